What follows belongs to an exercise in optimizing a design on an open flow for small area, a short achievable clock period and few clock cycles per item; a production flow would make more cautious choices.
Function was checked by simulation only, so behaviour that the tests miss may differ from the original.
Order is by start time. A run may have started before the one above it ended, and the first run may already hold edits.
The series may have gaps, and a smaller design here may also do less where the tests do not look.
The flow treats the clock pin as an ideal source, which a real chip does not have.
No activity file was given, so power comes from the tool's default toggle rates.

$ cat flow/run.sh
#!/bin/bash
# synth_recipe.tcl (not shown) runs the flow's synth.tcl, then flattens the netlist and writes it again
# the make line also repeats each setting of config.mk as NAME=value (left out here)
make -C /OpenROAD-flow-scripts/flow DESIGN_CONFIG=/design/flow/config.mk WORK_HOME=/design/flow/orfs CLKGATE_MAP_FILE= SYNTH_SCRIPT=/design/flow/synth_recipe.tcl finish
$ cat flow/config.mk
export PLATFORM = sky130hd
export DESIGN_NAME = lru_block_cache_directory
export DESIGN_NICKNAME = lru_block_cache_directory
export VERILOG_FILES = /design/flow/design.v
export SDC_FILE = /design/flow/constraint.sdc
export NUM_CORES = 4
export LEC_CHECK = 0
export CAP_MARGIN = 20
export CORE_MARGIN = 2
export CORE_UTILIZATION = 40
export SLEW_MARGIN = 20
$ cat flow/design.v
`timescale 1ns / 1ps
`default_nettype none
package lrud_pkg;
    localparam int WAYS     = 8;
    localparam int TAG_BITS = 32;
    localparam int TAG_W    = (TAG_BITS < 32) ? TAG_BITS : 32;
    localparam int WAY_W    = $clog2(WAYS);
    localparam int AGE_W    = $clog2(WAYS);
    localparam int CNT_W    = $clog2(WAYS + 1);
    localparam int KIND_W   = 2;
    localparam int BLOCK_W  = 32;
    localparam int OWAY_W   = 3;
    localparam int TOTAL_W  = 16;
    localparam int ADDR_W   = 3;
    localparam int DATA_W   = 32;
    localparam int CAP_W    = 4;
    localparam logic [0:0]       REG_WAYS_IN_USE = 1'b0;
    localparam logic [CAP_W-1:0] CAP_RESET       = 4'd8;
    typedef enum logic [KIND_W-1:0] {
        KIND_LOOKUP = 2'd0,
        KIND_INSERT = 2'd1,
        KIND_MARK   = 2'd2
    } t_kind;
    typedef struct packed {
        logic [KIND_W-1:0]  kind;
        logic [BLOCK_W-1:0] block_number;
        logic               insert_dirty;
    } t_req;
    typedef struct packed {
        logic               hit;
        logic [OWAY_W-1:0]  way;
        logic               evicted;
        logic [BLOCK_W-1:0] evicted_block;
        logic               evicted_dirty;
        logic [TOTAL_W-1:0] hit_total;
        logic [TOTAL_W-1:0] miss_total;
    } t_res;
endpackage
`default_nettype wire
`timescale 1ns / 1ps
`default_nettype none
module lrud_cfg (
    input  wire logic                        i_clk,
    input  wire logic                        i_rst_n,
    input  wire logic                        psel,
    input  wire logic                        penable,
    input  wire logic                        pwrite,
    input  wire logic [lrud_pkg::ADDR_W-1:0] paddr,
    input  wire logic [lrud_pkg::DATA_W-1:0] pwdata,
    output logic      [lrud_pkg::DATA_W-1:0] prdata,
    output logic                             pready,
    output logic      [lrud_pkg::CAP_W-1:0]  o_ways_in_use
);
    logic                       sel_ways_in_use;
    logic [lrud_pkg::CAP_W-1:0] r_cap;
    logic                       wr_en;
    assign sel_ways_in_use = (paddr[lrud_pkg::ADDR_W-1:2] == lrud_pkg::REG_WAYS_IN_USE);
    assign pready          = 1'b1;
    assign wr_en           = psel && penable && pwrite && pready && sel_ways_in_use;
    always_ff @(posedge i_clk) begin
        if (!i_rst_n) begin
            r_cap <= lrud_pkg::CAP_RESET;
        end else if (wr_en) begin
            r_cap <= pwdata[lrud_pkg::CAP_W-1:0];
        end
    end
    always_comb begin
        prdata = '0;
        if (sel_ways_in_use) begin
            prdata = lrud_pkg::DATA_W'(r_cap);
        end
    end
    assign o_ways_in_use = r_cap;
endmodule
`default_nettype wire
`timescale 1ns / 1ps
`default_nettype none
module lrud_dir (
    input  wire logic                       i_clk,
    input  wire logic                       i_rst_n,
    input  wire logic                       i_req_valid,
    input  wire lrud_pkg::t_req             i_req,
    input  wire logic [lrud_pkg::CAP_W-1:0] i_cap,
    output lrud_pkg::t_res                  o_res
);
    localparam int WAYS  = lrud_pkg::WAYS;
    localparam int TAG_W = lrud_pkg::TAG_W;
    localparam int WAY_W = lrud_pkg::WAY_W;
    localparam int AGE_W = lrud_pkg::AGE_W;
    localparam int CNT_W = lrud_pkg::CNT_W;
    localparam int TOT_W = lrud_pkg::TOTAL_W;
    logic [WAYS-1:0]             r_valid, n_valid;
    logic [WAYS-1:0]             r_dirty, n_dirty;
    logic [AGE_W-1:0]            r_age [WAYS];
    logic [AGE_W-1:0]            n_age [WAYS];
    logic [TAG_W-1:0]            r_tag [WAYS];
    logic [TOT_W-1:0]            r_hit_cnt, n_hit_cnt;
    logic [TOT_W-1:0]            r_miss_cnt, n_miss_cnt;
    logic [TAG_W-1:0]            req_tag;
    logic                        hit_any;
    logic [WAY_W-1:0]            hit_way;
    logic                        vic_found;
    logic [WAY_W-1:0]            vic_way;
    logic [WAY_W-1:0]            free_way;
    logic [CNT_W-1:0]            used;
    logic [CNT_W-1:0]            cap;
    logic                        evict;
    logic [WAY_W-1:0]            slot;
    logic                        tag_we;
    logic [AGE_W-1:0]            touch_age [WAYS];
    assign req_tag = i_req.block_number[TAG_W-1:0];
    always_comb begin
        hit_any  = 1'b0;
        hit_way  = '0;
        free_way = '0;
        used     = '0;
        for (int i = WAYS - 1; i >= 0; i--) begin
            if (r_valid[i] && (r_tag[i] == req_tag)) begin
                hit_any = 1'b1;
                hit_way = WAY_W'(i);
            end
            if (!r_valid[i]) begin
                free_way = WAY_W'(i);
            end
        end
        for (int i = 0; i < WAYS; i++) begin
            used = used + CNT_W'(r_valid[i]);
        end
    end
    always_comb begin
        vic_found = 1'b0;
        vic_way   = '0;
        for (int i = 0; i < WAYS; i++) begin
            if (r_valid[i] && (!vic_found || (r_age[i] > r_age[vic_way]))) begin
                vic_found = 1'b1;
                vic_way   = WAY_W'(i);
            end
        end
    end
    always_comb begin
        if (i_cap == '0) begin
            cap = CNT_W'(1);
        end else if (32'(i_cap) > 32'(WAYS)) begin
            cap = CNT_W'(WAYS);
        end else begin
            cap = CNT_W'(i_cap);
        end
    end
    assign evict = (used >= cap) && vic_found;
    assign slot  = evict ? vic_way : free_way;
    always_comb begin
        for (int i = 0; i < WAYS; i++) begin
            touch_age[i] = r_age[i];
            if ((WAY_W'(i) != hit_way) && r_valid[i] && (r_age[i] < r_age[hit_way])) begin
                touch_age[i] = r_age[i] + AGE_W'(1);
            end
        end
        touch_age[hit_way] = '0;
    end
    always_comb begin
        n_valid    = r_valid;
        n_dirty    = r_dirty;
        for (int i = 0; i < WAYS; i++) begin
            n_age[i] = r_age[i];
        end
        n_hit_cnt  = r_hit_cnt;
        n_miss_cnt = r_miss_cnt;
        tag_we     = 1'b0;
        o_res      = '0;
        case (i_req.kind)
            lrud_pkg::KIND_LOOKUP: begin
                if (hit_any) begin
                    o_res.hit = 1'b1;
                    o_res.way = lrud_pkg::OWAY_W'(hit_way);
                    for (int i = 0; i < WAYS; i++) begin
                        n_age[i] = touch_age[i];
                    end
                    if (r_hit_cnt != '1) begin
                        n_hit_cnt = r_hit_cnt + TOT_W'(1);
                    end
                end else if (r_miss_cnt != '1) begin
                    n_miss_cnt = r_miss_cnt + TOT_W'(1);
                end
            end
            lrud_pkg::KIND_INSERT: begin
                if (hit_any) begin
                    o_res.hit        = 1'b1;
                    n_dirty[hit_way] = i_req.insert_dirty;
                    for (int i = 0; i < WAYS; i++) begin
                        n_age[i] = touch_age[i];
                    end
                end else begin
                    if (evict) begin
                        o_res.evicted       = 1'b1;
                        o_res.evicted_block = lrud_pkg::BLOCK_W'(r_tag[vic_way]);
                        o_res.evicted_dirty = r_dirty[vic_way];
                    end
                    for (int i = 0; i < WAYS; i++) begin
                        if (r_valid[i] && (WAY_W'(i) != slot)) begin
                            n_age[i] = r_age[i] + AGE_W'(1);
                        end
                    end
                    n_valid[slot] = 1'b1;
                    n_dirty[slot] = i_req.insert_dirty;
                    n_age[slot]   = '0;
                    tag_we        = 1'b1;
                    o_res.way     = lrud_pkg::OWAY_W'(slot);
                end
            end
            lrud_pkg::KIND_MARK: begin
                if (hit_any) begin
                    o_res.hit        = 1'b1;
                    o_res.way        = lrud_pkg::OWAY_W'(hit_way);
                    n_dirty[hit_way] = 1'b1;
                end
            end
            default: begin
            end
        endcase
        o_res.hit_total  = n_hit_cnt;
        o_res.miss_total = n_miss_cnt;
    end
    always_ff @(posedge i_clk) begin
        if (!i_rst_n) begin
            r_valid    <= '0;
            r_dirty    <= '0;
            r_hit_cnt  <= '0;
            r_miss_cnt <= '0;
            for (int i = 0; i < WAYS; i++) begin
                r_age[i] <= '0;
            end
        end else if (i_req_valid) begin
            r_valid    <= n_valid;
            r_dirty    <= n_dirty;
            r_hit_cnt  <= n_hit_cnt;
            r_miss_cnt <= n_miss_cnt;
            for (int i = 0; i < WAYS; i++) begin
                r_age[i] <= n_age[i];
            end
        end
    end
    always_ff @(posedge i_clk) begin
        if (i_req_valid && tag_we) begin
            r_tag[slot] <= req_tag;
        end
    end
endmodule
`default_nettype wire
`timescale 1ns / 1ps
`default_nettype none
module lru_block_cache_directory (
    input  wire logic                          i_clk,
    input  wire logic                          i_rst_n,
    input  wire logic                          i_in_valid,
    output logic                               o_in_stall,
    input  wire logic [lrud_pkg::KIND_W-1:0]   i_kind,
    input  wire logic [lrud_pkg::BLOCK_W-1:0]  i_block_number,
    input  wire logic                          i_insert_dirty,
    output logic                               o_out_valid,
    input  wire logic                          i_out_stall,
    output logic                               o_hit,
    output logic      [lrud_pkg::OWAY_W-1:0]   o_way,
    output logic                               o_evicted,
    output logic      [lrud_pkg::BLOCK_W-1:0]  o_evicted_block,
    output logic                               o_evicted_dirty,
    output logic      [lrud_pkg::TOTAL_W-1:0]  o_hit_total,
    output logic      [lrud_pkg::TOTAL_W-1:0]  o_miss_total,
    input  wire logic                          psel,
    input  wire logic                          penable,
    input  wire logic                          pwrite,
    input  wire logic [lrud_pkg::ADDR_W-1:0]   paddr,
    input  wire logic [lrud_pkg::DATA_W-1:0]   pwdata,
    output logic      [lrud_pkg::DATA_W-1:0]   prdata,
    output logic                               pready
);
    logic                       r_in_valid;
    lrud_pkg::t_req             r_req;
    logic                       r_out_valid;
    lrud_pkg::t_res             r_res;
    lrud_pkg::t_res             dir_res;
    logic [lrud_pkg::CAP_W-1:0] cap;
    logic                       in_acc;
    logic                       proc;
    assign proc       = r_in_valid && (!r_out_valid || !i_out_stall);
    assign o_in_stall = r_in_valid && !proc;
    assign in_acc     = i_in_valid && !o_in_stall;
    always_ff @(posedge i_clk) begin
        if (!i_rst_n) begin
            r_in_valid  <= 1'b0;
            r_out_valid <= 1'b0;
        end else begin
            if (in_acc) begin
                r_in_valid <= 1'b1;
            end else if (proc) begin
                r_in_valid <= 1'b0;
            end
            if (proc) begin
                r_out_valid <= 1'b1;
            end else if (!i_out_stall) begin
                r_out_valid <= 1'b0;
            end
        end
    end
    always_ff @(posedge i_clk) begin
        if (in_acc) begin
            r_req.kind         <= i_kind;
            r_req.block_number <= i_block_number;
            r_req.insert_dirty <= i_insert_dirty;
        end
        if (proc) begin
            r_res <= dir_res;
        end
    end
    lrud_cfg u_cfg (
        .i_clk         (i_clk),
        .i_rst_n       (i_rst_n),
        .psel          (psel),
        .penable       (penable),
        .pwrite        (pwrite),
        .paddr         (paddr),
        .pwdata        (pwdata),
        .prdata        (prdata),
        .pready        (pready),
        .o_ways_in_use (cap)
    );
    lrud_dir u_dir (
        .i_clk       (i_clk),
        .i_rst_n     (i_rst_n),
        .i_req_valid (proc),
        .i_req       (r_req),
        .i_cap       (cap),
        .o_res       (dir_res)
    );
    assign o_out_valid     = r_out_valid;
    assign o_hit           = r_res.hit;
    assign o_way           = r_res.way;
    assign o_evicted       = r_res.evicted;
    assign o_evicted_block = r_res.evicted_block;
    assign o_evicted_dirty = r_res.evicted_dirty;
    assign o_hit_total     = r_res.hit_total;
    assign o_miss_total    = r_res.miss_total;
endmodule
`default_nettype wire
$ cat flow/constraint.sdc
create_clock -name core_clock -period 13.0 [get_ports {i_clk}]
set_input_delay 2.6000 -clock core_clock [delete_from_list [all_inputs] [get_ports {i_clk}]]
set_output_delay 2.6000 -clock core_clock [all_outputs]
set_load 0.01 [all_outputs]
==> results of run 1 <==
-- critical path: cells and delay by family, from the launching register on --
kind	cells	cell delay (ps)
buffers and inverters	8	1160
adder cells (fa/ha/maj)	9	2500
AND/OR/NAND/NOR	20	2510
flip-flops	1	350
multiplexers	1	190
AO/OA/AOI/OAI	29	5460
-- cell type report --
class                      count  area share [%]
sequential                   439            41.9
multi-input combinational   1905            40.2
inverter                      57           0.732
tap                          837            3.54
clock inverter                34            1.48
timing repair buffer         233            7.58
clock buffer                  61            4.58
-- cell usage in the layout, fill, tap and decap left out, types with 7 or more instances in the layout --
cell type and n:
nand4b_1 13, clkbuf_16 52, conb_1 29, or3_1 12, clkdlybuf4s50_1 122, clkbuf_1 7, nor2b_1 20, and3_1 22
ha_1 69, nor3_1 50, or4_1 7, o21ai_1 13, nor4_1 76, or2_2 8, inv_1 53, o211ai_1 74
xor2_1 154, clkinv_2 8, dfxtp_1 78, bufinv_16 9, nand4_1 49, o21ai_0 68, a21oi_1 105, buf_12 15
mux2i_1 12, a31oi_1 16, nand2b_1 32, and2_1 9, edfxtp_1 361, nand2_1 482, xnor2_1 137, o21a_1 17
o22ai_1 15, nand3_1 133, buf_4 96, mux2_2 7, nor2_1 126
-- power by group --
group          internal, mW  switching (mW)  total [mW]
logic                0.0743           0.129       0.204
registers              1.54          0.0387        1.58
clock network         0.928           0.618        1.55
total                  2.54           0.786        3.33
-- repair_timing --
| item | 4_1_cts | 5_1_grt |
|---|---|---|
| pin swaps | 0 | 8 |
| endpoints found under the hold margin | 0 | 0 |
| resized for setup | 1 | 26 |
| setup buffers | 0 | 5 |
| endpoints found under the setup margin | 1 | 135 |
-- per-stage QoR --
step | std cells | hold slack, ps | utilization (%) | setup WS, ps
after floorplan | 2557 | 451 | - | -438
after global placement | 3466 | 468 | 44.8 | 671
after detailed placement | 3466 | 496 | 44.8 | 70.8
after CTS | 3561 | 502 | 47.7 | 57.2
after global routing | 3566 | 547 | 47.9 | -17.4
final | 3566 | 500 | 47.9 | 659
-- path summary, 6_finish.rpt --
kind	from	to	slack, ps	cells past startpoint
worst max-delay path	u_dir.r_age[1][1]	u_dir.r_age[6][1]	660	67
worst min-delay path	u_dir.r_miss_cnt[14]	u_dir.r_miss_cnt[14]	500	2
worst max register to register	u_dir.r_age[1][1]	u_dir.r_age[6][1]	660	67
worst min register to register	u_dir.r_miss_cnt[14]	u_dir.r_miss_cnt[14]	500	2
-- layer usage --
metal	vias to the layer above	GRT usage, %	wire length, µm
li1	9422	-	-
met1	10100	35.3	36800
met2	801	47.5	44200
met3	160	3.36	5340
met4	0	12.0	4170
met5	-	0	0
-- kinds of logic (layout without fill, tap and decap cells) --
| group | after synthesis | count (layout) | synth area share, % |
|---|---|---|---|
| simple gates | 1084 | 1084 | 20.7 |
| other cells | 2 | 29 | 0.0300 |
| mux | 20 | 20 | 0.836 |
| compound gates | 408 | 408 | 10.7 |
| buf+inv | 213 | 385 | 4.14 |
| fa+ha+maj | 73 | 73 | 3.77 |
| xor+xnor | 291 | 291 | 10.2 |
| flops | 439 | 439 | 49.6 |
-- sequential cells by signal, summed over array words and instances (netlist names) --
register / flops
u_dir.r_hit_cnt: 16
u_dir.r_dirty: 8
r_out_valid: 1
u_dir.r_valid: 8
u_cfg.r_cap: 4
r_req: 35
u_dir.r_age: 24
u_dir.r_miss_cnt: 16
r_res: 70
u_dir.r_tag: 256
r_in_valid: 1
==> flow_summary.json, run 1 <==
{
  "worst_skew_pair.late_latency_ps": 610,
  "die_width_um": 254,
  "max-vdd-ir-drop_v": 0.0000979,
  "crit_type": "reg -> reg",
  "synth.top_cells.by_area": "edfxtp_1 (43%), nand2_1 (7.3%), dfxtp_1 (6.2%)",
  "cp_slowest_cell": "o311a_4",
  "grt_use_total_pct": 27.8,
  "cts_root_buf": "clkbuf_16",
  "period_needed_ps": 12340,
  "yosysWarningCount": 6,
  "synthTopCellsByCount": "nand2_1 (483), edfxtp_1 (361), xor2_1 (154)",
  "finalNetCount": 2837,
  "die_h_um": 254,
  "cts_max_level": 2,
  "arrival_ps": 12800,
  "slew_viol_final": 0,
  "drv_cap": 0,
  "async_reset_ff_share_pct": 0,
  "hold_class": "reg -> reg",
  "grt-ovfl-total": 0,
  "synth_flop_cell": "edfxtp_1",
  "setup_viol": 0,
  "grt_pass1_wl_um": 131000,
  "wl_per_cell_um": 25.4,
  "period_share_pct": 94.9,
  "fin_skew_ps": 32.0,
  "synthCells": 2530,
  "vias": 20400,
  "synth_cell_types": 92,
  "numPortBuffers": 122,
  "detail-route-antenna-nets": 0,
  "drt-initial-drc-count": 1988,
  "clock.fmax_mhz": 81.0,
  "dieArea_um2": 64500,
  "register_area_um2": 12400,
  "critPathMaxFanout": 5,
  "worst_ep_required_time_ps": 13460,
  "grt_pass1_vias": 19600,
  "multiInputGateArea_um2": 11900,
  "cts_max_path_buffers": 3,
  "syn_area_um2": 25000,
  "syn_to_final_growth_pct": 18.3,
  "postSynthAreaPerCell_um2": 9.88,
  "drc": 0,
  "placed_cell_area_um2": 27600,
  "finalHoldViolations": 0,
  "start_kind": "register",
  "yosysTopAreaCellShare_pct": 43.4,
  "cts_hold_buf": 0,
  "end_kind": "register",
  "hpwl_um": 66100,
  "synth_edf_count": 361,
  "cts_tree": "built",
  "num_io_pins": 182,
  "path_common_cell": "ha_1",
  "status": "complete, no violations",
  "drt_pass1_iterations": 6,
  "clk_pin_slew_ps": 60,
  "diodes": 0,
  "fill_cells": 5747,
  "tns_ps": 0,
  "design_area_um2": 29600,
  "p_leak_nw": 10.3,
  "worstMarginPinSlew_ps": 1000,
  "max_stage_delay_ps": 380,
  "yosysTopAreaCell": "edfxtp_1",
  "core-area_um2": 61700,
  "yosysSeqAreaShare_pct": 49.6,
  "cts_buffers": 51,
  "gp_congestion": 0.978,
  "drive_gt1_share_pct": 9.45,
  "power_mw": 3.33,
  "antenna_found_initial": 0,
  "wl_um": 90500,
  "initial_utilization_pct": 40.5,
  "slew_headroom_pct": 33.0,
  "ys_seq_elements": 439,
  "num_rows": 91,
  "cts_sinks": 439,
  "yosysMostFrequentCell": "nand2_1",
  "vias_per_cell": 5.73,
  "grt_max_degree": 53,
  "p_per_area_nw_per_um2": 113
}
Testbench counts, summed over its fixed seeds: cycles 16,016, items 16,000.
==> run 2: changes to the inputs <==
==> flow/design.v (replaced) <==
`timescale 1ns / 1ps
`default_nettype none
package lrud_pkg;
    localparam int WAYS     = 8;
    localparam int TAG_BITS = 32;
    localparam int TAG_W    = (TAG_BITS < 32) ? TAG_BITS : 32;
    localparam int WAY_W    = $clog2(WAYS);
    localparam int AGE_W    = $clog2(WAYS);
    localparam int CNT_W    = $clog2(WAYS + 1);
    localparam int KIND_W   = 2;
    localparam int BLOCK_W  = 32;
    localparam int OWAY_W   = 3;
    localparam int TOTAL_W  = 16;
    localparam int ADDR_W   = 3;
    localparam int DATA_W   = 32;
    localparam int CAP_W    = 4;
    localparam logic [0:0]       REG_WAYS_IN_USE = 1'b0;
    localparam logic [CAP_W-1:0] CAP_RESET       = 4'd8;
    typedef enum logic [KIND_W-1:0] {
        KIND_LOOKUP = 2'd0,
        KIND_INSERT = 2'd1,
        KIND_MARK   = 2'd2
    } t_kind;
    typedef struct packed {
        logic [KIND_W-1:0]  kind;
        logic [BLOCK_W-1:0] block_number;
        logic               insert_dirty;
    } t_req;
    typedef struct packed {
        logic               hit;
        logic [OWAY_W-1:0]  way;
        logic               evicted;
        logic [BLOCK_W-1:0] evicted_block;
        logic               evicted_dirty;
        logic [TOTAL_W-1:0] hit_total;
        logic [TOTAL_W-1:0] miss_total;
    } t_res;
endpackage
`default_nettype wire
`timescale 1ns / 1ps
`default_nettype none
module lrud_cfg (
    input  wire logic                        i_clk,
    input  wire logic                        i_rst_n,
    input  wire logic                        psel,
    input  wire logic                        penable,
    input  wire logic                        pwrite,
    input  wire logic [lrud_pkg::ADDR_W-1:0] paddr,
    input  wire logic [lrud_pkg::DATA_W-1:0] pwdata,
    output logic      [lrud_pkg::DATA_W-1:0] prdata,
    output logic                             pready,
    output logic      [lrud_pkg::CAP_W-1:0]  o_ways_in_use
);
    logic                       sel_ways_in_use;
    logic [lrud_pkg::CAP_W-1:0] r_cap;
    logic                       wr_en;
    assign sel_ways_in_use = (paddr[lrud_pkg::ADDR_W-1:2] == lrud_pkg::REG_WAYS_IN_USE);
    assign pready          = 1'b1;
    assign wr_en           = psel && penable && pwrite && pready && sel_ways_in_use;
    always_ff @(posedge i_clk) begin
        if (!i_rst_n) begin
            r_cap <= lrud_pkg::CAP_RESET;
        end else if (wr_en) begin
            r_cap <= pwdata[lrud_pkg::CAP_W-1:0];
        end
    end
    always_comb begin
        prdata = '0;
        if (sel_ways_in_use) begin
            prdata = lrud_pkg::DATA_W'(r_cap);
        end
    end
    assign o_ways_in_use = r_cap;
endmodule
`default_nettype wire
`timescale 1ns / 1ps
`default_nettype none
module lrud_dir (
    input  wire logic                          i_clk,
    input  wire logic                          i_rst_n,
    input  wire logic                          i_req_valid,
    input  wire lrud_pkg::t_req                i_req,
    input  wire logic [lrud_pkg::CAP_W-1:0]    i_cap,
    output logic                               o_hit,
    output logic      [lrud_pkg::OWAY_W-1:0]   o_way,
    output logic                               o_evicted,
    output logic      [lrud_pkg::BLOCK_W-1:0]  o_evicted_block,
    output logic                               o_evicted_dirty,
    output logic      [lrud_pkg::TOTAL_W-1:0]  o_hit_total,
    output logic      [lrud_pkg::TOTAL_W-1:0]  o_miss_total
);
    localparam int WAYS  = lrud_pkg::WAYS;
    localparam int TAG_W = lrud_pkg::TAG_W;
    localparam int TOT_W = lrud_pkg::TOTAL_W;
    logic [WAYS-1:0]        r_valid;
    logic [WAYS-1:0]        r_dirty;
    logic [WAYS-1:0]        r_newer [WAYS];
    logic [TAG_W-1:0]       r_tag   [WAYS];
    logic [TOT_W-1:0]       r_hit_cnt;
    logic [TOT_W-1:0]       r_miss_cnt;
    logic                   k_lookup, k_insert, k_mark;
    logic [WAYS-1:0]        hit_oh;
    logic                   hit_any;
    logic [WAYS-1:0]        older;       
    logic [WAYS-1:0]        vic_oh;
    logic [WAYS-1:0]        free_oh;
    logic                   full;
    logic                   evict;
    logic [WAYS-1:0]        slot_oh;
    logic                   ins_miss;
    logic [WAYS-1:0]        touch;
    logic [WAYS-1:0]        dirty_we;
    logic [WAYS-1:0]        tag_we;
    logic                   ev_out;
    logic [WAYS-1:0]        ev_sel;
    assign k_lookup = (i_req.kind == lrud_pkg::KIND_LOOKUP);
    assign k_insert = (i_req.kind == lrud_pkg::KIND_INSERT);
    assign k_mark   = (i_req.kind == lrud_pkg::KIND_MARK);
    always_comb begin
        for (int i = 0; i < WAYS; i++) begin
            hit_oh[i] = r_valid[i] && (r_tag[i] == i_req.block_number[TAG_W-1:0]);
        end
    end
    assign hit_any = |hit_oh;
    always_comb begin
        for (int i = 0; i < WAYS; i++) begin
            older[i] = 1'b1;
            for (int j = 0; j < WAYS; j++) begin
                if (j < i) begin
                    older[i] = older[i] && (!r_valid[j] || r_newer[j][i]);
                end else if (j > i) begin
                    older[i] = older[i] && (!r_valid[j] || !r_newer[i][j]);
                end
            end
        end
        vic_oh = r_valid & older;
    end
    always_comb begin
        for (int i = 0; i < WAYS; i++) begin
            free_oh[i] = !r_valid[i] && ((i == 0) || r_valid[(i == 0) ? 0 : i - 1]);
        end
    end
    always_comb begin
        if (i_cap == '0) begin
            full = r_valid[0];
        end else if (i_cap >= lrud_pkg::CAP_W'(WAYS)) begin
            full = r_valid[WAYS-1];
        end else begin
            full = r_valid[i_cap[2:0] - 3'd1];
        end
    end
    assign evict   = full;
    assign slot_oh = evict ? vic_oh : free_oh;
    assign ins_miss = k_insert && !hit_any;
    assign touch    = !i_req_valid ? '0 :
                      (k_insert && !hit_any) ? slot_oh :
                      ((k_insert || k_lookup) ? hit_oh : '0);
    assign dirty_we = !i_req_valid ? '0 :
                      k_insert ? (hit_any ? hit_oh : slot_oh) :
                      (k_mark ? hit_oh : '0);
    assign tag_we   = (i_req_valid && ins_miss) ? slot_oh : '0;
    always_ff @(posedge i_clk) begin
        if (!i_rst_n) begin
            r_valid    <= '0;
            r_hit_cnt  <= '0;
            r_miss_cnt <= '0;
        end else if (i_req_valid) begin
            if (ins_miss) begin
                r_valid <= r_valid | slot_oh;
            end
            if (k_lookup && hit_any && (r_hit_cnt != '1)) begin
                r_hit_cnt <= r_hit_cnt + TOT_W'(1);
            end
            if (k_lookup && !hit_any && (r_miss_cnt != '1)) begin
                r_miss_cnt <= r_miss_cnt + TOT_W'(1);
            end
        end
    end
    always_ff @(posedge i_clk) begin
        for (int i = 0; i < WAYS; i++) begin
            if (dirty_we[i]) begin
                r_dirty[i] <= k_mark || i_req.insert_dirty;
            end
            for (int j = i + 1; j < WAYS; j++) begin
                if (touch[i]) begin
                    r_newer[i][j] <= 1'b1;
                end else if (touch[j]) begin
                    r_newer[i][j] <= 1'b0;
                end
            end
            if (tag_we[i]) begin
                r_tag[i] <= i_req.block_number[TAG_W-1:0];
            end
        end
    end
    assign ev_out = k_insert && !hit_any && evict;
    assign ev_sel = ev_out ? vic_oh : '0;
    always_comb begin
        o_hit           = hit_any && (k_lookup || k_insert || k_mark);
        o_way           = '0;
        o_evicted       = ev_out;
        o_evicted_block = '0;
        o_evicted_dirty = 1'b0;
        for (int i = 0; i < WAYS; i++) begin
            if ((((k_lookup || k_mark) && hit_oh[i]) || (ins_miss && slot_oh[i]))) begin
                o_way = o_way | lrud_pkg::OWAY_W'(i);
            end
            if (ev_sel[i]) begin
                o_evicted_block = o_evicted_block | r_tag[i];
                o_evicted_dirty = o_evicted_dirty | r_dirty[i];
            end
        end
    end
    assign o_hit_total  = r_hit_cnt;
    assign o_miss_total = r_miss_cnt;
endmodule
`default_nettype wire
`timescale 1ns / 1ps
`default_nettype none
module lru_block_cache_directory (
    input  wire logic                          i_clk,
    input  wire logic                          i_rst_n,
    input  wire logic                          i_in_valid,
    output logic                               o_in_stall,
    input  wire logic [lrud_pkg::KIND_W-1:0]   i_kind,
    input  wire logic [lrud_pkg::BLOCK_W-1:0]  i_block_number,
    input  wire logic                          i_insert_dirty,
    output logic                               o_out_valid,
    input  wire logic                          i_out_stall,
    output logic                               o_hit,
    output logic      [lrud_pkg::OWAY_W-1:0]   o_way,
    output logic                               o_evicted,
    output logic      [lrud_pkg::BLOCK_W-1:0]  o_evicted_block,
    output logic                               o_evicted_dirty,
    output logic      [lrud_pkg::TOTAL_W-1:0]  o_hit_total,
    output logic      [lrud_pkg::TOTAL_W-1:0]  o_miss_total,
    input  wire logic                          psel,
    input  wire logic                          penable,
    input  wire logic                          pwrite,
    input  wire logic [lrud_pkg::ADDR_W-1:0]   paddr,
    input  wire logic [lrud_pkg::DATA_W-1:0]   pwdata,
    output logic      [lrud_pkg::DATA_W-1:0]   prdata,
    output logic                               pready
);
    logic                       r0_valid, r1_valid;
    lrud_pkg::t_req             r0_req, r1_req, in_req;
    logic                       r_out_valid;
    logic                       o_free;
    logic                       proc;
    logic                       r0_free;
    logic                       in_acc;
    logic [lrud_pkg::CAP_W-1:0] cap;
    logic                       r_hit;
    logic [lrud_pkg::OWAY_W-1:0] r_way;
    logic                       r_evicted;
    logic [lrud_pkg::BLOCK_W-1:0] r_evicted_block;
    logic                       r_evicted_dirty;
    logic                       d_hit;
    logic [lrud_pkg::OWAY_W-1:0] d_way;
    logic                       d_evicted;
    logic [lrud_pkg::BLOCK_W-1:0] d_evicted_block;
    logic                       d_evicted_dirty;
    assign in_req.kind         = i_kind;
    assign in_req.block_number = i_block_number;
    assign in_req.insert_dirty = i_insert_dirty;
    assign o_free     = !r_out_valid || !i_out_stall;
    assign proc       = r0_valid && o_free;
    assign r0_free    = !r0_valid || proc;
    assign o_in_stall = r1_valid;
    assign in_acc     = i_in_valid && !r1_valid;
    always_ff @(posedge i_clk) begin
        if (!i_rst_n) begin
            r0_valid    <= 1'b0;
            r1_valid    <= 1'b0;
            r_out_valid <= 1'b0;
        end else begin
            if (r0_free) begin
                r0_valid <= r1_valid || in_acc;
            end
            r1_valid    <= !r0_free && (r1_valid || in_acc);
            r_out_valid <= proc || (r_out_valid && i_out_stall);
        end
    end
    always_ff @(posedge i_clk) begin
        if (r0_free) begin
            r0_req <= r1_valid ? r1_req : in_req;
        end
        if (!r1_valid) begin
            r1_req <= in_req;
        end
        if (o_free) begin
            r_hit           <= d_hit;
            r_way           <= d_way;
            r_evicted       <= d_evicted;
            r_evicted_block <= d_evicted_block;
            r_evicted_dirty <= d_evicted_dirty;
        end
    end
    lrud_cfg u_cfg (
        .i_clk         (i_clk),
        .i_rst_n       (i_rst_n),
        .psel          (psel),
        .penable       (penable),
        .pwrite        (pwrite),
        .paddr         (paddr),
        .pwdata        (pwdata),
        .prdata        (prdata),
        .pready        (pready),
        .o_ways_in_use (cap)
    );
    lrud_dir u_dir (
        .i_clk           (i_clk),
        .i_rst_n         (i_rst_n),
        .i_req_valid     (proc),
        .i_req           (r0_req),
        .i_cap           (cap),
        .o_hit           (d_hit),
        .o_way           (d_way),
        .o_evicted       (d_evicted),
        .o_evicted_block (d_evicted_block),
        .o_evicted_dirty (d_evicted_dirty),
        .o_hit_total     (o_hit_total),
        .o_miss_total    (o_miss_total)
    );
    assign o_out_valid     = r_out_valid;
    assign o_hit           = r_hit;
    assign o_way           = r_way;
    assign o_evicted       = r_evicted;
    assign o_evicted_block = r_evicted_block;
    assign o_evicted_dirty = r_evicted_dirty;
endmodule
`default_nettype wire
==> run 2 against run 1 <==
Against the previous run: still clean; area after synthesis shrank 17%; worst hold slack lost 31 ps; design area shrank 19%; largest cell class unchanged.
==> flow_summary.json, run 2 <==
{
  "num_io_pins": 182,
  "yosysSeqAreaShare_pct": 59.7,
  "regMostFlops": "u_dir.r_tag",
  "start_kind": "input pin",
  "end_kind": "primary output",
  "numPortBuffers": 122,
  "p_per_area_nw_per_um2": 132,
  "cts_setup_buffers": 0,
  "num_rows": 83,
  "slew_viol_final": 0,
  "die_width_um": 231,
  "synth_flop_cell": "edfxtp_1",
  "wl_per_cell_um": 28.2,
  "p_leak_nw": 7.93,
  "synth_comb_area_leader": "simple AND/OR/NAND/NOR gates",
  "crit_chain": "clkdlybuf4s50_1 > nor2_1 > clkdlybuf4s50_1",
  "vias_per_cell": 5.91,
  "cts_tree": "built",
  "finalNetCount": 1824,
  "drt-initial-drc-count": 1724,
  "grt-ovfl-total": 0,
  "top_regs": "u_dir.r_tag x256, r0_req x35, r1_req x35",
  "cts-resized-gates": 0,
  "worst_ep_required_time_ps": 10400,
  "finalHoldViolations": 0,
  "clk_pin_slew_ps": 50,
  "largest_reg_flops": 256,
  "cts_root_buf": "clkbuf_16",
  "fin_util_pct": 46.8,
  "critPathMaxFanout": 5,
  "antenna_found_initial": 0,
  "grt_pass1_wl_um": 99200,
  "synth_xor_xnor_area_share_pct": 10.8,
  "cts_max_level": 2,
  "gp_congestion": 1.02,
  "drive_gt1_share_pct": 9.42,
  "grt_use_total_pct": 25.7,
  "layout_common_cells": "edfxtp_1 (337), xor2_1 (166), clkdlybuf4s50_1 (122), dfxtp_1 (109), xnor2_1 (88)",
  "grt_max_degree": 42,
  "slew_headroom_pct": 33.0,
  "max-vdd-ir-drop_v": 0.000108,
  "ys_seq_elements": 447,
  "synthCells": 1641,
  "cts_max_path_buffers": 3,
  "drv_cap": 0,
  "synthSimpleGateAreaFrac_pct": 11.8,
  "final_common_cell": "edfxtp_1",
  "period_needed_ps": 6340,
  "synth_edf_count": 337,
  "async_reset_ff_share_pct": 0,
  "synthAdderAreaFrac_pct": 0.243,
  "setup_viol": 0,
  "core-area_um2": 51100,
  "crit_type": "in -> out",
  "grt_pass1_vias": 14000,
  "synth-compound-area-share_pct": 10.2,
  "max_stage_delay_ps": 550,
  "synth.top_cells.by_area": "edfxtp_1 (49%), dfxtp_1 (11%), xor2_1 (7.0%)",
  "dieArea_um2": 53400,
  "worst_skew_pair.late_latency_ps": 590,
  "initial_utilization_pct": 40.4,
  "cts_hold_buf": 0,
  "vias": 14600,
  "postSynthAreaPerCell_um2": 12.6,
  "tns_ps": 0,
  "period_share_pct": 48.8,
  "yosysTopAreaCellShare_pct": 49.1,
  "die_h_um": 231,
  "detail-route-antenna-nets": 0,
  "hold_class": "reg -> reg",
  "syn_to_final_growth_pct": 16.0,
  "rsz0062_at_grt": "false",
  "syn_area_um2": 20600,
  "worstMarginPinSlew_ps": 1000,
  "cts_sinks": 447,
  "arrival_ps": 3740,
  "synthMuxAreaShare_pct": 3.33,
  "drt_pass1_iterations": 6,
  "yosysTopAreaCell": "edfxtp_1",
  "cts_buffers": 49,
  "cp_slowest_cell": "clkdlybuf4s50_1",
  "synth_cell_types": 71,
  "fin_skew_ps": 17.2,
  "path_common_cell": "clkdlybuf4s50_1",
  "status": "complete, no violations",
  "clock.fmax_mhz": 158,
  "wl_um": 69600,
  "yosysWarningCount": 5,
  "hpwl_um": 48500,
  "drc": 0,
  "yosysMostFrequentCell": "edfxtp_1",
  "synthTopCellsByCount": "edfxtp_1 (337), xor2_1 (166), dfxtp_1 (110)",
  "diodes": 0
}
## run 2: worst max-delay path: cells and delay by family
family | cells | cell delay (ps)
buffers and inverters | 2 | 1020
AND/OR/NAND/NOR | 1 | 120
## run 2: layout make-up
class / instances / area, µm²
Inverter: 26 / 97.6
Clock inverter: 16 / 165
Fill cell: 4631 / 27200
Tap cell: 680 / 851
Clock buffer: 76 / 1430
Multi-Input combinational cell: 1074 / 7650
Timing Repair Buffer: 145 / 1410
Sequential cell: 447 / 12300
## run 2: routing by layer
metal / global-route usage, % / wire (µm) / vias to the layer above
met5: 0 / 0 / -
met4: 9.56 / 2610 / 0
met3: 3.70 / 4220 / 117
met2: 43.7 / 33900 / 588
met1: 33.4 / 28900 / 7446
li1: - / - / 6413
## run 2: cells by family (layout without fill, tap and decap cells)
kind of cell,count (synthesis),after routing
compound gates,286,286
xor+xnor,254,254
fa+ha+maj,4,4
buf+inv,147,263
flops,447,447
mux,60,60
other cells,2,29
simple gates,441,441
## run 2: per-stage QoR
| step | setup WS [ps] | instances | power [mW] | hold slack, ps | area, µm² |
|---|---|---|---|---|---|
| floorplan | 7250 | 1668 | 1.71 | 441 | 20700 |
| global placement | 6670 | 2371 | 1.79 | 451 | 22300 |
| detailed placement | 6650 | 2371 | 1.80 | 459 | 22300 |
| CTS | 6640 | 2463 | 3.17 | 474 | 23900 |
| global route | 6570 | 2464 | 3.23 | 483 | 23900 |
| finish | 6660 | 2464 | 3.15 | 469 | 23900 |
## run 2: final timing paths
path / to / depth (start not counted) / from / slack, ps
max: prdata[1] / 3 / paddr[2] / 6660
min: r1_req[27] / 1 / r1_req[27] / 470
max reg2reg: u_dir.r_tag[7][13] / 10 / r0_req[4] / 8080
min reg2reg: r1_req[27] / 1 / r1_req[27] / 470
## run 2: power by group
group | switching, mW | internal, mW
registers | 0.0440 | 1.56
logic | 0.104 | 0.0617
clock network | 0.566 | 0.818
Testbench counts for the RTL of run 2, summed over its fixed seeds: cycles 16,016, items 16,000.
==> run 3: changes to the inputs <==
--- a/flow/design.v
+++ b/flow/design.v
@@ -49,28 +49,42 @@
     input  wire logic [lrud_pkg::DATA_W-1:0] pwdata,
     output logic      [lrud_pkg::DATA_W-1:0] prdata,
     output logic                             pready,
-    output logic      [lrud_pkg::CAP_W-1:0]  o_ways_in_use
+    output logic      [lrud_pkg::CAP_W-1:0]  o_ways_in_use,
+    output logic      [lrud_pkg::WAY_W-1:0]  o_last_way
 );
     logic                       sel_ways_in_use;
     logic [lrud_pkg::CAP_W-1:0] r_cap;
     logic                       wr_en;
+    logic [lrud_pkg::CAP_W-1:0] r_rdata;
+    logic [lrud_pkg::WAY_W-1:0] r_last_way;
+    logic [lrud_pkg::WAY_W-1:0] n_last_way;
     assign sel_ways_in_use = (paddr[lrud_pkg::ADDR_W-1:2] == lrud_pkg::REG_WAYS_IN_USE);
     assign pready          = 1'b1;
     assign wr_en           = psel && penable && pwrite && pready && sel_ways_in_use;
+    always_comb begin
+        if (pwdata[lrud_pkg::CAP_W-1:0] == '0) begin
+            n_last_way = '0;
+        end else if (pwdata[lrud_pkg::CAP_W-1:0] >= lrud_pkg::CAP_W'(lrud_pkg::WAYS)) begin
+            n_last_way = lrud_pkg::WAY_W'(lrud_pkg::WAYS - 1);
+        end else begin
+            n_last_way = pwdata[lrud_pkg::WAY_W-1:0] - lrud_pkg::WAY_W'(1);
+        end
+    end
     always_ff @(posedge i_clk) begin
         if (!i_rst_n) begin
-            r_cap <= lrud_pkg::CAP_RESET;
+            r_cap      <= lrud_pkg::CAP_RESET;
+            r_last_way <= lrud_pkg::WAY_W'(lrud_pkg::WAYS - 1);
         end else if (wr_en) begin
-            r_cap <= pwdata[lrud_pkg::CAP_W-1:0];
+            r_cap      <= pwdata[lrud_pkg::CAP_W-1:0];
+            r_last_way <= n_last_way;
         end
     end
-    always_comb begin
-        prdata = '0;
-        if (sel_ways_in_use) begin
-            prdata = lrud_pkg::DATA_W'(r_cap);
-        end
+    always_ff @(posedge i_clk) begin
+        r_rdata <= sel_ways_in_use ? r_cap : '0;
     end
+    assign prdata = lrud_pkg::DATA_W'(r_rdata);
     assign o_ways_in_use = r_cap;
+    assign o_last_way    = r_last_way;
 endmodule
 `default_nettype wire
 `timescale 1ns / 1ps
@@ -80,24 +94,21 @@
     input  wire logic                          i_rst_n,
     input  wire logic                          i_req_valid,
     input  wire lrud_pkg::t_req                i_req,
-    input  wire logic [lrud_pkg::CAP_W-1:0]    i_cap,
+    input  wire logic [lrud_pkg::WAY_W-1:0]    i_last_way,
     output logic                               o_hit,
     output logic      [lrud_pkg::OWAY_W-1:0]   o_way,
     output logic                               o_evicted,
     output logic      [lrud_pkg::BLOCK_W-1:0]  o_evicted_block,
     output logic                               o_evicted_dirty,
-    output logic      [lrud_pkg::TOTAL_W-1:0]  o_hit_total,
-    output logic      [lrud_pkg::TOTAL_W-1:0]  o_miss_total
+    output logic                               o_inc_hit,
+    output logic                               o_inc_miss
 );
     localparam int WAYS  = lrud_pkg::WAYS;
     localparam int TAG_W = lrud_pkg::TAG_W;
-    localparam int TOT_W = lrud_pkg::TOTAL_W;
     logic [WAYS-1:0]        r_valid;
     logic [WAYS-1:0]        r_dirty;
     logic [WAYS-1:0]        r_newer [WAYS];
     logic [TAG_W-1:0]       r_tag   [WAYS];
-    logic [TOT_W-1:0]       r_hit_cnt;
-    logic [TOT_W-1:0]       r_miss_cnt;
     logic                   k_lookup, k_insert, k_mark;
     logic [WAYS-1:0]        hit_oh;
     logic                   hit_any;
@@ -105,14 +116,14 @@
     logic [WAYS-1:0]        vic_oh;
     logic [WAYS-1:0]        free_oh;
     logic                   full;
-    logic                   evict;
     logic [WAYS-1:0]        slot_oh;
     logic                   ins_miss;
     logic [WAYS-1:0]        touch;
     logic [WAYS-1:0]        dirty_we;
     logic [WAYS-1:0]        tag_we;
     logic                   ev_out;
-    logic [WAYS-1:0]        ev_sel;
+    logic [TAG_W-1:0]       vic_tag;
+    logic                   vic_dirty;
     assign k_lookup = (i_req.kind == lrud_pkg::KIND_LOOKUP);
     assign k_insert = (i_req.kind == lrud_pkg::KIND_INSERT);
     assign k_mark   = (i_req.kind == lrud_pkg::KIND_MARK);
@@ -140,17 +151,8 @@
             free_oh[i] = !r_valid[i] && ((i == 0) || r_valid[(i == 0) ? 0 : i - 1]);
         end
     end
-    always_comb begin
-        if (i_cap == '0) begin
-            full = r_valid[0];
-        end else if (i_cap >= lrud_pkg::CAP_W'(WAYS)) begin
-            full = r_valid[WAYS-1];
-        end else begin
-            full = r_valid[i_cap[2:0] - 3'd1];
-        end
-    end
-    assign evict   = full;
-    assign slot_oh = evict ? vic_oh : free_oh;
+    assign full    = r_valid[i_last_way];
+    assign slot_oh = full ? vic_oh : free_oh;
     assign ins_miss = k_insert && !hit_any;
     assign touch    = !i_req_valid ? '0 :
                       (k_insert && !hit_any) ? slot_oh :
@@ -161,19 +163,9 @@
     assign tag_we   = (i_req_valid && ins_miss) ? slot_oh : '0;
     always_ff @(posedge i_clk) begin
         if (!i_rst_n) begin
-            r_valid    <= '0;
-            r_hit_cnt  <= '0;
-            r_miss_cnt <= '0;
-        end else if (i_req_valid) begin
-            if (ins_miss) begin
-                r_valid <= r_valid | slot_oh;
-            end
-            if (k_lookup && hit_any && (r_hit_cnt != '1)) begin
-                r_hit_cnt <= r_hit_cnt + TOT_W'(1);
-            end
-            if (k_lookup && !hit_any && (r_miss_cnt != '1)) begin
-                r_miss_cnt <= r_miss_cnt + TOT_W'(1);
-            end
+            r_valid <= '0;
+        end else if (i_req_valid && ins_miss) begin
+            r_valid <= r_valid | slot_oh;
         end
     end
     always_ff @(posedge i_clk) begin
@@ -193,26 +185,31 @@
             end
         end
     end
-    assign ev_out = k_insert && !hit_any && evict;
-    assign ev_sel = ev_out ? vic_oh : '0;
+    always_comb begin
+        vic_tag   = '0;
+        vic_dirty = 1'b0;
+        for (int i = 0; i < WAYS; i++) begin
+            if (vic_oh[i]) begin
+                vic_tag   = vic_tag | r_tag[i];
+                vic_dirty = vic_dirty | r_dirty[i];
+            end
+        end
+    end
+    assign ev_out = ins_miss && full;
     always_comb begin
         o_hit           = hit_any && (k_lookup || k_insert || k_mark);
         o_way           = '0;
         o_evicted       = ev_out;
-        o_evicted_block = '0;
-        o_evicted_dirty = 1'b0;
+        o_evicted_block = ev_out ? vic_tag : '0;
+        o_evicted_dirty = ev_out && vic_dirty;
         for (int i = 0; i < WAYS; i++) begin
             if ((((k_lookup || k_mark) && hit_oh[i]) || (ins_miss && slot_oh[i]))) begin
                 o_way = o_way | lrud_pkg::OWAY_W'(i);
             end
-            if (ev_sel[i]) begin
-                o_evicted_block = o_evicted_block | r_tag[i];
-                o_evicted_dirty = o_evicted_dirty | r_dirty[i];
-            end
         end
     end
-    assign o_hit_total  = r_hit_cnt;
-    assign o_miss_total = r_miss_cnt;
+    assign o_inc_hit  = k_lookup && hit_any;
+    assign o_inc_miss = k_lookup && !hit_any;
 endmodule
 `default_nettype wire
 `timescale 1ns / 1ps
@@ -242,58 +239,93 @@
     output logic      [lrud_pkg::DATA_W-1:0]   prdata,
     output logic                               pready
 );
-    logic                       r0_valid, r1_valid;
-    lrud_pkg::t_req             r0_req, r1_req, in_req;
-    logic                       r_out_valid;
-    logic                       o_free;
-    logic                       proc;
-    logic                       r0_free;
-    logic                       in_acc;
-    logic [lrud_pkg::CAP_W-1:0] cap;
-    logic                       r_hit;
-    logic [lrud_pkg::OWAY_W-1:0] r_way;
-    logic                       r_evicted;
-    logic [lrud_pkg::BLOCK_W-1:0] r_evicted_block;
-    logic                       r_evicted_dirty;
-    logic                       d_hit;
-    logic [lrud_pkg::OWAY_W-1:0] d_way;
-    logic                       d_evicted;
-    logic [lrud_pkg::BLOCK_W-1:0] d_evicted_block;
-    logic                       d_evicted_dirty;
+    logic                         r0_valid;
+    lrud_pkg::t_req               r0_req, in_req;
+    logic                         o0_valid, o1_valid;
+    logic                         r_in_stall;
+    logic                         proc;
+    logic                         r0_free;
+    logic                         in_acc;
+    logic                         o0_load;
+    logic                         n_r0_valid, n_o0_valid, n_o1_valid;
+    logic [lrud_pkg::WAY_W-1:0]   last_way;
+    typedef struct packed {
+        logic                         hit;
+        logic [lrud_pkg::OWAY_W-1:0]  way;
+        logic                         evicted;
+        logic [lrud_pkg::BLOCK_W-1:0] evicted_block;
+        logic                         evicted_dirty;
+        logic                         inc_hit;
+        logic                         inc_miss;
+    } t_beat;
+    t_beat                        d_res, o0, o1, o0_in;
+    logic [lrud_pkg::TOTAL_W-1:0] r_hit_total, r_miss_total;
     assign in_req.kind         = i_kind;
     assign in_req.block_number = i_block_number;
     assign in_req.insert_dirty = i_insert_dirty;
-    assign o_free     = !r_out_valid || !i_out_stall;
-    assign proc       = r0_valid && o_free;
-    assign r0_free    = !r0_valid || proc;
-    assign o_in_stall = r1_valid;
-    assign in_acc     = i_in_valid && !r1_valid;
+    assign proc       = r0_valid && !o1_valid;
+    assign r0_free    = !r0_valid || !o1_valid;
+    assign in_acc     = i_in_valid && !r_in_stall;
+    assign o0_load    = !o0_valid || !i_out_stall;
+    assign o_in_stall = r_in_stall;
+    always_comb begin
+        n_r0_valid = r0_free ? in_acc : r0_valid;
+        n_o0_valid = o0_load ? (o1_valid || proc) : o0_valid;
+        n_o1_valid = o0_load ? 1'b0 : (o1_valid || proc);
+    end
     always_ff @(posedge i_clk) begin
         if (!i_rst_n) begin
-            r0_valid    <= 1'b0;
-            r1_valid    <= 1'b0;
-            r_out_valid <= 1'b0;
+            r0_valid   <= 1'b0;
+            o0_valid   <= 1'b0;
+            o1_valid   <= 1'b0;
+            r_in_stall <= 1'b0;
         end else begin
-            if (r0_free) begin
-                r0_valid <= r1_valid || in_acc;
-            end
-            r1_valid    <= !r0_free && (r1_valid || in_acc);
-            r_out_valid <= proc || (r_out_valid && i_out_stall);
+            r0_valid   <= n_r0_valid;
+            o0_valid   <= n_o0_valid;
+            o1_valid   <= n_o1_valid;
+            r_in_stall <= n_r0_valid && n_o1_valid;
+        end
+    end
+    always_comb begin
+        o0_in = o1_valid ? o1 : d_res;
+        if (!(o1_valid || proc)) begin
+            o0_in.inc_hit  = 1'b0;
+            o0_in.inc_miss = 1'b0;
         end
     end
     always_ff @(posedge i_clk) begin
         if (r0_free) begin
-            r0_req <= r1_valid ? r1_req : in_req;
+            r0_req <= in_req;
         end
-        if (!r1_valid) begin
-            r1_req <= in_req;
+        if (!o1_valid) begin
+            o1 <= d_res;
+        end
+        if (o0_load) begin
+            o0 <= o0_in;
+        end
+    end
+    logic                         hit_en, miss_en;
+    logic [lrud_pkg::TOTAL_W-1:0] n_hit_total, n_miss_total;
+    assign hit_en  = (o0_load && o0_in.inc_hit) || !i_rst_n;
+    assign miss_en = (o0_load && o0_in.inc_miss) || !i_rst_n;
+    always_comb begin
+        n_hit_total  = r_hit_total;
+        n_miss_total = r_miss_total;
+        if (r_hit_total != '1) begin
+            n_hit_total = r_hit_total + lrud_pkg::TOTAL_W'(1);
+        end
+        if (r_miss_total != '1) begin
+            n_miss_total = r_miss_total + lrud_pkg::TOTAL_W'(1);
+        end
+        n_hit_total  = n_hit_total & {lrud_pkg::TOTAL_W{i_rst_n}};
+        n_miss_total = n_miss_total & {lrud_pkg::TOTAL_W{i_rst_n}};
+    end
+    always_ff @(posedge i_clk) begin
+        if (hit_en) begin
+            r_hit_total <= n_hit_total;
         end
-        if (o_free) begin
-            r_hit           <= d_hit;
-            r_way           <= d_way;
-            r_evicted       <= d_evicted;
-            r_evicted_block <= d_evicted_block;
-            r_evicted_dirty <= d_evicted_dirty;
+        if (miss_en) begin
+            r_miss_total <= n_miss_total;
         end
     end
     lrud_cfg u_cfg (
@@ -306,27 +338,30 @@
         .pwdata        (pwdata),
         .prdata        (prdata),
         .pready        (pready),
-        .o_ways_in_use (cap)
+        .o_ways_in_use (),
+        .o_last_way    (last_way)
     );
     lrud_dir u_dir (
         .i_clk           (i_clk),
         .i_rst_n         (i_rst_n),
         .i_req_valid     (proc),
         .i_req           (r0_req),
-        .i_cap           (cap),
-        .o_hit           (d_hit),
-        .o_way           (d_way),
-        .o_evicted       (d_evicted),
-        .o_evicted_block (d_evicted_block),
-        .o_evicted_dirty (d_evicted_dirty),
-        .o_hit_total     (o_hit_total),
-        .o_miss_total    (o_miss_total)
+        .i_last_way      (last_way),
+        .o_hit           (d_res.hit),
+        .o_way           (d_res.way),
+        .o_evicted       (d_res.evicted),
+        .o_evicted_block (d_res.evicted_block),
+        .o_evicted_dirty (d_res.evicted_dirty),
+        .o_inc_hit       (d_res.inc_hit),
+        .o_inc_miss      (d_res.inc_miss)
     );
-    assign o_out_valid     = r_out_valid;
-    assign o_hit           = r_hit;
-    assign o_way           = r_way;
-    assign o_evicted       = r_evicted;
-    assign o_evicted_block = r_evicted_block;
-    assign o_evicted_dirty = r_evicted_dirty;
+    assign o_out_valid     = o0_valid;
+    assign o_hit           = o0.hit;
+    assign o_way           = o0.way;
+    assign o_evicted       = o0.evicted;
+    assign o_evicted_block = o0.evicted_block;
+    assign o_evicted_dirty = o0.evicted_dirty;
+    assign o_hit_total     = r_hit_total;
+    assign o_miss_total    = r_miss_total;
 endmodule
 `default_nettype wire
==> flow/flow/run.sh (new file) <==
#!/bin/bash
# Layout flow: the standard ORFS flow (standard.sh) with
#  - port buffers of buf_2 instead of the default choice, a slow delay buffer;
set -euo pipefail
bash standard.sh \
    "BUFFER_PORTS_ARGS=-buffer_cell sky130_fd_sc_hd__buf_2" \
    SETUP_SLACK_MARGIN=9.5 \
    finish > flow_make.log 2>&1
==> flow/standard.sh (new file) <==
#!/bin/bash
# synth_recipe.tcl (not shown) runs the flow's synth.tcl, then flattens the netlist and writes it again
# the make line also repeats each setting of config.mk as NAME=value (left out here)
make -C /OpenROAD-flow-scripts/flow DESIGN_CONFIG=/design/flow/config.mk WORK_HOME=/design/flow/orfs CLKGATE_MAP_FILE= SYNTH_SCRIPT=/design/flow/synth_recipe.tcl "${@:-finish}"
--- a/flow/config.mk
+++ b/flow/config.mk
@@ -7,5 +7,8 @@
 export LEC_CHECK = 0
 export CAP_MARGIN = 20
 export CORE_MARGIN = 2
-export CORE_UTILIZATION = 40
+export CORE_UTILIZATION = 60
+export CTS_CLUSTER_DIAMETER = 100
+export CTS_CLUSTER_SIZE = 30
 export SLEW_MARGIN = 20
+export TNS_END_PERCENT = 5
removed: flow/run.sh
==> run 3 against run 2 <==
Against the previous run: clock power fell by 47%; worst hold slack got worse by 1.0 ps; fmax rose by 67%; design area fell by 3.0%; via count fell by 3.0%; routed wire length fell by 14%; global-route usage rose by 7.2 points; register-to-register slack improved by 1300 ps; critical path depth fell by 2; area after synthesis fell by 1.1%; setup slack improved by 2500 ps; clock-buffer cell count fell by 44; still clean on timing, DRC and antenna.
==> flow_summary.json, run 3 <==
{
  "status": "complete, no violations",
  "synthMuxAreaShare_pct": 0.791,
  "num_rows": 67,
  "die_h_um": 188,
  "synth_flop_cell": "edfxtp_1",
  "dieArea_um2": 35500,
  "num_io_pins": 182,
  "vias": 14100,
  "largest_reg_flops": 256,
  "hold_class": "reg -> reg",
  "start_kind": "register",
  "cts_max_path_buffers": 3,
  "crit_chain": "buf_2",
  "grt_max_degree": 50,
  "critPathMaxFanout": 5,
  "wl_um": 59700,
  "yosysTopAreaCellShare_pct": 54.3,
  "synth_edf_count": 369,
  "cts_max_level": 1,
  "slew_headroom_pct": 36.2,
  "layout_common_cells": "edfxtp_1 (369), xnor2_1 (164), buf_4 (151), buf_2 (123), xor2_1 (103)",
  "initial_utilization_pct": 60.8,
  "worst_ep_required_time_ps": 10400,
  "clk_pin_slew_ps": 110,
  "synth-compound-area-share_pct": 11.7,
  "synthTopCellsByCount": "edfxtp_1 (369), xnor2_1 (169), xor2_1 (104)",
  "hpwl_um": 37900,
  "synth.top_cells.by_area": "edfxtp_1 (54%), dfxtp_1 (8.9%), xnor2_1 (7.3%)",
  "critPathBufInv": 1,
  "finalHoldViolations": 0,
  "cp_top_family": "flip-flops",
  "fin_util_pct": 69.2,
  "synthAdderAreaFrac_pct": 0.184,
  "max_stage_delay_ps": 480,
  "tns_ps": 0,
  "cts_root_buf": "clkbuf_16",
  "gp_congestion": 0.942,
  "worstMarginPinSlew_ps": 954,
  "cts_sinks": 460,
  "holdCritStartpoint": "o1[39]",
  "period_needed_ps": 3800,
  "yosysMostFrequentCell": "edfxtp_1",
  "syn_to_final_growth_pct": 13.7,
  "arrival_ps": 1200,
  "crit_type": "reg -> out",
  "vias_per_cell": 6.42,
  "postSynthAreaPerCell_um2": 13.4,
  "core-area_um2": 33500,
  "startpoint": "r_miss_total[2]",
  "ys_seq_elements": 460,
  "period_share_pct": 29.2,
  "register_area_um2": 12900,
  "synth_xor_xnor_area_share_pct": 11.7,
  "grt_pass1_vias": 13200,
  "p_leak_nw": 8.35,
  "worst_skew_pair.late_latency_ps": 550,
  "regToRegSetupSlack_ps": 9400,
  "fin_skew_ps": 27.7,
  "finalNetCount": 1820,
  "rsz0062_at_grt": "true",
  "cts_tree": "built",
  "wl_per_cell_um": 27.1,
  "drt_pass1_iterations": 5,
  "drt-initial-drc-count": 2008,
  "regMostFlops": "u_dir.r_tag",
  "synthSimpleGateAreaFrac_pct": 8.64,
  "numPortBuffers": 122,
  "detail-route-antenna-nets": 0,
  "async_reset_ff_share_pct": 0,
  "drive_gt1_share_pct": 20.7,
  "r2r-start": "r0_req[11]",
  "setup_viol": 0,
  "hold_ws_ps": 468,
  "synthCells": 1520,
  "yosysTopAreaCell": "edfxtp_1",
  "max-vdd-ir-drop_v": 0.000114,
  "top_regs": "u_dir.r_tag x256, o1 x40, o0 x38",
  "slew_viol_final": 0,
  "clock.fmax_mhz": 263,
  "end_kind": "primary output",
  "multiInputGateArea_um2": 7090,
  "grt-ovfl-total": 0,
  "cts_buffers": 19,
  "antenna_found_initial": 1,
  "power_mw": 2.57,
  "syn_area_um2": 20400,
  "yosysWarningCount": 5,
  "synth_cell_types": 66,
  "drc": 0,
  "grt_pass1_wl_um": 85600,
  "cts_hold_buf": 0,
  "final_common_cell": "edfxtp_1",
  "p_per_area_nw_per_um2": 111,
  "die_width_um": 188,
  "cp_slowest_cell": "edfxtp_1",
  "grt_use_total_pct": 33.0,
  "synth_comb_area_leader": "XOR/XNOR gates",
  "fill_cells": 2452,
  "yosysSeqAreaShare_pct": 63.3,
  "drv_cap": 0
}
## run 3: metal layers
| layer | global-route usage [%] | share of wire [%] | vias to the layer above |
|---|---|---|---|
| met3 | 5.62 | 11 | 104 |
| met1 | 48.9 | 42 | 7036 |
| met4 | 8.32 | 2.7 | 2 |
| li1 | - | - | 6146 |
| met5 | 0 | 0.022 | - |
| met2 | 51.0 | 45 | 838 |
## run 3: cells by family after synthesis
kind of cell | count (synthesis)
xor+xnor | 273
fa+ha+maj | 3
compound gates | 304
buf+inv | 139
flops | 460
other cells | 2
simple gates | 326
mux | 13
## run 3: what timing repair did
action | 4_1_cts | 5_1_grt
endpoints found under the setup margin | 552 | 467
pin swaps | 4 | 4
setup buffers | 99 | 41
gates resized for setup | 17 | 8
## run 3: per-stage QoR
step	cell area [µm²]	instances	setup WS [ps]
6_report	23200	2201	9200
5_1_grt	23200	2200	9150
4_1_cts	22800	2158	9180
2_1_floorplan	20500	1547	9190
3_5_place_dp	21300	2026	8570
3_3_place_gp	21300	2024	8140
## run 3: worst paths after layout
path,cells after the start,to
worst min register to register,1,o1[39]
worst max register to register,10,o0[29]
worst min-delay path,1,o1[39]
worst max-delay path,1,o_miss_total[2]
## run 3: area by class of cell
| cell class | instances | share of cell area (%) |
|---|---|---|
| well taps | 448 | 2.42 |
| multi-input cells | 948 | 30.6 |
| clock buffers | 32 | 2.26 |
| flip-flops and latches | 460 | 55.6 |
| diodes | 1 | 0.0108 |
| clock inverters | 1 | 0.129 |
| repair buffers | 286 | 8.57 |
| inverters | 25 | 0.426 |
## run 3: power by group
part	internal (mW)	leakage (nW)	switching, mW
Clock	0.286	0.261	0.445
Combinational	0.0879	3.83	0.121
Sequential	1.61	4.26	0.0211
Total	1.99	8.35	0.588
Testbench counts for the RTL of run 3, summed over its fixed seeds: cycles 16,016, items 16,000.
==> run 4: changes to the inputs <==
--- a/flow/config.mk
+++ b/flow/config.mk
@@ -8,7 +8,7 @@
 export CAP_MARGIN = 20
 export CORE_MARGIN = 2
 export CORE_UTILIZATION = 60
-export CTS_CLUSTER_DIAMETER = 100
-export CTS_CLUSTER_SIZE = 30
+export CTS_CLUSTER_DIAMETER = 80
+export CTS_CLUSTER_SIZE = 20
 export SLEW_MARGIN = 20
 export TNS_END_PERCENT = 5
==> run 4 against run 3 <==
Against the previous run: still clean on timing, DRC and antenna; setup slack worse by 12 ps; first-iteration DRC count down 8.8%; register-to-register slack worse by 40 ps; cell count down 0.73%; power up 5.7%; design area about the same; sequential power about the same; fmax down 0.30%; area after synthesis unchanged; utilization about the same; critical path type unchanged; largest power group unchanged.
==> flow_summary.json, run 4 <==
{
  "crit_chain": "buf_2",
  "drc": 0,
  "num_io_pins": 182,
  "dieArea_um2": 35500,
  "yosysTopAreaCellShare_pct": 54.3,
  "initial_utilization_pct": 60.8,
  "period_needed_ps": 3810,
  "synth_flop_cell": "edfxtp_1",
  "period_share_pct": 29.3,
  "layout_common_cells": "edfxtp_1 (369), xnor2_1 (166), buf_2 (123), buf_4 (120), xor2_1 (103)",
  "p_leak_nw": 8.30,
  "status": "complete, no violations",
  "vias_per_cell": 6.39,
  "cts_max_path_buffers": 3,
  "critPathBufInv": 1,
  "cts_buffers": 27,
  "fill_cells": 2461,
  "final_common_cell": "edfxtp_1",
  "async_reset_ff_share_pct": 0,
  "worst_skew_pair.late_latency_ps": 570,
  "p_switching_mw": 0.612,
  "largest_reg_flops": 256,
  "yosysMostFrequentCell": "edfxtp_1",
  "r2r-start": "r0_req[14]",
  "synth_edf_count": 369,
  "switching_share_pct": 22.5,
  "power.share.clock_pct": 32.6,
  "synth.top_cells.by_area": "edfxtp_1 (54%), dfxtp_1 (8.9%), xnor2_1 (7.3%)",
  "clock.fmax_mhz": 262,
  "postSynthAreaPerCell_um2": 13.4,
  "vias": 14000,
  "antenna_found_initial": 2,
  "internal_power_mw": 2.11,
  "critPathMaxFanout": 5,
  "finalNetCount": 1796,
  "drt-initial-drc-count": 1831,
  "p_per_area_nw_per_um2": 117,
  "detail-route-antenna-nets": 0,
  "startpoint": "r_miss_total[9]",
  "cts_max_level": 1,
  "syn_area_um2": 20400,
  "cts_root_buf": "clkbuf_16",
  "slew_viol_final": 0,
  "hold_class": "reg -> reg",
  "core-area_um2": 33500,
  "grt-ovfl-total": 0,
  "num_rows": 67,
  "synthCells": 1520,
  "syn_to_final_growth_pct": 13.6,
  "synth_cell_types": 66,
  "grt_max_degree": 50,
  "power_mw": 2.72,
  "cp_top_family": "flip-flops",
  "grt_use_total_pct": 33.2,
  "fin_cells": 2185,
  "crit_type": "reg -> out",
  "rsz0062_at_grt": "true",
  "clk_pin_slew_ps": 80,
  "cts_tree": "built",
  "wl_per_cell_um": 27.2,
  "setup_viol": 0,
  "worstMarginPinSlew_ps": 971,
  "top_regs": "u_dir.r_tag x256, o1 x40, o0 x38",
  "die_width_um": 188,
  "wl_um": 59500,
  "yosysSeqAreaShare_pct": 63.3,
  "regMostFlops": "u_dir.r_tag",
  "max_stage_delay_ps": 470,
  "numPortBuffers": 122,
  "arrival_ps": 1210,
  "slew_headroom_pct": 35.0,
  "finalHoldViolations": 0,
  "drt_pass1_iterations": 5,
  "drive_gt1_share_pct": 19.6,
  "grt_pass1_wl_um": 86100,
  "gp_congestion": 0.942,
  "cts_sinks": 460,
  "hpwl_um": 37900,
  "worst_ep_required_time_ps": 10400,
  "combPwrFrac_pct": 7.4,
  "tns_ps": 0,
  "grt_pass1_vias": 13300,
  "yosysWarningCount": 5,
  "ys_seq_elements": 460,
  "max-vdd-ir-drop_v": 0.000133,
  "holdCritStartpoint": "o1[39]",
  "dpl.cell_count": 2026,
  "seqPwrFrac_pct": 60.1,
  "fin_skew_ps": 15.5,
  "synthTopCellsByCount": "edfxtp_1 (369), xnor2_1 (169), xor2_1 (104)",
  "drv_cap": 0,
  "die_h_um": 188,
  "cp_slowest_cell": "edfxtp_1",
  "end_kind": "primary output",
  "start_kind": "register",
  "yosysTopAreaCell": "edfxtp_1"
}
[run 4: cell count changes in the layout (fill, tap and decap cells not counted), moves of 2 or more]
cell / before / now
clkbuf_1: 13 / 16
clkbuf_16: 19 / 28
xnor2_1: 164 / 166
clkbuf_8: 0 / 2
buf_4: 151 / 120
xnor2_2: 5 / 3
[run 4: power groups by stage]
| stage | sequential, mW | clock (mW) | combinational, mW |
|---|---|---|---|
| 5_1_grt | 1.64 | 0.941 | 0.211 |
| 3_3_place_gp | 1.69 | 0 | 0.135 |
| 6_report | 1.63 | 0.886 | 0.200 |
| 2_1_floorplan | 1.67 | 0 | 0.101 |
| 4_1_cts | 1.63 | 0.891 | 0.191 |
| 3_5_place_dp | 1.69 | 0 | 0.137 |
[run 4: cell type report]
class	instances	area, µm²	area share (%)
Clock buffer	46	788	3.40
Multi-Input combinational cell	948	7070	30.5
Timing Repair Buffer	254	1740	7.50
Antenna cell	1	2.50	0.0108
Tap cell	448	561	2.42
Clock inverter	3	16.3	0.0702
Sequential cell	460	12900	55.7
Inverter	25	101	0.437
[run 4: kinds of logic (layout without fill, tap and decap cells)]
group,count (synthesis),in the layout,share of synthesized area (%)
adders and majority gates,3,3,0.184
DFF,460,460,63.3
AOI/OAI and AO/OA,304,304,11.7
muxes,13,13,0.791
xor gates and xnor gates,273,273,11.7
buffers and inverters,139,328,3.70
other,2,30,0.0368
and+or+nand+nor,326,326,8.64
[run 4: final timing paths]
kind / endpoint / slack [ps] / depth (start not counted)
min: o1[39] / 460 / 1
max: o_miss_total[9] / 9190 / 1
min reg2reg: o1[39] / 460 / 1
max reg2reg: o0[14] / 9360 / 10
[run 4: layer usage]
layer  track usage [%]  vias to the layer above  wire, µm
li1                  -                     6110         -
met5                 0                        -        18
met2              50.8                      795     26300
met4              8.56                        2      1610
met3              6.84                      102      6410
met1              48.8                     6954     25100
[run 4: stage by stage]
stage | worst slack (ps) | hold slack [ps] | utilization, % | area, µm²
final | 9190 | 463 | 69.1 | 23200
after global routing | 9140 | 480 | 69.1 | 23200
after CTS | 9170 | 466 | 68.8 | 23100
after detailed placement | 8570 | 444 | 63.6 | 21300
after global placement | 8140 | 430 | 63.5 | 21300
after floorplan | 9190 | 423 | - | 20500
[run 4: worst reg2reg max path: cells and delay by family (launching register included)]
kind | cells | cell delay, ps
DFF | 1 | 360
and+or+nand+nor | 6 | 1790
AOI/OAI and AO/OA | 1 | 300
buffers and inverters | 2 | 490
xor gates and xnor gates | 1 | 460
[run 4: timing repair]
action | in CTS | in global routing
endpoints found under the setup margin | 550 | 491
hold buffers | 0 | 0
resized for setup | 13 | 6
pin swaps | 4 | 0
setup buffers | 100 | 8
==> run 5: changes to the inputs <==
==> flow/flow/run.sh (replaced) <==
#!/bin/bash
# Layout flow: the standard ORFS flow (standard.sh) with
#  - port buffers of buf_2 instead of the default choice, a slow delay buffer;
set -euo pipefail
export FLOW_CLOCK_PORT=i_clk
bash standard.sh \
    "BUFFER_PORTS_ARGS=-buffer_cell sky130_fd_sc_hd__buf_2" \
    SETUP_SLACK_MARGIN=9.5 \
    "PRE_CTS_TCL=$PWD/flow/cts_hook.tcl" \
    finish > flow_make.log 2>&1
==> flow/flow/cts_hook.tcl (new file) <==
set ::my_clock_port [expr {[info exists ::env(FLOW_CLOCK_PORT)] ? $::env(FLOW_CLOCK_PORT) : "i_clk"}]
rename clock_tree_synthesis my_orig_clock_tree_synthesis
proc clock_tree_synthesis {args} {
  my_orig_clock_tree_synthesis {*}$args
  set block [ord::get_db_block]
  set port_net [$block findNet $::my_clock_port]
  set loads {}
  foreach it [$port_net getITerms] { lappend loads $it }
  if {[llength $loads] != 1} {
    puts "cts_hook: clock port drives [llength $loads] pins, tree left as built"
    return
  }
  set root [[lindex $loads 0] getInst]
  set root_out [[$root findITerm X] getNet]
  set below {}
  foreach it [$root_out getITerms] {
    if {[$it getInst] ne $root} { lappend below $it }
  }
  if {[llength $below] > 4 || [llength [$root_out getBTerms]] > 0} {
    puts "cts_hook: root buffer drives [llength $below] pins, tree left as built"
    return
  }
  set root_name [$root getName]
  set root_out_name [$root_out getName]
  foreach it $below {
    set inst_name [[$it getInst] getName]
    set pin_name [[$it getMTerm] getName]
    disconnect_pin $root_out_name $inst_name/$pin_name
    connect_pin $::my_clock_port $inst_name/$pin_name
  }
  disconnect_pin $::my_clock_port $root_name/A
  delete_instance $root_name
  delete_net $root_out_name
  puts "cts_hook: removed root buffer $root_name; clock port now drives [llength $below] buffers"
}
==> run 5 against run 4 <==
Against the previous run: largest power group unchanged; largest cell class unchanged; die area unchanged; global-route usage shrank 0.17 points; sequential share of layout area is essentially flat; clock skew rose by 3.6 ps; critical path depth did not move; cell count down 0.18%; power is 0.80% lower; synthesized cell count unchanged; non-clock buffer count down 2; via count rose by 0.13%.
==> flow_summary.json, run 5 <==
{
  "status": "complete, no violations",
  "async_reset_ff_share_pct": 0,
  "max_stage_delay_ps": 480,
  "die_width_um": 188,
  "drc": 0,
  "r2r-start": "r0_req[19]",
  "wl_um": 59200,
  "yosysTopAreaCellShare_pct": 54.3,
  "reg2reg_to": "o0[30]",
  "drt-initial-drc-count": 1852,
  "hpwl_um": 37900,
  "grt-ovfl-total": 0,
  "regMostFlops": "u_dir.r_tag",
  "diodes": 0,
  "yosysWarningCount": 5,
  "hold_path_end": "o1[39]",
  "core-area_um2": 33500,
  "fill_cells": 2477,
  "drv_cap": 0,
  "worst_skew_pair.late_latency_ps": 440,
  "dieArea_um2": 35500,
  "synthCells": 1520,
  "slew_viol_final": 0,
  "arrival_ps": 1100,
  "p_per_area_nw_per_um2": 116,
  "fin_skew_ps": 19.1,
  "drive_gt1_share_pct": 19.5,
  "initial_utilization_pct": 60.8,
  "ys_seq_elements": 460,
  "synth_cell_types": 66,
  "cts_sinks": 460,
  "vias_per_cell": 6.41,
  "syn_area_um2": 20400,
  "numPortBuffers": 122,
  "r2r_cells": 10,
  "num_io_pins": 182,
  "crit_chain": "buf_2",
  "drt_pass1_iterations": 6,
  "p_leak_nw": 8.29,
  "finalNetCount": 1793,
  "max-vdd-ir-drop_v": 0.000131,
  "final_common_cell": "edfxtp_1",
  "fin_cells": 2181,
  "wl_per_cell_um": 27.2,
  "synth_flop_cell": "edfxtp_1",
  "start_kind": "register",
  "die_h_um": 188,
  "critPathBufInv": 1,
  "clk_pin_slew_ps": 80,
  "slew_headroom_pct": 36.3,
  "critPathMaxFanout": 5,
  "hold_ws_ps": 460,
  "top_regs": "u_dir.r_tag x256, o1 x40, o0 x38",
  "syn_to_final_growth_pct": 13.6,
  "grt_pass1_wl_um": 85700,
  "detail-route-antenna-nets": 0,
  "rsz0062_at_grt": "true",
  "regToRegSetupSlack_ps": 9370,
  "gp_congestion": 0.942,
  "tns_ps": 0,
  "grt_pass1_vias": 13200,
  "startpoint": "r_hit_total[0]",
  "finalHoldViolations": 0,
  "synth_edf_count": 369,
  "grt_use_total_pct": 33.0,
  "period_needed_ps": 3700,
  "hold_class": "reg -> reg",
  "num_rows": 67,
  "postSynthAreaPerCell_um2": 13.4,
  "period_share_pct": 28.5,
  "dpl.cell_count": 2026,
  "largest_reg_flops": 256,
  "yosysTopAreaCell": "edfxtp_1",
  "synth.top_cells.by_area": "edfxtp_1 (54%), dfxtp_1 (8.9%), xnor2_1 (7.3%)",
  "yosysSeqAreaShare_pct": 63.3,
  "vias": 14000,
  "cts_tree": "built",
  "antenna_found_initial": 1,
  "end_kind": "primary output",
  "cts_buffers": 27,
  "setup_viol": 0,
  "synthTopCellsByCount": "edfxtp_1 (369), xnor2_1 (169), xor2_1 (104)",
  "crit_type": "reg -> out",
  "grt_max_degree": 50,
  "yosysMostFrequentCell": "edfxtp_1",
  "clock.fmax_mhz": 270,
  "worst_ep_required_time_ps": 10400,
  "cp_top_family": "flip-flops",
  "holdCritStartpoint": "o1[39]",
  "layout_common_cells": "edfxtp_1 (369), xnor2_1 (166), buf_2 (123), buf_4 (112), xor2_1 (101)",
  "hold_path_depth": 1,
  "cp_slowest_cell": "edfxtp_1",
  "worstMarginPinSlew_ps": 952
}
run 5: cell counts after synthesis:
Identical to the previous run, type by type.
run 5: worst max-delay path by stage:
| stage | endpoint | slack (ps) | cells past startpoint |
|---|---|---|---|
| after global placement | r_miss_total[12] | 8140 | 4 |
| final | o_hit_total[0] | 9300 | 1 |
| after detailed placement | r_miss_total[12] | 8570 | 5 |
| after floorplan | u_dir.r_tag[1][0] | 9190 | 10 |
| after global routing | o_miss_total[2] | 9280 | 1 |
| after CTS | o0[31] | 9130 | 3 |
run 5: through the flow:
step                utilization [%]  power (mW)  worst slack [ps]  instance area (µm²)
floorplan                         -        1.77              9190                20500
global placement               63.5        1.83              8140                21300
detailed placement             63.6        1.83              8570                21300
CTS                            68.5        2.69              9130                23000
global route                   69.1        2.77              9280                23200
finish                         69.1        2.70              9300                23200
run 5: per-layer routing:
metal  vias to the layer above  GRT usage, %  share of wire (%)
li1                       6108             -                  -
met1                      6922          49.2                 41
met2                       844          50.4                 44
met3                       105          6.48                 12
met4                         2          7.99                2.7
met5                         -             0              0.030
run 5: area by class of cell:
| type | instances | area, µm² | area share (%) |
|---|---|---|---|
| inverter | 25 | 100 | 0.432 |
| tap | 448 | 561 | 2.42 |
| sequential | 460 | 12900 | 55.7 |
| clock inverter | 3 | 16.3 | 0.0702 |
| multi-input combinational | 948 | 7090 | 30.6 |
| clock buffer | 45 | 763 | 3.29 |
| timing repair buffer | 252 | 1750 | 7.54 |
run 5: logic make-up after synthesis:
logic type / share of synthesized area [%]
AOI/OAI and AO/OA: 11.7
xor gates and xnor gates: 11.7
adders and majority gates: 0.184
buffers and inverters: 3.70
DFF: 63.3
muxes: 0.791
other: 0.0368
and+or+nand+nor: 8.64
run 5: what timing repair did:
action	CTS	global route
setup buffers	90	16
hold buffers	0	0
pin swaps	4	0
resized for setup	14	14
setup endpoints to repair	554	472
run 5: where the power goes:
group,internal (mW),switching (mW)
registers,1.61,0.0230
clock network,0.401,0.464
logic,0.0814,0.117
total,2.10,0.604
==> run 6: changes to the inputs <==
==> flow/flow/cts_hook.tcl (replaced) <==
set ::my_clock_port [expr {[info exists ::env(FLOW_CLOCK_PORT)] ? $::env(FLOW_CLOCK_PORT) : "i_clk"}]
rename clock_tree_synthesis my_orig_clock_tree_synthesis

proc my_center {iterms} {
  set sx 0; set sy 0; set n 0
  foreach it $iterms {
    set b [[$it getInst] getBBox]
    set sx [expr {$sx + ([$b xMin] + [$b xMax]) / 2}]
    set sy [expr {$sy + ([$b yMin] + [$b yMax]) / 2}]
    incr n
  }
  return [list [expr {$sx / $n}] [expr {$sy / $n}]]
}

proc clock_tree_synthesis {args} {
  my_orig_clock_tree_synthesis {*}$args
  set port $::my_clock_port
  set block [ord::get_db_block]
  set port_net [$block findNet $port]
  set loads [$port_net getITerms]
  if {[llength $loads] != 1} {
    puts "cts_hook: clock port drives [llength $loads] pins, tree left as built"
    return
  }
  set root [[lindex $loads 0] getInst]
  set root_out [[$root findITerm X] getNet]
  set mids {}
  foreach it [$root_out getITerms] {
    if {[$it getInst] ne $root} { lappend mids [$it getInst] }
  }
  if {[llength $mids] > 2 || [llength [$root_out getBTerms]] > 0} {
    puts "cts_hook: root buffer drives [llength $mids] pins, tree left as built"
    return
  }
  set root_name [$root getName]
  set root_out_name [$root_out getName]
  foreach m $mids {
    disconnect_pin $root_out_name [$m getName]/A
    connect_pin $port [$m getName]/A
  }
  disconnect_pin $port $root_name/A
  delete_instance $root_name
  delete_net $root_out_name
  # split each first-level buffer's loads in two
  set k 0
  foreach m $mids {
    set mnet [[$m findITerm X] getNet]
    set sinks {}
    foreach it [$mnet getITerms] {
      if {[$it getInst] ne $m} { lappend sinks $it }
    }
    if {[llength $sinks] < 2} continue
    set xs {}; set ys {}
    foreach it $sinks {
      set b [[$it getInst] getBBox]
      lappend xs [$b xMin]; lappend ys [$b yMin]
    }
    set dx [expr {[tcl::mathfunc::max {*}$xs] - [tcl::mathfunc::min {*}$xs]}]
    set dy [expr {[tcl::mathfunc::max {*}$ys] - [tcl::mathfunc::min {*}$ys]}]
    set keyed {}
    foreach it $sinks {
      set b [[$it getInst] getBBox]
      lappend keyed [list [expr {$dx >= $dy ? [$b xMin] : [$b yMin]}] $it]
    }
    set keyed [lsort -integer -index 0 $keyed]
    set half [expr {[llength $keyed] / 2}]
    set moved {}; set kept {}
    foreach e [lrange $keyed 0 [expr {$half - 1}]] { lappend moved [lindex $e 1] }
    foreach e [lrange $keyed $half end] { lappend kept [lindex $e 1] }
    set nname "clkbuf_split_${k}_$port"
    set nnet "clknet_split_${k}_$port"
    incr k
    set ni [odb::dbInst_create $block [$m getMaster] $nname]
    set nn [odb::dbNet_create $block $nnet]
    $nn setSigType CLOCK
    [$ni findITerm A] connect $port_net
    [$ni findITerm X] connect $nn
    foreach it $moved {
      $it disconnect
      $it connect $nn
    }
    lassign [my_center $moved] cx cy
    $ni setLocation $cx $cy
    $ni setPlacementStatus PLACED
    lassign [my_center $kept] cx cy
    $m setLocation $cx $cy
  }
  global_connect
  puts "cts_hook: removed root buffer $root_name; clock port now drives [llength [$port_net getITerms]] buffers"
}
==> run 6 against run 5 <==
Against the previous run: die area is the same; power grew 0.90%; critical endpoint is now o0[30]; utilization grew 0.17 points; setup slack gained 55 ps; largest power group unchanged; combinational power is essentially flat; via count shrank 0.77%; synthesized cell count is the same; fmax grew 1.5%; clock power grew 2.9%; register-to-register slack lost 20 ps; first-iteration DRC count grew 0.54%.
==> flow_summary.json, run 6 <==
{
  "status": "complete, no violations",
  "layout_setup_ws_ps": 9350,
  "grt-ovfl-total": 0,
  "grt_max_degree": 50,
  "dp_slack_ps": 8570,
  "yosysWarningCount": 5,
  "worst_skew_pair.late_latency_ps": 350,
  "period_needed_ps": 3650,
  "drt-initial-drc-count": 1862,
  "vias": 13900,
  "yosysMostFrequentCell": "edfxtp_1",
  "p_per_area_nw_per_um2": 117,
  "diodes": 0,
  "largest_reg_flops": 256,
  "drt_pass1_iterations": 5,
  "numPortBuffers": 122,
  "crit_type": "reg -> reg",
  "worstMarginPinSlew_ps": 944,
  "num_rows": 67,
  "finalNetCount": 1796,
  "dieArea_um2": 35500,
  "die_h_um": 188,
  "grt_pass1_vias": 13200,
  "yosysTopAreaCellShare_pct": 54.3,
  "synth.top_cells.by_area": "edfxtp_1 (54%), dfxtp_1 (8.9%), xnor2_1 (7.3%)",
  "yosysSeqAreaShare_pct": 63.3,
  "period_share_pct": 28.1,
  "clock.fmax_mhz": 274,
  "max-vdd-ir-drop_v": 0.000131,
  "drv_cap": 0,
  "finalHoldViolations": 0,
  "drc": 0,
  "wl_um": 59500,
  "antenna_found_initial": 1,
  "fin_skew_ps": 19.5,
  "syn_to_final_growth_pct": 13.9,
  "core-area_um2": 33500,
  "seqPwrFrac_pct": 60.1,
  "slew_viol_final": 0,
  "detail-route-antenna-nets": 0,
  "internal_power_mw": 2.13,
  "vias_per_cell": 6.35,
  "end_kind": "register",
  "wl_per_cell_um": 27.3,
  "grt_pass1_wl_um": 86300,
  "arrival_ps": 3740,
  "die_width_um": 188,
  "power.share.clock_pct": 32.7,
  "cts_tree": "built",
  "synthCells": 1520,
  "regMostFlops": "u_dir.r_tag",
  "synth_edf_count": 369,
  "synth_flop_cell": "edfxtp_1",
  "hold_class": "reg -> reg",
  "async_reset_ff_share_pct": 0,
  "synth_cell_types": 66,
  "drive_gt1_share_pct": 19.8,
  "slew_headroom_pct": 36.8,
  "holdCritStartpoint": "o1[39]",
  "top_regs": "u_dir.r_tag x256, o1 x40, o0 x38",
  "postSynthAreaPerCell_um2": 13.4,
  "cts_buffers": 27,
  "grt_use_total_pct": 33.4,
  "ys_seq_elements": 460,
  "cts_sinks": 460,
  "synthTopCellsByCount": "edfxtp_1 (369), xnor2_1 (169), xor2_1 (104)",
  "initial_utilization_pct": 60.8,
  "layout_common_cells": "edfxtp_1 (369), xnor2_1 (165), buf_2 (122), buf_4 (115), xor2_1 (101)",
  "dpl.cell_count": 2026,
  "start_kind": "register",
  "rsz0062_at_grt": "true",
  "tns_ps": 0,
  "yosysTopAreaCell": "edfxtp_1",
  "p_switching_mw": 0.597,
  "p_leak_nw": 8.31,
  "syn_area_um2": 20400,
  "hpwl_um": 37900,
  "clk_pin_slew_ps": 80,
  "worst_ep_required_time_ps": 13090,
  "final_common_cell": "edfxtp_1",
  "switching_share_pct": 21.9,
  "critPathMaxFanout": 34,
  "r2r-start": "r0_req[5]",
  "fin_cells": 2184,
  "startpoint": "r0_req[5]",
  "setup_viol": 0,
  "num_io_pins": 182,
  "gp_congestion": 0.942,
  "combPwrFrac_pct": 7.2
}
## run 6: cell types whose count changed in the layout (fill, tap and decap cells not counted), sizes merged
cell,delta
clkbuf,+2
clkinvlp,+1
inv,-1
clkinv,+1
## run 6: what timing repair did
item / 4_1_cts / 5_1_grt
setup buffers: 94 / 13
pin swaps: 4 / 2
cloned: 1 / 0
resized for setup: 19 / 14
hold buffers: 0 / 0
setup endpoints to repair: 516 / 465
## run 6: layout make-up, without the clock buffers
type / count / area, µm²
sequential: 460 / 12900
fill: 2472 / 10300
multi-input combinational: 948 / 7110
timing repair buffer: 252 / 1720
tap: 448 / 561
inverter: 25 / 103
buffer: 2 / 50.0
clock inverter: 3 / 16.3
timing repair inverter: 1 / 7.51
## run 6: worst paths after layout
kind	depth (start not counted)	end	slack, ps
max reg2reg	10	o0[30]	9350
max	10	o0[30]	9350
min	1	o1[39]	460
min reg2reg	1	o1[39]	460
## run 6: cells by family after synthesis
group / after synthesis / synth area share, %
other: 2 / 0.0368
AO/OA/AOI/OAI: 304 / 11.7
adder cells (fa/ha/maj): 3 / 0.184
AND/OR/NAND/NOR: 326 / 8.64
flip-flops: 460 / 63.3
XOR/XNOR: 273 / 11.7
multiplexers: 13 / 0.791
buffers and inverters: 139 / 3.70
## run 6: metal layers
metal,part of all wire (%),vias to the layer above,track usage (%)
li1,-,6105,-
met4,2.8,0,9.77
met3,12,90,7.19
met1,41,6914,48.9
met2,44,765,50.7
met5,0,-,0
## run 6: power groups by stage
stage / clock network (mW) / registers [mW] / logic (mW)
floorplan: 0 / 1.67 / 0.101
global placement: 0 / 1.69 / 0.135
detailed placement: 0 / 1.69 / 0.137
CTS: 0.897 / 1.64 / 0.189
global route: 0.949 / 1.64 / 0.207
finish: 0.890 / 1.64 / 0.196
## run 6: through the flow
step	total power [mW]	hold slack (ps)	area (µm²)	util [%]
final	2.72	463	23200	69.3
after global routing	2.80	480	23200	69.3
after CTS	2.72	465	23100	68.8
after detailed placement	1.83	444	21300	63.6
after global placement	1.83	430	21300	63.5
after floorplan	1.77	423	20500	-
## run 6: worst max-delay path: stages, from the launching register on
cell and delay (ps):
edfxtp_1 560, buf_4 220, xnor2_1 400, nand4_1 140, nor4_1 540, nand3_2 350
nand4_4 290, or2_4 240, nor4_4 40, buf_4 300, a22o_1 260
==> run 7: changes to the inputs <==
--- a/flow/design.v
+++ b/flow/design.v
@@ -300,32 +300,23 @@
         if (!o1_valid) begin
             o1 <= d_res;
         end
-        if (o0_load) begin
+        if (!i_rst_n) begin
+            o0 <= '0;
+        end else if (o0_load) begin
             o0 <= o0_in;
         end
     end
-    logic                         hit_en, miss_en;
-    logic [lrud_pkg::TOTAL_W-1:0] n_hit_total, n_miss_total;
-    assign hit_en  = (o0_load && o0_in.inc_hit) || !i_rst_n;
-    assign miss_en = (o0_load && o0_in.inc_miss) || !i_rst_n;
-    always_comb begin
-        n_hit_total  = r_hit_total;
-        n_miss_total = r_miss_total;
-        if (r_hit_total != '1) begin
-            n_hit_total = r_hit_total + lrud_pkg::TOTAL_W'(1);
-        end
-        if (r_miss_total != '1) begin
-            n_miss_total = r_miss_total + lrud_pkg::TOTAL_W'(1);
-        end
-        n_hit_total  = n_hit_total & {lrud_pkg::TOTAL_W{i_rst_n}};
-        n_miss_total = n_miss_total & {lrud_pkg::TOTAL_W{i_rst_n}};
-    end
     always_ff @(posedge i_clk) begin
-        if (hit_en) begin
-            r_hit_total <= n_hit_total;
-        end
-        if (miss_en) begin
-            r_miss_total <= n_miss_total;
+        if (!i_rst_n) begin
+            r_hit_total  <= '0;
+            r_miss_total <= '0;
+        end else begin
+            if (o0_load && o0_in.inc_hit && (r_hit_total != '1)) begin
+                r_hit_total <= r_hit_total + lrud_pkg::TOTAL_W'(1);
+            end
+            if (o0_load && o0_in.inc_miss && (r_miss_total != '1)) begin
+                r_miss_total <= r_miss_total + lrud_pkg::TOTAL_W'(1);
+            end
         end
     end
     lrud_cfg u_cfg (
==> flow/flow/cts_hook.tcl (replaced) <==
set ::my_clock_port [expr {[info exists ::env(FLOW_CLOCK_PORT)] ? $::env(FLOW_CLOCK_PORT) : "i_clk"}]
rename clock_tree_synthesis my_orig_clock_tree_synthesis
proc clock_tree_synthesis {args} {
  my_orig_clock_tree_synthesis {*}$args
  set block [ord::get_db_block]
  set port_net [$block findNet $::my_clock_port]
  set loads {}
  foreach it [$port_net getITerms] { lappend loads $it }
  if {[llength $loads] != 1} {
    puts "cts_hook: clock port drives [llength $loads] pins, tree left as built"
    return
  }
  set root [[lindex $loads 0] getInst]
  set root_out [[$root findITerm X] getNet]
  set below {}
  foreach it [$root_out getITerms] {
    if {[$it getInst] ne $root} { lappend below $it }
  }
  if {[llength $below] > 4 || [llength [$root_out getBTerms]] > 0} {
    puts "cts_hook: root buffer drives [llength $below] pins, tree left as built"
    return
  }
  set root_name [$root getName]
  set root_out_name [$root_out getName]
  foreach it $below {
    set inst_name [[$it getInst] getName]
    set pin_name [[$it getMTerm] getName]
    disconnect_pin $root_out_name $inst_name/$pin_name
    connect_pin $::my_clock_port $inst_name/$pin_name
  }
  disconnect_pin $::my_clock_port $root_name/A
  delete_instance $root_name
  delete_net $root_out_name
  puts "cts_hook: removed root buffer $root_name; clock port now drives [llength $below] buffers"
}
==> run 7 against run 6 <==
Against the previous run: still clean on timing, DRC and antenna; sequential cell count unchanged; combinational power decreased by 7%; area after synthesis down 0.31%; critical endpoint is now u_dir.r_newer[5][7]; highest routed layer unchanged.
==> flow_summary.json, run 7 <==
{
  "status": "complete, no violations",
  "grt_max_degree": 60,
  "startpoint": "r0_req[23]",
  "largest_reg_flops": 256,
  "vias": 14100,
  "core-area_um2": 33400,
  "wl_per_cell_um": 25.3,
  "detail-route-antenna-nets": 0,
  "synth_flop_cell": "edfxtp_1",
  "yosysTopAreaCell": "edfxtp_1",
  "numPortBuffers": 122,
  "drv_cap": 0,
  "synth_comb_area_leader": "compound AO/OA/AOI/OAI gates",
  "synth_cell_types": 68,
  "drt-initial-drc-count": 1714,
  "dpl.cell_count": 2092,
  "layout_setup_ws_ps": 9260,
  "holdCritStartpoint": "o1[36]",
  "postSynthAreaPerCell_um2": 12.7,
  "period_needed_ps": 3740,
  "top_regs": "u_dir.r_tag x256, o1 x40, o0 x38",
  "max_stage_delay_ps": 490,
  "cp_slowest_cell": "nor4_1",
  "tns_ps": 0,
  "fin_util_pct": 69.7,
  "period_share_pct": 28.7,
  "dieArea_um2": 35400,
  "synth-compound-area-share_pct": 12.7,
  "yosysMostFrequentCell": "edfxtp_1",
  "finalNetCount": 1881,
  "syn_to_final_growth_pct": 14.7,
  "yosysWarningCount": 5,
  "grt_pass1_vias": 13500,
  "worst_skew_pair.late_latency_ps": 460,
  "slew_viol_final": 0,
  "cts_buffers": 27,
  "hold_ws_ps": 463,
  "yosysSeqAreaShare_pct": 60.0,
  "grt-ovfl-total": 0,
  "grt_use_total_pct": 32.4,
  "worst_ep_required_time_ps": 13340,
  "max-vdd-ir-drop_v": 0.000147,
  "synthAdderAreaFrac_pct": 0.185,
  "grt_pass1_wl_um": 85100,
  "slew_headroom_pct": 28.8,
  "fin_cells": 2270,
  "critPathBufInv": 2,
  "initial_utilization_pct": 60.8,
  "crit_chain": "buf_12 > xor2_1 > nor4_1 > nand4_1 > nor3_4 > nand4b_1 > or2_4 > nor4_4 > buf_4 > or2_2 > a21o_1",
  "crit_type": "reg -> reg",
  "synthTopCellsByCount": "edfxtp_1 (299), xnor2_1 (178), dfxtp_1 (161)",
  "synth_xor_xnor_area_share_pct": 11.2,
  "synthCells": 1602,
  "drive_gt1_share_pct": 19.1,
  "p_leak_nw": 8.57,
  "vias_per_cell": 6.22,
  "antenna_found_initial": 2,
  "synth_edf_count": 299,
  "synth.top_cells.by_area": "edfxtp_1 (44%), dfxtp_1 (16%), xnor2_1 (7.7%)",
  "synthMuxAreaShare_pct": 1.86,
  "syn_area_um2": 20300,
  "cts_hold_buf": 0,
  "final_common_cell": "edfxtp_1",
  "rsz0062_at_grt": "true",
  "end_kind": "register",
  "p_per_area_nw_per_um2": 113,
  "clock.fmax_mhz": 268,
  "clk_pin_slew_ps": 90,
  "cts_tree": "built",
  "num_io_pins": 182,
  "setup_viol": 0,
  "synthSimpleGateAreaFrac_pct": 9.82,
  "drc": 0,
  "die_h_um": 188,
  "ys_seq_elements": 460,
  "dp_slack_ps": 8100,
  "regMostFlops": "u_dir.r_tag",
  "r2r-start": "r0_req[23]",
  "die_width_um": 188,
  "yosysTopAreaCellShare_pct": 44.2,
  "layout_common_cells": "edfxtp_1 (299), xnor2_1 (176), dfxtp_1 (159), buf_2 (122), buf_4 (109)",
  "num_rows": 67,
  "hold_class": "reg -> reg",
  "drt_pass1_iterations": 6,
  "wl_um": 57400,
  "worstMarginPinSlew_ps": 1070,
  "arrival_ps": 4080,
  "finalHoldViolations": 0,
  "fin_skew_ps": 36.6,
  "cts_sinks": 460,
  "start_kind": "register",
  "critPathMaxFanout": 35,
  "async_reset_ff_share_pct": 0,
  "hpwl_um": 36800,
  "gp_congestion": 0.928,
  "cp_top_family": "simple AND/OR/NAND/NOR gates"
}
run 7: cell types whose count changed after synthesis, sizes merged, moves of 12 or more:
cell,delta
nand2b,+20
mux2i,+22
dfxtp,+70
edfxtp,-70
nor2,-12
and3,+16
xor2,-23
nand2,+16
a22o,+31
run 7: kinds of logic after synthesis:
family	after synthesis
other	2
XOR/XNOR	259
AO/OA/AOI/OAI	330
AND/OR/NAND/NOR	361
buffers and inverters	153
flip-flops	460
multiplexers	34
adder cells (fa/ha/maj)	3
run 7: what timing repair did:
action,in CTS,in global routing
setup buffers,119,7
cloned,3,0
resized for setup,20,1
pin swaps,4,2
setup endpoints to repair,484,333
run 7: cell type report:
cell class / count / area [µm²]
Tap cell: 448 / 561
Antenna cell: 1 / 2.50
Clock buffer: 45 / 722
Timing Repair Buffer: 264 / 2090
Inverter: 30 / 116
Sequential cell: 460 / 12200
Fill cell: 2403 / 10100
Clock inverter: 3 / 33.8
Multi-Input combinational cell: 1019 / 7590
run 7: report_power, final:
part           switching (mW)  internal, mW
clock network           0.476         0.384
logic                   0.104        0.0792
registers              0.0145          1.57
total                   0.595          2.03
run 7: worst min-delay path: stages, from the launching register on:
cell	delay, ps
dfxtp_1	310
inv_1	40
a21oi_1	70
run 7: worst paths after layout:
path | to | slack (ps) | depth (start not counted)
setup / recovery | u_dir.r_newer[5][7] | 9260 | 11
hold / removal | o1[36] | 460 | 2
setup reg to reg | u_dir.r_newer[5][7] | 9260 | 11
hold reg to reg | o1[36] | 460 | 2
run 7: per-layer routing:
metal	vias to the layer above	wire, µm	track usage, %
met5	-	0	0
met4	0	2260	11.8
met3	115	6360	7.26
met2	755	25200	48.4
met1	6882	23600	46.5
li1	6363	-	-
run 7: stage by stage:
| step | power, mW | area, µm² |
|---|---|---|
| after floorplan | 1.71 | 20400 |
| after global placement | 1.74 | 21100 |
| after detailed placement | 1.75 | 21100 |
| after CTS | 2.62 | 23200 |
| after global routing | 2.70 | 23300 |
| final | 2.62 | 23300 |
Testbench counts for the RTL of run 7, summed over its fixed seeds: cycles 16,016, items 16,000.
==> run 8: changes to the inputs <==
==> flow/flow/cts_hook.tcl: back to that of run 6 <==
==> run 8 against run 7 <==
Against the previous run: still clean on timing, DRC and antenna; synthesized cell count stayed put; fmax is 2.6% higher; largest cell class unchanged; sequential cell count stayed put; combinational power hardly changed.
==> flow_summary.json, run 8 <==
{
  "synth_comb_area_leader": "compound AO/OA/AOI/OAI gates",
  "synth_cell_types": 68,
  "yosysTopAreaCell": "edfxtp_1",
  "synthTopCellsByCount": "edfxtp_1 (299), xnor2_1 (178), dfxtp_1 (161)",
  "yosysSeqAreaShare_pct": 60.0,
  "synth_edf_count": 299,
  "end_kind": "register",
  "finalNetCount": 1889,
  "dp_slack_ps": 8100,
  "diodes": 0,
  "dpl.cell_count": 2092,
  "slew_headroom_pct": 29.3,
  "core-area_um2": 33400,
  "clock.fmax_mhz": 275,
  "period_needed_ps": 3640,
  "die_width_um": 188,
  "grt_use_total_pct": 32.6,
  "hpwl_um": 36800,
  "antenna_found_initial": 2,
  "drive_gt1_share_pct": 19.7,
  "vias": 14100,
  "yosysTopAreaCellShare_pct": 44.2,
  "yosysWarningCount": 5,
  "worst_skew_pair.late_latency_ps": 370,
  "drc": 0,
  "numPortBuffers": 122,
  "synthCells": 1602,
  "gp_congestion": 0.928,
  "worstMarginPinSlew_ps": 1060,
  "max-vdd-ir-drop_v": 0.000147,
  "slew_viol_final": 0,
  "fin_cells": 2277,
  "grt_max_degree": 60,
  "arrival_ps": 3920,
  "crit_chain": "buf_6 > a21oi_4 > o221ai_1 > inv_1 > buf_4 > o21a_4 > and3_1 > mux2i_1",
  "drv_cap": 0,
  "top_regs": "u_dir.r_tag x256, o1 x40, o0 x38",
  "hold_ws_ps": 462,
  "fill_cells": 2410,
  "async_reset_ff_share_pct": 0,
  "syn_area_um2": 20300,
  "hold_class": "reg -> reg",
  "syn_to_final_growth_pct": 15.4,
  "ys_seq_elements": 460,
  "regMostFlops": "u_dir.r_tag",
  "initial_utilization_pct": 60.8,
  "num_rows": 67,
  "cp_slowest_cell": "o21a_4",
  "num_io_pins": 182,
  "vias_per_cell": 6.21,
  "grt-ovfl-total": 0,
  "fin_skew_ps": 41.3,
  "die_h_um": 188,
  "drt-initial-drc-count": 1843,
  "critPathMaxFanout": 12,
  "rsz0062_at_grt": "true",
  "detail-route-antenna-nets": 0,
  "design_area_um2": 23500,
  "yosysMostFrequentCell": "edfxtp_1",
  "cts_buffers": 27,
  "synth.top_cells.by_area": "edfxtp_1 (44%), dfxtp_1 (16%), xnor2_1 (7.7%)",
  "synth-compound-area-share_pct": 12.7,
  "placed_cell_area_um2": 21100,
  "final_common_cell": "edfxtp_1",
  "synth_flop_cell": "edfxtp_1",
  "synthMuxAreaShare_pct": 1.86,
  "synth_xor_xnor_area_share_pct": 11.2,
  "crit_type": "in -> reg",
  "finalHoldViolations": 0,
  "p_leak_nw": 8.63,
  "synthAdderAreaFrac_pct": 0.185,
  "dieArea_um2": 35400,
  "cts_tree": "built",
  "wl_per_cell_um": 25.5,
  "cts_hold_buf": 0,
  "layout_common_cells": "edfxtp_1 (299), xnor2_1 (176), dfxtp_1 (159), buf_2 (121), buf_4 (115)",
  "postSynthAreaPerCell_um2": 12.7,
  "power_mw": 2.65,
  "status": "complete, no violations",
  "tns_ps": 0,
  "synthSimpleGateAreaFrac_pct": 9.82,
  "fin_util_pct": 70.1,
  "worst_ep_required_time_ps": 13280,
  "p_per_area_nw_per_um2": 113,
  "grt_pass1_wl_um": 85300,
  "setup_viol": 0,
  "grt_pass1_vias": 13600,
  "period_share_pct": 28.0,
  "wl_um": 58000,
  "max_stage_delay_ps": 200,
  "clk_pin_slew_ps": 90,
  "largest_reg_flops": 256,
  "layout_setup_ws_ps": 9360,
  "cts_sinks": 460,
  "start_kind": "input pin",
  "drt_pass1_iterations": 5
}
run 8: cell counts after synthesis:
Identical to the previous run, type by type.
run 8: worst max-delay path: cells and delay by family:
family | cells | cell delay, ps
AO/OA/AOI/OAI | 3 | 520
AND/OR/NAND/NOR | 1 | 200
buffers and inverters | 3 | 420
multiplexers | 1 | 170
run 8: metal layers:
| metal | wire [µm] | track usage, % |
|---|---|---|
| met4 | 1900 | 10.9 |
| met3 | 6320 | 7.26 |
| met5 | 13 | 0 |
| met2 | 25600 | 49.1 |
| met1 | 24200 | 47.0 |
run 8: cell type report, without the clock buffers:
class	instances	area, µm²	share of cell area (%)
Multi-Input combinational cell	1019	7620	32.5
Timing Repair Buffer	270	2150	9.18
Buffer	2	50.0	0.213
Inverter	30	116	0.496
Clock inverter	3	33.8	0.144
Tap cell	448	561	2.39
Sequential cell	460	12200	52.0
run 8: kinds of logic (layout without fill, tap and decap cells):
| group | after synthesis | in the layout |
|---|---|---|
| adders and majority gates | 3 | 3 |
| muxes | 34 | 34 |
| xor gates and xnor gates | 259 | 259 |
| other | 2 | 29 |
| buffers and inverters | 153 | 350 |
| AOI/OAI and AO/OA | 330 | 331 |
| and+or+nand+nor | 361 | 363 |
| DFF | 460 | 460 |
run 8: path summary, 6_finish.rpt:
path | startpoint | cells past startpoint | to | slack, ps
max | i_out_stall | 8 | r_hit_total[4] | 9360
min | o1[38] | 2 | o1[38] | 460
max reg2reg | r0_req[2] | 9 | u_dir.r_tag[1][3] | 9400
min reg2reg | o1[38] | 2 | o1[38] | 460
run 8: power breakdown:
part / switching, mW / internal, mW
Clock: 0.468 / 0.416
Combinational: 0.105 / 0.0792
Sequential: 0.0147 / 1.57
Total: 0.588 / 2.06
run 8: what timing repair did:
| item | 4_1_cts | 5_1_grt |
|---|---|---|
| resized for setup | 27 | 4 |
| setup endpoints to repair | 428 | 244 |
| endpoints found under the hold margin | 0 | 0 |
| setup buffers | 124 | 7 |
| pin swaps | 8 | 2 |
| cloned | 3 | 1 |
==> run 9: changes to the inputs <==
--- a/flow/design.v
+++ b/flow/design.v
@@ -300,23 +300,32 @@
         if (!o1_valid) begin
             o1 <= d_res;
         end
-        if (!i_rst_n) begin
-            o0 <= '0;
-        end else if (o0_load) begin
+        if (o0_load) begin
             o0 <= o0_in;
         end
     end
+    logic                         hit_en, miss_en;
+    logic [lrud_pkg::TOTAL_W-1:0] n_hit_total, n_miss_total;
+    assign hit_en  = (o0_load && o0_in.inc_hit) || !i_rst_n;
+    assign miss_en = (o0_load && o0_in.inc_miss) || !i_rst_n;
+    always_comb begin
+        n_hit_total  = r_hit_total;
+        n_miss_total = r_miss_total;
+        if (r_hit_total != '1) begin
+            n_hit_total = r_hit_total + lrud_pkg::TOTAL_W'(1);
+        end
+        if (r_miss_total != '1) begin
+            n_miss_total = r_miss_total + lrud_pkg::TOTAL_W'(1);
+        end
+        n_hit_total  = n_hit_total & {lrud_pkg::TOTAL_W{i_rst_n}};
+        n_miss_total = n_miss_total & {lrud_pkg::TOTAL_W{i_rst_n}};
+    end
     always_ff @(posedge i_clk) begin
-        if (!i_rst_n) begin
-            r_hit_total  <= '0;
-            r_miss_total <= '0;
-        end else begin
-            if (o0_load && o0_in.inc_hit && (r_hit_total != '1)) begin
-                r_hit_total <= r_hit_total + lrud_pkg::TOTAL_W'(1);
-            end
-            if (o0_load && o0_in.inc_miss && (r_miss_total != '1)) begin
-                r_miss_total <= r_miss_total + lrud_pkg::TOTAL_W'(1);
-            end
+        if (hit_en) begin
+            r_hit_total <= n_hit_total;
+        end
+        if (miss_en) begin
+            r_miss_total <= n_miss_total;
         end
     end
     lrud_cfg u_cfg (
==> flow/flow/run.sh (replaced) <==
#!/bin/bash
# Layout flow: the standard ORFS flow (standard.sh) with
#  - port buffers of buf_1 instead of the default choice, a slow delay buffer;
set -euo pipefail
export FLOW_CLOCK_PORT=i_clk
bash standard.sh \
    "BUFFER_PORTS_ARGS=-buffer_cell sky130_fd_sc_hd__buf_1" \
    SETUP_SLACK_MARGIN=9.5 \
    "PRE_CTS_TCL=$PWD/flow/cts_hook.tcl" \
    finish > flow_make.log 2>&1
==> flow/flow/cts_hook.tcl (replaced) <==
set ::my_clock_port [expr {[info exists ::env(FLOW_CLOCK_PORT)] ? $::env(FLOW_CLOCK_PORT) : "i_clk"}]
rename clock_tree_synthesis my_orig_clock_tree_synthesis
proc clock_tree_synthesis {args} {
  my_orig_clock_tree_synthesis {*}$args
  set block [ord::get_db_block]
  set port_net [$block findNet $::my_clock_port]
  set loads {}
  foreach it [$port_net getITerms] { lappend loads $it }
  if {[llength $loads] != 1} {
    puts "cts_hook: clock port drives [llength $loads] pins, tree left as built"
    return
  }
  set root [[lindex $loads 0] getInst]
  set root_out [[$root findITerm X] getNet]
  set below {}
  foreach it [$root_out getITerms] {
    if {[$it getInst] ne $root} { lappend below $it }
  }
  if {[llength $below] > 4 || [llength [$root_out getBTerms]] > 0} {
    puts "cts_hook: root buffer drives [llength $below] pins, tree left as built"
    return
  }
  set root_name [$root getName]
  set root_out_name [$root_out getName]
  foreach it $below {
    set inst_name [[$it getInst] getName]
    set pin_name [[$it getMTerm] getName]
    disconnect_pin $root_out_name $inst_name/$pin_name
    connect_pin $::my_clock_port $inst_name/$pin_name
  }
  disconnect_pin $::my_clock_port $root_name/A
  delete_instance $root_name
  delete_net $root_out_name
  puts "cts_hook: removed root buffer $root_name; clock port now drives [llength $below] buffers"
}
==> run 9 against run 8 <==
Against the previous run: routed wire length increased by 0.83%; sequential share of layout area is 3.9 points higher; global-route usage decreased by 0.16 points; utilization decreased by 1.3 points.
==> flow_summary.json, run 9 <==
{
  "status": "complete, no violations",
  "yosysTopAreaCellShare_pct": 54.3,
  "synth_edf_count": 369,
  "postSynthAreaPerCell_um2": 13.4,
  "largest_reg_flops": 256,
  "critPathMaxFanout": 41,
  "regToRegSetupSlack_ps": 9370,
  "cp_top_family": "buffers and inverters",
  "start_kind": "input pin",
  "top_regs": "u_dir.r_tag x256, o1 x40, o0 x38",
  "max_stage_delay_ps": 820,
  "fin_cells": 2180,
  "synth_flop_cell": "edfxtp_1",
  "grt-ovfl-total": 0,
  "period_share_pct": 29.7,
  "vias": 13800,
  "die_h_um": 188,
  "cp_slowest_cell": "clkinvlp_4",
  "detail-route-antenna-nets": 0,
  "seqPwrFrac_pct": 60.9,
  "synth_cell_types": 66,
  "antenna_found_initial": 0,
  "rsz0062_at_grt": "true",
  "diodes": 0,
  "critPathBufInv": 2,
  "crit_type": "in -> reg",
  "switching_share_pct": 22.3,
  "synth.top_cells.by_area": "edfxtp_1 (54%), dfxtp_1 (8.9%), xnor2_1 (7.3%)",
  "tns_ps": 0,
  "yosysMostFrequentCell": "edfxtp_1",
  "fin_skew_ps": 14.2,
  "syn_to_final_growth_pct": 13.1,
  "yosysSeqAreaShare_pct": 63.3,
  "power.share.clock_pct": 31.8,
  "slew_headroom_pct": 30.1,
  "hold_class": "reg -> reg",
  "drt-initial-drc-count": 1787,
  "synthTopCellsByCount": "edfxtp_1 (369), xnor2_1 (169), xor2_1 (104)",
  "max-vdd-ir-drop_v": 0.000136,
  "core-area_um2": 33500,
  "ys_seq_elements": 460,
  "drt_pass1_iterations": 5,
  "worst_skew_pair.late_latency_ps": 440,
  "combPwrFrac_pct": 7.3,
  "hpwl_um": 38000,
  "regMostFlops": "u_dir.r_tag",
  "clk_pin_slew_ps": 80,
  "p_leak_nw": 7.91,
  "async_reset_ff_share_pct": 0,
  "cts_sinks": 460,
  "fin_util_pct": 68.8,
  "drive_gt1_share_pct": 13.0,
  "num_io_pins": 182,
  "drv_cap": 0,
  "crit_chain": "buf_1 > and2_4 > clkinvlp_4",
  "grt_max_degree": 50,
  "dpl.cell_count": 2027,
  "finalHoldViolations": 0,
  "clock.fmax_mhz": 259,
  "grt_pass1_vias": 12900,
  "fill_cells": 2514,
  "grt_use_total_pct": 32.4,
  "layout_common_cells": "edfxtp_1 (369), xnor2_1 (160), buf_1 (122), buf_4 (116), xor2_1 (104)",
  "worstMarginPinSlew_ps": 1050,
  "end_kind": "register",
  "dieArea_um2": 35500,
  "numPortBuffers": 122,
  "p_switching_mw": 0.598,
  "final_common_cell": "edfxtp_1",
  "cts_buffers": 27,
  "p_per_area_nw_per_um2": 116,
  "wl_um": 58500,
  "yosysWarningCount": 5,
  "worst_ep_required_time_ps": 12860,
  "internal_power_mw": 2.09,
  "period_needed_ps": 3870,
  "wl_per_cell_um": 26.8,
  "grt_pass1_wl_um": 84100,
  "arrival_ps": 3720,
  "vias_per_cell": 6.33,
  "cts_tree": "built",
  "gp_congestion": 0.921,
  "yosysTopAreaCell": "edfxtp_1",
  "die_width_um": 188,
  "drc": 0,
  "setup_viol": 0,
  "initial_utilization_pct": 60.8,
  "finalNetCount": 1792,
  "syn_area_um2": 20400,
  "synthCells": 1520,
  "slew_viol_final": 0,
  "num_rows": 67
}
==> run 9: cells by family after synthesis <==
family                     count (synthesis)  synth area share, %
xor gates and xnor gates                 273                 11.7
muxes                                     13                0.791
AOI/OAI and AO/OA                        304                 11.7
DFF                                      460                 63.3
buffers and inverters                    139                 3.70
adders and majority gates                  3                0.184
and+or+nand+nor                          326                 8.64
other                                      2               0.0368
==> run 9: area by class of cell <==
| type | count | area, µm² | share of cell area, % |
|---|---|---|---|
| Inverter | 25 | 98.8 | 0.428 |
| Tap cell | 448 | 561 | 2.43 |
| Timing Repair Buffer | 251 | 1600 | 6.92 |
| Clock buffer | 44 | 749 | 3.25 |
| Multi-Input combinational cell | 948 | 7140 | 31.0 |
| Sequential cell | 460 | 12900 | 55.9 |
| Clock inverter | 4 | 21.3 | 0.0922 |
==> run 9: worst paths after layout <==
path	startpoint	to	cells past startpoint
worst max-delay path	i_out_stall	o0[31]	3
worst min-delay path	o1[35]	o1[35]	1
worst max register to register	r0_req[20]	u_dir.r_tag[1][29]	9
worst min register to register	o1[35]	o1[35]	1
==> run 9: per-layer routing <==
metal | wire length (µm) | vias to the layer above | global-route usage (%)
met2 | 25800 | 763 | 48.7
met5 | 0 | - | 0
met4 | 1880 | 0 | 9.53
met1 | 24000 | 6843 | 46.3
li1 | - | 6105 | -
met3 | 6880 | 96 | 9.37
==> run 9: power groups by stage <==
stage | clock network (mW) | logic (mW) | registers [mW]
final | 0.853 | 0.196 | 1.63
after global routing | 0.913 | 0.207 | 1.64
after CTS | 0.866 | 0.173 | 1.64
after detailed placement | 0 | 0.133 | 1.69
after global placement | 0 | 0.132 | 1.69
after floorplan | 0 | 0.101 | 1.67
==> run 9: worst reg2reg max path: cells and delay by family (launching register included) <==
| kind | cells | cell delay (ps) |
|---|---|---|
| XOR/XNOR | 1 | 500 |
| buffers and inverters | 2 | 720 |
| flip-flops | 1 | 430 |
| AND/OR/NAND/NOR | 6 | 1600 |
==> run 9: what timing repair did <==
action | 4_1_cts | 5_1_grt
hold buffers | 0 | 0
setup buffers | 71 | 34
resized for setup | 12 | 14
setup endpoints to repair | 552 | 515
pin swaps | 4 | 2
==> run 9: metrics by stage <==
| stage | worst slack, ps | total power, mW | area (µm²) | hold slack, ps |
|---|---|---|---|---|
| floorplan | 9190 | 1.77 | 20500 | 423 |
| global placement | 8290 | 1.82 | 21200 | 430 |
| detailed placement | 8540 | 1.82 | 21200 | 446 |
| CTS | 9140 | 2.68 | 22600 | 467 |
| global route | 9040 | 2.76 | 23100 | 480 |
| finish | 9130 | 2.68 | 23100 | 465 |
Testbench counts for the RTL of run 9, summed over its fixed seeds: cycles 16,016, items 16,000.
==> run 10: changes to the inputs <==
==> flow/flow/run.sh (replaced) <==
#!/bin/bash
# Layout flow: the standard ORFS flow (standard.sh) with
#  - port buffers of buf_2 instead of the default choice, a slow delay buffer;
set -euo pipefail
export FLOW_CLOCK_PORT=i_clk
bash standard.sh \
    "BUFFER_PORTS_ARGS=-buffer_cell sky130_fd_sc_hd__buf_2" \
    SETUP_SLACK_MARGIN=9.5 \
    "PRE_CTS_TCL=$PWD/flow/cts_hook.tcl" \
    finish > flow_make.log 2>&1
--- a/flow/config.mk
+++ b/flow/config.mk
@@ -11,4 +11,4 @@
 export CTS_CLUSTER_DIAMETER = 80
 export CTS_CLUSTER_SIZE = 20
 export SLEW_MARGIN = 20
-export TNS_END_PERCENT = 5
+export TNS_END_PERCENT = 1
==> run 10 against run 9 <==
Against the previous run: routed wire length shrank 1.7%; power grew 0.31%; register-to-register slack lost 190 ps; highest routed layer is now met5; sequential power is essentially flat; clock power grew 0.9%; sequential share of layout area shrank 0.10 points; clock skew grew 16 ps; largest power group unchanged; die area is the same.
==> flow_summary.json, run 10 <==
{
  "status": "complete, no violations",
  "rsz0062_at_grt": "true",
  "fin_skew_ps": 30.3,
  "worst_skew_pair.late_latency_ps": 460,
  "grt_max_degree": 50,
  "dieArea_um2": 35500,
  "period_share_pct": 29.4,
  "start_kind": "register",
  "postSynthAreaPerCell_um2": 13.4,
  "top_regs": "u_dir.r_tag x256, o1 x40, o0 x38",
  "largest_reg_flops": 256,
  "wl_met2_um": 25400,
  "fin_cells": 2167,
  "synth_cell_types": 66,
  "route.met3.wl_um": 6110,
  "regMostFlops": "u_dir.r_tag",
  "hold_class": "reg -> reg",
  "yosysTopAreaCell": "edfxtp_1",
  "grt_pass1_vias": 12900,
  "maxUsedRoutingLayer": "met5",
  "numPortBuffers": 122,
  "wl_um": 57500,
  "drc": 0,
  "yosysTopAreaCellShare_pct": 54.3,
  "yosysWarningCount": 5,
  "synthTopCellsByCount": "edfxtp_1 (369), xnor2_1 (169), xor2_1 (104)",
  "hold_path_end": "o1[35]",
  "drive_gt1_share_pct": 18.6,
  "clk_pin_slew_ps": 80,
  "initial_utilization_pct": 60.8,
  "clock.fmax_mhz": 262,
  "syn_area_um2": 20400,
  "dpl.cell_count": 2022,
  "synth.top_cells.by_area": "edfxtp_1 (54%), dfxtp_1 (8.9%), xnor2_1 (7.3%)",
  "worstMarginPinSlew_ps": 1270,
  "slew_viol_final": 0,
  "core-area_um2": 33500,
  "drv_cap": 0,
  "placed_cell_area_um2": 21300,
  "p_leak_nw": 8.24,
  "cts_tree": "built",
  "p_per_area_nw_per_um2": 116,
  "yosysMostFrequentCell": "edfxtp_1",
  "syn_to_final_growth_pct": 13.3,
  "reg2reg_to": "o0[29]",
  "layout_setup_ws_ps": 9180,
  "detail-route-antenna-nets": 0,
  "path_common_cell": "buf_4",
  "layout_common_cells": "edfxtp_1 (369), xnor2_1 (167), buf_2 (122), xor2_1 (103), buf_4 (94)",
  "grt_pass1_wl_um": 83900,
  "max-vdd-ir-drop_v": 0.000138,
  "synth_flop_cell": "edfxtp_1",
  "die_h_um": 188,
  "worst_ep_required_time_ps": 13180,
  "async_reset_ff_share_pct": 0,
  "r2r_cells": 10,
  "gp_congestion": 0.939,
  "grt-ovfl-total": 0,
  "die_width_um": 188,
  "crit_chain": "buf_4 > xor2_1 > or4_1 > nor4_1 > nand3_1 > nand4_4 > or2_1 > nor4_4 > buf_4 > a22o_1",
  "wl_per_cell_um": 26.6,
  "design_area_um2": 23100,
  "cts_sinks": 460,
  "crit_type": "reg -> reg",
  "final_common_cell": "edfxtp_1",
  "drt-initial-drc-count": 1512,
  "holdCritStartpoint": "o1[35]",
  "antenna_found_initial": 2,
  "num_rows": 67,
  "synthCells": 1520,
  "vias_per_cell": 6.34,
  "dp_slack_ps": 8190,
  "r2r-start": "r0_req[31]",
  "setup_viol": 0,
  "max_stage_delay_ps": 520,
  "vias": 13700,
  "num_io_pins": 182,
  "regToRegSetupSlack_ps": 9180,
  "drt_pass1_iterations": 7,
  "period_needed_ps": 3820,
  "arrival_ps": 4010,
  "end_kind": "register",
  "cp_slowest_cell": "edfxtp_1",
  "finalHoldViolations": 0,
  "ys_seq_elements": 460,
  "diodes": 0,
  "cts_buffers": 27,
  "synth_edf_count": 369,
  "critPathMaxFanout": 33,
  "slew_headroom_pct": 14.3,
  "tns_ps": 0,
  "grt_use_total_pct": 32.3,
  "finalNetCount": 1778,
  "hpwl_um": 37400,
  "yosysSeqAreaShare_pct": 63.3,
  "met1_length_um": 23800,
  "hold_path_depth": 1
}
[run 10: cell counts after synthesis]
Identical to the previous run, type by type.
[run 10: timing repair]
| action | in CTS | in global routing |
|---|---|---|
| pin swaps | 2 | 2 |
| gates resized for setup | 8 | 7 |
| hold buffers | 0 | 0 |
| setup buffers | 91 | 4 |
| endpoints found under the setup margin | 556 | 499 |
| gates cloned | 0 | 0 |
[run 10: how the worst max path moves through the flow]
stage                      from                 to  slack (ps)  cells past startpoint
finish               r0_req[31]             o0[29]        9180                     10
global route         r0_req[21]              o0[5]        9110                     10
CTS                 i_out_stall             o0[35]        9090                      3
detailed placement      i_rst_n   r_miss_total[12]        8190                      4
global placement        i_rst_n   r_miss_total[12]        8210                      4
floorplan            r0_req[32]  u_dir.r_tag[1][0]        9190                     10
[run 10: area by class of cell]
| type | instances | area [µm²] |
|---|---|---|
| tap | 448 | 561 |
| clock buffer | 46 | 751 |
| multi-input combinational | 948 | 7040 |
| fill | 2437 | 10400 |
| clock inverter | 3 | 30.0 |
| sequential | 460 | 12900 |
| timing repair buffer | 237 | 1730 |
| inverter | 25 | 100 |
[run 10: power by group]
| part | internal, mW | leakage (nW) | switching, mW |
|---|---|---|---|
| logic | 0.0813 | 3.60 | 0.114 |
| clock network | 0.396 | 0.374 | 0.465 |
| registers | 1.61 | 4.26 | 0.0229 |
[run 10: cells by family (layout without fill, tap and decap cells)]
logic type / Yosys count / after routing / share of synthesized area, %
compound gates: 304 / 304 / 11.7
xor+xnor: 273 / 273 / 11.7
fa+ha+maj: 3 / 3 / 0.184
buf+inv: 139 / 311 / 3.70
flops: 460 / 460 / 63.3
mux: 13 / 13 / 0.791
other cells: 2 / 29 / 0.0368
simple gates: 326 / 326 / 8.64
[run 10: routing by layer]
| layer | up-vias | track usage (%) |
|---|---|---|
| met5 | - | 0 |
| met4 | 4 | 10.5 |
| met3 | 127 | 7.02 |
| met2 | 779 | 48.5 |
| met1 | 6769 | 47.1 |
| li1 | 6068 | - |
[run 10: worst max-delay path: cells and delay by family, from the launching register on]
family	cells	cell delay, ps
and+or+nand+nor	6	2050
buffers and inverters	2	540
DFF	1	520
AOI/OAI and AO/OA	1	260
xor gates and xnor gates	1	170
[run 10: through the flow]
stage                     hold WS [ps]  power (mW)  utilization [%]
after global placement             430        1.82             63.5
after global routing               487        2.76             68.9
after detailed placement           445        1.83             63.5
after CTS                          462        2.70             68.7
after floorplan                    423        1.77                -
final                              462        2.69             68.9
==> run 11: changes to the inputs <==
--- a/flow/design.v
+++ b/flow/design.v
@@ -294,13 +294,17 @@
         end
     end
     always_ff @(posedge i_clk) begin
-        if (r0_free) begin
+        if (!i_rst_n) begin
+            r0_req <= '0;
+        end else if (r0_free) begin
             r0_req <= in_req;
         end
         if (!o1_valid) begin
             o1 <= d_res;
         end
-        if (o0_load) begin
+        if (!i_rst_n) begin
+            o0 <= '0;
+        end else if (o0_load) begin
             o0 <= o0_in;
         end
     end
==> flow/flow/cts_hook.tcl: back to that of run 6 <==
--- a/flow/config.mk
+++ b/flow/config.mk
@@ -11,4 +11,4 @@
 export CTS_CLUSTER_DIAMETER = 80
 export CTS_CLUSTER_SIZE = 20
 export SLEW_MARGIN = 20
-export TNS_END_PERCENT = 1
+export TNS_END_PERCENT = 5
==> run 11 against run 10 <==
Against the previous run: still clean; sequential power about the same; critical path depth unchanged; clock power up 6.6%; sequential cell count unchanged; clock skew up 6.9 ps; design area up 1.9%; global-route usage up 2.0 points; area after synthesis up 5.5%; utilization down 2.4 points; critical endpoint is now u_dir.r_newer[5][7]; largest cell class unchanged.
==> flow_summary.json, run 11 <==
{
  "regMostFlops": "u_dir.r_tag",
  "layout_setup_ws_ps": 9440,
  "clock.fmax_mhz": 281,
  "synth_cell_types": 80,
  "grt_use_total_pct": 34.2,
  "diodes": 0,
  "grt_pass1_wl_um": 94500,
  "grt_pass1_vias": 14300,
  "vias_per_cell": 6.45,
  "seqPwrFrac_pct": 59.4,
  "yosysTopAreaCell": "edfxtp_1",
  "internal_power_mw": 2.09,
  "synthMuxAreaShare_pct": 0.832,
  "fin_skew_ps": 37.3,
  "cts_sinks": 460,
  "grt_max_degree": 57,
  "worst_ep_required_time_ps": 13290,
  "critPathMaxFanout": 17,
  "p_per_area_nw_per_um2": 116,
  "cts_buffers": 27,
  "async_reset_ff_share_pct": 0,
  "r2r_cells": 10,
  "wl_per_cell_um": 27.7,
  "gp_congestion": 1.03,
  "die_h_um": 193,
  "crit_type": "reg -> reg",
  "die_width_um": 193,
  "synth-compound-area-share_pct": 15.4,
  "core-area_um2": 35400,
  "fin_util_pct": 66.6,
  "power.share.clock_pct": 33.6,
  "drt-initial-drc-count": 2071,
  "largest_reg_flops": 256,
  "ys_seq_elements": 460,
  "synthTopCellsByCount": "edfxtp_1 (296), xnor2_1 (195), dfxtp_1 (164)",
  "clk_pin_slew_ps": 80,
  "arrival_ps": 3850,
  "p_leak_nw": 8.63,
  "slew_headroom_pct": 33.1,
  "setup_viol": 0,
  "num_io_pins": 182,
  "finalNetCount": 1983,
  "slew_viol_final": 0,
  "synthSimpleGateAreaFrac_pct": 11.3,
  "initial_utilization_pct": 60.8,
  "max-vdd-ir-drop_v": 0.000121,
  "drv_cap": 0,
  "tns_ps": 0,
  "start_kind": "register",
  "dp_slack_ps": 8360,
  "numPortBuffers": 122,
  "period_share_pct": 27.4,
  "status": "complete, no violations",
  "num_rows": 69,
  "cts_hold_buf": 0,
  "period_needed_ps": 3560,
  "detail-route-antenna-nets": 0,
  "final_common_cell": "edfxtp_1",
  "synthAdderAreaFrac_pct": 0.174,
  "dieArea_um2": 37400,
  "synth.top_cells.by_area": "edfxtp_1 (41%), dfxtp_1 (15%), xnor2_1 (7.9%)",
  "syn_to_final_growth_pct": 9.53,
  "yosysSeqAreaShare_pct": 56.6,
  "hold_path_end": "o1[12]",
  "grt-ovfl-total": 0,
  "layout_common_cells": "edfxtp_1 (296), xnor2_1 (194), nand2_1 (138), a22oi_1 (136), dfxtp_1 (131)",
  "drc": 0,
  "holdCritStartpoint": "o1[12]",
  "yosysWarningCount": 5,
  "hold_class": "reg -> reg",
  "cts_tree": "built",
  "postSynthAreaPerCell_um2": 12.0,
  "finalHoldViolations": 0,
  "reg2reg_to": "u_dir.r_newer[5][7]",
  "r2r-start": "r0_req[14]",
  "yosysTopAreaCellShare_pct": 41.3,
  "wl_um": 66100,
  "drive_gt1_share_pct": 17.8,
  "synth_xor_xnor_area_share_pct": 11.3,
  "drt_pass1_iterations": 6,
  "top_regs": "u_dir.r_tag x256, o1 x40, o0 x38",
  "syn_area_um2": 21500,
  "vias": 15400,
  "regToRegSetupSlack_ps": 9440,
  "end_kind": "register",
  "p_switching_mw": 0.639,
  "antenna_found_initial": 3,
  "worst_skew_pair.late_latency_ps": 370,
  "hold_path_depth": 2,
  "worstMarginPinSlew_ps": 995,
  "switching_share_pct": 23.4,
  "hpwl_um": 44500,
  "combPwrFrac_pct": 7.0,
  "synthCells": 1792,
  "synth_comb_area_leader": "compound AO/OA/AOI/OAI gates",
  "synth_flop_cell": "edfxtp_1",
  "yosysMostFrequentCell": "edfxtp_1",
  "synth_edf_count": 296,
  "rsz0062_at_grt": "true"
}
## run 11: power by group through the flow
stage	logic, mW	clock network [mW]	registers, mW
floorplan	0.128	0	1.64
global placement	0.161	0	1.66
detailed placement	0.163	0	1.66
CTS	0.182	0.923	1.62
global route	0.203	0.976	1.63
finish	0.191	0.918	1.62
## run 11: logic make-up (layout without fill, tap and decap cells)
kind of cell,count (synthesis),count (layout)
DFF,460,460
muxes,13,13
AOI/OAI and AO/OA,414,414
buffers and inverters,161,265
and+or+nand+nor,462,463
adders and majority gates,3,3
other,2,29
xor gates and xnor gates,277,277
## run 11: area by class of cell, without the clock buffers
class / instances / area, µm²
Timing Repair Buffer: 188 / 1190
Tap cell: 461 / 577
Buffer: 2 / 50.0
Multi-Input combinational cell: 1199 / 8620
Inverter: 26 / 110
Fill cell: 2694 / 11800
Clock inverter: 4 / 55.1
Sequential cell: 460 / 12200
## run 11: per-stage QoR
stage	hold slack [ps]	cells	power, mW	cell area [µm²]
2_1_floorplan	414	1819	1.76	21700
3_3_place_gp	424	2287	1.82	22200
3_5_place_dp	430	2287	1.82	22200
4_1_cts	452	2372	2.73	23400
5_1_grt	473	2385	2.81	23600
6_report	445	2385	2.73	23600
## run 11: routing by layer
metal | share of wire [%] | vias up | track usage [%]
met5 | 0.023 | - | 0
met4 | 5.9 | 2 | 17.4
met3 | 10 | 151 | 7.13
met2 | 45 | 853 | 53.1
met1 | 39 | 7529 | 45.8
li1 | - | 6860 | -
## run 11: timing repair
item | CTS | global route
hold endpoints to repair | 0 | 0
setup buffers | 33 | 11
endpoints found under the setup margin | 450 | 366
cloned | 1 | 2
pin swaps | 2 | 2
resized for setup | 46 | 7
## run 11: critical path, stage by stage (launching register included)
cell,delay (ps)
dfxtp_2,620
inv_1,180
a211o_1,290
nor4_1,510
nand4_1,470
nand4_4,370
nor3_4,110
buf_4,170
buf_4,130
a31oi_2,390
a21bo_2,210
## run 11: worst max path at each step
stage	start	endpoint	slack (ps)	cells after the start
floorplan	i_out_stall	r_hit_total[0]	9280	4
CTS	r_miss_total[8]	o_miss_total[8]	9420	1
detailed placement	i_rst_n	r_miss_total[12]	8360	6
global route	r_miss_total[8]	o_miss_total[8]	9410	1
global placement	i_rst_n	r_miss_total[12]	8390	6
finish	r0_req[14]	u_dir.r_newer[5][7]	9440	10
Testbench counts for the RTL of run 11, summed over its fixed seeds: cycles 16,016, items 16,000.
==> run 12: changes to the inputs <==
--- a/flow/design.v
+++ b/flow/design.v
@@ -294,17 +294,13 @@
         end
     end
     always_ff @(posedge i_clk) begin
-        if (!i_rst_n) begin
-            r0_req <= '0;
-        end else if (r0_free) begin
+        if (r0_free) begin
             r0_req <= in_req;
         end
         if (!o1_valid) begin
             o1 <= d_res;
         end
-        if (!i_rst_n) begin
-            o0 <= '0;
-        end else if (o0_load) begin
+        if (o0_load) begin
             o0 <= o0_in;
         end
     end
==> flow/flow/run.sh (replaced) <==
#!/bin/bash
# Layout flow: the standard ORFS flow (standard.sh) with
#  - port buffers of buf_4 instead of the default choice, a slow delay buffer;
set -euo pipefail
export FLOW_CLOCK_PORT=i_clk
bash standard.sh \
    "BUFFER_PORTS_ARGS=-buffer_cell sky130_fd_sc_hd__buf_4" \
    SETUP_SLACK_MARGIN=9.5 \
    "PRE_CTS_TCL=$PWD/flow/cts_hook.tcl" \
    finish > flow_make.log 2>&1
==> flow/flow/cts_hook.tcl (replaced) <==
set ::my_clock_port [expr {[info exists ::env(FLOW_CLOCK_PORT)] ? $::env(FLOW_CLOCK_PORT) : "i_clk"}]
rename clock_tree_synthesis my_orig_clock_tree_synthesis
proc clock_tree_synthesis {args} {
  my_orig_clock_tree_synthesis {*}$args
  set block [ord::get_db_block]
  set port_net [$block findNet $::my_clock_port]
  set loads {}
  foreach it [$port_net getITerms] { lappend loads $it }
  if {[llength $loads] != 1} {
    puts "cts_hook: clock port drives [llength $loads] pins, tree left as built"
    return
  }
  set root [[lindex $loads 0] getInst]
  set root_out [[$root findITerm X] getNet]
  set below {}
  foreach it [$root_out getITerms] {
    if {[$it getInst] ne $root} { lappend below $it }
  }
  if {[llength $below] > 4 || [llength [$root_out getBTerms]] > 0} {
    puts "cts_hook: root buffer drives [llength $below] pins, tree left as built"
    return
  }
  set root_name [$root getName]
  set root_out_name [$root_out getName]
  foreach it $below {
    set inst_name [[$it getInst] getName]
    set pin_name [[$it getMTerm] getName]
    disconnect_pin $root_out_name $inst_name/$pin_name
    connect_pin $::my_clock_port $inst_name/$pin_name
  }
  disconnect_pin $::my_clock_port $root_name/A
  delete_instance $root_name
  delete_net $root_out_name
  puts "cts_hook: removed root buffer $root_name; clock port now drives [llength $below] buffers"
}
==> run 12 against run 11 <==
Against the previous run: via count fell by 9.9%; clock power fell by 5.7%; die area decreased by 5.1%; design area rose by 0.19%; cell count is 8.2% lower; fmax is 3.4% lower; global-route usage is 1.6 points lower; combinational power rose by 12%; area after synthesis down 5.2%; register-to-register slack got worse by 60 ps; highest routed layer unchanged.
==> flow_summary.json, run 12 <==
{
  "status": "complete, no violations",
  "max_stage_delay_ps": 490,
  "grt-ovfl-total": 0,
  "period_needed_ps": 3690,
  "dieArea_um2": 35500,
  "drv_cap": 0,
  "wl_um": 58700,
  "final_common_cell": "edfxtp_1",
  "syn_to_final_growth_pct": 15.7,
  "tns_ps": 0,
  "drt_pass1_iterations": 5,
  "wl_per_cell_um": 26.8,
  "crit_type": "reg -> out",
  "yosysMostFrequentCell": "edfxtp_1",
  "vias": 13900,
  "vias_per_cell": 6.33,
  "drc": 0,
  "core-area_um2": 33500,
  "worst_skew_pair.late_latency_ps": 440,
  "period_share_pct": 28.4,
  "num_io_pins": 182,
  "crit_chain": "buf_6",
  "cp_slowest_cell": "edfxtp_1",
  "reg2reg_to": "u_dir.r_tag[4][6]",
  "hold_class": "reg -> reg",
  "end_kind": "primary output",
  "grt_pass1_wl_um": 84800,
  "syn_area_um2": 20400,
  "arrival_ps": 1090,
  "initial_utilization_pct": 60.8,
  "die_h_um": 188,
  "yosysWarningCount": 5,
  "synthTopCellsByCount": "edfxtp_1 (369), xnor2_1 (169), xor2_1 (104)",
  "yosysTopAreaCellShare_pct": 54.3,
  "drive_gt1_share_pct": 20.2,
  "fin_cells": 2190,
  "hpwl_um": 37700,
  "hold_path_depth": 1,
  "finalHoldViolations": 0,
  "holdCritStartpoint": "o1[39]",
  "synth_edf_count": 369,
  "r2r_cells": 10,
  "max-vdd-ir-drop_v": 0.000130,
  "yosysSeqAreaShare_pct": 63.3,
  "cp_top_family": "flip-flops",
  "cts_hold_buf": 0,
  "drt-initial-drc-count": 1751,
  "grt_max_degree": 50,
  "hold_path_end": "o1[39]",
  "numPortBuffers": 122,
  "ys_seq_elements": 460,
  "num_rows": 67,
  "cts_buffers": 27,
  "synth.top_cells.by_area": "edfxtp_1 (54%), dfxtp_1 (8.9%), xnor2_1 (7.3%)",
  "async_reset_ff_share_pct": 0,
  "critPathBufInv": 1,
  "regMostFlops": "u_dir.r_tag",
  "synth_cell_types": 66,
  "slew_headroom_pct": 41.0,
  "grt_pass1_vias": 13000,
  "detail-route-antenna-nets": 0,
  "start_kind": "register",
  "synth_flop_cell": "edfxtp_1",
  "clock.fmax_mhz": 271,
  "r2r-start": "r0_req[19]",
  "finalNetCount": 1800,
  "p_leak_nw": 8.41,
  "die_width_um": 188,
  "dpl.cell_count": 2027,
  "critPathMaxFanout": 5,
  "p_per_area_nw_per_um2": 115,
  "fin_skew_ps": 17.7,
  "rsz0062_at_grt": "true",
  "layout_common_cells": "edfxtp_1 (369), buf_4 (242), xnor2_1 (162), xor2_1 (103), dfxtp_1 (90)",
  "synthCells": 1520,
  "top_regs": "u_dir.r_tag x256, o1 x40, o0 x38",
  "grt_use_total_pct": 32.6,
  "worstMarginPinSlew_ps": 882,
  "gp_congestion": 0.923,
  "yosysTopAreaCell": "edfxtp_1",
  "slew_viol_final": 0,
  "cts_sinks": 460,
  "cts_tree": "built",
  "clk_pin_slew_ps": 80,
  "postSynthAreaPerCell_um2": 13.4,
  "antenna_found_initial": 3,
  "largest_reg_flops": 256,
  "setup_viol": 0,
  "worst_ep_required_time_ps": 10400,
  "regToRegSetupSlack_ps": 9380
}
-- run 12: worst max path at each step --
stage / start / depth (start not counted) / slack (ps) / endpoint
floorplan: r0_req[32] / 10 / 9190 / u_dir.r_tag[1][0]
global placement: i_rst_n / 4 / 8370 / r_miss_total[12]
detailed placement: r0_req[6] / 8 / 8570 / r_hit_total[6]
CTS: i_out_stall / 3 / 9120 / o0[31]
global route: r_hit_total[5] / 1 / 9270 / o_hit_total[5]
finish: r_hit_total[5] / 1 / 9310 / o_hit_total[5]
-- run 12: logic make-up (layout without fill, tap and decap cells) --
| kind of cell | after synthesis | in the layout | share of synthesized area, % |
|---|---|---|---|
| AND/OR/NAND/NOR | 326 | 326 | 8.64 |
| XOR/XNOR | 273 | 273 | 11.7 |
| adder cells (fa/ha/maj) | 3 | 3 | 0.184 |
| other | 2 | 31 | 0.0368 |
| buffers and inverters | 139 | 332 | 3.70 |
| flip-flops | 460 | 460 | 63.3 |
| multiplexers | 13 | 13 | 0.791 |
| AO/OA/AOI/OAI | 304 | 304 | 11.7 |
-- run 12: layer usage --
metal | GRT usage, % | up-vias | routed length, µm
met4 | 8.26 | 2 | 1590
met3 | 7.77 | 110 | 6850
li1 | - | 6106 | -
met5 | 0 | - | 13
met1 | 47.9 | 6887 | 24100
met2 | 49.5 | 764 | 26100
-- run 12: cell type report --
type / instances / area, µm²
fillers: 2461 / 9920
diodes: 2 / 5.00
repair buffers: 259 / 2120
clock inverters: 2 / 17.5
clock buffers: 46 / 767
well taps: 448 / 561
multi-input cells: 948 / 7130
inverters: 25 / 101
flip-flops and latches: 460 / 12900
-- run 12: stage by stage --
step	cell area (µm²)	hold WS, ps	worst slack [ps]	total power, mW	utilization, %
floorplan	20500	423	9190	1.77	-
global placement	21600	429	8370	1.84	64.5
detailed placement	21700	445	8570	1.84	64.6
CTS	23300	465	9120	2.71	69.4
global route	23600	480	9270	2.79	70.4
finish	23600	460	9310	2.71	70.4
-- run 12: power breakdown --
group          internal [mW]  total [mW]  leakage (nW)  switching, mW
clock network          0.403       0.866         0.375          0.463
logic                 0.0940       0.213          3.77          0.119
registers               1.61        1.63          4.26         0.0223
total                   2.11        2.71          8.41          0.605
-- run 12: repair_timing --
item                                    CTS  global route
setup buffers                            83            29
endpoints found under the setup margin  542           478
resized for setup                        20            14
pin swaps                                 3             0
gates cloned                              0             0
Testbench counts for the RTL of run 12, summed over its fixed seeds: cycles 16,016, items 16,000.
==> run 13: changes to the inputs <==
==> flow/flow/run.sh (replaced) <==
#!/bin/bash
# Layout flow: the standard ORFS flow (standard.sh) with
#  - port buffers of buf_2 instead of the default choice, a slow delay buffer;
set -euo pipefail
export FLOW_CLOCK_PORT=i_clk
bash standard.sh \
    "BUFFER_PORTS_ARGS=-buffer_cell sky130_fd_sc_hd__buf_2" \
    SETUP_SLACK_MARGIN=9.3 \
    "PRE_CTS_TCL=$PWD/flow/cts_hook.tcl" \
    finish > flow_make.log 2>&1
==> run 13 against run 12 <==
Against the previous run: first-iteration DRC count decreased by 2.7%; critical path depth increased by 8; sequential power about the same; largest cell class unchanged; clock-buffer cell count decreased by 2; clock power increased by 2%; still clean on timing, DRC and antenna; routed wire length increased by 1.4%.
==> flow_summary.json, run 13 <==
{
  "status": "complete, no violations",
  "path_common_cell": "buf_4",
  "worst_ep_required_time_ps": 13090,
  "tns_ps": 0,
  "period_needed_ps": 3790,
  "rsz0062_at_grt": "true",
  "start_kind": "register",
  "grt_max_degree": 50,
  "arrival_ps": 3880,
  "antenna_found_initial": 1,
  "regMostFlops": "u_dir.r_tag",
  "worst_skew_pair.late_latency_ps": 460,
  "drt_pass1_iterations": 5,
  "finalNetCount": 1798,
  "dpl.cell_count": 2024,
  "drc": 0,
  "crit_type": "reg -> reg",
  "critPathMaxFanout": 30,
  "p_leak_nw": 8.33,
  "fin_util_pct": 69.2,
  "yosysWarningCount": 5,
  "yosysSeqAreaShare_pct": 63.3,
  "reg2reg_to": "u_dir.r_tag[2][13]",
  "r2r_cells": 9,
  "slew_headroom_pct": 32.1,
  "slew_viol_final": 0,
  "final_common_cell": "edfxtp_1",
  "hold_class": "reg -> reg",
  "r2r-start": "r0_req[27]",
  "vias_per_cell": 6.37,
  "yosysTopAreaCellShare_pct": 54.3,
  "die_h_um": 188,
  "num_io_pins": 182,
  "cts_hold_buf": 0,
  "synthTopCellsByCount": "edfxtp_1 (369), xnor2_1 (169), xor2_1 (104)",
  "drv_cap": 0,
  "async_reset_ff_share_pct": 0,
  "wl_um": 59500,
  "hold_path_depth": 1,
  "cts_tree": "built",
  "clk_pin_slew_ps": 70,
  "postSynthAreaPerCell_um2": 13.4,
  "wl_per_cell_um": 27.2,
  "synth_cell_types": 66,
  "holdCritStartpoint": "o1[35]",
  "numPortBuffers": 122,
  "core-area_um2": 33500,
  "hold_path_end": "o1[35]",
  "synthCells": 1520,
  "drive_gt1_share_pct": 19.6,
  "cts_sinks": 460,
  "die_width_um": 188,
  "cp_slowest_cell": "or4_4",
  "initial_utilization_pct": 60.8,
  "yosysTopAreaCell": "edfxtp_1",
  "clock.fmax_mhz": 264,
  "grt-ovfl-total": 0,
  "syn_to_final_growth_pct": 13.8,
  "detail-route-antenna-nets": 0,
  "fin_cells": 2189,
  "grt_pass1_vias": 13000,
  "grt_pass1_wl_um": 85500,
  "finalHoldViolations": 0,
  "fin_skew_ps": 29.4,
  "synth_edf_count": 369,
  "cp_top_family": "simple AND/OR/NAND/NOR gates",
  "vias": 13900,
  "end_kind": "register",
  "p_per_area_nw_per_um2": 117,
  "critPathBufInv": 2,
  "syn_area_um2": 20400,
  "ys_seq_elements": 460,
  "synth.top_cells.by_area": "edfxtp_1 (54%), dfxtp_1 (8.9%), xnor2_1 (7.3%)",
  "crit_chain": "buf_4 > xor2_1 > nor4_1 > nand4_1 > or4_1 > nand4_4 > or4_4 > nor2_4 > buf_4",
  "gp_congestion": 0.933,
  "num_rows": 67,
  "cts_buffers": 28,
  "worstMarginPinSlew_ps": 1010,
  "largest_reg_flops": 256,
  "synth_flop_cell": "edfxtp_1",
  "max-vdd-ir-drop_v": 0.000117,
  "max_stage_delay_ps": 720,
  "regToRegSetupSlack_ps": 9210,
  "grt_use_total_pct": 33.0,
  "layout_common_cells": "edfxtp_1 (369), xnor2_1 (165), buf_2 (122), buf_4 (118), xor2_1 (101)",
  "top_regs": "u_dir.r_tag x256, o1 x40, o0 x38",
  "hpwl_um": 38900,
  "hold_ws_ps": 468,
  "dieArea_um2": 35500,
  "yosysMostFrequentCell": "edfxtp_1",
  "setup_viol": 0,
  "period_share_pct": 29.1,
  "drt-initial-drc-count": 1704
}
==> run 13: cell types whose count changed in the layout (fill, tap and decap cells not counted), moves of 3 or more <==
cell	previous run	this run
clkinv_2	0	3
buf_2	0	122
xnor2_1	162	165
nor4_1	19	23
buf_12	11	14
buf_6	5	2
buf_4	242	118
xnor2_2	7	4
==> run 13: kinds of logic after synthesis <==
logic type	synth area share [%]
AOI/OAI and AO/OA	11.7
xor gates and xnor gates	11.7
adders and majority gates	0.184
buffers and inverters	3.70
DFF	63.3
muxes	0.791
other	0.0368
and+or+nand+nor	8.64
==> run 13: final cells by class <==
class / instances / area [µm²]
multi-input cells: 948 / 7050
clock buffers: 44 / 739
repair buffers: 256 / 1800
well taps: 448 / 561
clock inverters: 7 / 70.1
inverters: 25 / 95.1
diodes: 1 / 2.50
fillers: 2456 / 10300
flip-flops and latches: 460 / 12900
==> run 13: worst max path at each step <==
| stage | startpoint | to | slack [ps] | cells past startpoint |
|---|---|---|---|---|
| after floorplan | i_out_stall | o0[10] | 9040 | 2 |
| after global placement | i_rst_n | r_miss_total[12] | 8430 | 4 |
| after detailed placement | i_rst_n | r_miss_total[12] | 8410 | 4 |
| after CTS | r0_req[8] | u_dir.r_tag[7][31] | 8900 | 8 |
| after global routing | r0_req[26] | u_dir.r_tag[2][9] | 9160 | 8 |
| final | r0_req[27] | u_dir.r_tag[2][13] | 9210 | 9 |
==> run 13: power by group <==
part / leakage (nW) / switching (mW) / internal [mW]
logic: 3.68 / 0.116 / 0.0823
clock network: 0.385 / 0.484 / 0.399
registers: 4.26 / 0.0243 / 1.61
total: 8.33 / 0.624 / 2.09
==> run 13: timing repair <==
item,CTS,global route
setup endpoints to repair,436,360
setup buffers,88,24
pin swaps,4,3
resized for setup,13,5
==> run 13: per-stage QoR <==
step	area (µm²)	power, mW	setup slack, ps
after global routing	23200	2.79	9160
final	23200	2.72	9210
after global placement	21300	1.83	8430
after detailed placement	21300	1.83	8410
after CTS	23000	2.72	8900
after floorplan	20500	1.77	9040
==> run 13: routing by layer <==
metal | part of all wire (%) | vias to the layer above | GRT usage [%]
met2 | 47 | 767 | 53.1
met4 | 4.0 | 0 | 11.9
li1 | - | 6112 | -
met1 | 40 | 6952 | 46.0
met3 | 9.2 | 115 | 5.20
met5 | 0 | - | 0
==> run 14: changes to the inputs <==
==> flow/flow/run.sh (replaced) <==
#!/bin/bash
# Layout flow: the standard ORFS flow (standard.sh) with
#  - port buffers of buf_2 instead of the default choice, a slow delay buffer;
#  - SKIP_REPAIR_TIE_FANOUT, so the constant outputs share the synthesis's
#    single tie cell instead of one tie cell each;
set -euo pipefail
export FLOW_CLOCK_PORT=i_clk
bash standard.sh \
    "BUFFER_PORTS_ARGS=-buffer_cell sky130_fd_sc_hd__buf_2" \
    SETUP_SLACK_MARGIN=9.5 \
    SKIP_REPAIR_TIE_FANOUT=1 \
    "PRE_CTS_TCL=$PWD/flow/cts_hook.tcl" \
    finish > flow_make.log 2>&1
==> run 14 against run 13 <==
Against the previous run: utilization shrank 0.71 points; sequential share of layout area grew 0.59 points; combinational power shrank 3%; die area is the same; first-iteration DRC count shrank 1.1%; via count shrank 0.29%; sequential cell count is the same; critical path type unchanged.
==> flow_summary.json, run 14 <==
{
  "grt-ovfl-total": 0,
  "slew_headroom_pct": 40.0,
  "worst_skew_pair.late_latency_ps": 460,
  "drt-initial-drc-count": 1686,
  "largest_reg_flops": 256,
  "wl_um": 58800,
  "postSynthAreaPerCell_um2": 13.4,
  "synth_edf_count": 369,
  "dieArea_um2": 35500,
  "num_io_pins": 182,
  "finalNetCount": 1754,
  "register_area_um2": 12900,
  "syn_to_final_growth_pct": 12.7,
  "drc": 0,
  "setup_viol": 0,
  "numPortBuffers": 122,
  "period_needed_ps": 3820,
  "rsz0062_at_grt": "true",
  "synth.top_cells.by_area": "edfxtp_1 (54%), dfxtp_1 (8.9%), xnor2_1 (7.3%)",
  "clock.fmax_mhz": 262,
  "multiInputGateArea_um2": 6990,
  "crit_type": "reg -> reg",
  "cts_buffers": 27,
  "top_regs": "u_dir.r_tag x256, o1 x40, o0 x38",
  "clk_pin_slew_ps": 80,
  "holdCritStartpoint": "o1[35]",
  "arrival_ps": 3880,
  "synth_cell_types": 66,
  "p_leak_nw": 8.16,
  "grt_pass1_wl_um": 85700,
  "slew_viol_final": 0,
  "drt_pass1_iterations": 5,
  "tns_ps": 0,
  "cts_hold_buf": 0,
  "synthTopCellsByCount": "edfxtp_1 (369), xnor2_1 (169), xor2_1 (104)",
  "grt_use_met2_pct": 49.4,
  "vias_per_cell": 6.49,
  "layout_common_cells": "edfxtp_1 (369), xnor2_1 (164), buf_2 (122), buf_4 (107), xor2_1 (104)",
  "grt_pass1_vias": 13200,
  "critPathMaxFanout": 33,
  "async_reset_ff_share_pct": 0,
  "vias": 13900,
  "drive_gt1_share_pct": 19.2,
  "use_met1_pct": 48.6,
  "p_per_area_nw_per_um2": 118,
  "grt_max_degree": 51,
  "syn_area_um2": 20400,
  "ys_seq_elements": 460,
  "cp_slowest_cell": "edfxtp_1",
  "synthCells": 1520,
  "worst_ep_required_time_ps": 13060,
  "grt_use_total_pct": 33.0,
  "grt_busiest_layer": "met2",
  "max_stage_delay_ps": 780,
  "yosysTopAreaCell": "edfxtp_1",
  "r2r-start": "r0_req[2]",
  "hpwl_um": 37600,
  "hold_path_end": "o1[35]",
  "power_mw": 2.71,
  "period_share_pct": 29.4,
  "final_common_cell": "edfxtp_1",
  "antenna_found_initial": 4,
  "die_h_um": 188,
  "regMostFlops": "u_dir.r_tag",
  "detail-route-antenna-nets": 0,
  "hold_class": "reg -> reg",
  "wl_per_cell_um": 27.5,
  "drv_cap": 0,
  "reg2reg_to": "u_dir.r_tag[1][25]",
  "hold_path_depth": 1,
  "fin_skew_ps": 42.3,
  "yosysTopAreaCellShare_pct": 54.3,
  "cts_sinks": 460,
  "gp_congestion": 0.913,
  "max-vdd-ir-drop_v": 0.000126,
  "fill_cells": 2485,
  "core-area_um2": 33500,
  "synth_flop_cell": "edfxtp_1",
  "status": "complete, no violations",
  "crit_chain": "xor2_1 > nor3_1 > nand3_1 > or4_1 > nand4_4 > or4_4 > nor2_4 > buf_4",
  "r2r_cells": 8,
  "regToRegSetupSlack_ps": 9180,
  "yosysMostFrequentCell": "edfxtp_1",
  "worstMarginPinSlew_ps": 896,
  "yosysSeqAreaShare_pct": 63.3,
  "die_width_um": 188,
  "yosysWarningCount": 5,
  "use_met3_pct": 7.21,
  "end_kind": "register",
  "cts_tree": "built",
  "num_rows": 67,
  "initial_utilization_pct": 60.8,
  "finalHoldViolations": 0,
  "start_kind": "register"
}
[run 14: cell counts after synthesis]
Identical to the previous run, type by type.
[run 14: metrics by stage]
| stage | cell area (µm²) | hold WS, ps | utilization (%) | setup WS, ps | cells |
|---|---|---|---|---|---|
| 6_report | 23000 | 457 | 68.5 | 9180 | 2143 |
| 5_1_grt | 23000 | 491 | 68.5 | 9130 | 2142 |
| 4_1_cts | 23000 | 459 | 68.5 | 9140 | 2141 |
| 3_5_place_dp | 21200 | 443 | 63.2 | 8440 | 1996 |
| 3_3_place_gp | 21200 | 431 | 63.2 | 8440 | 1996 |
| 2_1_floorplan | 20400 | 423 | - | 9190 | 1520 |
[run 14: how the worst max path moves through the flow]
| stage | start | to | slack [ps] |
|---|---|---|---|
| after floorplan | r0_req[32] | u_dir.r_tag[1][0] | 9190 |
| after global placement | r0_req[18] | r_hit_total[5] | 8440 |
| after detailed placement | i_rst_n | r_miss_total[12] | 8440 |
| after CTS | i_out_stall | o0[30] | 9140 |
| after global routing | i_rst_n | r_miss_total[12] | 9130 |
| final | r0_req[2] | u_dir.r_tag[1][25] | 9180 |
[run 14: logic make-up (layout without fill, tap and decap cells)]
group	count (synthesis)	count (layout)	synth area share, %
muxes	13	13	0.791
buffers and inverters	139	313	3.70
other	2	3	0.0368
DFF	460	460	63.3
adders and majority gates	3	3	0.184
AOI/OAI and AO/OA	304	304	11.7
and+or+nand+nor	326	326	8.64
xor gates and xnor gates	273	273	11.7
[run 14: worst max-delay path, delay by kind of cell (launching register included)]
kind	cells	cell delay [ps]
AND/OR/NAND/NOR	6	1690
flip-flops	1	780
buffers and inverters	1	550
XOR/XNOR	1	360
[run 14: per-layer routing]
layer | wire length (µm) | share of wire, % | vias up
met5 | 28 | 0.048 | -
met4 | 2150 | 3.7 | 4
met3 | 6670 | 11 | 122
met2 | 25700 | 44 | 802
met1 | 24300 | 41 | 6919
li1 | - | - | 6058
[run 14: what timing repair did]
item | 4_1_cts | 5_1_grt
gates cloned | 0 | 1
pin swaps | 4 | 0
setup buffers | 97 | 0
setup endpoints to repair | 557 | 520
gates resized for setup | 17 | 3
[run 14: area by class of cell]
| cell class | instances | share of cell area (%) |
|---|---|---|
| antenna | 1 | 0.0109 |
| clock buffer | 45 | 3.37 |
| clock inverter | 3 | 0.0980 |
| inverter | 25 | 0.430 |
| multi-input combinational | 921 | 30.4 |
| sequential | 460 | 56.2 |
| tap | 448 | 2.44 |
| timing repair buffer | 239 | 7.02 |
| timing repair inverter | 1 | 0.0327 |
[run 14: power by group]
part / internal (mW) / switching (mW) / leakage (nW)
Clock: 0.409 / 0.474 / 0.384
Sequential: 1.61 / 0.0252 / 4.26
Combinational: 0.0788 / 0.114 / 3.51
Total: 2.10 / 0.613 / 8.16
==> run 15: changes to the inputs <==
==> flow/flow/run.sh (replaced) <==
#!/bin/bash
# Layout flow: the standard ORFS flow (standard.sh) with
#  - port buffers of buf_2 instead of the default choice, a slow delay buffer;
set -euo pipefail
export FLOW_CLOCK_PORT=i_clk
bash standard.sh \
    "BUFFER_PORTS_ARGS=-buffer_cell sky130_fd_sc_hd__buf_2" \
    SETUP_SLACK_MARGIN=9.5 \
    "PRE_CTS_TCL=$PWD/flow/cts_hook.tcl" \
    finish > flow_make.log 2>&1
--- a/flow/config.mk
+++ b/flow/config.mk
@@ -7,8 +7,9 @@
 export LEC_CHECK = 0
 export CAP_MARGIN = 20
 export CORE_MARGIN = 2
-export CORE_UTILIZATION = 60
+export CORE_UTILIZATION = 75
 export CTS_CLUSTER_DIAMETER = 80
 export CTS_CLUSTER_SIZE = 20
+export PLACE_DENSITY = 0.82
 export SLEW_MARGIN = 20
 export TNS_END_PERCENT = 5
==> run 15 against run 14 <==
Against the previous run: utilization increased by 19 points; register-to-register slack improved by 290 ps; still clean; power decreased by 0.44%; cell count decreased by 2.0%; first-iteration DRC count increased by 71%; synthesized cell count unchanged; largest power group unchanged; area after synthesis unchanged; die area decreased by 20%.
==> flow_summary.json, run 15 <==
{
  "drv_cap": 0,
  "period_share_pct": 29.0,
  "slew_viol_final": 0,
  "numPortBuffers": 122,
  "grt_pass1_vias": 14700,
  "status": "complete, no violations",
  "synth_xor_xnor_area_share_pct": 11.7,
  "final_common_cell": "edfxtp_1",
  "synth_cell_types": 66,
  "period_needed_ps": 3770,
  "critPathMaxFanout": 5,
  "wl_um": 66400,
  "cts_hold_buf": 0,
  "synth_edf_count": 369,
  "cts_buffers": 26,
  "dieArea_um2": 28500,
  "syn_area_um2": 20400,
  "syn_to_final_growth_pct": 14.4,
  "num_io_pins": 182,
  "hold_class": "reg -> reg",
  "synth_flop_cell": "edfxtp_1",
  "cts_sinks": 460,
  "top_regs": "u_dir.r_tag x256, o1 x40, o0 x38",
  "core-area_um2": 26800,
  "hold_path_depth": 1,
  "drt-initial-drc-count": 2889,
  "yosysWarningCount": 5,
  "synthAdderAreaFrac_pct": 0.184,
  "max-vdd-ir-drop_v": 0.000142,
  "rsz0062_at_grt": "true",
  "async_reset_ff_share_pct": 0,
  "die_width_um": 169,
  "ys_seq_elements": 460,
  "finalNetCount": 1818,
  "clk_pin_slew_ps": 90,
  "dp_slack_ps": 8350,
  "synthSimpleGateAreaFrac_pct": 8.64,
  "setup_viol": 0,
  "worstMarginPinSlew_ps": 933,
  "synthTopCellsByCount": "edfxtp_1 (369), xnor2_1 (169), xor2_1 (104)",
  "layout_common_cells": "edfxtp_1 (369), xnor2_1 (164), buf_4 (137), buf_2 (122), xor2_1 (101)",
  "postSynthAreaPerCell_um2": 13.4,
  "synthCells": 1520,
  "start_kind": "register",
  "max_stage_delay_ps": 530,
  "placed_cell_area_um2": 21100,
  "drc": 0,
  "largest_reg_flops": 256,
  "num_rows": 60,
  "synth.top_cells.by_area": "edfxtp_1 (54%), dfxtp_1 (8.9%), xnor2_1 (7.3%)",
  "clock.fmax_mhz": 265,
  "regToRegSetupSlack_ps": 9470,
  "reg2reg_to": "o0[15]",
  "synth-compound-area-share_pct": 11.7,
  "grt-ovfl-total": 0,
  "r2r-start": "r0_req[19]",
  "die_h_um": 169,
  "worst_ep_required_time_ps": 10400,
  "detail-route-antenna-nets": 0,
  "initial_utilization_pct": 76.1,
  "yosysMostFrequentCell": "edfxtp_1",
  "synth_comb_area_leader": "XOR/XNOR gates",
  "fill_cells": 1176,
  "cts_tree": "built",
  "yosysSeqAreaShare_pct": 63.3,
  "antenna_found_initial": 2,
  "grt_pass1_wl_um": 95300,
  "design_area_um2": 23300,
  "cp_top_family": "flip-flops",
  "fin_cells": 2101,
  "drive_gt1_share_pct": 21.0,
  "synthMuxAreaShare_pct": 0.791,
  "dpl.cell_count": 1914,
  "yosysTopAreaCellShare_pct": 54.3,
  "critPathBufInv": 1,
  "hold_ws_ps": 464,
  "vias_per_cell": 7.43,
  "regMostFlops": "u_dir.r_tag",
  "crit_type": "reg -> out",
  "grt_use_total_pct": 45.8,
  "wl_per_cell_um": 31.6,
  "drt_pass1_iterations": 6,
  "r2r_cells": 13,
  "yosysTopAreaCell": "edfxtp_1",
  "end_kind": "primary output",
  "grt_max_degree": 51,
  "crit_chain": "buf_2",
  "layout_setup_ws_ps": 9230,
  "power_mw": 2.70,
  "p_leak_nw": 8.44,
  "tns_ps": 0,
  "worst_skew_pair.late_latency_ps": 450,
  "vias": 15600,
  "holdCritStartpoint": "o1[35]",
  "fin_skew_ps": 19.2,
  "hold_path_end": "o1[35]",
  "fin_util_pct": 87.1,
  "hpwl_um": 37600,
  "gp_congestion": 1.00,
  "finalHoldViolations": 0,
  "p_per_area_nw_per_um2": 116,
  "cp_slowest_cell": "edfxtp_1",
  "cp_num_cells": 1,
  "slew_headroom_pct": 37.6,
  "arrival_ps": 1170
}
-- run 15: changes by cell type in the layout (fill, tap and decap cells not counted), moves of 3 or more --
cell	delta
buf_12	+6
buf_4	+30
clkbuf_1	+5
conb_1	+27
nor4_1	-6
nor4_2	+6
xor2_1	-3
xor2_2	+3
-- run 15: power by group --
part | leakage [nW] | total (mW) | switching (mW) | internal, mW
Clock | 0.345 | 0.850 | 0.471 | 0.379
Combinational | 3.83 | 0.212 | 0.128 | 0.0844
Sequential | 4.26 | 1.64 | 0.0269 | 1.61
-- run 15: kinds of logic after synthesis --
logic type / after synthesis
AOI/OAI and AO/OA: 304
and+or+nand+nor: 326
buffers and inverters: 139
muxes: 13
other: 2
DFF: 460
adders and majority gates: 3
xor gates and xnor gates: 273
-- run 15: worst max path at each step --
stage,start,to
after CTS,i_rst_n,r_miss_total[12]
after global routing,r_miss_total[12],o_miss_total[12]
after global placement,i_rst_n,r_miss_total[12]
final,r_miss_total[7],o_miss_total[7]
after floorplan,r0_req[32],u_dir.r_tag[1][0]
after detailed placement,i_rst_n,r_miss_total[12]
-- run 15: area by class of cell --
| cell class | instances | area, µm² | area share, % |
|---|---|---|---|
| antenna | 2 | 5.00 | 0.0214 |
| clock buffer | 47 | 729 | 3.13 |
| inverter | 25 | 100 | 0.429 |
| multi-input combinational | 948 | 7180 | 30.8 |
| sequential | 460 | 12900 | 55.3 |
| tap | 341 | 427 | 1.83 |
| timing repair buffer | 277 | 1980 | 8.49 |
| timing repair inverter | 1 | 7.51 | 0.0322 |
-- run 15: layer usage --
metal	routed length [µm]	vias to the layer above	GRT usage (%)
li1	-	6163	-
met1	21800	7387	61.0
met2	29800	1719	71.4
met3	10500	335	12.0
met4	4370	0	21.6
met5	0	-	0
-- run 15: what timing repair did --
| action | 4_1_cts | 5_1_grt |
|---|---|---|
| pin swaps | 10 | 10 |
| gates resized for setup | 25 | 17 |
| setup buffers | 126 | 11 |
| cloned | 1 | 0 |
| setup endpoints to repair | 554 | 270 |
==> run 16: changes to the inputs <==
--- a/flow/design.v
+++ b/flow/design.v
@@ -294,13 +294,17 @@
         end
     end
     always_ff @(posedge i_clk) begin
-        if (r0_free) begin
+        if (!i_rst_n) begin
+            r0_req <= '0;
+        end else if (r0_free) begin
             r0_req <= in_req;
         end
         if (!o1_valid) begin
             o1 <= d_res;
         end
-        if (o0_load) begin
+        if (!i_rst_n) begin
+            o0 <= '0;
+        end else if (o0_load) begin
             o0 <= o0_in;
         end
     end
==> flow/flow/cts_hook.tcl (replaced) <==
# Sourced by ORFS's cts.tcl before clock_tree_synthesis (PRE_CTS_TCL): wraps
# clock_tree_synthesis so that, once the tree is built:
#  1. its root buffer is removed and the clock port drives the tree's
#     first-level buffers directly, so every register's clock arrives one
#     buffer stage sooner (the same for all of them);
set ::my_clock_port [expr {[info exists ::env(FLOW_CLOCK_PORT)] ? $::env(FLOW_CLOCK_PORT) : "i_clk"}]
set ::my_early_pattern {r0_req*}
rename clock_tree_synthesis my_orig_clock_tree_synthesis

proc my_center {iterms} {
  set sx 0; set sy 0; set n 0
  foreach it $iterms {
    set b [[$it getInst] getBBox]
    set sx [expr {$sx + ([$b xMin] + [$b xMax]) / 2}]
    set sy [expr {$sy + ([$b yMin] + [$b yMax]) / 2}]
    incr n
  }
  return [list [expr {$sx / $n}] [expr {$sy / $n}]]
}

proc clock_tree_synthesis {args} {
  my_orig_clock_tree_synthesis {*}$args
  set port $::my_clock_port
  set block [ord::get_db_block]
  set port_net [$block findNet $port]
  set loads [$port_net getITerms]
  if {[llength $loads] != 1} {
    puts "cts_hook: clock port drives [llength $loads] pins, tree left as built"
    return
  }
  set root [[lindex $loads 0] getInst]
  set root_out [[$root findITerm X] getNet]
  set mids {}
  foreach it [$root_out getITerms] {
    if {[$it getInst] ne $root} { lappend mids $it }
  }
  if {[llength $mids] > 2 || [llength [$root_out getBTerms]] > 0} {
    puts "cts_hook: root buffer drives [llength $mids] pins, tree left as built"
    return
  }
  set master [$root getMaster]
  foreach it $mids {
    $it disconnect
    $it connect $port_net
  }
  [$root findITerm A] disconnect
  odb::dbInst_destroy $root
  odb::dbNet_destroy $root_out
  # early leaves for the request register
  set early {}
  foreach inst [$block getInsts] {
    if {[string match $::my_early_pattern [$inst getName]]} {
      set ck [$inst findITerm CLK]
      if {$ck ne "NULL" && [$ck getNet] ne "NULL"} { lappend early $ck }
    }
  }
  set free [expr {4 - [llength [$port_net getITerms]]}]
  if {[llength $early] > 0 && $free > 0} {
    set keyed {}
    foreach it $early {
      set b [[$it getInst] getBBox]
      lappend keyed [list [$b xMin] $it]
    }
    set keyed [lsort -integer -index 0 $keyed]
    set groups [expr {min($free, 2)}]
    set per [expr {([llength $keyed] + $groups - 1) / $groups}]
    for {set g 0} {$g < $groups} {incr g} {
      set part {}
      foreach e [lrange $keyed [expr {$g * $per}] [expr {($g + 1) * $per - 1}]] { lappend part [lindex $e 1] }
      if {![llength $part]} continue
      set ni [odb::dbInst_create $block $master "clkbuf_early_${g}_$port"]
      set nn [odb::dbNet_create $block "clknet_early_${g}_$port"]
      $nn setSigType CLOCK
      [$ni findITerm A] connect $port_net
      [$ni findITerm X] connect $nn
      foreach it $part {
        $it disconnect
        $it connect $nn
      }
      lassign [my_center $part] cx cy
      $ni setLocation $cx $cy
      $ni setPlacementStatus PLACED
    }
  }
  global_connect
  puts "cts_hook: clock port drives [llength [$port_net getITerms]] buffers; [llength $early] registers on early leaves"
}
--- a/flow/config.mk
+++ b/flow/config.mk
@@ -7,9 +7,8 @@
 export LEC_CHECK = 0
 export CAP_MARGIN = 20
 export CORE_MARGIN = 2
-export CORE_UTILIZATION = 75
+export CORE_UTILIZATION = 60
 export CTS_CLUSTER_DIAMETER = 80
 export CTS_CLUSTER_SIZE = 20
-export PLACE_DENSITY = 0.82
 export SLEW_MARGIN = 20
 export TNS_END_PERCENT = 5
==> run 16 against run 15 <==
Against the previous run: worst hold slack worse by 100 ps; sequential share of layout area fell by 3.2 points; register-to-register slack hardly changed; still clean on timing, DRC and antenna; sequential power hardly changed; via count decreased by 1.1%; sequential cell count unchanged.
==> flow_summary.json, run 16 <==
{
  "slew_headroom_pct": 31.0,
  "period_share_pct": 27.9,
  "max_stage_delay_ps": 420,
  "reg2reg_to": "u_dir.r_tag[5][19]",
  "yosysSeqAreaShare_pct": 56.6,
  "cp_slowest_cell": "edfxtp_1",
  "regToRegSetupSlack_ps": 9480,
  "cp_top_family": "flip-flops",
  "syn_to_final_growth_pct": 8.73,
  "power.share.clock_pct": 34.1,
  "initial_utilization_pct": 60.8,
  "drc": 0,
  "clock.fmax_mhz": 275,
  "seqPwrFrac_pct": 59.1,
  "critPathBufInv": 1,
  "hold_ws_ps": 360,
  "cts_hold_buf": 0,
  "final_common_cell": "edfxtp_1",
  "critPathMaxFanout": 2,
  "largest_reg_flops": 256,
  "p_leak_nw": 8.55,
  "num_io_pins": 182,
  "dieArea_um2": 37400,
  "top_regs": "u_dir.r_tag x256, o1 x40, o0 x38",
  "grt_pass1_wl_um": 95300,
  "layout_common_cells": "edfxtp_1 (296), xnor2_1 (194), dfxtp_1 (147), nand2_1 (138), a22oi_1 (136)",
  "r2r_cells": 8,
  "switching_share_pct": 24.0,
  "combPwrFrac_pct": 6.8,
  "drv_cap": 0,
  "antenna_found_initial": 2,
  "crit_chain": "buf_2",
  "drt-initial-drc-count": 2031,
  "grt_use_total_pct": 34.4,
  "p_switching_mw": 0.660,
  "clk_pin_slew_ps": 100,
  "rsz0062_at_grt": "true",
  "async_reset_ff_share_pct": 0,
  "finalHoldViolations": 0,
  "hold_class": "reg -> reg",
  "worstMarginPinSlew_ps": 1020,
  "synth_edf_count": 296,
  "startpoint": "r_miss_total[11]",
  "wl_um": 65800,
  "cts_buffers": 27,
  "tns_ps": 0,
  "vias_per_cell": 6.50,
  "grt_max_degree": 57,
  "cts_sinks": 460,
  "vias": 15400,
  "grt_pass1_vias": 14500,
  "period_needed_ps": 3630,
  "max-vdd-ir-drop_v": 0.000115,
  "num_rows": 69,
  "holdCritStartpoint": "r0_req[23]",
  "start_kind": "register",
  "yosysTopAreaCellShare_pct": 41.3,
  "hold_path_end": "u_dir.r_tag[3][22]",
  "internal_power_mw": 2.09,
  "end_kind": "primary output",
  "grt-ovfl-total": 0,
  "postSynthAreaPerCell_um2": 12.0,
  "numPortBuffers": 122,
  "hold_path_depth": 0,
  "drt_pass1_iterations": 6,
  "synth_cell_types": 80,
  "ys_seq_elements": 460,
  "wl_per_cell_um": 27.7,
  "slew_viol_final": 0,
  "fin_skew_ps": 310,
  "arrival_ps": 1030,
  "placed_cell_area_um2": 22200,
  "synthTopCellsByCount": "edfxtp_1 (296), xnor2_1 (195), dfxtp_1 (164)",
  "drive_gt1_share_pct": 16.3,
  "synth.top_cells.by_area": "edfxtp_1 (41%), dfxtp_1 (15%), xnor2_1 (7.9%)",
  "finalNetCount": 1972,
  "gp_congestion": 1.03,
  "hpwl_um": 44500,
  "design_area_um2": 23400,
  "setup_viol": 0,
  "yosysMostFrequentCell": "edfxtp_1",
  "status": "complete, no violations",
  "diodes": 0,
  "crit_type": "reg -> out",
  "cts_tree": "built",
  "fin_util_pct": 66.1,
  "p_per_area_nw_per_um2": 117,
  "r2r-start": "u_dir.r_tag[1][5]",
  "worst_skew_pair.late_latency_ps": 470,
  "yosysTopAreaCell": "edfxtp_1",
  "synth_flop_cell": "edfxtp_1",
  "regMostFlops": "u_dir.r_tag",
  "synthCells": 1792,
  "worst_ep_required_time_ps": 10400,
  "die_h_um": 193,
  "detail-route-antenna-nets": 0,
  "core-area_um2": 35400,
  "die_width_um": 193,
  "syn_area_um2": 21500,
  "yosysWarningCount": 5
}
run 16: cell types whose count changed after synthesis, sizes merged, moves of 22 or more:
cell    change
dfxtp      +73
xor2       -22
nand3      -29
edfxtp     -73
xnor2      +26
o21ai      +40
o21ba      +30
a22o       -41
nand4      +55
nand2     +100
a22oi      +62
a221oi     -34
a21oi      +34
run 16: power by group through the flow:
stage / Combinational (mW) / Clock (mW) / Sequential [mW]
final: 0.186 / 0.937 / 1.62
after global routing: 0.198 / 0.991 / 1.63
after CTS: 0.182 / 0.944 / 1.62
after detailed placement: 0.163 / 0 / 1.66
after global placement: 0.161 / 0 / 1.66
after floorplan: 0.128 / 0 / 1.64
run 16: cell families after synthesis:
group,share of synthesized area [%]
AO/OA/AOI/OAI,15.4
XOR/XNOR,11.3
adder cells (fa/ha/maj),0.174
buffers and inverters,4.37
flip-flops,56.6
multiplexers,0.832
other,0.0349
AND/OR/NAND/NOR,11.3
run 16: final cells by class, without the clock buffers:
type	count	area, µm²
Sequential cell	460	12200
Fill cell	2707	12000
Multi-Input combinational cell	1199	8600
Timing Repair Buffer	177	1060
Tap cell	461	577
Inverter	26	105
Clock inverter	4	55.1
Buffer	2	50.0
run 16: what timing repair did:
| action | CTS | global route |
|---|---|---|
| pin swaps | 1 | 2 |
| cloned | 1 | 0 |
| gates resized for setup | 21 | 11 |
| endpoints found under the setup margin | 414 | 367 |
| setup buffers | 31 | 4 |
run 16: worst max-delay path by stage:
stage / slack, ps / end / depth (start not counted)
after floorplan: 9280 / r_hit_total[0] / 4
after global placement: 8390 / r_miss_total[12] / 6
after detailed placement: 8360 / r_miss_total[12] / 6
after CTS: 9350 / o_miss_total[6] / 1
after global routing: 9330 / o_miss_total[4] / 1
final: 9370 / o_miss_total[11] / 1
run 16: metrics by stage:
stage / total power [mW] / worst slack (ps) / std cells
2_1_floorplan: 1.76 / 9280 / 1819
3_3_place_gp: 1.82 / 8390 / 2287
3_5_place_dp: 1.82 / 8360 / 2287
4_1_cts: 2.75 / 9350 / 2370
5_1_grt: 2.82 / 9330 / 2374
6_report: 2.75 / 9370 / 2374
run 16: routing by layer:
layer	vias up	GRT usage [%]	wire [µm]
met4	0	16.7	3770
met5	-	0	0
met3	152	5.09	6310
met2	822	54.6	30200
li1	6832	-	-
met1	7622	46.5	25600
Testbench counts for the RTL of run 16, summed over its fixed seeds: cycles 16,016, items 16,000.
==> run 17: changes to the inputs <==
--- a/flow/design.v
+++ b/flow/design.v
@@ -294,17 +294,13 @@
         end
     end
     always_ff @(posedge i_clk) begin
-        if (!i_rst_n) begin
-            r0_req <= '0;
-        end else if (r0_free) begin
+        if (r0_free) begin
             r0_req <= in_req;
         end
         if (!o1_valid) begin
             o1 <= d_res;
         end
-        if (!i_rst_n) begin
-            o0 <= '0;
-        end else if (o0_load) begin
+        if (o0_load) begin
             o0 <= o0_in;
         end
     end
==> flow/flow/run.sh (replaced) <==
#!/bin/bash
# Layout flow: the standard ORFS flow (standard.sh) with
#  - port buffers of buf_2 instead of the default choice, a slow delay buffer;
#  - repair_timing limited to resizing, pin swaps and buffer removal (no new
#    buffers or clones), which otherwise add area without moving the worst path;
set -euo pipefail
export FLOW_CLOCK_PORT=i_clk
bash standard.sh \
    "BUFFER_PORTS_ARGS=-buffer_cell sky130_fd_sc_hd__buf_2" \
    SETUP_SLACK_MARGIN=9.5 \
    SETUP_MOVE_SEQUENCE=unbuffer,sizeup,swap \
    "PRE_CTS_TCL=$PWD/flow/cts_hook.tcl" \
    finish > flow_make.log 2>&1
==> flow/flow/cts_hook.tcl (replaced) <==
set ::my_clock_port [expr {[info exists ::env(FLOW_CLOCK_PORT)] ? $::env(FLOW_CLOCK_PORT) : "i_clk"}]
rename clock_tree_synthesis my_orig_clock_tree_synthesis
proc clock_tree_synthesis {args} {
  my_orig_clock_tree_synthesis {*}$args
  set block [ord::get_db_block]
  set port_net [$block findNet $::my_clock_port]
  set loads {}
  foreach it [$port_net getITerms] { lappend loads $it }
  if {[llength $loads] != 1} {
    puts "cts_hook: clock port drives [llength $loads] pins, tree left as built"
    return
  }
  set root [[lindex $loads 0] getInst]
  set root_out [[$root findITerm X] getNet]
  set below {}
  foreach it [$root_out getITerms] {
    if {[$it getInst] ne $root} { lappend below $it }
  }
  if {[llength $below] > 4 || [llength [$root_out getBTerms]] > 0} {
    puts "cts_hook: root buffer drives [llength $below] pins, tree left as built"
    return
  }
  set root_name [$root getName]
  set root_out_name [$root_out getName]
  foreach it $below {
    set inst_name [[$it getInst] getName]
    set pin_name [[$it getMTerm] getName]
    disconnect_pin $root_out_name $inst_name/$pin_name
    connect_pin $::my_clock_port $inst_name/$pin_name
  }
  disconnect_pin $::my_clock_port $root_name/A
  delete_instance $root_name
  delete_net $root_out_name
  puts "cts_hook: removed root buffer $root_name; clock port now drives [llength $below] buffers"
}
==> run 17 against run 16 <==
Against the previous run: sequential share of layout area up 5.2 points; global-route usage down 2.2 points; area after synthesis down 5.2%; cell count down 13%; synthesized cell count down 15%; critical path depth up 7; design area down 3.8%; clock power down 7.7%; via count down 13%; clock skew down 300 ps; setup slack worse by 240 ps; utilization up 1.0 points; critical endpoint is now r_hit_total[8]; largest power group unchanged.
==> flow_summary.json, run 17 <==
{
  "syn_to_final_growth_pct": 10.3,
  "antenna_found_initial": 1,
  "drc": 0,
  "worstMarginPinSlew_ps": 945,
  "hpwl_um": 37900,
  "clock.fmax_mhz": 258,
  "slew_viol_final": 0,
  "top_regs": "u_dir.r_tag x256, o1 x40, o0 x38",
  "worst_skew_pair.late_latency_ps": 440,
  "yosysTopAreaCellShare_pct": 54.3,
  "synthTopCellsByCount": "edfxtp_1 (369), xnor2_1 (169), xor2_1 (104)",
  "r2r_cells": 8,
  "drv_cap": 0,
  "grt_use_total_pct": 32.2,
  "max-vdd-ir-drop_v": 0.000132,
  "tns_ps": 0,
  "vias_per_cell": 6.43,
  "largest_reg_flops": 256,
  "rsz0062_at_grt": "true",
  "synth_edf_count": 369,
  "cts_hold_buf": 0,
  "regMostFlops": "u_dir.r_tag",
  "drt_pass1_iterations": 6,
  "synth.top_cells.by_area": "edfxtp_1 (54%), dfxtp_1 (8.9%), xnor2_1 (7.3%)",
  "status": "complete, no violations",
  "async_reset_ff_share_pct": 0,
  "design_area_um2": 22500,
  "die_h_um": 188,
  "critPathMaxFanout": 17,
  "num_io_pins": 182,
  "cts_tree": "built",
  "grt_use_met2_pct": 48.0,
  "ys_seq_elements": 460,
  "num_rows": 67,
  "initial_utilization_pct": 60.8,
  "clk_pin_slew_ps": 80,
  "power_mw": 2.67,
  "gp_congestion": 0.942,
  "period_needed_ps": 3870,
  "postSynthAreaPerCell_um2": 13.4,
  "synth_flop_cell": "edfxtp_1",
  "use_met3_pct": 7.73,
  "syn_area_um2": 20400,
  "p_per_area_nw_per_um2": 119,
  "use_met1_pct": 47.8,
  "period_share_pct": 29.8,
  "yosysTopAreaCell": "edfxtp_1",
  "start_kind": "register",
  "drive_gt1_share_pct": 15.7,
  "dieArea_um2": 35500,
  "regToRegSetupSlack_ps": 9130,
  "final_common_cell": "edfxtp_1",
  "synth_cell_types": 66,
  "wl_per_cell_um": 27.8,
  "slew_headroom_pct": 36.7,
  "numPortBuffers": 122,
  "yosysWarningCount": 5,
  "layout_common_cells": "edfxtp_1 (369), xnor2_1 (157), buf_2 (122), xor2_1 (98), dfxtp_1 (90)",
  "worst_ep_required_time_ps": 13080,
  "grt_pass1_vias": 12600,
  "yosysSeqAreaShare_pct": 63.3,
  "grt_max_degree": 50,
  "setup_viol": 0,
  "placed_cell_area_um2": 21300,
  "hold_path_depth": 1,
  "fin_skew_ps": 13.6,
  "hold_class": "reg -> reg",
  "wl_um": 57600,
  "drt-initial-drc-count": 1793,
  "finalNetCount": 1687,
  "cts_buffers": 27,
  "p_leak_nw": 7.85,
  "cts_sinks": 460,
  "vias": 13300,
  "grt_busiest_layer": "met2",
  "detail-route-antenna-nets": 0,
  "crit_type": "reg -> reg",
  "die_width_um": 188,
  "yosysMostFrequentCell": "edfxtp_1",
  "end_kind": "register",
  "grt_pass1_wl_um": 83400,
  "arrival_ps": 3950,
  "grt-ovfl-total": 0,
  "finalHoldViolations": 0,
  "synthCells": 1520,
  "core-area_um2": 33500
}
==> run 17: timing repair <==
item | 4_1_cts | 5_1_grt
setup buffers | 0 | 0
setup endpoints to repair | 554 | 486
pin swaps | 10 | 20
resized for setup | 36 | 23
==> run 17: routing by layer <==
| metal | part of all wire, % | vias to the layer above |
|---|---|---|
| met5 | 0 | - |
| met4 | 2.5 | 0 |
| met3 | 11 | 87 |
| met2 | 44 | 693 |
| met1 | 42 | 6690 |
| li1 | - | 5879 |
==> run 17: cell type report <==
type / instances / area (µm²)
inverter: 25 / 98.8
clock inverter: 3 / 16.3
timing repair buffer: 146 / 862
clock buffer: 45 / 763
tap: 448 / 561
multi-input combinational: 948 / 7300
fill: 2501 / 11000
antenna: 1 / 2.50
sequential: 460 / 12900
==> run 17: metrics by stage <==
stage | std cells | utilization [%] | setup slack, ps | hold WS [ps]
CTS | 2074 | 66.7 | 9140 | 466
floorplan | 1547 | - | 9190 | 423
finish | 2076 | 67.1 | 9130 | 462
global route | 2075 | 67.1 | 9070 | 480
global placement | 2024 | 63.5 | 8140 | 430
detailed placement | 2026 | 63.6 | 8570 | 444
==> run 17: path summary, 6_finish.rpt <==
check            start              to
max          r0_req[5]  r_hit_total[8]
min             o1[39]          o1[39]
max reg2reg  r0_req[5]  r_hit_total[8]
min reg2reg     o1[39]          o1[39]
==> run 17: report_power, final <==
group | switching, mW | internal (mW) | leakage (nW) | total [mW]
registers | 0.0478 | 1.61 | 4.26 | 1.66
clock network | 0.463 | 0.401 | 0.378 | 0.865
logic | 0.0875 | 0.0587 | 3.21 | 0.146
total | 0.599 | 2.07 | 7.85 | 2.67
==> run 17: cell families (layout without fill, tap and decap cells) <==
logic type | Yosys count | count (layout) | synth area share [%]
xor gates and xnor gates | 273 | 273 | 11.7
other | 2 | 30 | 0.0368
DFF | 460 | 460 | 63.3
AOI/OAI and AO/OA | 304 | 304 | 11.7
buffers and inverters | 139 | 219 | 3.70
muxes | 13 | 13 | 0.791
and+or+nand+nor | 326 | 326 | 8.64
adders and majority gates | 3 | 3 | 0.184
==> run 17: worst max-delay path: stages (launching register included) <==
cell      delay [ps]
edfxtp_1         760
xnor2_1          570
nand4_1          140
nor4_1           490
nand3_2          330
nand4_4          320
or2_4            250
a22oi_1          120
o21ai_4          530
Testbench counts for the RTL of run 17, summed over its fixed seeds: cycles 16,016, items 16,000.
==> run 18: changes to the inputs <==
--- a/flow/design.v
+++ b/flow/design.v
@@ -294,38 +294,31 @@
         end
     end
     always_ff @(posedge i_clk) begin
-        if (r0_free) begin
+        if (!i_rst_n) begin
+            r0_req <= '0;
+        end else if (r0_free) begin
             r0_req <= in_req;
         end
         if (!o1_valid) begin
             o1 <= d_res;
         end
-        if (o0_load) begin
+        if (!i_rst_n) begin
+            o0 <= '0;
+        end else if (o0_load) begin
             o0 <= o0_in;
         end
     end
-    logic                         hit_en, miss_en;
-    logic [lrud_pkg::TOTAL_W-1:0] n_hit_total, n_miss_total;
-    assign hit_en  = (o0_load && o0_in.inc_hit) || !i_rst_n;
-    assign miss_en = (o0_load && o0_in.inc_miss) || !i_rst_n;
-    always_comb begin
-        n_hit_total  = r_hit_total;
-        n_miss_total = r_miss_total;
-        if (r_hit_total != '1) begin
-            n_hit_total = r_hit_total + lrud_pkg::TOTAL_W'(1);
-        end
-        if (r_miss_total != '1) begin
-            n_miss_total = r_miss_total + lrud_pkg::TOTAL_W'(1);
-        end
-        n_hit_total  = n_hit_total & {lrud_pkg::TOTAL_W{i_rst_n}};
-        n_miss_total = n_miss_total & {lrud_pkg::TOTAL_W{i_rst_n}};
-    end
     always_ff @(posedge i_clk) begin
-        if (hit_en) begin
-            r_hit_total <= n_hit_total;
-        end
-        if (miss_en) begin
-            r_miss_total <= n_miss_total;
+        if (!i_rst_n) begin
+            r_hit_total  <= '0;
+            r_miss_total <= '0;
+        end else begin
+            if (o0_load && o0_in.inc_hit && (r_hit_total != '1)) begin
+                r_hit_total <= r_hit_total + lrud_pkg::TOTAL_W'(1);
+            end
+            if (o0_load && o0_in.inc_miss && (r_miss_total != '1)) begin
+                r_miss_total <= r_miss_total + lrud_pkg::TOTAL_W'(1);
+            end
         end
     end
     lrud_cfg u_cfg (
==> flow/flow/run.sh (replaced) <==
#!/bin/bash
# Layout flow: the standard ORFS flow (standard.sh) with
#  - port buffers of buf_2 instead of the default choice, a slow delay buffer;
set -euo pipefail
export FLOW_CLOCK_PORT=i_clk
bash standard.sh \
    "BUFFER_PORTS_ARGS=-buffer_cell sky130_fd_sc_hd__buf_2" \
    SETUP_SLACK_MARGIN=9.5 \
    "PRE_CTS_TCL=$PWD/flow/cts_hook.tcl" \
    finish > flow_make.log 2>&1
==> flow/flow/cts_hook.tcl: back to that of run 16 <==
==> run 18 against run 17 <==
Against the previous run: design area rose by 5.3%; setup slack improved by 220 ps; clock skew rose by 270 ps; utilization fell by 0.32 points; clock power rose by 6.4%; sequential share of layout area fell by 7.1 points; critical path type is now in -> reg; critical path depth did not move; fmax rose by 6.0%; routed wire length rose by 13%; area after synthesis rose by 5.9%; sequential cell count did not move; sequential power fell by 4%.
==> flow_summary.json, run 18 <==
{
  "synth_cell_types": 81,
  "yosysSeqAreaShare_pct": 54.9,
  "hold_class": "reg -> reg",
  "crit_type": "in -> reg",
  "max-vdd-ir-drop_v": 0.000117,
  "worst_skew_pair.late_latency_ps": 440,
  "period_needed_ps": 3650,
  "slew_viol_final": 0,
  "core-area_um2": 35500,
  "ys_seq_elements": 460,
  "fin_skew_ps": 285,
  "num_rows": 69,
  "hpwl_um": 44900,
  "drt-initial-drc-count": 1894,
  "clk_pin_slew_ps": 100,
  "p_leak_nw": 8.34,
  "vias": 16400,
  "fin_util_pct": 66.8,
  "arrival_ps": 4030,
  "holdCritStartpoint": "r0_req[26]",
  "grt_pass1_wl_um": 95100,
  "postSynthAreaPerCell_um2": 11.1,
  "reg2reg_to": "r_hit_total[10]",
  "initial_utilization_pct": 60.9,
  "layout_common_cells": "edfxtp_1 (264), nand2_1 (211), dfxtp_1 (163), xnor2_1 (145), buf_2 (119)",
  "cts_buffers": 27,
  "vias_per_cell": 6.56,
  "cp_top_family": "compound AO/OA/AOI/OAI gates",
  "antenna_found_initial": 0,
  "num_io_pins": 182,
  "worst_ep_required_time_ps": 13380,
  "syn_to_final_growth_pct": 9.70,
  "r2r_cells": 9,
  "hold_path_end": "u_dir.r_tag[7][25]",
  "die_width_um": 194,
  "tns_ps": 0,
  "p_per_area_nw_per_um2": 112,
  "dpl.cell_count": 2435,
  "critPathMaxFanout": 8,
  "drc": 0,
  "grt-ovfl-total": 0,
  "hold_path_depth": 0,
  "r2r-start": "r0_req[7]",
  "cp_slowest_cell": "a211o_4",
  "grt_pass1_vias": 15100,
  "yosysMostFrequentCell": "edfxtp_1",
  "end_kind": "register",
  "finalHoldViolations": 0,
  "gp_congestion": 0.952,
  "worstMarginPinSlew_ps": 1010,
  "crit_chain": "buf_8 > nand2_4 > o21ai_4 > a41o_4 > a211o_4 > buf_4 > a21oi_2 > mux2i_1",
  "yosysTopAreaCellShare_pct": 36.7,
  "synthTopCellsByCount": "edfxtp_1 (264), nand2_1 (215), dfxtp_1 (196)",
  "syn_area_um2": 21600,
  "dp_slack_ps": 7380,
  "wl_um": 65200,
  "dieArea_um2": 37500,
  "fin_cells": 2506,
  "final_common_cell": "edfxtp_1",
  "slew_headroom_pct": 32.6,
  "regMostFlops": "u_dir.r_tag",
  "drive_gt1_share_pct": 15.1,
  "largest_reg_flops": 256,
  "cts_tree": "built",
  "synth_flop_cell": "edfxtp_1",
  "regToRegSetupSlack_ps": 9450,
  "start_kind": "input pin",
  "cts_sinks": 460,
  "status": "complete, no violations",
  "synthCells": 1955,
  "rsz0062_at_grt": "true",
  "die_h_um": 194,
  "drt_pass1_iterations": 6,
  "grt_max_degree": 112,
  "yosysWarningCount": 5,
  "setup_viol": 0,
  "yosysTopAreaCell": "edfxtp_1",
  "grt_use_total_pct": 33.4,
  "drv_cap": 0,
  "critPathBufInv": 2,
  "synth_edf_count": 264,
  "cp_num_cells": 8,
  "numPortBuffers": 122,
  "synth.top_cells.by_area": "edfxtp_1 (37%), dfxtp_1 (18%), xnor2_1 (5.9%)",
  "top_regs": "u_dir.r_tag x256, o1 x40, o0 x38",
  "max_stage_delay_ps": 350,
  "wl_per_cell_um": 26.0,
  "detail-route-antenna-nets": 0,
  "layout_setup_ws_ps": 9350,
  "period_share_pct": 28.1,
  "clock.fmax_mhz": 274,
  "async_reset_ff_share_pct": 0,
  "finalNetCount": 2104
}
run 18: cell types whose count changed in the layout (fill, tap and decap cells not counted), moves of 21 or more:
cell | previous run | this run
a21oi_1 | 24 | 61
a22o_1 | 74 | 39
a32oi_1 | 0 | 33
buf_4 | 14 | 35
dfxtp_1 | 90 | 163
dfxtp_2 | 1 | 31
edfxtp_1 | 369 | 264
nand2_1 | 37 | 211
nand2b_1 | 8 | 35
nor4_1 | 15 | 49
o21ai_0 | 13 | 70
run 18: how the worst max path moves through the flow:
stage	to	slack (ps)	startpoint
6_report	r_hit_total[10]	9350	i_out_stall
5_1_grt	r_hit_total[10]	9310	i_out_stall
4_1_cts	r_hit_total[7]	9290	i_out_stall
3_5_place_dp	o0[23]	7380	i_rst_n
3_3_place_gp	o0[16]	7470	i_rst_n
2_1_floorplan	u_dir.r_tag[2][0]	8830	r0_req[12]
run 18: final cells by class, without the clock buffers:
type                            count  area [µm²]
Fill cell                        2710       11800
Tap cell                          461         577
Timing Repair Buffer              165        1090
Clock inverter                      5        45.0
Antenna cell                        1        2.50
Sequential cell                   460       11900
Inverter                           33         126
Buffer                              2        50.0
Multi-Input combinational cell   1336        9170
run 18: power breakdown:
part	internal (mW)	leakage [nW]	switching, mW
combinational	0.0564	3.92	0.0943
clock	0.434	0.411	0.487
sequential	1.55	4.01	0.0425
total	2.04	8.34	0.623
run 18: cell families (layout without fill, tap and decap cells):
logic type / after synthesis / in the layout / share of synthesized area (%)
multiplexers: 29 / 29 / 1.47
AND/OR/NAND/NOR: 593 / 594 / 14.6
AO/OA/AOI/OAI: 432 / 433 / 14.6
buffers and inverters: 188 / 248 / 4.29
XOR/XNOR: 248 / 248 / 10.1
adder cells (fa/ha/maj): 3 / 3 / 0.174
other: 2 / 30 / 0.0348
flip-flops: 460 / 460 / 54.9
run 18: what timing repair did:
action | 4_1_cts | 5_1_grt
resized for setup | 26 | 59
cloned | 2 | 2
pin swaps | 4 | 5
setup buffers | 6 | 10
endpoints found under the setup margin | 351 | 406
hold buffers | 0 | 0
run 18: through the flow:
step	hold WS, ps	instance area, µm²	power, mW
after global routing	261	23700	2.73
after global placement	432	22400	1.76
after floorplan	422	21700	1.71
after CTS	221	23400	2.66
final	232	23700	2.66
after detailed placement	439	22400	1.76
run 18: layer usage:
metal / part of all wire [%] / global-route usage [%] / vias up
met2: 46 / 52.6 / 844
met1: 42 / 48.0 / 8095
li1: - / - / 7368
met3: 8.6 / 4.16 / 123
met4: 4.0 / 11.6 / 0
met5: 0 / 0 / -
Testbench counts for the RTL of run 18, summed over its fixed seeds: cycles 16,016, items 16,000.
==> run 19: changes to the inputs <==
--- a/flow/design.v
+++ b/flow/design.v
@@ -308,17 +308,28 @@
             o0 <= o0_in;
         end
     end
+    logic                         hit_en, miss_en;
+    logic [lrud_pkg::TOTAL_W-1:0] n_hit_total, n_miss_total;
+    assign hit_en  = (o0_load && o0_in.inc_hit) || !i_rst_n;
+    assign miss_en = (o0_load && o0_in.inc_miss) || !i_rst_n;
+    always_comb begin
+        n_hit_total  = r_hit_total;
+        n_miss_total = r_miss_total;
+        if (r_hit_total != '1) begin
+            n_hit_total = r_hit_total + lrud_pkg::TOTAL_W'(1);
+        end
+        if (r_miss_total != '1) begin
+            n_miss_total = r_miss_total + lrud_pkg::TOTAL_W'(1);
+        end
+        n_hit_total  = n_hit_total & {lrud_pkg::TOTAL_W{i_rst_n}};
+        n_miss_total = n_miss_total & {lrud_pkg::TOTAL_W{i_rst_n}};
+    end
     always_ff @(posedge i_clk) begin
-        if (!i_rst_n) begin
-            r_hit_total  <= '0;
-            r_miss_total <= '0;
-        end else begin
-            if (o0_load && o0_in.inc_hit && (r_hit_total != '1)) begin
-                r_hit_total <= r_hit_total + lrud_pkg::TOTAL_W'(1);
-            end
-            if (o0_load && o0_in.inc_miss && (r_miss_total != '1)) begin
-                r_miss_total <= r_miss_total + lrud_pkg::TOTAL_W'(1);
-            end
+        if (hit_en) begin
+            r_hit_total <= n_hit_total;
+        end
+        if (miss_en) begin
+            r_miss_total <= n_miss_total;
         end
     end
     lrud_cfg u_cfg (
==> flow/flow/run.sh (replaced) <==
#!/bin/bash
# Layout flow: the standard ORFS flow (standard.sh) with
#  - port buffers of buf_2 instead of the default choice, a slow delay buffer;
#  - repair_timing limited to resizing, pin swaps, buffer removal and buffer
#    insertion (no cloning or load splitting);
set -euo pipefail
export FLOW_CLOCK_PORT=i_clk
bash standard.sh \
    "BUFFER_PORTS_ARGS=-buffer_cell sky130_fd_sc_hd__buf_2" \
    SETUP_SLACK_MARGIN=9.5 \
    SETUP_MOVE_SEQUENCE=unbuffer,sizeup,swap,buffer \
    "PRE_CTS_TCL=$PWD/flow/cts_hook.tcl" \
    finish > flow_make.log 2>&1
==> run 19 against run 18 <==
Against the previous run: sequential cell count stayed put; utilization down 0.26 points; via count shrank 5.3%; synthesized cell count fell by 8.3%; routed wire length up 1.2%.
==> flow_summary.json, run 19 <==
{
  "status": "complete, no violations",
  "finalNetCount": 1982,
  "drv_cap": 0,
  "register_area_um2": 12200,
  "crit_chain": "buf_2",
  "drive_gt1_share_pct": 17.9,
  "diodes": 0,
  "dieArea_um2": 37400,
  "async_reset_ff_share_pct": 0,
  "hold_class": "reg -> reg",
  "yosysMostFrequentCell": "edfxtp_1",
  "grt_pass1_vias": 14400,
  "cp_top_family": "flip-flops",
  "rsz0062_at_grt": "true",
  "drt-initial-drc-count": 2042,
  "die_width_um": 193,
  "hpwl_um": 44500,
  "synthCells": 1792,
  "synth.top_cells.by_area": "edfxtp_1 (41%), dfxtp_1 (15%), xnor2_1 (7.9%)",
  "yosysTopAreaCell": "edfxtp_1",
  "worstMarginPinSlew_ps": 983,
  "worst_ep_required_time_ps": 10400,
  "start_kind": "register",
  "end_kind": "primary output",
  "multiInputGateArea_um2": 8640,
  "finalHoldViolations": 0,
  "core-area_um2": 35400,
  "layout_common_cells": "edfxtp_1 (296), xnor2_1 (194), nand2_1 (138), a22oi_1 (136), dfxtp_1 (131)",
  "crit_type": "reg -> out",
  "gp_congestion": 1.03,
  "syn_to_final_growth_pct": 9.47,
  "num_io_pins": 182,
  "period_needed_ps": 3630,
  "yosysTopAreaCellShare_pct": 41.3,
  "clock.fmax_mhz": 275,
  "grt_max_degree": 57,
  "die_h_um": 193,
  "slew_viol_final": 0,
  "antenna_found_initial": 2,
  "fill_cells": 2701,
  "postSynthAreaPerCell_um2": 12.0,
  "synth_cell_types": 80,
  "initial_utilization_pct": 60.8,
  "setup_viol": 0,
  "critPathMaxFanout": 2,
  "fin_skew_ps": 302,
  "tns_ps": 0,
  "synth_edf_count": 296,
  "max-vdd-ir-drop_v": 0.000114,
  "hold_ws_ps": 370,
  "synthTopCellsByCount": "edfxtp_1 (296), xnor2_1 (195), dfxtp_1 (164)",
  "numPortBuffers": 122,
  "ys_seq_elements": 460,
  "vias_per_cell": 6.53,
  "max_stage_delay_ps": 420,
  "critPathBufInv": 1,
  "wl_per_cell_um": 27.7,
  "worst_skew_pair.late_latency_ps": 470,
  "wl_um": 66100,
  "top_regs": "u_dir.r_tag x256, o1 x40, o0 x38",
  "cts_sinks": 460,
  "cts_tree": "built",
  "yosysSeqAreaShare_pct": 56.6,
  "grt_pass1_wl_um": 95400,
  "cts_buffers": 27,
  "num_rows": 69,
  "yosysWarningCount": 5,
  "cp_slowest_cell": "edfxtp_1",
  "largest_reg_flops": 256,
  "synth_flop_cell": "edfxtp_1",
  "period_share_pct": 27.9,
  "final_common_cell": "edfxtp_1",
  "clk_pin_slew_ps": 110,
  "detail-route-antenna-nets": 0,
  "drc": 0,
  "arrival_ps": 1030,
  "p_per_area_nw_per_um2": 117,
  "p_leak_nw": 8.61,
  "cts_hold_buf": 0,
  "fin_util_pct": 66.5,
  "grt_use_total_pct": 34.4,
  "vias": 15600,
  "syn_area_um2": 21500,
  "regMostFlops": "u_dir.r_tag",
  "drt_pass1_iterations": 5,
  "slew_headroom_pct": 33.9,
  "grt-ovfl-total": 0
}
## run 19: cell count changes in the layout (fill, tap and decap cells not counted), sizes merged, moves of 23 or more
| cell | delta |
|---|---|
| a221oi | -40 |
| a32oi | -32 |
| buf | +25 |
| xnor2 | +50 |
| o21ba | +30 |
| nand3 | -40 |
| nand4 | +35 |
| a22oi | +65 |
| edfxtp | +32 |
| nor4 | -23 |
| o21ai | -25 |
| nand2 | -77 |
| dfxtp | -32 |
## run 19: logic make-up after synthesis
logic type	count (synthesis)	synth area share (%)
mux	13	0.832
xor+xnor	277	11.3
fa+ha+maj	3	0.174
simple gates	462	11.3
compound gates	414	15.4
flops	460	56.6
other cells	2	0.0349
buf+inv	161	4.37
## run 19: path summary, 6_finish.rpt
check | from | endpoint | slack, ps | cells after the start
hold / removal | r0_req[7] | u_dir.r_tag[5][6] | 370 | 0
hold reg to reg | r0_req[7] | u_dir.r_tag[5][6] | 370 | 0
setup reg to reg | u_dir.r_tag[7][25] | r_hit_total[12] | 9460 | 8
setup / recovery | r_miss_total[0] | o_miss_total[0] | 9370 | 1
## run 19: what timing repair did
action / in CTS / in global routing
pin swaps: 1 / 8
setup endpoints to repair: 414 / 364
gates resized for setup: 28 / 31
setup buffers: 31 / 15
## run 19: stage by stage
step | cell area (µm²) | power, mW | std cells | setup WS [ps]
global route | 23600 | 2.82 | 2384 | 9340
CTS | 23300 | 2.75 | 2369 | 9350
finish | 23600 | 2.75 | 2384 | 9370
global placement | 22200 | 1.82 | 2287 | 8390
floorplan | 21700 | 1.76 | 1819 | 9280
detailed placement | 22200 | 1.82 | 2287 | 8360
## run 19: report_power, final
part | internal [mW] | total, mW | switching [mW]
sequential | 1.58 | 1.62 | 0.0459
combinational | 0.0748 | 0.186 | 0.111
clock | 0.433 | 0.936 | 0.503
total | 2.09 | 2.75 | 0.660
## run 19: metal layers
metal  track usage, %  wire length, µm  vias up
met5                0                0        -
met4             16.5             3850        0
met3             5.28             6520      160
met2             54.6            30100      905
met1             46.6            25600     7650
li1                 -                -     6847
## run 19: layout make-up, without the clock buffers
cell class	count	area share [%]
repair buffers	188	4.94
clock inverters	4	0.234
well taps	461	2.45
flip-flops and latches	460	51.9
plain buffers	2	0.213
multi-input cells	1198	36.7
inverters	26	0.446
Testbench counts for the RTL of run 19, summed over its fixed seeds: cycles 16,016, items 16,000.
==> run 20: changes to the inputs <==
--- a/flow/design.v
+++ b/flow/design.v
@@ -308,28 +308,17 @@
             o0 <= o0_in;
         end
     end
-    logic                         hit_en, miss_en;
-    logic [lrud_pkg::TOTAL_W-1:0] n_hit_total, n_miss_total;
-    assign hit_en  = (o0_load && o0_in.inc_hit) || !i_rst_n;
-    assign miss_en = (o0_load && o0_in.inc_miss) || !i_rst_n;
-    always_comb begin
-        n_hit_total  = r_hit_total;
-        n_miss_total = r_miss_total;
-        if (r_hit_total != '1) begin
-            n_hit_total = r_hit_total + lrud_pkg::TOTAL_W'(1);
-        end
-        if (r_miss_total != '1) begin
-            n_miss_total = r_miss_total + lrud_pkg::TOTAL_W'(1);
-        end
-        n_hit_total  = n_hit_total & {lrud_pkg::TOTAL_W{i_rst_n}};
-        n_miss_total = n_miss_total & {lrud_pkg::TOTAL_W{i_rst_n}};
-    end
     always_ff @(posedge i_clk) begin
-        if (hit_en) begin
-            r_hit_total <= n_hit_total;
-        end
-        if (miss_en) begin
-            r_miss_total <= n_miss_total;
+        if (!i_rst_n) begin
+            r_hit_total  <= '0;
+            r_miss_total <= '0;
+        end else begin
+            if (o0_load && o0_in.inc_hit && (r_hit_total != '1)) begin
+                r_hit_total <= r_hit_total + lrud_pkg::TOTAL_W'(1);
+            end
+            if (o0_load && o0_in.inc_miss && (r_miss_total != '1)) begin
+                r_miss_total <= r_miss_total + lrud_pkg::TOTAL_W'(1);
+            end
         end
     end
     lrud_cfg u_cfg (
==> flow/flow/run.sh (replaced) <==
#!/bin/bash
# Layout flow: the standard ORFS flow (standard.sh) with
#  - port buffers of buf_2 instead of the default choice, a slow delay buffer;
set -euo pipefail
export FLOW_CLOCK_PORT=i_clk
bash standard.sh \
    "BUFFER_PORTS_ARGS=-buffer_cell sky130_fd_sc_hd__buf_2" \
    SETUP_SLACK_MARGIN=9.5 \
    "PRE_CTS_TCL=$PWD/flow/cts_hook.tcl" \
    finish > flow_make.log 2>&1
--- a/flow/flow/cts_hook.tcl
+++ b/flow/flow/cts_hook.tcl
@@ -3,6 +3,12 @@
 #  1. its root buffer is removed and the clock port drives the tree's
 #     first-level buffers directly, so every register's clock arrives one
 #     buffer stage sooner (the same for all of them);
+#  2. the request register r0_req, which launches the directory's
+#     register-to-register paths (tag compare and state update), is clocked
+#     from two leaf buffers driven straight from the clock port, so its clock
+#     arrives one stage before the other registers'. That skew only helps
+#     paths between registers (from r0_req into the directory and the result
+#     registers); the paths from the input ports into r0_req lose it.
 set ::my_clock_port [expr {[info exists ::env(FLOW_CLOCK_PORT)] ? $::env(FLOW_CLOCK_PORT) : "i_clk"}]
 set ::my_early_pattern {r0_req*}
 rename clock_tree_synthesis my_orig_clock_tree_synthesis
@@ -82,6 +88,18 @@
       $ni setPlacementStatus PLACED
     }
   }
+  # stronger request register flip-flops
+  set sized 0
+  foreach inst [$block getInsts] {
+    if {[string match $::my_early_pattern [$inst getName]]} {
+      set m [[$inst getMaster] getName]
+      if {[regexp {^(sky130_fd_sc_hd__dfxtp)_[0-9]+$} $m -> base]} {
+        replace_cell [$inst getName] ${base}_4
+        incr sized
+      }
+    }
+  }
+  puts "cts_hook: $sized request register flip-flops set to drive 4"
   global_connect
   puts "cts_hook: clock port drives [llength [$port_net getITerms]] buffers; [llength $early] registers on early leaves"
 }
==> run 20 against run 19 <==
Against the previous run: clock power down 1%; combinational power fell by 19%; cell count rose by 4.9%; first-iteration DRC count is 9.5% lower; sequential power about the same; largest power group unchanged.
==> flow_summary.json, run 20 <==
{
  "yosysWarningCount": 5,
  "crit_chain": "xnor2_1 > nand4_1 > nor4_1 > nand3_2 > nand4_4 > nor3_4 > buf_4 > a21oi_1 > a21bo_2",
  "antenna_found_initial": 0,
  "hold_class": "reg -> reg",
  "hpwl_um": 44900,
  "synth_xor_xnor_area_share_pct": 10.1,
  "layout_setup_ws_ps": 9310,
  "crit_type": "reg -> reg",
  "grt_use_total_pct": 33.5,
  "internal_power_mw": 2.04,
  "fin_util_pct": 66.9,
  "synth_flop_cell": "edfxtp_1",
  "worstMarginPinSlew_ps": 1040,
  "cts_buffers": 27,
  "cts_sinks": 460,
  "grt_pass1_vias": 15100,
  "yosysTopAreaCell": "edfxtp_1",
  "period_share_pct": 28.4,
  "end_kind": "register",
  "synth_edf_count": 264,
  "seqPwrFrac_pct": 59.7,
  "die_width_um": 194,
  "grt_max_degree": 112,
  "async_reset_ff_share_pct": 0,
  "synth-compound-area-share_pct": 14.6,
  "critPathBufInv": 1,
  "num_io_pins": 182,
  "arrival_ps": 4030,
  "vias_per_cell": 6.56,
  "drt-initial-drc-count": 1849,
  "syn_to_final_growth_pct": 9.90,
  "yosysTopAreaCellShare_pct": 36.7,
  "synthMuxAreaShare_pct": 1.47,
  "tns_ps": 0,
  "p_leak_nw": 8.33,
  "grt-ovfl-total": 0,
  "period_needed_ps": 3690,
  "clock.fmax_mhz": 271,
  "combPwrFrac_pct": 5.7,
  "ys_seq_elements": 460,
  "finalNetCount": 2100,
  "detail-route-antenna-nets": 0,
  "cp_slowest_cell": "a21oi_1",
  "synthAdderAreaFrac_pct": 0.174,
  "dpl.cell_count": 2435,
  "regMostFlops": "u_dir.r_tag",
  "initial_utilization_pct": 60.9,
  "synthTopCellsByCount": "edfxtp_1 (264), nand2_1 (215), dfxtp_1 (196)",
  "synthSimpleGateAreaFrac_pct": 14.6,
  "synthCells": 1955,
  "finalHoldViolations": 0,
  "cts_tree": "built",
  "power.share.clock_pct": 34.6,
  "clk_pin_slew_ps": 90,
  "gp_congestion": 0.952,
  "wl_um": 65200,
  "slew_headroom_pct": 30.5,
  "dieArea_um2": 37500,
  "layout_common_cells": "edfxtp_1 (264), nand2_1 (211), dfxtp_1 (147), xnor2_1 (145), buf_2 (120)",
  "fin_skew_ps": 286,
  "p_per_area_nw_per_um2": 112,
  "core-area_um2": 35500,
  "worst_skew_pair.late_latency_ps": 440,
  "drt_pass1_iterations": 5,
  "setup_viol": 0,
  "max-vdd-ir-drop_v": 0.000117,
  "drc": 0,
  "drive_gt1_share_pct": 15.4,
  "start_kind": "register",
  "max_stage_delay_ps": 640,
  "synth_comb_area_leader": "simple AND/OR/NAND/NOR gates",
  "switching_share_pct": 23.5,
  "worst_ep_required_time_ps": 13340,
  "cp_top_family": "simple AND/OR/NAND/NOR gates",
  "status": "complete, no violations",
  "fin_cells": 2502,
  "synth_cell_types": 81,
  "grt_pass1_wl_um": 95500,
  "dp_slack_ps": 7380,
  "die_h_um": 194,
  "slew_viol_final": 0,
  "yosysMostFrequentCell": "edfxtp_1",
  "yosysSeqAreaShare_pct": 54.9,
  "p_switching_mw": 0.626,
  "synth.top_cells.by_area": "edfxtp_1 (37%), dfxtp_1 (18%), xnor2_1 (5.9%)",
  "postSynthAreaPerCell_um2": 11.1,
  "top_regs": "u_dir.r_tag x256, o1 x40, o0 x38",
  "power_mw": 2.66,
  "drv_cap": 0,
  "numPortBuffers": 122,
  "critPathMaxFanout": 13,
  "cts_hold_buf": 0,
  "final_common_cell": "edfxtp_1",
  "num_rows": 69,
  "largest_reg_flops": 256,
  "wl_per_cell_um": 26.1,
  "syn_area_um2": 21600,
  "vias": 16400,
  "rsz0062_at_grt": "true"
}
[run 20: cells by family after synthesis]
kind of cell               count (synthesis)
adders and majority gates                  3
DFF                                      460
and+or+nand+nor                          593
buffers and inverters                    188
AOI/OAI and AO/OA                        432
muxes                                     29
other                                      2
xor gates and xnor gates                 248
[run 20: per-stage QoR]
step	hold WS (ps)	area, µm²
after global placement	432	22400
after floorplan	422	21700
after CTS	191	23500
after detailed placement	439	22400
after global routing	210	23700
final	197	23700
[run 20: worst paths after layout]
check / start / end / slack (ps) / depth (start not counted)
setup / recovery: u_dir.r_tag[6][3] / u_dir.r_newer[5][7] / 9310 / 9
hold / removal: r0_req[26] / u_dir.r_tag[7][25] / 200 / 0
setup reg to reg: u_dir.r_tag[6][3] / u_dir.r_newer[5][7] / 9310 / 9
hold reg to reg: r0_req[26] / u_dir.r_tag[7][25] / 200 / 0
[run 20: cell type report, without the clock buffers]
cell class	instances	area [µm²]
antenna	1	2.50
buffer	2	50.0
clock inverter	5	45.0
fill	2709	11700
inverter	33	129
multi-input combinational	1336	9140
sequential	460	12000
tap	461	577
timing repair buffer	161	1050
[run 20: routing by layer]
metal	vias up	track usage, %	wire (µm)
met5	-	0	0
met4	0	10.9	2490
met3	130	4.02	5590
met2	856	53.0	30000
met1	8058	48.4	27200
li1	7365	-	-
[run 20: power by group through the flow]
| stage | sequential [mW] | clock, mW | combinational, mW |
|---|---|---|---|
| final | 1.59 | 0.922 | 0.151 |
| after global placement | 1.62 | 0 | 0.135 |
| after global routing | 1.59 | 0.979 | 0.160 |
| after floorplan | 1.60 | 0 | 0.115 |
| after CTS | 1.59 | 0.930 | 0.142 |
| after detailed placement | 1.63 | 0 | 0.136 |
[run 20: what timing repair did]
action	4_1_cts	5_1_grt
endpoints found under the hold margin	0	0
resized for setup	43	19
endpoints found under the setup margin	214	205
gates cloned	2	3
setup buffers	4	7
pin swaps	4	3
Testbench counts for the RTL of run 20, summed over its fixed seeds: cycles 16,016, items 16,000.
==> run 21: changes to the inputs <==
--- a/flow/design.v
+++ b/flow/design.v
@@ -308,17 +308,28 @@
             o0 <= o0_in;
         end
     end
+    logic                         hit_en, miss_en;
+    logic [lrud_pkg::TOTAL_W-1:0] n_hit_total, n_miss_total;
+    assign hit_en  = (o0_load && o0_in.inc_hit) || !i_rst_n;
+    assign miss_en = (o0_load && o0_in.inc_miss) || !i_rst_n;
+    always_comb begin
+        n_hit_total  = r_hit_total;
+        n_miss_total = r_miss_total;
+        if (r_hit_total != '1) begin
+            n_hit_total = r_hit_total + lrud_pkg::TOTAL_W'(1);
+        end
+        if (r_miss_total != '1) begin
+            n_miss_total = r_miss_total + lrud_pkg::TOTAL_W'(1);
+        end
+        n_hit_total  = n_hit_total & {lrud_pkg::TOTAL_W{i_rst_n}};
+        n_miss_total = n_miss_total & {lrud_pkg::TOTAL_W{i_rst_n}};
+    end
     always_ff @(posedge i_clk) begin
-        if (!i_rst_n) begin
-            r_hit_total  <= '0;
-            r_miss_total <= '0;
-        end else begin
-            if (o0_load && o0_in.inc_hit && (r_hit_total != '1)) begin
-                r_hit_total <= r_hit_total + lrud_pkg::TOTAL_W'(1);
-            end
-            if (o0_load && o0_in.inc_miss && (r_miss_total != '1)) begin
-                r_miss_total <= r_miss_total + lrud_pkg::TOTAL_W'(1);
-            end
+        if (hit_en) begin
+            r_hit_total <= n_hit_total;
+        end
+        if (miss_en) begin
+            r_miss_total <= n_miss_total;
         end
     end
     lrud_cfg u_cfg (
==> run 21 against run 20 <==
Against the previous run: synthesized cell count down 8.3%; global-route usage up 0.90 points; cell count down 5.1%; area after synthesis down 0.43%; power up 2.9%; largest cell class unchanged; setup slack better by 55 ps; largest power group unchanged; highest routed layer unchanged; sequential cell count unchanged.
==> flow_summary.json, run 21 <==
{
  "status": "complete, no violations",
  "yosysMostFrequentCell": "edfxtp_1",
  "cts_buffers": 27,
  "drv_cap": 0,
  "synthTopCellsByCount": "edfxtp_1 (296), xnor2_1 (195), dfxtp_1 (164)",
  "clk_pin_slew_ps": 100,
  "crit_chain": "buf_2",
  "drc": 0,
  "die_h_um": 193,
  "die_width_um": 193,
  "yosysTopAreaCellShare_pct": 41.3,
  "hold_ws_ps": 323,
  "grt_max_degree": 57,
  "clock.fmax_mhz": 275,
  "placed_cell_area_um2": 22200,
  "num_rows": 69,
  "design_area_um2": 23500,
  "arrival_ps": 1040,
  "end_kind": "primary output",
  "wl_um": 65700,
  "max_stage_delay_ps": 420,
  "regMostFlops": "u_dir.r_tag",
  "finalHoldViolations": 0,
  "cp_slowest_cell": "edfxtp_1",
  "yosysTopAreaCell": "edfxtp_1",
  "period_needed_ps": 3640,
  "async_reset_ff_share_pct": 0,
  "synth_flop_cell": "edfxtp_1",
  "fin_skew_ps": 305,
  "wl_per_cell_um": 27.7,
  "setup_viol": 0,
  "maxUsedRoutingLayer": "met4",
  "start_kind": "register",
  "crit_type": "reg -> out",
  "ys_seq_elements": 460,
  "yosysSeqAreaShare_pct": 56.6,
  "register_area_um2": 12300,
  "period_share_pct": 28.0,
  "yosysWarningCount": 5,
  "initial_utilization_pct": 60.8,
  "wl_met2_um": 30000,
  "syn_area_um2": 21500,
  "largest_reg_flops": 256,
  "diodes": 0,
  "p_leak_nw": 8.56,
  "cts_sinks": 460,
  "hold_class": "reg -> reg",
  "num_io_pins": 182,
  "drt-initial-drc-count": 2096,
  "met1_length_um": 25300,
  "detail-route-antenna-nets": 0,
  "vias": 15300,
  "fill_cells": 2688,
  "syn_to_final_growth_pct": 9.25,
  "gp_congestion": 1.03,
  "synthCells": 1792,
  "worstMarginPinSlew_ps": 1050,
  "core-area_um2": 35400,
  "synth.top_cells.by_area": "edfxtp_1 (41%), dfxtp_1 (15%), xnor2_1 (7.9%)",
  "numPortBuffers": 122,
  "slew_headroom_pct": 29.4,
  "top_regs": "u_dir.r_tag x256, o1 x40, o0 x38",
  "grt_use_total_pct": 34.4,
  "critPathMaxFanout": 2,
  "cp_top_family": "flip-flops",
  "route.met3.wl_um": 6510,
  "cts_hold_buf": 0,
  "vias_per_cell": 6.45,
  "critPathBufInv": 1,
  "synth_cell_types": 80,
  "rsz0062_at_grt": "true",
  "tns_ps": 0,
  "slew_viol_final": 0,
  "multiInputGateArea_um2": 8600,
  "final_common_cell": "edfxtp_1",
  "layout_common_cells": "edfxtp_1 (296), xnor2_1 (194), nand2_1 (138), a22oi_1 (136), dfxtp_1 (128)",
  "worst_ep_required_time_ps": 10400,
  "antenna_found_initial": 1,
  "hpwl_um": 44500,
  "grt_pass1_wl_um": 95400,
  "worst_skew_pair.late_latency_ps": 470,
  "dieArea_um2": 37400,
  "synth_edf_count": 296,
  "postSynthAreaPerCell_um2": 12.0,
  "p_per_area_nw_per_um2": 117,
  "cts_tree": "built",
  "drt_pass1_iterations": 7,
  "grt-ovfl-total": 0,
  "max-vdd-ir-drop_v": 0.000120,
  "drive_gt1_share_pct": 17.3,
  "finalNetCount": 1972,
  "grt_pass1_vias": 14400
}
==> run 21: changes by cell type in the layout (fill, tap and decap cells not counted), moves of 32 or more <==
cell      delta
nand2_1     -73
xnor2_1     +49
nand4_1     +38
edfxtp_1    +32
nand3_1     -37
a22oi_1     +67
a221oi_1    -40
a32oi_1     -33
==> run 21: metrics by stage <==
step           std cells  total power [mW]  util (%)  setup slack, ps
6_report            2374              2.74      66.4             9360
5_1_grt             2374              2.81      66.4             9330
4_1_cts             2370              2.75      66.2             9350
3_5_place_dp        2287              1.82      62.6             8360
3_3_place_gp        2287              1.82      62.6             8390
2_1_floorplan       1819              1.76         -             9280
==> run 21: power breakdown <==
part           internal (mW)  switching, mW
Combinational         0.0753          0.111
Clock                  0.433          0.503
Sequential              1.57         0.0452
Total                   2.08          0.659
==> run 21: layout make-up, without the clock buffers <==
| type | instances | share of cell area (%) |
|---|---|---|
| buffer | 2 | 0.213 |
| sequential | 460 | 52.4 |
| inverter | 26 | 0.447 |
| multi-input combinational | 1199 | 36.6 |
| timing repair buffer | 177 | 4.53 |
| tap | 461 | 2.45 |
| clock inverter | 4 | 0.234 |
==> run 21: metal layers <==
layer	vias to the layer above	GRT usage, %
met5	-	0
li1	6835	-
met1	7509	46.2
met3	148	5.79
met2	831	54.4
met4	0	17.3
==> run 21: repair_timing <==
item,4_1_cts,5_1_grt
gates resized for setup,14,2
hold endpoints to repair,0,0
cloned,1,0
endpoints found under the setup margin,413,216
setup buffers,31,4
pin swaps,1,2
==> run 21: cells by family (layout without fill, tap and decap cells) <==
kind of cell	Yosys count	in the layout	synth area share, %
adders and majority gates	3	3	0.174
muxes	13	13	0.832
other	2	29	0.0349
and+or+nand+nor	462	463	11.3
xor gates and xnor gates	277	277	11.3
buffers and inverters	161	254	4.37
AOI/OAI and AO/OA	414	414	15.4
DFF	460	460	56.6
==> run 21: worst paths after layout <==
check | startpoint | to | slack [ps] | depth (start not counted)
worst max-delay path | r_miss_total[11] | o_miss_total[11] | 9360 | 1
worst min register to register | r0_req[22] | u_dir.r_tag[3][21] | 320 | 0
worst min-delay path | r0_req[22] | u_dir.r_tag[3][21] | 320 | 0
worst max register to register | u_dir.r_tag[7][25] | u_dir.r_newer[5][6] | 9480 | 9
Testbench counts for the RTL of run 21, summed over its fixed seeds: cycles 16,016, items 16,000.
==> run 22: changes to the inputs <==
==> flow/flow/run.sh (replaced) <==
#!/bin/bash
# Layout flow: the standard ORFS flow (standard.sh) with
#  - port buffers of buf_2 instead of the default choice, a slow delay buffer;
#  - SKIP_REPAIR_TIE_FANOUT, so the constant outputs share the synthesis's
#    single tie cell instead of one tie cell each;
set -euo pipefail
export FLOW_CLOCK_PORT=i_clk
bash standard.sh \
    "BUFFER_PORTS_ARGS=-buffer_cell sky130_fd_sc_hd__buf_2" \
    SETUP_SLACK_MARGIN=9.5 \
    SKIP_REPAIR_TIE_FANOUT=1 \
    "PRE_CTS_TCL=$PWD/flow/cts_hook.tcl" \
    finish > flow_make.log 2>&1
--- a/flow/flow/cts_hook.tcl
+++ b/flow/flow/cts_hook.tcl
@@ -3,12 +3,6 @@
 #  1. its root buffer is removed and the clock port drives the tree's
 #     first-level buffers directly, so every register's clock arrives one
 #     buffer stage sooner (the same for all of them);
-#  2. the request register r0_req, which launches the directory's
-#     register-to-register paths (tag compare and state update), is clocked
-#     from two leaf buffers driven straight from the clock port, so its clock
-#     arrives one stage before the other registers'. That skew only helps
-#     paths between registers (from r0_req into the directory and the result
-#     registers); the paths from the input ports into r0_req lose it.
 set ::my_clock_port [expr {[info exists ::env(FLOW_CLOCK_PORT)] ? $::env(FLOW_CLOCK_PORT) : "i_clk"}]
 set ::my_early_pattern {r0_req*}
 rename clock_tree_synthesis my_orig_clock_tree_synthesis
@@ -88,18 +82,6 @@
       $ni setPlacementStatus PLACED
     }
   }
-  # stronger request register flip-flops
-  set sized 0
-  foreach inst [$block getInsts] {
-    if {[string match $::my_early_pattern [$inst getName]]} {
-      set m [[$inst getMaster] getName]
-      if {[regexp {^(sky130_fd_sc_hd__dfxtp)_[0-9]+$} $m -> base]} {
-        replace_cell [$inst getName] ${base}_4
-        incr sized
-      }
-    }
-  }
-  puts "cts_hook: $sized request register flip-flops set to drive 4"
   global_connect
   puts "cts_hook: clock port drives [llength [$port_net getITerms]] buffers; [llength $early] registers on early leaves"
 }
==> run 22 against run 21 <==
Against the previous run: still clean; routed wire length increased by 0.83%; utilization is 0.59 points lower; setup slack worse by 34 ps; sequential share of layout area barely moved; global-route usage grew 0.38 points; power rose by 2.1%; clock skew is 8.7 ps higher; via count is 0.38% lower; area after synthesis stayed put; critical endpoint is now o_hit_total[9]; largest power group unchanged.
==> flow_summary.json, run 22 <==
{
  "wl_per_cell_um": 28.3,
  "max_stage_delay_ps": 450,
  "end_kind": "primary output",
  "p_leak_nw": 8.47,
  "initial_utilization_pct": 60.8,
  "drive_gt1_share_pct": 16.5,
  "period_share_pct": 28.2,
  "largest_reg_flops": 256,
  "async_reset_ff_share_pct": 0,
  "worst_skew_pair.late_latency_ps": 470,
  "max-vdd-ir-drop_v": 0.000127,
  "design_area_um2": 23300,
  "critPathBufInv": 1,
  "placed_cell_area_um2": 22000,
  "status": "complete, no violations",
  "yosysTopAreaCellShare_pct": 41.3,
  "rsz0062_at_grt": "true",
  "drc": 0,
  "postSynthAreaPerCell_um2": 12.0,
  "cp_top_family": "flip-flops",
  "syn_to_final_growth_pct": 8.27,
  "arrival_ps": 1070,
  "fill_cells": 2740,
  "layout_common_cells": "edfxtp_1 (296), xnor2_1 (194), dfxtp_1 (149), nand2_1 (138), a22oi_1 (136)",
  "finalHoldViolations": 0,
  "final_common_cell": "edfxtp_1",
  "cp_slowest_cell": "edfxtp_1",
  "power_mw": 2.80,
  "p_per_area_nw_per_um2": 120,
  "setup_viol": 0,
  "dieArea_um2": 37400,
  "crit_type": "reg -> out",
  "slew_headroom_pct": 34.5,
  "grt-ovfl-total": 0,
  "period_needed_ps": 3670,
  "numPortBuffers": 122,
  "synthCells": 1792,
  "synthTopCellsByCount": "edfxtp_1 (296), xnor2_1 (195), dfxtp_1 (164)",
  "synth.top_cells.by_area": "edfxtp_1 (41%), dfxtp_1 (15%), xnor2_1 (7.9%)",
  "core-area_um2": 35400,
  "drt-initial-drc-count": 1716,
  "critPathMaxFanout": 4,
  "grt_use_total_pct": 34.8,
  "detail-route-antenna-nets": 0,
  "antenna_found_initial": 1,
  "synth_edf_count": 296,
  "yosysWarningCount": 5,
  "yosysSeqAreaShare_pct": 56.6,
  "start_kind": "register",
  "grt_pass1_vias": 14400,
  "hold_ws_ps": 343,
  "finalNetCount": 1938,
  "die_width_um": 193,
  "vias": 15300,
  "wl_um": 66300,
  "syn_area_um2": 21500,
  "ys_seq_elements": 460,
  "drt_pass1_iterations": 5,
  "grt_pass1_wl_um": 96800,
  "synth_flop_cell": "edfxtp_1",
  "cts_buffers": 29,
  "worst_ep_required_time_ps": 10400,
  "register_area_um2": 12200,
  "gp_congestion": 0.990,
  "cts_sinks": 460,
  "hpwl_um": 44800,
  "hold_class": "reg -> reg",
  "grt_max_degree": 56,
  "slew_viol_final": 0,
  "regMostFlops": "u_dir.r_tag",
  "worstMarginPinSlew_ps": 973,
  "top_regs": "u_dir.r_tag x256, o1 x40, o0 x38",
  "clock.fmax_mhz": 272,
  "synth_cell_types": 80,
  "clk_pin_slew_ps": 90,
  "num_io_pins": 182,
  "die_h_um": 193,
  "crit_chain": "buf_2",
  "multiInputGateArea_um2": 8510,
  "num_rows": 69,
  "tns_ps": 0,
  "drv_cap": 0,
  "yosysMostFrequentCell": "edfxtp_1",
  "vias_per_cell": 6.52,
  "cts_hold_buf": 0,
  "cts_tree": "built",
  "fin_skew_ps": 314,
  "diodes": 0,
  "yosysTopAreaCell": "edfxtp_1"
}
## run 22: layout make-up, without the clock buffers
class	instances	area share (%)
clock inverter	10	0.398
sequential	460	52.3
buffer	2	0.215
multi-input combinational	1172	36.5
tap	461	2.48
timing repair buffer	168	4.14
inverter	26	0.424
## run 22: kinds of logic after synthesis
| family | share of synthesized area (%) |
|---|---|
| AND/OR/NAND/NOR | 11.3 |
| flip-flops | 56.6 |
| AO/OA/AOI/OAI | 15.4 |
| XOR/XNOR | 11.3 |
| buffers and inverters | 4.37 |
| multiplexers | 0.832 |
| adder cells (fa/ha/maj) | 0.174 |
| other | 0.0349 |
## run 22: timing repair
action / in CTS / in global routing
resized for setup: 9 / 16
gates cloned: 1 / 0
setup buffers: 15 / 14
endpoints found under the hold margin: 0 / 0
pin swaps: 1 / 1
setup endpoints to repair: 392 / 441
## run 22: metrics by stage
step                util, %  instances  setup WS (ps)
floorplan                 -       1792           9280
global placement       62.3       2257           8740
detailed placement     62.3       2257           8650
CTS                    65.4       2328           9290
global route           65.8       2342           9290
finish                 65.8       2342           9330
## run 22: worst paths after layout
kind / start / depth (start not counted) / slack, ps / to
setup / recovery: r_hit_total[9] / 1 / 9330 / o_hit_total[9]
hold / removal: r0_req[9] / 0 / 340 / u_dir.r_tag[2][8]
setup reg to reg: u_dir.r_tag[7][25] / 8 / 9450 / r_hit_total[7]
hold reg to reg: r0_req[9] / 0 / 340 / u_dir.r_tag[2][8]
## run 22: layer usage
layer / part of all wire (%) / routed length [µm] / track usage [%] / vias to the layer above
li1: - / - / - / 6797
met1: 39 / 25900 / 47.4 / 7524
met2: 46 / 30400 / 55.0 / 815
met4: 5.7 / 3750 / 16.5 / 0
met3: 9.3 / 6150 / 5.56 / 129
met5: 0 / 0 / 0 / -
## run 22: report_power, final
group,switching [mW],total [mW],internal [mW]
clock network,0.516,0.994,0.478
registers,0.0476,1.63,1.58
logic,0.108,0.180,0.0720
total,0.672,2.80,2.13
==> run 23: changes to the inputs <==
--- a/flow/design.v
+++ b/flow/design.v
@@ -308,28 +308,16 @@
             o0 <= o0_in;
         end
     end
-    logic                         hit_en, miss_en;
-    logic [lrud_pkg::TOTAL_W-1:0] n_hit_total, n_miss_total;
-    assign hit_en  = (o0_load && o0_in.inc_hit) || !i_rst_n;
-    assign miss_en = (o0_load && o0_in.inc_miss) || !i_rst_n;
-    always_comb begin
-        n_hit_total  = r_hit_total;
-        n_miss_total = r_miss_total;
-        if (r_hit_total != '1) begin
-            n_hit_total = r_hit_total + lrud_pkg::TOTAL_W'(1);
-        end
-        if (r_miss_total != '1) begin
-            n_miss_total = r_miss_total + lrud_pkg::TOTAL_W'(1);
-        end
-        n_hit_total  = n_hit_total & {lrud_pkg::TOTAL_W{i_rst_n}};
-        n_miss_total = n_miss_total & {lrud_pkg::TOTAL_W{i_rst_n}};
-    end
+    logic                         hit_inc, miss_inc;
+    assign hit_inc  = o0_load && o0_in.inc_hit && (r_hit_total != '1);
+    assign miss_inc = o0_load && o0_in.inc_miss && (r_miss_total != '1);
     always_ff @(posedge i_clk) begin
-        if (hit_en) begin
-            r_hit_total <= n_hit_total;
-        end
-        if (miss_en) begin
-            r_miss_total <= n_miss_total;
+        if (!i_rst_n) begin
+            r_hit_total  <= '0;
+            r_miss_total <= '0;
+        end else begin
+            r_hit_total  <= r_hit_total + lrud_pkg::TOTAL_W'(hit_inc);
+            r_miss_total <= r_miss_total + lrud_pkg::TOTAL_W'(miss_inc);
         end
     end
     lrud_cfg u_cfg (
==> flow/flow/run.sh (replaced) <==
#!/bin/bash
# Layout flow: the standard ORFS flow (standard.sh) with
#  - port buffers of buf_2 instead of the default choice, a slow delay buffer;
set -euo pipefail
export FLOW_CLOCK_PORT=i_clk
bash standard.sh \
    "BUFFER_PORTS_ARGS=-buffer_cell sky130_fd_sc_hd__buf_2" \
    SETUP_SLACK_MARGIN=9.5 \
    "PRE_CTS_TCL=$PWD/flow/cts_hook.tcl" \
    finish > flow_make.log 2>&1
==> run 23 against run 22 <==
Against the previous run: routed wire length is 1.3% lower; sequential cell count stayed put; worst hold slack better by 36 ps; critical path type is now in -> reg; clock skew is 23 ps lower; fmax is 2.6% lower; highest routed layer unchanged; critical path depth is 11 higher; die area is 2.6% lower.
==> flow_summary.json, run 23 <==
{
  "power.share.clock_pct": 34.4,
  "p_switching_mw": 0.620,
  "dieArea_um2": 36400,
  "arrival_ps": 4090,
  "vias_per_cell": 6.42,
  "setup_viol": 0,
  "end_kind": "register",
  "antenna_found_initial": 0,
  "hold_class": "reg -> reg",
  "finalHoldViolations": 0,
  "cts_buffers": 27,
  "finalNetCount": 1957,
  "fill_cells": 2682,
  "synth-compound-area-share_pct": 14.7,
  "regToRegSetupSlack_ps": 9250,
  "drt_pass1_iterations": 8,
  "grt_use_total_pct": 35.7,
  "layout_common_cells": "edfxtp_1 (264), xnor2_1 (181), dfxtp_1 (166), a22oi_1 (134), nand2_1 (132)",
  "synthMuxAreaShare_pct": 0.872,
  "r2r_cells": 16,
  "synthSimpleGateAreaFrac_pct": 11.6,
  "syn_area_um2": 20900,
  "yosysWarningCount": 5,
  "synth_xor_xnor_area_share_pct": 11.3,
  "critPathMaxFanout": 4,
  "synth_flop_cell": "edfxtp_1",
  "cp-endpoint": "r_hit_total[14]",
  "period_needed_ps": 3770,
  "yosysSeqAreaShare_pct": 56.6,
  "seqPwrFrac_pct": 60.2,
  "die_width_um": 191,
  "rsz0062_at_grt": "true",
  "grt-ovfl-total": 0,
  "start_kind": "input pin",
  "synth_edf_count": 264,
  "startpoint": "i_out_stall",
  "wl_um": 65400,
  "worstMarginPinSlew_ps": 942,
  "diodes": 0,
  "wl_per_cell_um": 27.9,
  "drv_cap": 0,
  "synth_cell_types": 75,
  "cts_tree": "built",
  "async_reset_ff_share_pct": 0,
  "drive_gt1_share_pct": 17.2,
  "p_per_area_nw_per_um2": 115,
  "internal_power_mw": 2.03,
  "numPortBuffers": 122,
  "r2r-start": "u_dir.r_tag[1][6]",
  "crit_type": "in -> reg",
  "synthAdderAreaFrac_pct": 0.299,
  "cts_sinks": 460,
  "slew_viol_final": 0,
  "num_io_pins": 182,
  "reg2reg_to": "r_hit_total[14]",
  "synth.top_cells.by_area": "edfxtp_1 (38%), dfxtp_1 (19%), xnor2_1 (7.9%)",
  "top_regs": "u_dir.r_tag x256, o1 x40, o0 x38",
  "syn_to_final_growth_pct": 9.73,
  "combPwrFrac_pct": 5.5,
  "hpwl_um": 44100,
  "core-area_um2": 34500,
  "drt-initial-drc-count": 1695,
  "regMostFlops": "u_dir.r_tag",
  "fin_skew_ps": 291,
  "grt_max_degree": 59,
  "postSynthAreaPerCell_um2": 11.7,
  "final_common_cell": "edfxtp_1",
  "yosysMostFrequentCell": "edfxtp_1",
  "yosysTopAreaCellShare_pct": 37.9,
  "grt_pass1_wl_um": 94200,
  "largest_reg_flops": 256,
  "clk_pin_slew_ps": 100,
  "ys_seq_elements": 460,
  "synth_comb_area_leader": "compound AO/OA/AOI/OAI gates",
  "worst_ep_required_time_ps": 13320,
  "slew_headroom_pct": 36.9,
  "tns_ps": 0,
  "layout_setup_ws_ps": 9230,
  "grt_pass1_vias": 14100,
  "status": "complete, no violations",
  "worst_skew_pair.late_latency_ps": 450,
  "p_leak_nw": 8.32,
  "clock.fmax_mhz": 265,
  "cts_hold_buf": 0,
  "switching_share_pct": 23.4,
  "vias": 15100,
  "synthTopCellsByCount": "edfxtp_1 (264), dfxtp_1 (196), xnor2_1 (188)",
  "dp_slack_ps": 8120,
  "die_h_um": 191,
  "drc": 0,
  "gp_congestion": 0.992,
  "num_rows": 68,
  "detail-route-antenna-nets": 0,
  "period_share_pct": 29.0,
  "yosysTopAreaCell": "edfxtp_1",
  "max-vdd-ir-drop_v": 0.000103,
  "initial_utilization_pct": 60.8,
  "synthCells": 1790
}
==> run 23: cell count changes in the layout (fill, tap and decap cells not counted), moves of 11 or more <==
cell | before | now
edfxtp_1 | 296 | 264
dfxtp_1 | 149 | 166
nor2_1 | 57 | 42
conb_1 | 2 | 29
nand4_1 | 106 | 92
a22o_1 | 8 | 37
dfxtp_2 | 15 | 30
nor2b_1 | 11 | 22
a22o_4 | 25 | 0
xnor2_1 | 194 | 181
==> run 23: worst min-delay path by stage <==
| stage | from | to | slack, ps | cells after the start |
|---|---|---|---|---|
| global placement | o1[35] | o1[35] | 440 | 2 |
| CTS | r0_req[25] | u_dir.r_tag[1][24] | 370 | 0 |
| floorplan | o1[35] | o1[35] | 420 | 2 |
| finish | r0_req[16] | u_dir.r_tag[3][15] | 380 | 0 |
| global route | r0_req[25] | u_dir.r_tag[1][24] | 390 | 0 |
| detailed placement | o1[35] | o1[35] | 450 | 2 |
==> run 23: cell families after synthesis <==
kind of cell | Yosys count
flip-flops | 460
AND/OR/NAND/NOR | 456
AO/OA/AOI/OAI | 415
XOR/XNOR | 269
buffers and inverters | 169
multiplexers | 14
adder cells (fa/ha/maj) | 5
other | 2
==> run 23: timing repair <==
item                       in CTS  in global routing
gates cloned                    1                  0
setup buffers                  12                  6
setup endpoints to repair     453                373
gates resized for setup        66                 14
pin swaps                      11                 16
==> run 23: per-stage QoR <==
stage / util [%] / hold WS, ps / power, mW / instance area, µm² / cells
final: 66.7 / 379 / 2.65 / 23000 / 2349
after global routing: 66.7 / 387 / 2.72 / 23000 / 2349
after CTS: 66.3 / 369 / 2.66 / 22900 / 2343
after detailed placement: 63.0 / 447 / 1.76 / 21700 / 2281
after global placement: 63.0 / 440 / 1.76 / 21700 / 2281
after floorplan: - / 418 / 1.71 / 21100 / 1817
==> run 23: layout make-up, without the clock buffers <==
cell class                 count  area [µm²]  area share [%]
sequential                   460       11900            51.7
multi-input combinational   1189        8600            37.4
timing repair buffer         165         972            4.23
tap                          455         569            2.48
inverter                      31         126           0.550
clock inverter                 4        51.3           0.223
buffer                         2        50.0           0.218
==> run 23: power groups by stage <==
stage / Clock (mW) / Sequential, mW / Combinational [mW]
detailed placement: 0 / 1.62 / 0.138
global placement: 0 / 1.62 / 0.137
global route: 0.970 / 1.60 / 0.154
finish: 0.910 / 1.59 / 0.145
floorplan: 0 / 1.60 / 0.113
CTS: 0.923 / 1.59 / 0.143
==> run 23: per-layer routing <==
layer | up-vias | routed length (µm) | global-route usage, %
met1 | 7356 | 25800 | 48.2
met4 | 0 | 3770 | 17.0
met3 | 155 | 6060 | 6.88
met2 | 843 | 29800 | 55.9
met5 | - | 0 | 0
li1 | 6720 | - | -
==> run 23: worst max-delay path, cell delays in order <==
cell and delay, ps:
buf_8 90, and2_4 160, nor2_4 80, and3_4 190, ha_4 140, buf_6 100, ha_4 140, nand2_4 60
nor2_4 130, nand4_1 140, xor2_1 210, nor2_1 60
Testbench counts for the RTL of run 23, summed over its fixed seeds: cycles 16,016, items 16,000.
==> run 24: changes to the inputs <==
--- a/flow/design.v
+++ b/flow/design.v
@@ -309,15 +309,27 @@
         end
     end
     logic                         hit_inc, miss_inc;
-    assign hit_inc  = o0_load && o0_in.inc_hit && (r_hit_total != '1);
-    assign miss_inc = o0_load && o0_in.inc_miss && (r_miss_total != '1);
+    logic [lrud_pkg::TOTAL_W-1:0] n_hit_total, n_miss_total;
+    logic [lrud_pkg::TOTAL_W:0]   hit_low1, miss_low1;    
+    assign hit_inc  = o0_load && o0_in.inc_hit && !(&r_hit_total);
+    assign miss_inc = o0_load && o0_in.inc_miss && !(&r_miss_total);
+    always_comb begin
+        hit_low1[0]  = 1'b1;
+        miss_low1[0] = 1'b1;
+        for (int i = 0; i < lrud_pkg::TOTAL_W; i++) begin
+            n_hit_total[i]   = r_hit_total[i] ^ (hit_inc && hit_low1[i]);
+            n_miss_total[i]  = r_miss_total[i] ^ (miss_inc && miss_low1[i]);
+            hit_low1[i + 1]  = hit_low1[i] && r_hit_total[i];
+            miss_low1[i + 1] = miss_low1[i] && r_miss_total[i];
+        end
+    end
     always_ff @(posedge i_clk) begin
         if (!i_rst_n) begin
             r_hit_total  <= '0;
             r_miss_total <= '0;
         end else begin
-            r_hit_total  <= r_hit_total + lrud_pkg::TOTAL_W'(hit_inc);
-            r_miss_total <= r_miss_total + lrud_pkg::TOTAL_W'(miss_inc);
+            r_hit_total  <= n_hit_total;
+            r_miss_total <= n_miss_total;
         end
     end
     lrud_cfg u_cfg (
==> run 24 against run 23 <==
Against the previous run: worst hold slack gained 12 ps; cell count shrank 3.2%; clock skew shrank 7.9 ps; sequential power is essentially flat; fmax grew 6.7%; routed wire length shrank 9.1%; synthesized cell count shrank 4.3%; critical path depth shrank 11; global-route usage shrank 3.0 points; sequential cell count is the same; critical path type is now reg -> out; critical endpoint is now o_miss_total[9]; largest cell class unchanged.
==> flow_summary.json, run 24 <==
{
  "largest_reg_flops": 256,
  "postSynthAreaPerCell_um2": 12.0,
  "seqPwrFrac_pct": 60.5,
  "status": "complete, no violations",
  "worst_ep_required_time_ps": 10400,
  "cts_hold_buf": 0,
  "route.met3.wl_um": 6310,
  "finalHoldViolations": 0,
  "finalNetCount": 1885,
  "synthSimpleGateAreaFrac_pct": 9.63,
  "cp_slowest_cell": "dfxtp_4",
  "power_mw": 2.64,
  "syn_to_final_growth_pct": 11.3,
  "p_switching_mw": 0.597,
  "setup_viol": 0,
  "end_kind": "primary output",
  "ys_seq_elements": 460,
  "core-area_um2": 33600,
  "synthCells": 1713,
  "multiInputGateArea_um2": 8210,
  "yosysTopAreaCellShare_pct": 38.7,
  "worst_skew_pair.late_latency_ps": 440,
  "drt-initial-drc-count": 1752,
  "dieArea_um2": 35700,
  "top_regs": "u_dir.r_tag x256, o1 x40, o0 x38",
  "numPortBuffers": 122,
  "synth_comb_area_leader": "compound AO/OA/AOI/OAI gates",
  "critPathBufInv": 1,
  "met1_length_um": 24900,
  "synthTopCellsByCount": "edfxtp_1 (264), dfxtp_1 (196), xnor2_1 (171)",
  "max-vdd-ir-drop_v": 0.0000989,
  "p_per_area_nw_per_um2": 115,
  "crit_chain": "buf_4",
  "initial_utilization_pct": 61.0,
  "p_leak_nw": 8.11,
  "cts_sinks": 460,
  "tns_ps": 0,
  "clock.fmax_mhz": 283,
  "clk_pin_slew_ps": 90,
  "grt_pass1_vias": 13600,
  "wl_um": 59500,
  "combPwrFrac_pct": 4.7,
  "rsz0062_at_grt": "true",
  "arrival_ps": 930,
  "slew_headroom_pct": 27.1,
  "fill_cells": 2508,
  "synthMuxAreaShare_pct": 1.66,
  "yosysTopAreaCell": "edfxtp_1",
  "synth_cell_types": 73,
  "async_reset_ff_share_pct": 0,
  "detail-route-antenna-nets": 0,
  "antenna_found_initial": 0,
  "grt-ovfl-total": 0,
  "cts_tree": "built",
  "period_needed_ps": 3530,
  "hpwl_um": 38100,
  "num_rows": 67,
  "vias": 14500,
  "diodes": 0,
  "fin_skew_ps": 284,
  "drc": 0,
  "internal_power_mw": 2.04,
  "grt_pass1_wl_um": 86700,
  "synth_flop_cell": "edfxtp_1",
  "grt_use_total_pct": 32.8,
  "die_width_um": 189,
  "num_io_pins": 182,
  "syn_area_um2": 20500,
  "start_kind": "register",
  "synth-compound-area-share_pct": 15.1,
  "vias_per_cell": 6.37,
  "synth_edf_count": 264,
  "power.share.clock_pct": 34.8,
  "die_h_um": 189,
  "critPathMaxFanout": 5,
  "wl_per_cell_um": 26.2,
  "hold_class": "reg -> reg",
  "switching_share_pct": 22.7,
  "crit_type": "reg -> out",
  "gp_congestion": 0.895,
  "yosysWarningCount": 5,
  "final_common_cell": "edfxtp_1",
  "grt_max_degree": 73,
  "yosysSeqAreaShare_pct": 57.8,
  "synth_xor_xnor_area_share_pct": 10.9,
  "maxUsedRoutingLayer": "met4",
  "synthAdderAreaFrac_pct": 0.183,
  "drt_pass1_iterations": 6,
  "layout_common_cells": "edfxtp_1 (264), xnor2_1 (170), dfxtp_1 (128), nand2_1 (121), buf_2 (116)",
  "cp_top_family": "flip-flops",
  "period_share_pct": 27.2,
  "drv_cap": 0,
  "register_area_um2": 12000,
  "cts_buffers": 27,
  "worstMarginPinSlew_ps": 1060,
  "yosysMostFrequentCell": "edfxtp_1",
  "drive_gt1_share_pct": 19.2,
  "max_stage_delay_ps": 360,
  "synth.top_cells.by_area": "edfxtp_1 (39%), dfxtp_1 (19%), xnor2_1 (7.3%)",
  "wl_met2_um": 26500,
  "regMostFlops": "u_dir.r_tag",
  "slew_viol_final": 0
}
run 24: changes by cell type in the layout (fill, tap and decap cells not counted), moves of 11 or more:
cell      delta
mux2i_1     +12
a22oi_1     -59
nand4_1     -43
xnor2_1     -11
dfxtp_1     -38
o21ai_0     -47
dfxtp_2     +30
a221oi_1    +33
a22o_1      +73
o21ba_1     -29
a31oi_1     +33
nand2_1     -11
run 24: logic make-up (layout without fill, tap and decap cells):
group                      count (synthesis)  count (layout)
AOI/OAI and AO/OA                        411             412
xor gates and xnor gates                 255             255
adders and majority gates                  3               3
buffers and inverters                    174             251
DFF                                      460             460
muxes                                     30              30
other                                      2              29
and+or+nand+nor                          378             385
run 24: path summary, 6_finish.rpt:
kind | start | to | slack [ps] | cells past startpoint
worst max-delay path | r_miss_total[9] | o_miss_total[9] | 9470 | 1
worst min-delay path | r0_req[1] | u_dir.r_tag[4][0] | 390 | 0
worst max register to register | u_dir.r_tag[0][9] | u_dir.r_valid[1] | 9510 | 10
worst min register to register | r0_req[1] | u_dir.r_tag[4][0] | 390 | 0
run 24: area by class of cell, without the clock buffers:
cell class	count	share of cell area, %
inverter	27	0.460
clock inverter	3	0.148
tap	448	2.46
multi-input combinational	1114	36.0
sequential	460	52.4
buffer	2	0.219
timing repair buffer	174	5.07
run 24: what timing repair did:
item                                    4_1_cts  5_1_grt
setup buffers                                14       17
gates resized for setup                      99       37
cloned                                       10        1
pin swaps                                     8        4
endpoints found under the setup margin      467      366
run 24: metrics by stage:
stage	utilization, %	setup slack [ps]	cells	cell area, µm²	hold slack, ps
after floorplan	-	9210	1740	20600	427
after global placement	63.0	8290	2181	21200	441
after detailed placement	63.0	8210	2181	21200	452
after CTS	67.0	9440	2255	22500	385
after global routing	67.9	9450	2273	22800	415
final	67.9	9470	2273	22800	391
run 24: routing by layer:
| layer | vias up | GRT usage, % |
|---|---|---|
| met5 | - | 0 |
| met4 | 0 | 10.1 |
| met3 | 91 | 7.47 |
| met2 | 777 | 49.5 |
| met1 | 7104 | 47.4 |
| li1 | 6507 | - |
run 24: power groups by stage:
stage | logic [mW] | registers [mW] | clock network [mW]
finish | 0.124 | 1.59 | 0.916
global route | 0.134 | 1.60 | 0.970
CTS | 0.120 | 1.59 | 0.925
detailed placement | 0.106 | 1.63 | 0
global placement | 0.105 | 1.63 | 0
floorplan | 0.104 | 1.60 | 0
Testbench counts for the RTL of run 24, summed over its fixed seeds: cycles 16,016, items 16,000.
==> run 25: changes to the inputs <==
==> flow/flow/run.sh (replaced) <==
#!/bin/bash
# Layout flow: the standard ORFS flow (standard.sh) with
#  - port buffers of buf_2 instead of the default choice, a slow delay buffer;
#  - SKIP_REPAIR_TIE_FANOUT, so the constant outputs share the synthesis's
#    single tie cell instead of one tie cell each;
set -euo pipefail
export FLOW_CLOCK_PORT=i_clk
bash standard.sh \
    "BUFFER_PORTS_ARGS=-buffer_cell sky130_fd_sc_hd__buf_2" \
    SETUP_SLACK_MARGIN=9.5 \
    SKIP_REPAIR_TIE_FANOUT=1 \
    "PRE_CTS_TCL=$PWD/flow/cts_hook.tcl" \
    finish > flow_make.log 2>&1
==> run 25 against run 24 <==
Against the previous run: area after synthesis is the same; critical endpoint is now o_miss_total[7]; cell count decreased by 1.6%; clock skew decreased by 4.0 ps; fmax shrank 0.12%; clock power decreased by 2%; global-route usage is 0.77 points lower.
==> flow_summary.json, run 25 <==
{
  "worst_skew_pair.late_latency_ps": 440,
  "synth.top_cells.by_area": "edfxtp_1 (39%), dfxtp_1 (19%), xnor2_1 (7.3%)",
  "status": "complete, no violations",
  "layout_setup_ws_ps": 9460,
  "fin_util_pct": 67.5,
  "r2r_cells": 9,
  "yosysWarningCount": 5,
  "regToRegSetupSlack_ps": 9500,
  "regMostFlops": "u_dir.r_tag",
  "worst_ep_required_time_ps": 10400,
  "yosysTopAreaCellShare_pct": 38.7,
  "grt_pass1_wl_um": 85100,
  "max_stage_delay_ps": 380,
  "grt_pass1_vias": 13400,
  "gp_congestion": 0.922,
  "antenna_found_initial": 0,
  "power.share.clock_pct": 34.3,
  "start_kind": "register",
  "r2r-start": "u_dir.r_valid[4]",
  "dp_slack_ps": 8450,
  "combPwrFrac_pct": 4.8,
  "wl_per_cell_um": 26.1,
  "cts_tree": "built",
  "clk_pin_slew_ps": 110,
  "slew_viol_final": 0,
  "top_regs": "u_dir.r_tag x256, o1 x40, o0 x38",
  "largest_reg_flops": 256,
  "power_mw": 2.61,
  "multiInputGateArea_um2": 8070,
  "wl_um": 58300,
  "design_area_um2": 22700,
  "hold_path_depth": 1,
  "cts_hold_buf": 0,
  "hold_ws_ps": 393,
  "p_per_area_nw_per_um2": 115,
  "holdCritStartpoint": "r0_req[0]",
  "end_kind": "primary output",
  "clock.fmax_mhz": 283,
  "diodes": 0,
  "syn_to_final_growth_pct": 10.6,
  "seqPwrFrac_pct": 60.9,
  "worstMarginPinSlew_ps": 1080,
  "ys_seq_elements": 460,
  "grt_max_degree": 73,
  "yosysTopAreaCell": "edfxtp_1",
  "yosysMostFrequentCell": "edfxtp_1",
  "numPortBuffers": 122,
  "switching_share_pct": 23.0,
  "vias_per_cell": 6.41,
  "num_rows": 67,
  "fill_cells": 2519,
  "critPathBufInv": 1,
  "synth_flop_cell": "edfxtp_1",
  "period_share_pct": 27.2,
  "p_switching_mw": 0.601,
  "rsz0062_at_grt": "true",
  "num_io_pins": 182,
  "drc": 0,
  "drt-initial-drc-count": 1583,
  "cts_buffers": 27,
  "synth_edf_count": 264,
  "cp_top_family": "flip-flops",
  "grt_use_met2_pct": 47.3,
  "use_met1_pct": 46.8,
  "initial_utilization_pct": 61.0,
  "synthTopCellsByCount": "edfxtp_1 (264), dfxtp_1 (196), xnor2_1 (171)",
  "period_needed_ps": 3540,
  "postSynthAreaPerCell_um2": 12.0,
  "dpl.cell_count": 2157,
  "arrival_ps": 940,
  "cts_sinks": 460,
  "hold_path_end": "u_dir.r_dirty[7]",
  "drv_cap": 0,
  "tns_ps": 0,
  "internal_power_mw": 2.01,
  "crit_type": "reg -> out",
  "dieArea_um2": 35700,
  "finalNetCount": 1850,
  "fin_skew_ps": 280,
  "hpwl_um": 37500,
  "synthCells": 1713,
  "layout_common_cells": "edfxtp_1 (264), xnor2_1 (171), dfxtp_1 (130), nand2_1 (122), buf_2 (113)",
  "async_reset_ff_share_pct": 0,
  "core-area_um2": 33600,
  "fin_cells": 2236,
  "setup_viol": 0,
  "finalHoldViolations": 0,
  "drive_gt1_share_pct": 19.2,
  "yosysSeqAreaShare_pct": 57.8,
  "p_leak_nw": 7.98,
  "crit_chain": "buf_6",
  "max-vdd-ir-drop_v": 0.000101,
  "drt_pass1_iterations": 6,
  "reg2reg_to": "o0[31]",
  "slew_headroom_pct": 25.9,
  "die_h_um": 189,
  "grt-ovfl-total": 0,
  "critPathMaxFanout": 5,
  "grt_busiest_layer": "met2",
  "grt_use_total_pct": 32.0,
  "final_common_cell": "edfxtp_1",
  "die_width_um": 189,
  "detail-route-antenna-nets": 0,
  "hold_class": "reg -> reg",
  "placed_cell_area_um2": 21200,
  "register_area_um2": 12000,
  "synth_cell_types": 73,
  "syn_area_um2": 20500,
  "use_met3_pct": 7.12,
  "cp_slowest_cell": "dfxtp_2",
  "vias": 14300
}
run 25: what timing repair did:
item,CTS,global route
resized for setup,69,67
endpoints found under the setup margin,488,240
gates cloned,6,2
pin swaps,8,4
endpoints found under the hold margin,0,0
setup buffers,10,13
run 25: power groups by stage:
stage / logic [mW] / registers (mW) / clock network [mW]
2_1_floorplan: 0.104 / 1.60 / 0
3_3_place_gp: 0.107 / 1.62 / 0
3_5_place_dp: 0.108 / 1.62 / 0
4_1_cts: 0.118 / 1.59 / 0.906
5_1_grt: 0.134 / 1.59 / 0.959
6_report: 0.125 / 1.59 / 0.897
run 25: logic make-up after synthesis:
group	synth area share (%)
buffers and inverters	4.72
other	0.0366
xor gates and xnor gates	10.9
DFF	57.8
adders and majority gates	0.183
muxes	1.66
AOI/OAI and AO/OA	15.1
and+or+nand+nor	9.63
run 25: layout make-up, without the clock buffers:
type / count / share of cell area, %
sequential: 460 / 52.7
timing repair buffer: 169 / 5.29
inverter: 27 / 0.469
buffer: 2 / 0.221
clock inverter: 5 / 0.121
tap: 448 / 2.47
multi-input combinational: 1084 / 35.6
run 25: how the worst max path moves through the flow:
stage                                start  depth (start not counted)                end
final                      r_miss_total[7]                          1    o_miss_total[7]
after CTS                   r_hit_total[3]                          1     o_hit_total[3]
after global routing      r_miss_total[12]                          1   o_miss_total[12]
after global placement             i_rst_n                          7             o0[26]
after floorplan                 r0_req[28]                         11  u_dir.r_tag[1][0]
after detailed placement        r0_req[22]                         10   u_dir.r_valid[3]
run 25: metal layers:
layer  up-vias  share of wire [%]
met5         -                  0
met4         0                3.5
met3       100                 10
met2       689                 44
met1      7094                 43
li1       6458                  -
==> run 26: changes to the inputs <==
==> flow/flow/run.sh (replaced) <==
#!/bin/bash
# Layout flow: the standard ORFS flow (standard.sh) with
#  - port buffers of buf_2 instead of the default choice, a slow delay buffer;
set -euo pipefail
export FLOW_CLOCK_PORT=i_clk
bash standard.sh \
    "BUFFER_PORTS_ARGS=-buffer_cell sky130_fd_sc_hd__buf_2" \
    SETUP_SLACK_MARGIN=9.8 \
    "PRE_CTS_TCL=$PWD/flow/cts_hook.tcl" \
    finish > flow_make.log 2>&1
==> run 26 against run 25 <==
Against the previous run: clock power is 0.4% higher; setup slack better by 7.4 ps; via count grew 4.6%; largest cell class unchanged.
==> flow_summary.json, run 26 <==
{
  "detail-route-antenna-nets": 0,
  "die_width_um": 189,
  "worstMarginPinSlew_ps": 1030,
  "num_rows": 67,
  "die_h_um": 189,
  "yosysWarningCount": 5,
  "final_common_cell": "edfxtp_1",
  "period_needed_ps": 3530,
  "max_stage_delay_ps": 370,
  "worst_ep_required_time_ps": 10400,
  "reg2reg_to": "o0[37]",
  "drt-initial-drc-count": 2119,
  "drt_pass1_iterations": 5,
  "start_kind": "register",
  "period_share_pct": 27.1,
  "synth_edf_count": 264,
  "r2r_cells": 10,
  "power_mw": 2.63,
  "num_io_pins": 182,
  "critPathBufInv": 1,
  "synthCells": 1713,
  "postSynthAreaPerCell_um2": 12.0,
  "finalHoldViolations": 0,
  "layout_common_cells": "edfxtp_1 (264), xnor2_1 (169), nand2_1 (122), dfxtp_1 (116), a22o_1 (110)",
  "slew_headroom_pct": 29.7,
  "max-vdd-ir-drop_v": 0.000107,
  "register_area_um2": 12000,
  "p_leak_nw": 8.37,
  "vias": 15000,
  "grt_max_degree": 71,
  "initial_utilization_pct": 61.0,
  "wl_um": 62400,
  "numPortBuffers": 122,
  "diodes": 0,
  "grt_pass1_wl_um": 87600,
  "crit_type": "reg -> out",
  "antenna_found_initial": 1,
  "tns_ps": 0,
  "synth_flop_cell": "edfxtp_1",
  "yosysMostFrequentCell": "edfxtp_1",
  "cp_slowest_cell": "dfxtp_4",
  "r2r-start": "u_dir.r_valid[2]",
  "clock.fmax_mhz": 283,
  "hold_class": "reg -> reg",
  "end_kind": "primary output",
  "slew_viol_final": 0,
  "regMostFlops": "u_dir.r_tag",
  "yosysTopAreaCell": "edfxtp_1",
  "multiInputGateArea_um2": 8280,
  "hold_path_depth": 0,
  "regToRegSetupSlack_ps": 9600,
  "finalNetCount": 1923,
  "grt_pass1_vias": 13800,
  "cts_tree": "built",
  "drv_cap": 0,
  "core-area_um2": 33600,
  "gp_congestion": 0.898,
  "dieArea_um2": 35700,
  "synthTopCellsByCount": "edfxtp_1 (264), dfxtp_1 (196), xnor2_1 (171)",
  "startpoint": "r_miss_total[10]",
  "syn_area_um2": 20500,
  "setup_viol": 0,
  "wl_per_cell_um": 27.0,
  "worst_skew_pair.late_latency_ps": 440,
  "holdCritStartpoint": "r0_req[10]",
  "yosysTopAreaCellShare_pct": 38.7,
  "hold_path_end": "u_dir.r_tag[4][9]",
  "rsz0062_at_grt": "true",
  "cts_buffers": 27,
  "fill_cells": 2461,
  "synth.top_cells.by_area": "edfxtp_1 (39%), dfxtp_1 (19%), xnor2_1 (7.3%)",
  "cts_sinks": 460,
  "crit_chain": "buf_6",
  "top_regs": "u_dir.r_tag x256, o1 x40, o0 x38",
  "largest_reg_flops": 256,
  "drc": 0,
  "p_per_area_nw_per_um2": 112,
  "cp_top_family": "flip-flops",
  "clk_pin_slew_ps": 100,
  "grt-ovfl-total": 0,
  "grt_use_total_pct": 33.0,
  "fin_skew_ps": 279,
  "vias_per_cell": 6.50,
  "synth_cell_types": 73,
  "hpwl_um": 37900,
  "arrival_ps": 930,
  "status": "complete, no violations",
  "ys_seq_elements": 460,
  "drive_gt1_share_pct": 21.8,
  "syn_to_final_growth_pct": 14.8,
  "critPathMaxFanout": 6,
  "yosysSeqAreaShare_pct": 57.8,
  "async_reset_ff_share_pct": 0
}
-- run 26: cell types whose count changed in the layout (fill, tap and decap cells not counted), sizes merged --
cell,before,now
inv,30,28
bufbuf,1,0
nor2,50,52
buf,166,204
conb,2,29
clkbuf,45,52
nand4bb,1,2
-- run 26: cell type report, without the clock buffers --
cell class,instances,area share (%)
Buffer,2,0.213
Multi-Input combinational cell,1114,35.2
Timing Repair Buffer,212,7.73
Tap cell,448,2.38
Inverter,27,0.500
Sequential cell,460,50.9
Clock inverter,3,0.101
-- run 26: timing repair --
item | 4_1_cts | 5_1_grt
pin swaps | 14 | 23
resized for setup | 121 | 49
cloned | 8 | 11
setup buffers | 39 | 20
setup endpoints to repair | 531 | 487
hold buffers | 0 | 0
-- run 26: per-layer routing --
metal | global-route usage, % | vias up | part of all wire, %
met4 | 9.68 | 0 | 3.0
met3 | 4.91 | 111 | 10
li1 | - | 6589 | -
met5 | 0 | - | 0
met2 | 50.9 | 860 | 46
met1 | 48.7 | 7441 | 41
-- run 26: kinds of logic (layout without fill, tap and decap cells) --
| kind of cell | Yosys count | in the layout | share of synthesized area [%] |
|---|---|---|---|
| adder cells (fa/ha/maj) | 3 | 3 | 0.183 |
| AO/OA/AOI/OAI | 411 | 412 | 15.1 |
| AND/OR/NAND/NOR | 378 | 385 | 9.63 |
| multiplexers | 30 | 30 | 1.66 |
| buffers and inverters | 174 | 286 | 4.72 |
| flip-flops | 460 | 460 | 57.8 |
| other | 2 | 29 | 0.0366 |
| XOR/XNOR | 255 | 255 | 10.9 |
-- run 26: worst max-delay path by stage --
stage | to | cells past startpoint
after floorplan | r_hit_total[4] | 6
after global placement | u_dir.r_tag[6][16] | 8
after detailed placement | r_hit_total[0] | 10
after CTS | o_miss_total[10] | 1
after global routing | o_miss_total[10] | 1
final | o_miss_total[10] | 1
-- run 26: power by group --
part / leakage, nW / internal, mW / switching (mW) / total (mW)
Combinational: 3.96 / 0.0609 / 0.0761 / 0.137
Clock: 0.379 / 0.406 / 0.494 / 0.901
Sequential: 4.04 / 1.55 / 0.0445 / 1.59
-- run 26: stage by stage --
| step | instances | setup slack, ps | hold WS [ps] | cell area, µm² | util, % |
|---|---|---|---|---|---|
| finish | 2308 | 9470 | 355 | 23500 | 70.0 |
| global route | 2308 | 9460 | 390 | 23500 | 70.0 |
| CTS | 2277 | 9460 | 353 | 22900 | 68.2 |
| detailed placement | 2183 | 7830 | 447 | 21300 | 63.4 |
| global placement | 2180 | 7830 | 440 | 21200 | 63.2 |
| floorplan | 1740 | 9350 | 427 | 20700 | - |
==> run 27: changes to the inputs <==
==> flow/flow/run.sh (replaced) <==
#!/bin/bash
# Layout flow: the standard ORFS flow (standard.sh) with
#  - port buffers of buf_2 instead of the default choice, a slow delay buffer;
#  - SKIP_REPAIR_TIE_FANOUT, so the constant outputs share the synthesis's
#    single tie cell instead of one tie cell each;
set -euo pipefail
export FLOW_CLOCK_PORT=i_clk
bash standard.sh \
    "BUFFER_PORTS_ARGS=-buffer_cell sky130_fd_sc_hd__buf_2" \
    SETUP_SLACK_MARGIN=9.5 \
    SKIP_REPAIR_TIE_FANOUT=1 \
    "PRE_CTS_TCL=$PWD/flow/cts_hook.tcl" \
    finish > flow_make.log 2>&1
--- a/flow/config.mk
+++ b/flow/config.mk
@@ -7,8 +7,9 @@
 export LEC_CHECK = 0
 export CAP_MARGIN = 20
 export CORE_MARGIN = 2
-export CORE_UTILIZATION = 60
+export CORE_UTILIZATION = 70
 export CTS_CLUSTER_DIAMETER = 80
 export CTS_CLUSTER_SIZE = 20
+export PLACE_DENSITY = 0.75
 export SLEW_MARGIN = 20
 export TNS_END_PERCENT = 5
==> run 27 against run 26 <==
Against the previous run: still clean; synthesized cell count stayed put; design area down 4.8%; combinational power is 13% lower; worst hold slack worse by 50 ps; power fell by 0.82%; first-iteration DRC count rose by 2.2%; critical endpoint is now u_dir.r_valid[6]; highest routed layer is now met5.
==> flow_summary.json, run 27 <==
{
  "max-vdd-ir-drop_v": 0.000157,
  "critPathMaxFanout": 24,
  "num_io_pins": 182,
  "layout_common_cells": "edfxtp_1 (264), xnor2_1 (170), dfxtp_1 (128), nand2_1 (121), buf_2 (116)",
  "cts_hold_buf": 0,
  "setup_viol": 0,
  "drv_cap": 0,
  "grt_max_degree": 71,
  "vias": 14700,
  "synth_edf_count": 264,
  "power_mw": 2.61,
  "numPortBuffers": 122,
  "worst_skew_pair.late_latency_ps": 430,
  "arrival_ps": 3880,
  "slew_viol_final": 0,
  "wl_um": 57000,
  "syn_area_um2": 20500,
  "fin_skew_ps": 276,
  "design_area_um2": 22400,
  "fin_cells": 2165,
  "die_h_um": 175,
  "diodes": 0,
  "regMostFlops": "u_dir.r_tag",
  "synth.top_cells.by_area": "edfxtp_1 (39%), dfxtp_1 (19%), xnor2_1 (7.3%)",
  "layout_setup_ws_ps": 9430,
  "drt_pass1_iterations": 6,
  "gp_congestion": 0.927,
  "yosysTopAreaCellShare_pct": 38.7,
  "grt-ovfl-total": 0,
  "worst_ep_required_time_ps": 13310,
  "ys_seq_elements": 460,
  "num_rows": 62,
  "dp_slack_ps": 8300,
  "die_width_um": 175,
  "dpl.cell_count": 2088,
  "status": "complete, no violations",
  "p_per_area_nw_per_um2": 116,
  "placed_cell_area_um2": 21000,
  "yosysTopAreaCell": "edfxtp_1",
  "initial_utilization_pct": 71.3,
  "synth_flop_cell": "edfxtp_1",
  "vias_per_cell": 6.80,
  "clock.fmax_mhz": 280,
  "period_share_pct": 27.4,
  "yosysSeqAreaShare_pct": 57.8,
  "dieArea_um2": 30700,
  "syn_to_final_growth_pct": 9.24,
  "finalNetCount": 1842,
  "start_kind": "register",
  "async_reset_ff_share_pct": 0,
  "cts_tree": "built",
  "final_common_cell": "edfxtp_1",
  "grt_pass1_vias": 13600,
  "wl_per_cell_um": 26.3,
  "grt_pass1_wl_um": 83300,
  "synth_cell_types": 73,
  "largest_reg_flops": 256,
  "synthTopCellsByCount": "edfxtp_1 (264), dfxtp_1 (196), xnor2_1 (171)",
  "period_needed_ps": 3570,
  "cts_buffers": 27,
  "synthCells": 1713,
  "drc": 0,
  "cts_sinks": 460,
  "drt-initial-drc-count": 2165,
  "fin_util_pct": 77.8,
  "crit_type": "reg -> reg",
  "slew_headroom_pct": 27.2,
  "core-area_um2": 28800,
  "finalHoldViolations": 0,
  "top_regs": "u_dir.r_tag x256, o1 x40, o0 x38",
  "yosysWarningCount": 5,
  "end_kind": "register",
  "detail-route-antenna-nets": 0,
  "p_leak_nw": 7.87,
  "grt_use_total_pct": 36.3,
  "yosysMostFrequentCell": "edfxtp_1",
  "hold_class": "reg -> reg",
  "worstMarginPinSlew_ps": 1060,
  "postSynthAreaPerCell_um2": 12.0,
  "tns_ps": 0,
  "hpwl_um": 35900,
  "clk_pin_slew_ps": 100,
  "drive_gt1_share_pct": 18.8,
  "rsz0062_at_grt": "true",
  "fill_cells": 1837,
  "antenna_found_initial": 2,
  "hold_ws_ps": 305
}
-- run 27: cell count changes in the layout (fill, tap and decap cells not counted), moves of 6 or more --
cell	delta
conb_1	-27
buf_4	-21
a221oi_1	+6
buf_6	-17
dfxtp_2	-14
a221oi_2	-6
buf_12	-17
dfxtp_1	+12
buf_2	+10
clkbuf_16	-7
-- run 27: cell families after synthesis --
group,Yosys count,share of synthesized area (%)
and+or+nand+nor,378,9.63
adders and majority gates,3,0.183
DFF,460,57.8
other,2,0.0366
muxes,30,1.66
AOI/OAI and AO/OA,411,15.1
buffers and inverters,174,4.72
xor gates and xnor gates,255,10.9
-- run 27: worst paths after layout --
check                     startpoint                 to  cells after the start  slack [ps]
setup reg to reg  u_dir.r_tag[4][16]   u_dir.r_valid[6]                     10        9430
hold / removal            r0_req[10]  u_dir.r_tag[5][9]                      0         300
hold reg to reg           r0_req[10]  u_dir.r_tag[5][9]                      0         300
setup / recovery  u_dir.r_tag[4][16]   u_dir.r_valid[6]                     10        9430
-- run 27: power breakdown --
part | internal, mW | leakage, nW | switching (mW)
combinational | 0.0495 | 3.45 | 0.0691
clock | 0.420 | 0.390 | 0.478
sequential | 1.55 | 4.03 | 0.0437
-- run 27: final cells by class, without the clock buffers --
class	instances	area [µm²]	share of cell area, %
sequential	460	12000	53.4
timing repair buffer	158	957	4.27
clock inverter	2	22.5	0.101
tap	384	480	2.14
inverter	27	104	0.464
multi-input combinational	1087	8080	36.1
buffer	2	50.0	0.223
-- run 27: repair_timing --
item	CTS	global route
pin swaps	7	3
gates cloned	9	0
endpoints found under the setup margin	439	382
gates resized for setup	33	103
setup buffers	2	17
-- run 27: metal layers --
metal / GRT usage (%) / part of all wire (%) / vias up / wire [µm]
li1: - / - / 6456 / -
met1: 51.9 / 39 / 7151 / 22300
met2: 54.2 / 44 / 970 / 25300
met4: 14.2 / 4.4 / 2 / 2540
met5: 0 / 0.025 / - / 14
met3: 8.31 / 12 / 147 / 6920
-- run 27: critical path, stage by stage (launching register included) --
cell and delay (ps):
edfxtp_1 430, xnor2_1 370, nand4_1 180, nor4_1 410, nand4_2 360, nand4_2 240, nand4bb_1 140, buf_4 300
or3_4 490, nor2_4 240, o21a_1 260
==> run 28: changes to the inputs <==
--- a/flow/config.mk
+++ b/flow/config.mk
@@ -7,9 +7,8 @@
 export LEC_CHECK = 0
 export CAP_MARGIN = 20
 export CORE_MARGIN = 2
-export CORE_UTILIZATION = 70
-export CTS_CLUSTER_DIAMETER = 80
-export CTS_CLUSTER_SIZE = 20
-export PLACE_DENSITY = 0.75
+export CORE_UTILIZATION = 60
+export CTS_CLUSTER_DIAMETER = 90
+export CTS_CLUSTER_SIZE = 24
 export SLEW_MARGIN = 20
 export TNS_END_PERCENT = 5
==> run 28 against run 27 <==
Against the previous run: still clean; synthesized cell count stayed put; via count is 1.9% lower; die area is 16% higher; critical path depth is 1 lower; fmax is 0.84% higher; area after synthesis stayed put; critical endpoint is now o0[8]; highest routed layer is now met4.
==> flow_summary.json, run 28 <==
{
  "die_h_um": 189,
  "period_needed_ps": 3540,
  "fin_skew_ps": 273,
  "internal_power_mw": 1.96,
  "finalNetCount": 1852,
  "synthCells": 1713,
  "dieArea_um2": 35700,
  "synthTopCellsByCount": "edfxtp_1 (264), dfxtp_1 (196), xnor2_1 (171)",
  "yosysTopAreaCellShare_pct": 38.7,
  "critPathMaxFanout": 35,
  "num_rows": 67,
  "max-vdd-ir-drop_v": 0.000115,
  "setup_viol": 0,
  "syn_to_final_growth_pct": 10.1,
  "cts_sinks": 460,
  "num_io_pins": 182,
  "cts_tree": "built",
  "finalHoldViolations": 0,
  "cts_buffers": 23,
  "synth_cell_types": 73,
  "postSynthAreaPerCell_um2": 12.0,
  "detail-route-antenna-nets": 0,
  "die_width_um": 189,
  "vias_per_cell": 6.46,
  "yosysMostFrequentCell": "edfxtp_1",
  "drive_gt1_share_pct": 18.9,
  "drt-initial-drc-count": 1600,
  "ys_seq_elements": 460,
  "numPortBuffers": 122,
  "antenna_found_initial": 0,
  "tns_ps": 0,
  "gp_congestion": 0.922,
  "drc": 0,
  "vias": 14400,
  "switching_share_pct": 23.2,
  "layout_setup_ws_ps": 9460,
  "worstMarginPinSlew_ps": 1150,
  "crit_type": "reg -> reg",
  "status": "complete, no violations",
  "worst_ep_required_time_ps": 13320,
  "top_regs": "u_dir.r_tag x256, o1 x40, o0 x38",
  "regMostFlops": "u_dir.r_tag",
  "worst_skew_pair.late_latency_ps": 430,
  "clock.fmax_mhz": 283,
  "hold_class": "reg -> reg",
  "p_switching_mw": 0.590,
  "slew_viol_final": 0,
  "core-area_um2": 33600,
  "diodes": 0,
  "grt-ovfl-total": 0,
  "dpl.cell_count": 2157,
  "synth_flop_cell": "edfxtp_1",
  "synth_edf_count": 264,
  "hpwl_um": 37500,
  "power_mw": 2.55,
  "slew_headroom_pct": 21.5,
  "syn_area_um2": 20500,
  "drv_cap": 0,
  "grt_pass1_vias": 13500,
  "combPwrFrac_pct": 4.9,
  "dp_slack_ps": 8450,
  "period_share_pct": 27.2,
  "grt_use_total_pct": 32.2,
  "final_common_cell": "edfxtp_1",
  "initial_utilization_pct": 61.0,
  "largest_reg_flops": 256,
  "grt_max_degree": 73,
  "seqPwrFrac_pct": 62.5,
  "hold_ws_ps": 390,
  "layout_common_cells": "edfxtp_1 (264), xnor2_1 (171), dfxtp_1 (130), nand2_1 (121), buf_2 (116)",
  "power.share.clock_pct": 32.7,
  "arrival_ps": 3860,
  "yosysWarningCount": 5,
  "fin_cells": 2236,
  "grt_pass1_wl_um": 85800,
  "synth.top_cells.by_area": "edfxtp_1 (39%), dfxtp_1 (19%), xnor2_1 (7.3%)",
  "start_kind": "register",
  "drt_pass1_iterations": 5,
  "yosysTopAreaCell": "edfxtp_1",
  "rsz0062_at_grt": "true",
  "async_reset_ff_share_pct": 0,
  "end_kind": "register",
  "wl_um": 58800,
  "clk_pin_slew_ps": 110,
  "p_leak_nw": 7.94,
  "wl_per_cell_um": 26.3,
  "p_per_area_nw_per_um2": 113,
  "yosysSeqAreaShare_pct": 57.8
}
## run 28: cell counts after synthesis
No cell type changed its count.
## run 28: critical path: stages, from the launching register on
cell	delay, ps
dfxtp_1	680
inv_1	360
o22ai_1	290
nor3_2	70
buf_4	270
a22o_1	300
a221oi_1	730
a31oi_1	240
a22o_1	260
a22o_1	190
## run 28: final timing paths
kind	end	slack, ps	cells past startpoint	start
worst max-delay path	o0[8]	9460	9	u_dir.r_valid[4]
worst min-delay path	u_dir.r_dirty[3]	390	1	r0_req[0]
worst max register to register	o0[8]	9460	9	u_dir.r_valid[4]
worst min register to register	u_dir.r_dirty[3]	390	1	r0_req[0]
## run 28: metrics by stage
| stage | area [µm²] | util [%] |
|---|---|---|
| floorplan | 20500 | - |
| global placement | 21100 | 62.7 |
| detailed placement | 21200 | 63.0 |
| CTS | 22300 | 66.3 |
| global route | 22600 | 67.2 |
| finish | 22600 | 67.2 |
## run 28: cell type report, without the clock buffers
| type | instances | area (µm²) |
|---|---|---|
| multi-input cells | 1084 | 8040 |
| fillers | 2549 | 11000 |
| repair buffers | 175 | 1230 |
| clock inverters | 2 | 28.8 |
| flip-flops and latches | 460 | 11900 |
| well taps | 448 | 561 |
| plain buffers | 2 | 50.0 |
| inverters | 27 | 106 |
## run 28: cells by family after synthesis
| group | share of synthesized area [%] |
|---|---|
| other | 0.0366 |
| AO/OA/AOI/OAI | 15.1 |
| XOR/XNOR | 10.9 |
| buffers and inverters | 4.72 |
| AND/OR/NAND/NOR | 9.63 |
| flip-flops | 57.8 |
| adder cells (fa/ha/maj) | 0.183 |
| multiplexers | 1.66 |
## run 28: power by group through the flow
| stage | registers, mW | logic (mW) | clock network [mW] |
|---|---|---|---|
| 2_1_floorplan | 1.60 | 0.104 | 0 |
| 3_3_place_gp | 1.62 | 0.107 | 0 |
| 3_5_place_dp | 1.62 | 0.108 | 0 |
| 4_1_cts | 1.59 | 0.118 | 0.840 |
| 5_1_grt | 1.60 | 0.134 | 0.892 |
| 6_report | 1.59 | 0.125 | 0.832 |
## run 28: layer usage
layer / up-vias / track usage, % / share of wire [%]
met5: - / 0 / 0
met4: 0 / 10.3 / 3.4
met3: 112 / 4.54 / 10
met2: 773 / 48.5 / 44
met1: 7093 / 48.3 / 42
li1: 6467 / - / -
## run 28: timing repair
action,in CTS,in global routing
endpoints found under the setup margin,471,237
hold buffers,0,0
gates cloned,6,3
resized for setup,95,33
pin swaps,8,4
setup buffers,15,13

## re-timing with driven ports
The flow's constraints put no driver on any port. The routed layouts listed below were extracted and timed again, unchanged, in two steps.
Step 1 assumes that a clkbuf_16 drives the clock port and a buf_2 every other input.
Step 2, shift: input delay + t, output delay - t, t = (earliest + latest rising clock arrival at the registers) / 2. This alone moves slack from input paths to output paths.
Slacks: ideal ports / drivers / drivers and shift; pairs: ideal ports / drivers.
| run | t (ns) | setup WS [ns] | hold WS [ns] | clock arrival spread, ns | worst register clock-pin slew, ns | cell pins on the clock port's net |
|---|---|---|---|---|---|---|
| run 1 | 0.657 | 0.659 / 0.659 / 0.659 | 0.500 / 0.500 / 0.500 | 0.032 / 0.032 | 0.07 / 0.07 | 1 |
| run 2 | 0.647 | 6.656 / 6.630 / 6.630 | 0.469 / 0.469 / 0.469 | 0.017 / 0.017 | 0.06 / 0.06 | 1 |
| run 3 | 0.594 | 9.201 / 9.142 / 8.866 | 0.468 / 0.468 / 0.468 | 0.028 / 0.028 | 0.12 / 0.12 | 1 |
| run 4 | 0.621 | 9.190 / 9.132 / 9.001 | 0.463 / 0.463 / 0.463 | 0.016 / 0.015 | 0.09 / 0.09 | 1 |
| run 5 | 0.512 | 9.298 / 9.222 / 9.111 | 0.460 / 0.460 / 0.460 | 0.020 / 0.019 | 0.09 / 0.09 | 2 |
| run 6 | 0.461 | 9.353 / 9.275 / 9.089 | 0.463 / 0.463 / 0.463 | 0.020 / 0.019 | 0.09 / 0.09 | 4 |
| run 7 | 0.510 | 9.264 / 9.235 / 8.851 | 0.463 / 0.463 / 0.463 | 0.036 / 0.037 | 0.09 / 0.09 | 2 |
| run 8 | 0.460 | 9.360 / 9.285 / 8.983 | 0.462 / 0.462 / 0.462 | 0.041 / 0.041 | 0.09 / 0.09 | 4 |
| run 9 | 0.503 | 9.133 / 9.167 / 8.664 | 0.465 / 0.465 / 0.465 | 0.014 / 0.014 | 0.09 / 0.09 | 2 |
| run 10 | 0.518 | 9.177 / 9.177 / 8.880 | 0.462 / 0.462 / 0.462 | 0.031 / 0.031 | 0.09 / 0.09 | 2 |
| run 11 | 0.475 | 9.435 / 9.328 / 9.099 | 0.445 / 0.445 / 0.445 | 0.038 / 0.037 | 0.09 / 0.09 | 4 |
| run 12 | 0.503 | 9.308 / 9.241 / 9.140 | 0.460 / 0.460 / 0.460 | 0.018 / 0.018 | 0.09 / 0.09 | 2 |
| run 13 | 0.518 | 9.215 / 9.193 / 8.948 | 0.468 / 0.468 / 0.468 | 0.030 / 0.029 | 0.09 / 0.09 | 2 |
| run 14 | 0.513 | 9.183 / 9.183 / 8.787 | 0.457 / 0.457 / 0.457 | 0.043 / 0.042 | 0.10 / 0.10 | 2 |
| run 15 | 0.514 | 9.226 / 9.155 / 8.871 | 0.464 / 0.464 / 0.464 | 0.019 / 0.019 | 0.10 / 0.10 | 2 |
| run 16 | 0.420 | 9.367 / 9.264 / 9.189 | 0.360 / 0.360 / 0.360 | 0.309 / 0.310 | 0.11 / 0.11 | 4 |
| run 17 | 0.506 | 9.128 / 9.128 / 8.862 | 0.462 / 0.462 / 0.462 | 0.014 / 0.013 | 0.09 / 0.09 | 2 |
| run 18 | 0.422 | 9.347 / 9.247 / 8.998 | 0.232 / 0.232 / 0.232 | 0.285 / 0.286 | 0.10 / 0.10 | 4 |
| run 19 | 0.419 | 9.370 / 9.266 / 9.187 | 0.370 / 0.369 / 0.369 | 0.302 / 0.302 | 0.11 / 0.11 | 4 |
| run 20 | 0.417 | 9.307 / 9.287 / 9.039 | 0.197 / 0.197 / 0.197 | 0.286 / 0.286 | 0.11 / 0.11 | 4 |
| run 21 | 0.415 | 9.362 / 9.262 / 9.195 | 0.323 / 0.322 / 0.322 | 0.305 / 0.305 | 0.11 / 0.11 | 4 |
| run 22 | 0.410 | 9.328 / 9.230 / 9.061 | 0.343 / 0.342 / 0.342 | 0.314 / 0.314 | 0.11 / 0.11 | 4 |
| run 23 | 0.402 | 9.230 / 9.152 / 8.885 | 0.379 / 0.379 / 0.379 | 0.292 / 0.292 | 0.11 / 0.11 | 4 |
| run 24 | 0.387 | 9.468 / 9.376 / 9.181 | 0.391 / 0.391 / 0.391 | 0.283 / 0.284 | 0.11 / 0.11 | 4 |
| run 25 | 0.397 | 9.464 / 9.365 / 9.198 | 0.393 / 0.393 / 0.393 | 0.279 / 0.279 | 0.11 / 0.11 | 4 |
| run 26 | 0.400 | 9.472 / 9.371 / 9.257 | 0.355 / 0.355 / 0.355 | 0.279 / 0.278 | 0.12 / 0.12 | 4 |
| run 27 | 0.388 | 9.433 / 9.378 / 9.166 | 0.305 / 0.305 / 0.305 | 0.276 / 0.276 | 0.11 / 0.11 | 4 |
| run 28 | 0.401 | 9.463 / 9.367 / 9.194 | 0.390 / 0.390 / 0.390 | 0.274 / 0.273 | 0.11 / 0.11 | 4 |
In run 16, run 19, run 21 and run 22 the clock reaches the registers at very different times; t lies between them, and the last value is a rough guide only. The setup slack of run 9, which loses most, moves by +0.034 ns with the drivers and by -0.469 ns with both steps.
